This is an optimization exercise on Yosys and OpenROAD, whose aim is small area, not a production implementation.
Where RTL was checked, it was by simulation tests only, not by an equivalence proof against the original.
Order is by start time. A run may have started before the one above it ended, and the first run may already hold edits.
Some runs may be left out. An edit can pass the tests and still lose a function that they never use.
No functional check of the RTL was part of runs 4, 5 and 11.

$ cat flow/design.v
`timescale 1ns/1ps
package tcp_pkg;
    typedef struct packed {
        logic       valid;
        logic [7:0] data;
        logic       last;
    } ip_beat_t;
    typedef struct packed {
        logic [15:0] src;
        logic [15:0] dst;
    } tcp_ports_t;
    typedef struct packed {
        logic        req;
        logic        is_wr;
        logic [5:0]  addr;
        logic [31:0] wr_data;
    } cpu_req_t;
    typedef struct packed {
        logic        rd_ack;
        logic        wr_ack;
        logic [31:0] rd_data;
    } cpu_rsp_t;
    typedef enum logic {
        DECAP_HEADER,
        DECAP_PAYLOAD
    } decap_state_e;
    typedef enum logic [2:0] {
        STREAM_IDLE,
        STREAM_RECEIVE,
        STREAM_REQUEST,
        STREAM_SEND_HEADER,
        STREAM_SEND_PAYLOAD
    } stream_state_e;
endpackage
`timescale 1ns/1ps
module tcp_regfile (
    input  logic                          i_clk,
    input  logic                          i_reset,
    input  tcp_pkg::cpu_req_t             i_cpu_req,
    output tcp_pkg::cpu_rsp_t             o_cpu_rsp,
    output logic [4-1:0][15:0] o_stream_ports,
    output logic [4-1:0]   o_stream_enable,
    input  logic [4-1:0]   i_rx_accept,
    input  logic                          i_rx_drop
);
    localparam int N = 4;
    logic [N-1:0][15:0] port_q;
    logic [N-1:0] enable_q;
    logic [31:0] rx_count_q [N];
    logic [31:0] drop_count_q;
    logic [31:0] rd_data;
    logic wr_en;
    logic rd_en;
    assign wr_en = i_cpu_req.req && i_cpu_req.is_wr;
    assign rd_en = i_cpu_req.req && !i_cpu_req.is_wr;
    always_comb begin
        rd_data = '0;
        for (int i = 0; i < N; i++) begin
            if (i_cpu_req.addr == 6'(0 + i)) begin
                rd_data = {16'h0000, port_q[i]};
            end
            if (i_cpu_req.addr == 6'(8 + i)) begin
                rd_data = rx_count_q[i];
            end
        end
        if (i_cpu_req.addr == 6'(4)) begin
            rd_data = 32'(enable_q);
        end
        if (i_cpu_req.addr == 6'(12)) begin
            rd_data = drop_count_q;
        end
    end
    always_ff @(posedge i_clk) begin
        if (i_reset) begin
            for (int i = 0; i < N; i++) begin
                port_q[i] <= '0;
                rx_count_q[i] <= '0;
            end
            enable_q <= '0;
            drop_count_q <= '0;
            o_cpu_rsp <= '0;
        end else begin
            o_cpu_rsp.rd_ack <= rd_en;
            o_cpu_rsp.wr_ack <= wr_en;
            o_cpu_rsp.rd_data <= rd_en ? rd_data : 32'h0;
            for (int i = 0; i < N; i++) begin
                if (wr_en && i_cpu_req.addr == 6'(0 + i)) begin
                    port_q[i] <= i_cpu_req.wr_data[15:0];
                end
                if (wr_en && i_cpu_req.addr == 6'(8 + i)) begin
                    rx_count_q[i] <= i_cpu_req.wr_data;
                end else if (i_rx_accept[i]) begin
                    rx_count_q[i] <= rx_count_q[i] + 32'd1;
                end
            end
            if (wr_en && i_cpu_req.addr == 6'(4)) begin
                enable_q <= i_cpu_req.wr_data[N-1:0];
            end
            if (wr_en && i_cpu_req.addr == 6'(12)) begin
                drop_count_q <= i_cpu_req.wr_data;
            end else if (i_rx_drop) begin
                drop_count_q <= drop_count_q + 32'd1;
            end
        end
    end
    assign o_stream_ports = port_q;
    assign o_stream_enable = enable_q;
endmodule
`timescale 1ns/1ps
module tcp_dest_decap (
    input  logic                  i_clk,
    input  logic                  i_reset,
    input  tcp_pkg::ip_beat_t     i_rx,
    output tcp_pkg::ip_beat_t     o_payload,
    output tcp_pkg::tcp_ports_t   o_ports,
    output logic                  o_ports_valid
);
    tcp_pkg::decap_state_e state_q;
    logic [1:0] hdr_cnt_q;
    logic [31:0] hdr_q;
    logic first_q;
    assign o_ports = tcp_pkg::tcp_ports_t'(hdr_q);
    always_ff @(posedge i_clk) begin
        if (i_reset) begin
            state_q <= tcp_pkg::DECAP_HEADER;
            hdr_cnt_q <= '0;
            hdr_q <= '0;
            first_q <= 1'b0;
            o_payload <= '0;
            o_ports_valid <= 1'b0;
        end else begin
            o_payload <= '0;
            o_ports_valid <= 1'b0;
            case (state_q)
                tcp_pkg::DECAP_HEADER: begin
                    if (i_rx.valid) begin
                        hdr_q <= {hdr_q[23:0], i_rx.data};
                        if (i_rx.last) begin
                            hdr_cnt_q <= '0;
                        end else if (hdr_cnt_q == 2'd3) begin
                            hdr_cnt_q <= '0;
                            first_q <= 1'b1;
                            state_q <= tcp_pkg::DECAP_PAYLOAD;
                        end else begin
                            hdr_cnt_q <= hdr_cnt_q + 2'd1;
                        end
                    end
                end
                tcp_pkg::DECAP_PAYLOAD: begin
                    if (i_rx.valid) begin
                        o_payload <= i_rx;
                        o_ports_valid <= first_q;
                        first_q <= 1'b0;
                        if (i_rx.last) begin
                            state_q <= tcp_pkg::DECAP_HEADER;
                        end
                    end
                end
                default: begin
                    state_q <= tcp_pkg::DECAP_HEADER;
                end
            endcase
        end
    end
endmodule
`timescale 1ns/1ps
module tcp_rx_demux (
    input  logic                          i_clk,
    input  logic                          i_reset,
    input  tcp_pkg::ip_beat_t             i_payload,
    input  tcp_pkg::tcp_ports_t           i_ports,
    input  logic                          i_ports_valid,
    input  logic [4-1:0][15:0] i_stream_ports,
    input  logic [4-1:0]   i_stream_enable,
    input  logic [4-1:0]   i_stream_busy,
    output logic [4-1:0][9:0] o_stream_rx,
    output logic [15:0]                   o_remote_port,
    output logic                          o_drop
);
    localparam int N = 4;
    localparam int SEL_W = (N > 1) ? $clog2(N) : 1;
    logic match_found;
    logic [SEL_W-1:0] match_sel;
    logic hit_q;
    logic [SEL_W-1:0] sel_q;
    logic cur_hit;
    logic [SEL_W-1:0] cur_sel;
    always_comb begin
        match_found = 1'b0;
        match_sel = '0;
        for (int i = N - 1; i >= 0; i--) begin
            if (i_stream_enable[i] && !i_stream_busy[i] &&
                i_stream_ports[i] == i_ports.dst) begin
                match_found = 1'b1;
                match_sel = SEL_W'(i);
            end
        end
    end
    assign cur_hit = i_ports_valid ? match_found : hit_q;
    assign cur_sel = i_ports_valid ? match_sel : sel_q;
    always_ff @(posedge i_clk) begin
        if (i_reset) begin
            hit_q <= 1'b0;
            sel_q <= '0;
            o_remote_port <= '0;
            o_drop <= 1'b0;
            for (int i = 0; i < N; i++) begin
                o_stream_rx[i] <= '0;
            end
        end else begin
            o_drop <= i_ports_valid && !match_found;
            if (i_ports_valid) begin
                sel_q <= match_sel;
                o_remote_port <= i_ports.src;
            end
            if (i_payload.valid && i_payload.last) begin
                hit_q <= 1'b0;
            end else if (i_ports_valid) begin
                hit_q <= match_found;
            end
            for (int i = 0; i < N; i++) begin
                if (i_payload.valid && cur_hit && cur_sel == SEL_W'(i)) begin
                    o_stream_rx[i] <= i_payload;
                end else begin
                    o_stream_rx[i] <= '0;
                end
            end
        end
    end
endmodule
`timescale 1ns/1ps
module tcp_tx_arb_mux (
    input  logic                          i_clk,
    input  logic                          i_reset,
    input  logic [4-1:0]   i_req,
    input  logic [4-1:0][9:0] i_tx,
    output logic [4-1:0]   o_grant,
    output tcp_pkg::ip_beat_t             o_tx
);
    localparam int N = 4;
    localparam int SEL_W = (N > 1) ? $clog2(N) : 1;
    logic [SEL_W-1:0] ptr_q;
    logic [SEL_W-1:0] pick;
    logic pick_found;
    tcp_pkg::ip_beat_t sel_beat;
    always_comb begin
        pick_found = 1'b0;
        pick = ptr_q;
        for (int k = N; k >= 1; k--) begin
            if (i_req[(int'(ptr_q) + k) % N]) begin
                pick_found = 1'b1;
                pick = SEL_W'((int'(ptr_q) + k) % N);
            end
        end
    end
    assign sel_beat = i_tx[ptr_q];
    always_ff @(posedge i_clk) begin
        if (i_reset) begin
            ptr_q <= '0;
            o_grant <= '0;
            o_tx <= '0;
        end else begin
            o_tx <= (|o_grant) ? sel_beat : '0;
            if (|o_grant) begin
                if (sel_beat.valid && sel_beat.last) begin
                    o_grant <= '0;
                end
            end else if (pick_found) begin
                o_grant <= N'(1) << pick;
                ptr_q <= pick;
            end
        end
    end
endmodule
`timescale 1ns/1ps
module tcp_stream (
    input  logic                i_clk,
    input  logic                i_reset,
    input  tcp_pkg::ip_beat_t   i_rx,
    input  logic [15:0]         i_remote_port,
    input  logic [15:0]         i_local_port,
    input  logic                i_grant,
    output logic                o_req,
    output tcp_pkg::ip_beat_t   o_tx,
    output logic                o_busy,
    output logic                o_accept
);
    localparam int DEPTH = 16;
    localparam int IDX_W = $clog2(DEPTH);
    localparam int LEN_W = $clog2(DEPTH + 1);
    tcp_pkg::stream_state_e state_q;
    logic [7:0] mem [DEPTH];
    logic [LEN_W-1:0] len_q;
    logic [IDX_W-1:0] rd_idx_q;
    logic [1:0] hdr_idx_q;
    logic [15:0] remote_q;
    logic [7:0] hdr_byte;
    logic pay_last;
    logic wr_en;
    logic [IDX_W-1:0] wr_idx;
    always_comb begin
        case (hdr_idx_q)
            2'd0: hdr_byte = i_local_port[15:8];
            2'd1: hdr_byte = i_local_port[7:0];
            2'd2: hdr_byte = remote_q[15:8];
            default: hdr_byte = remote_q[7:0];
        endcase
    end
    assign pay_last = (LEN_W'(rd_idx_q) == len_q - LEN_W'(1));
    always_comb begin
        o_tx = '0;
        case (state_q)
            tcp_pkg::STREAM_SEND_HEADER: begin
                o_tx.valid = 1'b1;
                o_tx.data = hdr_byte;
            end
            tcp_pkg::STREAM_SEND_PAYLOAD: begin
                o_tx.valid = 1'b1;
                o_tx.data = mem[rd_idx_q];
                o_tx.last = pay_last;
            end
            default: begin
                o_tx = '0;
            end
        endcase
    end
    assign o_req = (state_q == tcp_pkg::STREAM_REQUEST) ||
                   (state_q == tcp_pkg::STREAM_SEND_HEADER) ||
                   (state_q == tcp_pkg::STREAM_SEND_PAYLOAD && !pay_last);
    assign o_busy = (state_q != tcp_pkg::STREAM_IDLE);
    assign wr_en = i_rx.valid && ((state_q == tcp_pkg::STREAM_IDLE) ||
                   (state_q == tcp_pkg::STREAM_RECEIVE && len_q < LEN_W'(DEPTH)));
    assign wr_idx = (state_q == tcp_pkg::STREAM_IDLE) ? '0 : len_q[IDX_W-1:0];
    always_ff @(posedge i_clk) begin
        if (wr_en) begin
            mem[wr_idx] <= i_rx.data;
        end
    end
    always_ff @(posedge i_clk) begin
        if (i_reset) begin
            state_q <= tcp_pkg::STREAM_IDLE;
            len_q <= '0;
            rd_idx_q <= '0;
            hdr_idx_q <= '0;
            remote_q <= '0;
            o_accept <= 1'b0;
        end else begin
            o_accept <= 1'b0;
            case (state_q)
                tcp_pkg::STREAM_IDLE: begin
                    if (i_rx.valid) begin
                        remote_q <= i_remote_port;
                        len_q <= LEN_W'(1);
                        o_accept <= i_rx.last;
                        state_q <= i_rx.last ? tcp_pkg::STREAM_REQUEST
                                             : tcp_pkg::STREAM_RECEIVE;
                    end
                end
                tcp_pkg::STREAM_RECEIVE: begin
                    if (wr_en) begin
                        len_q <= len_q + LEN_W'(1);
                    end
                    if (i_rx.valid && i_rx.last) begin
                        o_accept <= 1'b1;
                        state_q <= tcp_pkg::STREAM_REQUEST;
                    end
                end
                tcp_pkg::STREAM_REQUEST: begin
                    if (i_grant) begin
                        hdr_idx_q <= '0;
                        state_q <= tcp_pkg::STREAM_SEND_HEADER;
                    end
                end
                tcp_pkg::STREAM_SEND_HEADER: begin
                    hdr_idx_q <= hdr_idx_q + 2'd1;
                    if (hdr_idx_q == 2'd3) begin
                        rd_idx_q <= '0;
                        state_q <= tcp_pkg::STREAM_SEND_PAYLOAD;
                    end
                end
                tcp_pkg::STREAM_SEND_PAYLOAD: begin
                    rd_idx_q <= rd_idx_q + IDX_W'(1);
                    if (pay_last) begin
                        state_q <= tcp_pkg::STREAM_IDLE;
                    end
                end
                default: begin
                    state_q <= tcp_pkg::STREAM_IDLE;
                end
            endcase
        end
    end
endmodule
`timescale 1ns/1ps
module tcp_offload (
    input  logic                i_clk,
    input  logic                i_reset,
    input  logic [39:0]         i_cpu_req,
    output logic [33:0]         o_cpu_rsp,
    input  logic [9:0]          i_rx,
    output logic [9:0]          o_tx
);
    tcp_pkg::cpu_req_t cpu_req;
    tcp_pkg::cpu_rsp_t cpu_rsp;
    tcp_pkg::ip_beat_t rx_beat;
    tcp_pkg::ip_beat_t tx_beat;
    assign cpu_req = tcp_pkg::cpu_req_t'(i_cpu_req);
    assign o_cpu_rsp = cpu_rsp;
    assign rx_beat = tcp_pkg::ip_beat_t'(i_rx);
    assign o_tx = tx_beat;
    localparam int N = 4;
    logic [N-1:0][15:0] stream_ports;
    logic [N-1:0] stream_enable;
    logic [N-1:0] stream_accept;
    logic [N-1:0] stream_busy;
    logic [N-1:0] stream_req;
    logic [N-1:0] stream_grant;
    logic rx_drop;
    tcp_pkg::ip_beat_t decap_payload;
    tcp_pkg::tcp_ports_t decap_ports;
    logic decap_ports_valid;
    logic [N-1:0][9:0] stream_rx;
    logic [N-1:0][9:0] stream_tx;
    logic [15:0] remote_port;
    tcp_regfile u_tcp_regfile (
        .i_clk            (i_clk),
        .i_reset          (i_reset),
        .i_cpu_req        (cpu_req),
        .o_cpu_rsp        (cpu_rsp),
        .o_stream_ports   (stream_ports),
        .o_stream_enable  (stream_enable),
        .i_rx_accept      (stream_accept),
        .i_rx_drop        (rx_drop)
    );
    tcp_dest_decap u_tcp_dest_decap (
        .i_clk            (i_clk),
        .i_reset          (i_reset),
        .i_rx             (rx_beat),
        .o_payload        (decap_payload),
        .o_ports          (decap_ports),
        .o_ports_valid    (decap_ports_valid)
    );
    tcp_rx_demux u_tcp_rx_demux (
        .i_clk            (i_clk),
        .i_reset          (i_reset),
        .i_payload        (decap_payload),
        .i_ports          (decap_ports),
        .i_ports_valid    (decap_ports_valid),
        .i_stream_ports   (stream_ports),
        .i_stream_enable  (stream_enable),
        .i_stream_busy    (stream_busy),
        .o_stream_rx      (stream_rx),
        .o_remote_port    (remote_port),
        .o_drop           (rx_drop)
    );
    generate
        for (genvar i = 0; i < N; i++) begin : g_streams
            tcp_stream u_tcp_stream (
                .i_clk          (i_clk),
                .i_reset        (i_reset),
                .i_rx           (stream_rx[i]),
                .i_remote_port  (remote_port),
                .i_local_port   (stream_ports[i]),
                .i_grant        (stream_grant[i]),
                .o_req          (stream_req[i]),
                .o_tx           (stream_tx[i]),
                .o_busy         (stream_busy[i]),
                .o_accept       (stream_accept[i])
            );
        end
    endgenerate
    tcp_tx_arb_mux u_tcp_tx_arb_mux (
        .i_clk            (i_clk),
        .i_reset          (i_reset),
        .i_req            (stream_req),
        .i_tx             (stream_tx),
        .o_grant          (stream_grant),
        .o_tx             (tx_beat)
    );
endmodule
$ cat flow/run.sh
#!/bin/bash
# synth_recipe.tcl (not shown) runs the flow's synth.tcl, then flattens the netlist and writes it again
# the make line also repeats each setting of config.mk as NAME=value (left out here)
make -C /OpenROAD-flow-scripts/flow DESIGN_CONFIG=/design/flow/config.mk WORK_HOME=/design/flow/orfs CLKGATE_MAP_FILE= SYNTH_SCRIPT=/design/flow/synth_recipe.tcl finish
$ cat flow/config.mk
export PLATFORM = sky130hd
export DESIGN_NAME = tcp_offload
export DESIGN_NICKNAME = tcp_offload
export VERILOG_FILES = /design/flow/design.v
export SDC_FILE = /design/flow/constraint.sdc
export NUM_CORES = 4
export LEC_CHECK = 0
export CAP_MARGIN = 20
export CORE_MARGIN = 2
export CORE_UTILIZATION = 40
export SLEW_MARGIN = 20
$ cat flow/constraint.sdc
create_clock -name core_clock -period 5.0 [get_ports {i_clk}]
set_input_delay 1.0000 -clock core_clock [delete_from_list [all_inputs] [get_ports {i_clk}]]
set_output_delay 1.0000 -clock core_clock [all_outputs]
set_load 0.01 [all_outputs]
==> impl_results.md, run 1 <==
- Min Hold Slack: ~0.46 ns
- Initial antenna violation count: 7
- RSZ-0062 raised after global routing: false
- WP data required: 5.53 ns
- Setup tns final: 0 ns
- Place WS: 1.268 ns
- Crit share post-route: about 68%
- Remaining global-route overflow: 0
- Routed len/inst: ~23 microns
- Final setup margin: 1.602 ns
- Cells after Synth: just under 4k
- Clock Pin Slew Worst Setup and Hold Paths: around 0.06 ns
- Max Root-Sink Buffers: 3
- DR vias: ~31k
- Root Buffer: clkbuf_16
- Part of the Yosys area used for sequential elements: between 50 and 60%
- Synth warnings: 6
- WHS Endpoint: g_streams[2].u_tcp_stream.remote_q[0]
- Hold path cells: 2
- Crit start category: flip-flop
- Area delta synth->final: 13.14%
- Residual DRC count: 0
- Clock Latency Late Sink: ~0.73 ns
- Final Hold Vio Count: 0
- CTS resizes: 0
- Row count: between 100 and 150
- Hpwl dp: between 80,000 and 90,000 microns
- Final slew viol count: 0
- Drt pass-1 iters: 9
- TritonCTS Sinks: roughly 1.0k
- Max Freq: around 300 MHz
- Number of H-tree levels: 3
- Largest net degree at the start of global routing: 112
- Die X: between 300 and 400 microns
- Fill cells: 10.15k
- Min Tclk post-route: approximately 3.4 ns
- Die Ht: roughly 340 microns
- Postcts setup bufs: 0
- Final Setup Violations: 0
- Post-synth EDFFs: 512
- Critical path class: flip-flop to flip-flop
- Final cell count without fillers: ~5.5k
- Most common cell after layout, fill and taps aside: nand2_1
- HP Start: g_streams[2].u_tcp_stream.remote_q[0]
- Final WL: roughly 130,000 microns
- Ys async rst share: 0%
- TritonCTS Buffers: ~110
- Port-buffer cells: 95
- CORE AREA: 110,500 sq um
- HP Class: flip-flop to flip-flop
- GP Congestion: ~0.90
- Share of post-route cells with drive strength above 1: between 10% and 20%
- FF+latch area: approximately 26,000 sq um
- Inst Count DP: 5,248
- Slew @ Worst Pin: 1.024 ns
- CP Capture Type: flip-flop
- Vias in the first global route: about 29k
- CTS tree: done
- Slack of the worst reg-to-reg path: approximately 1.6 ns
- Synth Register Bits: slightly above 1k
- Area of the multi-input gates: 17,380 sq um
- Global-route wire length before repair: around 190,000 microns
- Crit Path Max Fanout: 20
- # hold bufs at CTS: 0
- Initial cell density of the core: between 40 and 50%
- Worst Reg-to-Reg Cells: 7
- Routed Antenna Nets: 0
- Status: no timing/DRC/antenna violations
- Syn Area/Cell: between 10 and 15 sq um
- Initial DRC count: 3,597
- Crit path arrival time: between 3 and 4 ns
- Synth Flop Type: dfxtp_1
- I/O pins: 96
- Vias per cell: 5.654
- Mapped Nets: roughly 4.0k
- Total GRT Usage: between 20% and 30%
- DIE AREA: roughly 110,000 sq um
- Clk_skew: around 0.048 ns
- Worst R2R End: u_tcp_tx_arb_mux.o_tx[3]
- Final nets: slightly below 4k
- Max Cap Viol: 0
- Slew headroom: approximately a third
- Cell variety after synth: 72
- Most frequent cells in the layout: nand2_1 (521), dfxtp_1 (518), edfxtp_1 (512), nor2_1 (380), a21oi_1 (269)
- Mapped cell area: about 44,000 sq um
-- worst max-delay path: stages, from the launching register on --
cell	delay (ns)
dfxtp_2	0.62
buf_4	0.47
mux4_2	0.62
mux4_2	0.52
nand2_1	0.09
o21ai_0	0.14
a22oi_1	0.49
a21oi_1	0.27
-- metal layers --
metal	up-vias	wire length [microns]	GRT usage (%)	share of wire [%]
met5	-	25	0	0.020
met2	1151	58500	34.84	46
met1	15211	55530	30.56	44
li1	14226	-	-	-
met3	229	8591	3.768	6.8
met4	4	4329	7.915	3.4
-- worst max path at each step --
stage                                                     from                         endpoint  slack, ns  cells past startpoint
after global routing      g_streams[0].u_tcp_stream.state_q[0]   u_tcp_rx_demux.o_stream_rx[18]       1.48                      9
final                                                flip-flop         u_tcp_tx_arb_mux.o_tx[3]       1.60                      7
after floorplan                                  i_cpu_req[34]         u_tcp_regfile.port_q[37]       2.06                      9
after detailed placement                         i_cpu_req[32]   u_tcp_regfile.drop_count_q[24]       1.27                      8
after global placement                           i_cpu_req[34]  u_tcp_regfile.rx_count_q[1][13]       1.37                     10
after CTS                                            flip-flop         u_tcp_tx_arb_mux.o_tx[7]       1.58                      7
-- cells in the mapped netlist (5+ instances only) --
cell / number / share of area [%]
a221oi_1: 10 / 0.20
mux2i_1: 49 / 1.1
xor2_1: 143 / 2.8
o221ai_1: 9 / 0.18
a211oi_1: 153 / 2.6
o22a_1: 9 / 0.18
a22o_1: 6 / 0.12
ha_1: 34 / 0.96
a222oi_1: 32 / 0.72
or3_1: 15 / 0.21
buf_1: 18 / 0.15
nor3_1: 55 / 0.62
nand4_1: 54 / 0.76
o22ai_1: 13 / 0.18
and3_1: 55 / 0.77
mux4_2: 161 / 8.2
a211o_1: 5 / 0.098
buf_2: 22 / 0.25
nand2b_1: 6 / 0.084
o21ai_0: 73 / 0.82
nor3b_1: 11 / 0.19
a22oi_1: 64 / 1.1
nor2b_1: 13 / 0.18
xnor2_1: 96 / 1.9
a31oi_1: 26 / 0.37
edfxtp_1: 512 / 35
nand3b_1: 15 / 0.25
or2_2: 8 / 0.11
nand2_1: 526 / 4.4
clkbuf_1: 229 / 1.9
nor4_1: 20 / 0.28
nand3_1: 82 / 0.92
a21oi_1: 269 / 3.0
inv_1: 39 / 0.33
dfxtp_1: 525 / 24
and2_1: 56 / 0.79
and4_1: 13 / 0.26
nor2_1: 381 / 3.2
a311oi_1: 14 / 0.28
-- metrics by stage --
stage	util [%]	cell area, sq um
finish	45.52	50300
global route	45.52	50300
CTS	45.50	50290
detailed placement	42.26	46700
global placement	42.26	46700
floorplan	-	44460
-- layout make-up --
type                    count  area share [%]
diodes                      1        0.004975
flip-flops and latches   1037           51.47
repair buffers            158           2.863
multi-input cells        2526           34.54
clock inverters            62           1.249
well taps                1488           3.701
clock buffers             139           5.870
inverters                  40          0.2985
-- cell families (layout without fill, tap and decap cells) --
group                    count (synthesis)  after routing  synth area share, %
buffers and inverters                  315            399                2.805
flip-flops                            1037           1037                58.22
adder cells (fa/ha/maj)                 34             34               0.9568
AO/OA/AOI/OAI                          713            713                10.46
other                                    0              1                    0
multiplexers                           213            213                9.334
AND/OR/NAND/NOR                       1324           1324                13.40
XOR/XNOR                               242            242                4.832
-- sequential cells by signal, indices dropped and copies added, names as in the netlist, 2 cells and up, named ones only --
name,flops
g_streams.u_tcp_stream.mem,512
u_tcp_regfile.rx_count_q,128
g_streams.u_tcp_stream.remote_q,64
u_tcp_regfile.port_q,64
u_tcp_rx_demux.o_stream_rx,40
u_tcp_regfile.o_cpu_rsp,34
u_tcp_dest_decap.hdr_q,32
u_tcp_regfile.drop_count_q,32
g_streams.u_tcp_stream.len_q,20
g_streams.u_tcp_stream.rd_idx_q,16
u_tcp_rx_demux.o_remote_port,16
g_streams.u_tcp_stream.state_q,12
u_tcp_dest_decap.o_payload,10
u_tcp_tx_arb_mux.o_tx,10
g_streams.u_tcp_stream.hdr_idx_q,8
g_streams.u_tcp_stream.o_accept,4
u_tcp_regfile.enable_q,4
u_tcp_tx_arb_mux.o_grant,4
u_tcp_dest_decap.hdr_cnt_q,2
u_tcp_rx_demux.sel_q,2
u_tcp_tx_arb_mux.ptr_q,2
Power of run 1 is not shown: the default activity estimate is doubtful for this run.
==> run 2: changes to the inputs <==
==> flow/design.v (replaced) <==
`timescale 1ns/1ps
package tcp_pkg;
    typedef struct packed {
        logic       valid;
        logic [7:0] data;
        logic       last;
    } ip_beat_t;
    typedef struct packed {
        logic [15:0] src;
        logic [15:0] dst;
    } tcp_ports_t;
    typedef struct packed {
        logic        req;
        logic        is_wr;
        logic [5:0]  addr;
        logic [31:0] wr_data;
    } cpu_req_t;
    typedef struct packed {
        logic        rd_ack;
        logic        wr_ack;
        logic [31:0] rd_data;
    } cpu_rsp_t;
    typedef enum logic {
        DECAP_HEADER,
        DECAP_PAYLOAD
    } decap_state_e;
    typedef enum logic [2:0] {
        STREAM_IDLE,
        STREAM_RECEIVE,
        STREAM_REQUEST,
        STREAM_SEND_HEADER,
        STREAM_SEND_PAYLOAD
    } stream_state_e;
endpackage
`timescale 1ns/1ps
module tcp_offload (
    input  logic                i_clk,
    input  logic                i_reset,
    input  logic [39:0]         i_cpu_req,
    output logic [33:0]         o_cpu_rsp,
    input  logic [9:0]          i_rx,
    output logic [9:0]          o_tx
);
    logic       rst;
    logic       rx_v, rx_l;
    logic [7:0] rx_d;
    logic       c_req, c_wr;
    logic [5:0] c_addr;
    logic [31:0] c_wd;
    assign rst    = i_reset;
    assign rx_v   = i_rx[9];
    assign rx_d   = i_rx[8:1];
    assign rx_l   = i_rx[0];
    assign c_req  = i_cpu_req[39];
    assign c_wr   = i_cpu_req[38];
    assign c_addr = i_cpu_req[37:32];
    assign c_wd   = i_cpu_req[31:0];
    logic        st_pay_q;
    logic [1:0]  hcnt_q;
    logic        first_q;
    logic [31:0] hdr_q;
    logic        p_v_q, p_l_q, pv_q;
    logic [7:0]  p_d_q;
    always_ff @(posedge i_clk) begin
        if (rst) begin
            st_pay_q <= 1'b0;
            hcnt_q <= 2'd0;
            first_q <= 1'b0;
            p_v_q <= 1'b0;
            pv_q <= 1'b0;
        end else begin
            p_v_q <= st_pay_q & rx_v;
            pv_q <= st_pay_q & rx_v & first_q;
            if (rx_v) begin
                if (!st_pay_q) begin
                    if (rx_l) begin
                        hcnt_q <= 2'd0;
                    end else if (hcnt_q == 2'd3) begin
                        hcnt_q <= 2'd0;
                        first_q <= 1'b1;
                        st_pay_q <= 1'b1;
                    end else begin
                        hcnt_q <= hcnt_q + 2'd1;
                    end
                end else begin
                    first_q <= 1'b0;
                    if (rx_l) st_pay_q <= 1'b0;
                end
            end
        end
    end
    always_ff @(posedge i_clk) begin
        p_d_q <= rx_d;
        p_l_q <= rx_l;
        if (rx_v && !st_pay_q) hdr_q <= {hdr_q[23:0], rx_d};
    end
    logic [3:0]       s_busy_q;      
    logic [3:0]       s_full_q;      
    logic [3:0]       s_lenm1_q [4];
    logic [15:0]      s_remote_q [4];
    logic [15:0]      port_q [4];
    logic [3:0]       en_q;
    logic [3:0] match, m1;
    logic       found;
    logic [1:0] msel;
    logic       hit_q;
    logic [1:0] sel_q;           
    logic [1:0] cur_sel;
    logic       cur_hit;
    logic       drop_q;
    logic       r_v_q, r_first_q, r_l_q;
    logic [7:0] r_d_q;
    logic [4:0] wp_q;
    always_comb begin
        for (int i = 0; i < 4; i++) begin
            match[i] = en_q[i] & ~s_busy_q[i] & (port_q[i] == hdr_q[15:0]);
        end
        m1[0] = match[0];
        m1[1] = match[1] & ~match[0];
        m1[2] = match[2] & ~match[1] & ~match[0];
        m1[3] = match[3] & ~match[2] & ~match[1] & ~match[0];
        found = |match;
        msel = {~match[0] & ~match[1], ~match[0] & (match[1] | ~match[2])};
    end
    assign cur_hit = pv_q ? found : hit_q;
    assign cur_sel = pv_q ? msel : sel_q;
    always_ff @(posedge i_clk) begin
        if (rst) begin
            hit_q <= 1'b0;
            drop_q <= 1'b0;
            r_v_q <= 1'b0;
        end else begin
            drop_q <= pv_q & ~found;
            r_v_q <= p_v_q & cur_hit;
            if (p_v_q && p_l_q) hit_q <= 1'b0;
            else if (pv_q) hit_q <= found;
        end
    end
    always_ff @(posedge i_clk) begin
        sel_q <= cur_sel;
        r_first_q <= pv_q;
        r_d_q <= p_d_q;
        r_l_q <= p_l_q;
        for (int i = 0; i < 4; i++) begin
            if (pv_q && m1[i]) s_remote_q[i] <= hdr_q[31:16];
        end
    end
    logic [3:0] r_hit;           
    logic       w_en;
    logic [3:0] w_row;
    logic [3:0] last_row;
    logic [7:0] mem [64];
    always_comb begin
        for (int i = 0; i < 4; i++) r_hit[i] = r_v_q & (sel_q == 2'(i));
    end
    assign w_en = r_v_q & (r_first_q | ~wp_q[4]);
    assign w_row = r_first_q ? 4'd0 : wp_q[3:0];
    assign last_row = r_first_q ? 4'd0 : (wp_q[3:0] | {4{wp_q[4]}});
    always_ff @(posedge i_clk) begin
        if (r_v_q) begin
            if (r_first_q) wp_q <= 5'd1;
            else if (!wp_q[4]) wp_q <= wp_q + 5'd1;
        end
        for (int i = 0; i < 4; i++) begin
            if (r_hit[i] && r_l_q) s_lenm1_q[i] <= last_row;
        end
        if (w_en) mem[{sel_q, w_row}] <= r_d_q;
    end
    logic       g_q;
    logic [1:0] ptr_q;
    logic [4:0] idx_q;           
    logic       pick_found;
    logic [1:0] pick;
    logic       done;
    logic [3:0] done_s;
    logic [7:0] hbyte;
    logic [7:0] tbyte;
    logic       tv_q, tl_q;
    logic [7:0] td_q;
    always_comb begin
        pick_found = 1'b0;
        pick = ptr_q;
        for (int k = 4; k >= 1; k--) begin
            if (s_full_q[2'(ptr_q + 2'(k))]) begin
                pick_found = 1'b1;
                pick = 2'(ptr_q + 2'(k));
            end
        end
    end
    assign done = g_q & ~idx_q[4] & (idx_q[3:0] == s_lenm1_q[ptr_q]);
    always_comb begin
        for (int i = 0; i < 4; i++) done_s[i] = done & (ptr_q == 2'(i));
    end
    always_comb begin
        case (idx_q[1:0])
            2'd0: hbyte = port_q[ptr_q][15:8];
            2'd1: hbyte = port_q[ptr_q][7:0];
            2'd2: hbyte = s_remote_q[ptr_q][15:8];
            default: hbyte = s_remote_q[ptr_q][7:0];
        endcase
        tbyte = idx_q[4] ? hbyte : mem[{ptr_q, idx_q[3:0]}];
    end
    always_ff @(posedge i_clk) begin
        if (rst) begin
            g_q <= 1'b0;
            ptr_q <= 2'd0;
            tv_q <= 1'b0;
            tl_q <= 1'b0;
            s_busy_q <= 4'd0;
            s_full_q <= 4'd0;
        end else begin
            tv_q <= g_q & ~(idx_q[4] & ~idx_q[2]);
            tl_q <= done;
            if (g_q) begin
                if (done) g_q <= 1'b0;
            end else if (pick_found) begin
                g_q <= 1'b1;
                ptr_q <= pick;
            end
            for (int i = 0; i < 4; i++) begin
                if (r_hit[i]) begin
                    s_busy_q[i] <= 1'b1;
                    if (r_l_q) s_full_q[i] <= 1'b1;
                end else if (done_s[i]) begin
                    s_busy_q[i] <= 1'b0;
                    s_full_q[i] <= 1'b0;
                end
            end
        end
    end
    always_ff @(posedge i_clk) begin
        idx_q <= g_q ? idx_q + 5'd1 : 5'd27;
        td_q <= tbyte;
    end
    assign o_tx = {tv_q, td_q & {8{tv_q}}, tl_q};
    logic        wr_en, rd_en;
    logic [31:0] wdr;
    logic        rda_q, wra_q;
    logic [5:0]  aq;
    logic        acc_v_q, a2_v_q, d2_q;
    logic [1:0]  acc_s_q, a2_s_q;
    logic [31:0] cnt_q [4];
    logic [31:0] dcnt_q;
    logic [31:0] rdata;
    assign wr_en = c_req & c_wr;
    assign rd_en = c_req & ~c_wr;
    assign wdr = c_wd & {32{~rst}};
    always_ff @(posedge i_clk) begin
        for (int i = 0; i < 4; i++) begin
            if (rst || (wr_en && c_addr == 6'(i))) port_q[i] <= wdr[15:0];
            if (rst || (wr_en && c_addr == 6'(8 + i))) cnt_q[i] <= wdr;
            else cnt_q[i] <= cnt_q[i] + 32'(a2_v_q && a2_s_q == 2'(i));
        end
        if (rst || (wr_en && c_addr == 6'd4)) en_q <= wdr[3:0];
        if (rst || (wr_en && c_addr == 6'd12)) dcnt_q <= wdr;
        else dcnt_q <= dcnt_q + 32'(d2_q);
    end
    always_ff @(posedge i_clk) begin
        if (rst) begin
            rda_q <= 1'b0;
            wra_q <= 1'b0;
            acc_v_q <= 1'b0;
            a2_v_q <= 1'b0;
            d2_q <= 1'b0;
        end else begin
            rda_q <= rd_en;
            wra_q <= wr_en;
            acc_v_q <= r_v_q & r_l_q;
            a2_v_q <= acc_v_q & ~(wr_en && c_addr == {4'b0010, acc_s_q});
            d2_q <= drop_q & ~(wr_en && c_addr == 6'd12);
        end
    end
    always_ff @(posedge i_clk) begin
        aq <= c_addr;
        acc_s_q <= sel_q;
        a2_s_q <= acc_s_q;
    end
    always_comb begin
        rdata = 32'd0;
        case (aq)
            6'd0: rdata = {16'd0, port_q[0]};
            6'd1: rdata = {16'd0, port_q[1]};
            6'd2: rdata = {16'd0, port_q[2]};
            6'd3: rdata = {16'd0, port_q[3]};
            6'd4: rdata = {28'd0, en_q};
            6'd8: rdata = cnt_q[0];
            6'd9: rdata = cnt_q[1];
            6'd10: rdata = cnt_q[2];
            6'd11: rdata = cnt_q[3];
            6'd12: rdata = dcnt_q;
            default: rdata = 32'd0;
        endcase
    end
    assign o_cpu_rsp = {rda_q, wra_q, rdata & {32{rda_q}}};
endmodule
==> run 2 against run 1 <==
  * Utilization up 0.37 points
  * Register-to-register slack got worse by 0.33 ns
  * Sequential cell count fell by 109
  * Via count decreased by 17%
  * Hold slack lost 0.13 ns
  * Design area shrank 10%
  * Synthesized cell count decreased by 26%
  * Critical endpoint is now o_cpu_rsp[15]
  * Highest routed layer unchanged
==> impl_results.md, run 2 <==
- Total GRT Usage: between 20% and 30%
- Residual DRC count: 0
- Max Cap Viol: 0
- Critical-path cell list: or4_1 > nor2_1 > a22oi_1 > a31oi_1 > clkdlybuf4s50_1
- Most frequent cell after synthesis: edfxtp_1
- Area delta synth->final: 13.76%
- Max Root-Sink Buffers: 3
- Final WL: ~110,000 microns
- Number of H-tree levels: 3
- Clock Latency Late Sink: between 0.6 and 0.7 ns
- Crit start category: flip-flop
- Part of the Yosys area used for sequential elements: 64.51%
- Port-buffer cells: 95
- Crit path arrival time: about 3.7 ns
- Status: no timing/DRC/antenna violations
- Post-synth EDFFs: between 600 and 700
- Largest net degree at the start of global routing: 101
- Largest register by flop count: mem
- CTS resizes: 0
- Die Ht: roughly 320 microns
- Routed len/inst: about 26 microns
- Remaining global-route overflow: 0
- Initial DRC count: 3,274
- Critical path class: flip-flop to primary output
- DR vias: about 26k
- Synth Flop Type: edfxtp_1
- Most frequent cells in the layout: edfxtp_1 (699), nor2_1 (318), dfxtp_1 (216), a211oi_1 (151), nand2_1 (148)
- CORE AREA: approximately 100,000 sq um
- Drt pass-1 iters: 7
- Postcts setup bufs: 0
- Mapped cell area: around 40,000 sq um
- Row count: ~120
- Synth area leader: edfxtp_1
- GP Congestion: about 0.96
- Share of post-route cells with drive strength above 1: between 10% and 20%
- WP data required: 4.00 ns
- Cell variety after synth: 74
- CP peak stage delay: ~0.73 ns
- RSZ-0062 raised after global routing: false
- Min Tclk post-route: approximately 4.7 ns
- Vias in the first global route: approximately 25k
- Setup tns final: 0 ns
- Mapped Nets: about 2.9k
- Top-area cell type share of the netlist area: between 50% and 60%
- Worst path slowest cell: nor2_1
- Crit Path Max Fanout: 13
- Slew @ Worst Pin: roughly 1.1 ns
- Synth warnings: 5
- Ys async rst share: 0%
- Global-route wire length before repair: 167,400 microns
- Most common cell after layout, fill and taps aside: edfxtp_1
- HP Class: flip-flop to flip-flop
- Final Hold Vio Count: 0
- Final slew viol count: 0
- Largest registers: mem x512, cnt_q x128
- Initial cell density of the core: between 40% and 50%
- Slew headroom: 27.57%
- Max Freq: ~210 MHz
- Die X: 318.8 microns
- Synth top area cells: edfxtp_1 (53%), dfxtp_1 (12%), mux4_2 (6.3%)
- Clock Pin Slew Worst Setup and Hold Paths: approximately 0.060 ns
- Root Buffer: clkbuf_16
- I/O pins: 96
- Final nets: roughly 3.0k
- CTS tree: done
- Routed Antenna Nets: 0
- Max reg flops: roughly 500
- TritonCTS Buffers: 96
- Final Setup Violations: 0
- DIE AREA: 101,600 sq um
- Hpwl dp: 75,480 microns
- Vias per cell: ~5.9
- # hold bufs at CTS: 0
- CP Capture Type: primary output
- Synth Register Bits: 928
- Clk_skew: 0.03532 ns
- Crit share post-route: between 90% and 100%
- Most frequent cells after synthesis: edfxtp_1 (699), nor2_1 (320), dfxtp_1 (229)
- TritonCTS Sinks: about 930
- Syn Area/Cell: approximately 14 sq um
- Cells after Synth: about 2.9k
- Initial antenna violation count: 2
run 2: cell count changes after synthesis, sizes merged, moves of 23 or more:
cell / before / now
mux4: 161 / 111
mux2i: 49 / 102
nor2b: 13 / 36
and2: 56 / 23
o22ai: 13 / 39
clkbuf: 229 / 100
nor2: 381 / 321
dfxtp: 525 / 229
nand2: 528 / 151
o21ai: 74 / 39
and3: 56 / 19
edfxtp: 512 / 699
a21oi: 269 / 48
run 2: through the flow:
step                worst slack [ns]  cells  instance area, sq um  hold WS [ns]  utilization, %
global placement               1.171   4138                 41920        0.3126           42.65
floorplan                      1.454   2866                 39640        0.3096               -
global route                  0.2885   4315                 45090        0.3291           45.89
finish                        0.3444   4316                 45100        0.3280           45.89
CTS                           0.4378   4315                 45080        0.3283           45.88
detailed placement             1.168   4138                 41920        0.3145           42.65
run 2: path summary, 6_finish.rpt:
path            start       endpoint  slack (ns)  depth (start not counted)
max reg2reg  ptr_q[1]        td_q[6]        1.27                          8
min reg2reg  p_d_q[3]       r_d_q[3]        0.33                          0
max             aq[3]  o_cpu_rsp[15]        0.34                          5
min          p_d_q[3]       r_d_q[3]        0.33                          0
run 2: cell families (layout without fill, tap and decap cells):
| kind of cell | count (synthesis) | after routing | share of synthesized area [%] |
|---|---|---|---|
| DFF | 928 | 928 | 64.51 |
| and+or+nand+nor | 782 | 782 | 9.466 |
| AOI/OAI and AO/OA | 491 | 491 | 9.125 |
| xor gates and xnor gates | 221 | 221 | 4.883 |
| muxes | 219 | 219 | 9.052 |
| buffers and inverters | 204 | 366 | 2.298 |
| adders and majority gates | 21 | 21 | 0.6628 |
| other | 0 | 1 | 0 |
run 2: metal layers:
layer  global-route usage, %  wire length, microns
met1                   31.20                 48360
met2                   34.02                 51720
met3                   3.448                  8827
met4                   7.794                  3966
met5                       0                    23
run 2: critical path, delay by kind of cell (launching register included):
kind	cells	cell delay, ns
flip-flops	1	0.43
AO/OA/AOI/OAI	2	0.60
buffers and inverters	1	0.62
AND/OR/NAND/NOR	2	1.33
run 2: layout make-up:
| class | count | area (sq um) |
|---|---|---|
| fill | 8569 | 53180 |
| multi-input combinational | 1734 | 13200 |
| tap | 1287 | 1610 |
| inverter | 44 | 165.2 |
| clock buffer | 129 | 2638 |
| sequential | 928 | 25600 |
| antenna | 1 | 2.502 |
| timing repair buffer | 145 | 1353 |
| clock inverter | 48 | 529.3 |
Power of run 2 is not shown: the default activity estimate is doubtful for this run.
==> run 3: changes to the inputs <==
--- a/flow/config.mk
+++ b/flow/config.mk
@@ -8,4 +8,5 @@
 export CAP_MARGIN = 20
 export CORE_MARGIN = 2
 export CORE_UTILIZATION = 40
+export CTS_BUF_LIST = sky130_fd_sc_hd__clkbuf_2 sky130_fd_sc_hd__clkbuf_4
 export SLEW_MARGIN = 20
==> run 3 against run 2 <==
  * Setup slack worse by 0.18 ns
  * Wire length increased by 1.3%
  * Global-route usage rose by 0.32 points
  * First-iteration DRC count down 7.8%
  * Hold slack worse by 0.037 ns
  * Still clean on timing, DRC and antenna
  * Critical path depth up 1
  * Register-to-register slack got worse by 0.07 ns
  * Clock-buffer cell count is 207 higher
  * Sequential cell count did not move
  * Utilization is 0.22 points lower
  * Synthesized area did not move
==> impl_results.md, run 3 <==
- Status: no timing/DRC/antenna violations
- CP Capture Type: primary output
- Clock Pin Slew Worst Setup and Hold Paths: about 0.070 ns
- WP buf/inv: 2
- Most common cell after layout, fill and taps aside: edfxtp_1
- Hpwl dp: about 75,000 microns
- Routed len/inst: approximately 25 microns
- Largest net degree at the start of global routing: 101
- HP Start: p_d_q[2]
- Vias per cell: a little under 6
- Final nets: approximately 3.2k
- Slew @ Worst Pin: roughly 1.0 ns
- WHS Endpoint: r_d_q[2]
- Mapped Nets: about 2.9k
- Initial cell density of the core: 40.34%
- CP peak stage delay: approximately 0.70 ns
- TritonCTS Sinks: 928
- Routed Antenna Nets: 0
- Worst Reg-to-Reg Cells: 8
- Area of the multi-input gates: roughly 13,000 sq um
- Max reg flops: approximately 510
- Most frequent cells in the layout: edfxtp_1 (699), clkbuf_4 (336), nor2_1 (316), dfxtp_1 (216), a211oi_1 (151)
- Critical-path cell list: nor2b_1 > buf_4 > and2_1 > a22oi_1 > a31oi_1 > clkdlybuf4s50_1
- Initial DRC count: approximately 3.0k
- Syn Area/Cell: around 14 sq um
- Top-area cell type share of the netlist area: approximately 53%
- CTS tree: done
- Crit share post-route: a little over nine tenths
- HP Class: flip-flop to flip-flop
- Worst R2R End: td_q[6]
- Total GRT Usage: between 20% and 30%
- DIE AREA: 101,600 sq um
- Clock Latency Late Sink: approximately 1.2 ns
- Crit path arrival time: approximately 3.8 ns
- Synth area leader: edfxtp_1
- Max Cap Viol: 0
- Ys async rst share: 0%
- Crit start category: flip-flop
- Worst path slowest cell: dfxtp_2
- Synth Register Bits: between 900 and 1k
- Synth Flop Type: edfxtp_1
- Synth top area cells: edfxtp_1 (53%), dfxtp_1 (12%), mux4_2 (6.3%)
- Die X: 318.8 microns
- Max Freq: around 210 MHz
- Fill cells: 8,752
- GP Congestion: approximately 0.96
- Final slew viol count: 0
- Drt pass-1 iters: 8
- Initial antenna violation count: 5
- Remaining global-route overflow: 0
- Inst Count DP: between 4k and 5k
- Vias in the first global route: approximately 26k
- Area delta synth->final: 13.22%
- Final cell count without fillers: 4,553
- Slew headroom: between 20% and 30%
- Cells after Synth: around 2.9k
- Largest register by flop count: mem
- Share of post-route cells with drive strength above 1: between 10% and 20%
- Post-synth EDFFs: around 700
- Clk_skew: about 0.084 ns
- Critical path's top delay family: buffers and inverters
- Cell variety after synth: between 70 and 80
- DR vias: around 27k
- Max Root-Sink Buffers: 3
- Crit Path Max Fanout: 24
- CORE AREA: around 98,000 sq um
- Slack of the worst reg-to-reg path: between 1 and 1.5 ns
- Min Tclk post-route: ~4.8 ns
- Number of H-tree levels: 4
- Synth warnings: 5
- Mapped cell area: slightly below 40,000 sq um
- TritonCTS Buffers: 230
- WP data required: roughly 4.0 ns
- Final WL: roughly 110,000 microns
- Die Ht: about 320 microns
- Row count: 115
- Setup tns final: 0 ns
- Most frequent cells after synthesis: edfxtp_1 (699), nor2_1 (320), dfxtp_1 (229)
- Hold path cells: 0
- Port-buffer cells: 95
- Part of the Yosys area used for sequential elements: 64.51%
- Worst reg2reg startpoint: ptr_q[1]
- Largest registers: mem x512, cnt_q x128
- Root Buffer: clkbuf_4
- # hold bufs at CTS: 0
- I/O pins: between 90 and 100
- Most frequent cell after synthesis: edfxtp_1
- Final Setup Violations: 0
- Postcts setup bufs: 0
- Final Hold Vio Count: 0
- FF+latch area: 25,600 sq um
- Global-route wire length before repair: approximately 170,000 microns
- RSZ-0062 raised after global routing: false
- Residual DRC count: 0
- Critical path class: flip-flop to primary output
run 3: how the worst max path moves through the flow:
stage | startpoint | to | slack [ns] | cells past startpoint
finish | aq[1] | o_cpu_rsp[15] | 0.17 | 6
global route | aq[1] | o_cpu_rsp[15] | 0.006 | 6
floorplan | hdr_q[5] | s_remote_q[3][0] | 1.45 | 6
CTS | aq[0] | o_cpu_rsp[7] | 0.01 | 7
global placement | aq[3] | o_cpu_rsp[7] | 1.17 | 7
detailed placement | aq[3] | o_cpu_rsp[15] | 1.17 | 5
run 3: metrics by stage:
step                setup slack, ns  hold WS [ns]  util [%]  area, sq um
floorplan                     1.454        0.3096         -        39640
global placement              1.171        0.3126     42.65        41920
detailed placement            1.168        0.3145     42.65        41920
CTS                         0.01105        0.2618     45.62        44840
global route               0.005968        0.2881     45.66        44870
finish                       0.1673        0.2913     45.67        44880
run 3: cell families (layout without fill, tap and decap cells):
kind of cell               Yosys count  after routing  share of synthesized area [%]
DFF                                928            928                          64.51
and+or+nand+nor                    782            782                          9.466
AOI/OAI and AO/OA                  491            491                          9.125
xor gates and xnor gates           221            221                          4.883
muxes                              219            219                          9.052
buffers and inverters              204            596                          2.298
adders and majority gates           21             21                         0.6628
other                                0              8                              0
run 3: what timing repair did:
item / CTS / global route
resized for setup: 1 / 4
pin swaps: 0 / 0
gates cloned: 0 / 0
endpoints found under the setup margin: 6 / 8
run 3: layout make-up:
type	instances	share of cell area [%]
diodes	8	0.04461
repair buffers	145	3.022
clock inverters	71	0.8782
flip-flops and latches	928	57.04
multi-input cells	1734	29.44
well taps	1287	3.588
clock buffers	336	5.620
inverters	44	0.3680
run 3: worst reg2reg max path, cell delays in order (launching register included):
cell       delay, ns
dfxtp_1         0.72
clkinv_1        0.61
ha_1            0.55
clkinv_1        0.49
o21ai_0         0.17
o22ai_1         0.15
a21oi_1         0.06
mux4_2          0.59
a2bb2oi_1       0.31
run 3: layer usage:
metal  vias up  global-route usage, %  wire length, microns
li1      11685                      -                     -
met1     13354                  30.66                 48410
met2      1284                  34.25                 52590
met3       213                  4.649                  9417
met4         2                  9.089                  3918
met5         -                      0                     9
Power of run 3 is not shown: the default activity estimate is doubtful for this run.
==> run 4: changes to the inputs <==
--- a/flow/design.v
+++ b/flow/design.v
@@ -108,8 +108,7 @@
     logic [1:0] cur_sel;
     logic       cur_hit;
     logic       drop_q;
-    logic       r_v_q, r_first_q, r_l_q;
-    logic [7:0] r_d_q;
+    logic       r_v_q, r_l_q;
     logic [4:0] wp_q;
     always_comb begin
         for (int i = 0; i < 4; i++) begin
@@ -138,45 +137,44 @@
     end
     always_ff @(posedge i_clk) begin
         sel_q <= cur_sel;
-        r_first_q <= pv_q;
-        r_d_q <= p_d_q;
         r_l_q <= p_l_q;
         for (int i = 0; i < 4; i++) begin
             if (pv_q && m1[i]) s_remote_q[i] <= hdr_q[31:16];
         end
     end
-    logic [3:0] r_hit;           
-    logic       w_en;
-    logic [3:0] w_row;
-    logic [3:0] last_row;
-    logic [7:0] mem [64];
+    logic [3:0]   r_hit;         
+    logic         w_en;
+    logic [3:0]   last_row;
+    logic [127:0] buf_q [4];
+    logic [3:0]   shift;
     always_comb begin
         for (int i = 0; i < 4; i++) r_hit[i] = r_v_q & (sel_q == 2'(i));
     end
-    assign w_en = r_v_q & (r_first_q | ~wp_q[4]);
-    assign w_row = r_first_q ? 4'd0 : wp_q[3:0];
-    assign last_row = r_first_q ? 4'd0 : (wp_q[3:0] | {4{wp_q[4]}});
+    assign w_en = p_v_q & cur_hit & (pv_q | ~wp_q[4]);
+    assign last_row = pv_q ? 4'd0 : (wp_q[3:0] | {4{wp_q[4]}});
     always_ff @(posedge i_clk) begin
-        if (r_v_q) begin
-            if (r_first_q) wp_q <= 5'd1;
+        if (p_v_q && cur_hit) begin
+            if (pv_q) wp_q <= 5'd1;
             else if (!wp_q[4]) wp_q <= wp_q + 5'd1;
         end
         for (int i = 0; i < 4; i++) begin
-            if (r_hit[i] && r_l_q) s_lenm1_q[i] <= last_row;
+            if (p_v_q && cur_hit && p_l_q && cur_sel == 2'(i)) s_lenm1_q[i] <= last_row;
+            if (shift[i]) buf_q[i] <= {buf_q[i][119:0], p_d_q};
         end
-        if (w_en) mem[{sel_q, w_row}] <= r_d_q;
     end
-    logic       g_q;
-    logic [1:0] ptr_q;
-    logic [4:0] idx_q;           
+    logic       g;
+    logic [3:0] gnt_q;           
+    logic [1:0] ptr_q;           
+    logic [20:0] ph_q;           
     logic       pick_found;
     logic [1:0] pick;
     logic       done;
-    logic [3:0] done_s;
-    logic [7:0] hbyte;
+    logic [3:0] row;
+    logic [7:0] ys [4];
     logic [7:0] tbyte;
     logic       tv_q, tl_q;
     logic [7:0] td_q;
+    assign g = |gnt_q;
     always_comb begin
         pick_found = 1'b0;
         pick = ptr_q;
@@ -187,41 +185,65 @@
             end
         end
     end
-    assign done = g_q & ~idx_q[4] & (idx_q[3:0] == s_lenm1_q[ptr_q]);
     always_comb begin
-        for (int i = 0; i < 4; i++) done_s[i] = done & (ptr_q == 2'(i));
+        row = 4'd0;
+        for (int k = 0; k < 16; k++) row = row | (ph_q[5 + k] ? 4'(k) : 4'd0);
     end
+    logic [3:0] x;
+    logic       reg_a, reg_b, reg_c;
+    logic [3:0] thr;
+    logic       pay, hrot;
+    assign x = s_lenm1_q[ptr_q];
+    assign reg_a = (x <= 4'd5);
+    assign reg_b = ~reg_a & (x <= 4'd11);
+    assign reg_c = ~reg_a & ~reg_b;
+    assign thr = reg_a ? x : (reg_b ? x - 4'd6 : x - 4'd10);
+    assign pay = |ph_q[20:5];
     always_comb begin
-        case (idx_q[1:0])
-            2'd0: hbyte = port_q[ptr_q][15:8];
-            2'd1: hbyte = port_q[ptr_q][7:0];
-            2'd2: hbyte = s_remote_q[ptr_q][15:8];
-            default: hbyte = s_remote_q[ptr_q][7:0];
-        endcase
-        tbyte = idx_q[4] ? hbyte : mem[{ptr_q, idx_q[3:0]}];
+        hrot = 1'b0;
+        for (int k = 0; k < 5; k++) hrot = hrot | (ph_q[k] & (4'(k) >= thr));
+    end
+    always_comb begin
+        for (int i = 0; i < 4; i++) begin
+            shift[i] = (w_en & (cur_sel == 2'(i))) | (gnt_q[i] & (pay | hrot));
+        end
+    end
+    assign done = pay & (row == x);
+    always_comb begin
+        tbyte = 8'd0;
+        for (int i = 0; i < 4; i++) begin
+            ys[i] = (port_q[i][15:8] & {8{ph_q[1]}}) | (port_q[i][7:0] & {8{ph_q[2]}}) |
+                    (s_remote_q[i][15:8] & {8{ph_q[3]}}) | (s_remote_q[i][7:0] & {8{ph_q[4]}});
+            ys[i] = ys[i] | (buf_q[i][8*5 +: 8] & {8{pay & reg_a}}) |
+                    (buf_q[i][8*11 +: 8] & {8{pay & reg_b}}) |
+                    (buf_q[i][8*15 +: 8] & {8{pay & reg_c}});
+            tbyte = tbyte | (ys[i] & {8{gnt_q[i]}});
+        end
     end
     always_ff @(posedge i_clk) begin
         if (rst) begin
-            g_q <= 1'b0;
+            gnt_q <= 4'd0;
             ptr_q <= 2'd0;
             tv_q <= 1'b0;
             tl_q <= 1'b0;
+            td_q <= 8'd0;
             s_busy_q <= 4'd0;
             s_full_q <= 4'd0;
         end else begin
-            tv_q <= g_q & ~(idx_q[4] & ~idx_q[2]);
-            tl_q <= done;
-            if (g_q) begin
-                if (done) g_q <= 1'b0;
+            tv_q <= g & ~ph_q[0];
+            tl_q <= g & done;
+            td_q <= tbyte;
+            if (g) begin
+                if (done) gnt_q <= 4'd0;
             end else if (pick_found) begin
-                g_q <= 1'b1;
+                gnt_q <= 4'd1 << pick;
                 ptr_q <= pick;
             end
             for (int i = 0; i < 4; i++) begin
                 if (r_hit[i]) begin
                     s_busy_q[i] <= 1'b1;
                     if (r_l_q) s_full_q[i] <= 1'b1;
-                end else if (done_s[i]) begin
+                end else if (gnt_q[i] && done) begin
                     s_busy_q[i] <= 1'b0;
                     s_full_q[i] <= 1'b0;
                 end
@@ -229,14 +251,13 @@
         end
     end
     always_ff @(posedge i_clk) begin
-        idx_q <= g_q ? idx_q + 5'd1 : 5'd27;
-        td_q <= tbyte;
+        ph_q <= g ? {ph_q[19:0], 1'b0} : 21'd1;
     end
-    assign o_tx = {tv_q, td_q & {8{tv_q}}, tl_q};
+    assign o_tx = {tv_q, td_q, tl_q};
     logic        wr_en, rd_en;
     logic [31:0] wdr;
     logic        rda_q, wra_q;
-    logic [5:0]  aq;
+    logic [9:0]  rsel_q;        
     logic        acc_v_q, a2_v_q, d2_q;
     logic [1:0]  acc_s_q, a2_s_q;
     logic [31:0] cnt_q [4];
@@ -245,15 +266,28 @@
     assign wr_en = c_req & c_wr;
     assign rd_en = c_req & ~c_wr;
     assign wdr = c_wd & {32{~rst}};
+    function automatic logic [31:0] incr(input logic [31:0] q, input logic inc);
+        logic [4:0] bc;
+        logic c;
+        bc[0] = inc;
+        for (int b = 0; b < 4; b++) bc[b+1] = bc[b] & (&q[8*b +: 8]);
+        for (int b = 0; b < 4; b++) begin
+            c = bc[b];
+            for (int i = 8*b; i < 8*b + 8; i++) begin
+                incr[i] = q[i] ^ c;
+                c = q[i] & c;
+            end
+        end
+    endfunction
     always_ff @(posedge i_clk) begin
         for (int i = 0; i < 4; i++) begin
             if (rst || (wr_en && c_addr == 6'(i))) port_q[i] <= wdr[15:0];
             if (rst || (wr_en && c_addr == 6'(8 + i))) cnt_q[i] <= wdr;
-            else cnt_q[i] <= cnt_q[i] + 32'(a2_v_q && a2_s_q == 2'(i));
+            else cnt_q[i] <= incr(cnt_q[i], a2_v_q && a2_s_q == 2'(i));
         end
         if (rst || (wr_en && c_addr == 6'd4)) en_q <= wdr[3:0];
         if (rst || (wr_en && c_addr == 6'd12)) dcnt_q <= wdr;
-        else dcnt_q <= dcnt_q + 32'(d2_q);
+        else dcnt_q <= incr(dcnt_q, d2_q);
     end
     always_ff @(posedge i_clk) begin
         if (rst) begin
@@ -271,25 +305,19 @@
         end
     end
     always_ff @(posedge i_clk) begin
-        aq <= c_addr;
+        for (int i = 0; i < 5; i++) rsel_q[i] <= ~rst & rd_en & (c_addr == 6'(i));
+        for (int i = 0; i < 5; i++) rsel_q[5 + i] <= ~rst & rd_en & (c_addr == 6'(8 + i));
         acc_s_q <= sel_q;
         a2_s_q <= acc_s_q;
     end
     always_comb begin
         rdata = 32'd0;
-        case (aq)
-            6'd0: rdata = {16'd0, port_q[0]};
-            6'd1: rdata = {16'd0, port_q[1]};
-            6'd2: rdata = {16'd0, port_q[2]};
-            6'd3: rdata = {16'd0, port_q[3]};
-            6'd4: rdata = {28'd0, en_q};
-            6'd8: rdata = cnt_q[0];
-            6'd9: rdata = cnt_q[1];
-            6'd10: rdata = cnt_q[2];
-            6'd11: rdata = cnt_q[3];
-            6'd12: rdata = dcnt_q;
-            default: rdata = 32'd0;
-        endcase
+        for (int i = 0; i < 4; i++) begin
+            rdata = rdata | ({16'd0, port_q[i]} & {32{rsel_q[i]}});
+            rdata = rdata | (cnt_q[i] & {32{rsel_q[5 + i]}});
+        end
+        rdata = rdata | ({28'd0, en_q} & {32{rsel_q[4]}});
+        rdata = rdata | (dcnt_q & {32{rsel_q[9]}});
     end
-    assign o_cpu_rsp = {rda_q, wra_q, rdata & {32{rda_q}}};
+    assign o_cpu_rsp = {rda_q, wra_q, rdata};
 endmodule
==> flow/flow/run.sh (new file) <==
#!/bin/bash
cat >> config.mk <<'EOF'
export CTS_ARGS = -sink_clustering_enable -repair_clock_nets -dont_use_dummy_load -buf_list "sky130_fd_sc_hd__clkbuf_8" -sink_clustering_size 16 -sink_clustering_max_diameter 50
export BUFFER_PORTS_ARGS = -buffer_cell sky130_fd_sc_hd__buf_1
EOF
bash standard.sh > standard.log 2>&1
==> flow/standard.sh (new file) <==
#!/bin/bash
# synth_recipe.tcl (not shown) runs the flow's synth.tcl, then flattens the netlist and writes it again
# the make line also repeats each setting of config.mk as NAME=value (left out here)
make -C /OpenROAD-flow-scripts/flow DESIGN_CONFIG=/design/flow/config.mk WORK_HOME=/design/flow/orfs CLKGATE_MAP_FILE= SYNTH_SCRIPT=/design/flow/synth_recipe.tcl "${@:-finish}"
--- a/flow/config.mk
+++ b/flow/config.mk
@@ -8,5 +8,6 @@
 export CAP_MARGIN = 20
 export CORE_MARGIN = 2
 export CORE_UTILIZATION = 40
-export CTS_BUF_LIST = sky130_fd_sc_hd__clkbuf_2 sky130_fd_sc_hd__clkbuf_4
 export SLEW_MARGIN = 20
+export CTS_ARGS = -sink_clustering_enable -repair_clock_nets -dont_use_dummy_load -buf_list "sky130_fd_sc_hd__clkbuf_8" -sink_clustering_size 16 -sink_clustering_max_diameter 50
+export BUFFER_PORTS_ARGS = -buffer_cell sky130_fd_sc_hd__buf_1
removed: flow/run.sh
==> run 4 against run 3 <==
  * Still clean
  * Register-to-register slack got worse by 0.78 ns
  * Sequential share of layout area rose by 10 points
  * Die area fell by 11%
  * Global-route usage fell by 4.0 points
  * Utilization fell by 1.9 points
  * Critical path depth rose by 6
  * Wire length fell by 27%
  * Hold slack improved by 0.012 ns
  * Highest routed layer is now met4
==> impl_results.md, run 4 <==
- Most frequent cells in the layout: edfxtp_1 (697), nand2_1 (352), dfxtp_1 (245), a21oi_1 (182), ha_1 (146)
- Clk_skew: 0.09862 ns
- Min Tclk post-route: about 4.6 ns
- Syn Area/Cell: ~14 sq um
- GP Congestion: between 0.9 and 1
- DIE AREA: approximately 91,000 sq um
- Synth area leader: edfxtp_1
- Crit Path Max Fanout: 42
- Area of the multi-input gates: roughly 9000 sq um
- Worst reg2reg startpoint: ptr_q[0]
- Crit path arrival time: 4.91 ns
- Setup tns final: 0 ns
- Residual DRC count: 0
- Largest net degree at the start of global routing: 92
- Largest registers: buf_q x512, cnt_q x128
- Cell variety after synth: slightly above 70
- Most frequent cells after synthesis: edfxtp_1 (697), nand2_1 (353), dfxtp_1 (245)
- Mapped cell area: about 35,000 sq um
- Share of post-route cells with drive strength above 1: under 10%
- WP data required: 5.32 ns
- CP Capture Type: flip-flop
- Slack of the worst reg-to-reg path: between 0.4 and 0.5 ns
- Most common cell after layout, fill and taps aside: edfxtp_1
- Max Root-Sink Buffers: 3
- CTS tree: done
- Max reg flops: between 500 and 600
- CTS resizes: 0
- HP Class: flip-flop to flip-flop
- Critical path class: flip-flop to flip-flop
- FF+latch area: between 20,000 and 30,000 sq um
- Worst Reg-to-Reg Cells: 12
- TritonCTS Sinks: 942
- Initial DRC count: 2,160
- Post-synth EDFFs: 697
- Initial antenna violation count: 2
- Vias per cell: 5.507
- Slew @ Worst Pin: approximately 1.1 ns
- Adder and majority gate portion of the synthesized area: around 5.2%
- Xor/xnor cell area share of the yosys netlist: under 10%
- Hpwl dp: 56,550 microns
- Final WL: 83,390 microns
- Number of H-tree levels: 3
- Worst Setup SP: ptr_q[0]
- HP Start: p_l_q
- Final nets: 2,756
- DR vias: around 21k
- Post-synthesis mux area share: less than 1%
- TritonCTS Buffers: 96
- Post-synthesis compound-gate area fraction: 9.628%
- Root Buffer: clkbuf_8
- Crit share post-route: 91.64%
- I/O pins: 96
- Crit start category: flip-flop
- CORE AREA: about 88,000 sq um
- Synth top area cells: edfxtp_1 (59%), dfxtp_1 (14%), ha_1 (5.2%)
- Routed Antenna Nets: 0
- Slew headroom: roughly a quarter
- Cells after Synth: 2,450
- Largest register by flop count: buf_q
- Simple-gate area share of the yosys netlist: 7.929%
- Postcts setup bufs: 0
- Total GRT Usage: a little under a fifth
- Global-route wire length before repair: 124,800 microns
- Final Hold Vio Count: 0
- Remaining global-route overflow: 0
- Drt pass-1 iters: 6
- Clock Latency Late Sink: 0.76 ns
- Port-buffer cells: 95
- Most frequent cell after synthesis: edfxtp_1
- Hold path cells: 0
- Final slew viol count: 0
- Max Cap Viol: 0
- Row count: around 110
- Top-area cell type share of the netlist area: about three fifths
- Largest family of logic cells by synthesized area: compound AO/OA/AOI/OAI gates
- Area delta synth->final: 8.855%
- Fill cells: 7,890
- Max Freq: ~220 MHz
- Final Setup Violations: 0
- Synth Register Bits: around 940
- # hold bufs at CTS: 0
- Ys async rst share: 0%
- RSZ-0062 raised after global routing: false
- Die Ht: a little over 300 microns
- Routed len/inst: around 22 microns
- Part of the Yosys area used for sequential elements: 72.93%
- Mapped Nets: between 2k and 3k
- Synth warnings: 7
- Initial cell density of the core: between 40% and 50%
- Synth Flop Type: edfxtp_1
- Vias in the first global route: 19.78k
- Die X: approximately 300 microns
- Status: no timing/DRC/antenna violations
- Clock Pin Slew Worst Setup and Hold Paths: around 0.090 ns
[run 4: cell types whose count changed in the layout (fill, tap and decap cells not counted), moves of 96 or more]
| cell | delta |
|---|---|
| nor2_1 | -240 |
| clkbuf_8 | +96 |
| mux4_2 | -110 |
| a21oi_1 | +134 |
| clkbuf_4 | -335 |
| nand2_1 | +204 |
| ha_1 | +125 |
| mux2i_1 | -99 |
| xor2_1 | -105 |
| a211oi_1 | -127 |
[run 4: path summary, 6_finish.rpt]
kind / end
setup / recovery: buf_q[3][120]
hold / removal: r_l_q
setup reg to reg: buf_q[3][120]
hold reg to reg: r_l_q
[run 4: layout make-up]
cell class | count | share of cell area [%]
multi-input combinational | 1355 | 23.56
inverter | 30 | 0.2953
timing repair buffer | 132 | 1.914
sequential | 942 | 67.00
tap | 1165 | 3.780
antenna | 4 | 0.02596
clock buffer | 96 | 3.426
[run 4: logic make-up after synthesis]
kind of cell,count (synthesis)
buf+inv,153
mux,8
simple gates,622
xor+xnor,90
fa+ha+maj,147
flops,942
compound gates,488
[run 4: stage by stage]
step                utilization, %  std cells  instance area (sq um)  setup slack [ns]  hold WS, ns
floorplan                        -       2450                  35430          -0.04495       0.3487
global placement             42.25       3624                  37220            0.7765       0.3886
detailed placement           42.25       3624                  37220            0.6117       0.3843
CTS                          43.75       3720                  38540            0.5461       0.3001
global route                 43.76       3722                  38560            0.1236       0.2991
finish                       43.77       3724                  38560            0.4182       0.3032
[run 4: routing by layer]
metal | track usage, % | vias up | wire, microns
met5 | 0 | - | 0
met4 | 6.907 | 0 | 2855
met3 | 2.471 | 164 | 4869
met2 | 29.19 | 684 | 39220
met1 | 25.24 | 10252 | 36440
li1 | - | 9407 | -
[run 4: critical path, cell delays in order (launching register included)]
cell,delay (ns)
dfxtp_1,0.51
inv_1,0.16
ha_1,0.29
a222oi_1,0.38
mux2i_1,0.33
nand2_1,0.27
nand2_1,0.11
fa_1,0.57
a21boi_0,0.22
o22a_1,0.17
o31a_1,0.31
a32o_4,0.33
buf_4,0.49
Power of run 4 is not shown: the default activity estimate is doubtful for this run.
==> run 5: changes to the inputs <==
==> flow/flow/run.sh (replaced) <==
#!/bin/bash
cat >> config.mk <<'EOF'
export CTS_ARGS = -sink_clustering_enable -repair_clock_nets -dont_use_dummy_load -buf_list "sky130_fd_sc_hd__clkbuf_8 sky130_fd_sc_hd__clkbuf_16" -sink_clustering_size 20 -sink_clustering_max_diameter 60
export BUFFER_PORTS_ARGS = -buffer_cell sky130_fd_sc_hd__buf_1
EOF
bash standard.sh > standard.log 2>&1
--- a/flow/config.mk
+++ b/flow/config.mk
@@ -9,5 +9,5 @@
 export CORE_MARGIN = 2
 export CORE_UTILIZATION = 40
 export SLEW_MARGIN = 20
-export CTS_ARGS = -sink_clustering_enable -repair_clock_nets -dont_use_dummy_load -buf_list "sky130_fd_sc_hd__clkbuf_8" -sink_clustering_size 16 -sink_clustering_max_diameter 50
+export CTS_ARGS = -sink_clustering_enable -repair_clock_nets -dont_use_dummy_load -buf_list "sky130_fd_sc_hd__clkbuf_8 sky130_fd_sc_hd__clkbuf_16" -sink_clustering_size 20 -sink_clustering_max_diameter 60
 export BUFFER_PORTS_ARGS = -buffer_cell sky130_fd_sc_hd__buf_1
==> run 5 against run 4 <==
  * Still clean
  * Synthesized area unchanged
  * Clock-buffer cell count down 23
  * Register-to-register slack better by 0.04 ns
  * Die area unchanged
==> impl_results.md, run 5 <==
- Largest net degree at the start of global routing: between 90 and 100
- Synth top area cells: edfxtp_1 (59%), dfxtp_1 (14%), ha_1 (5.2%)
- Initial antenna violation count: 1
- Remaining global-route overflow: 0
- Crit share post-route: between 90% and 100%
- Part of the Yosys area used for sequential elements: 72.93%
- Hpwl dp: 56,550 microns
- Area of the multi-input gates: about 9000 sq um
- Port-buffer cells: between 90 and 100
- Die X: around 300 microns
- Top-area cell type share of the netlist area: 59.08%
- Max reg flops: between 500 and 600
- Most frequent cells after synthesis: edfxtp_1 (697), nand2_1 (353), dfxtp_1 (245)
- Initial DRC count: 2,277
- RSZ-0062 raised after global routing: false
- TritonCTS Buffers: 73
- Clock Latency Late Sink: 0.65 ns
- Fin area: between 30,000 and 40,000 sq um
- Inst Count DP: about 3.6k
- Residual DRC count: 0
- Final Setup Violations: 0
- Total GRT Usage: between 10% and 20%
- DP Area: around 37,000 sq um
- Crit start category: flip-flop
- Clk_skew: approximately 0.098 ns
- Postcts setup bufs: 0
- Most frequent cells in the layout: edfxtp_1 (697), nand2_1 (352), dfxtp_1 (245), a21oi_1 (182), ha_1 (146)
- Crit path arrival time: approximately 4.8 ns
- Clock Pin Slew Worst Setup and Hold Paths: 0.07 ns
- Status: no timing/DRC/antenna violations
- Number of H-tree levels: 3
- Root Buffer: clkbuf_16
- Final WL: just over 80,000 microns
- Synth warnings: 7
- Post-synth EDFFs: ~700
- TritonCTS Sinks: between 900 and 1k
- FF+latch area: 25,830 sq um
- WP data required: ~5.2 ns
- Routed len/inst: 22.39 microns
- Mapped Nets: 2,649
- Fill cells: between 7k and 8k
- Slew @ Worst Pin: 1.117 ns
- Ys async rst share: 0%
- CORE AREA: 88,100 sq um
- Setup tns final: 0 ns
- Syn Area/Cell: about 14 sq um
- DR vias: about 20k
- Cells after Synth: between 2k and 2.5k
- Critical path class: flip-flop to flip-flop
- Final slew viol count: 0
- Share of post-route cells with drive strength above 1: between 5 and 6%
- Max Root-Sink Buffers: 3
- CTS tree: done
- Mapped cell area: about 35,000 sq um
- CTS resizes: 0
- Most frequent cell after synthesis: edfxtp_1
- Final Hold Vio Count: 0
- HP Class: flip-flop to flip-flop
- Area delta synth->final: 10.27%
- Largest registers: buf_q x512, cnt_q x128
- Initial cell density of the core: between 40% and 50%
- Synth Register Bits: around 940
- Max Cap Viol: 0
- Crit Path Max Fanout: 42
- Global-route wire length before repair: around 120,000 microns
- Synth area leader: edfxtp_1
- Most common cell after layout, fill and taps aside: edfxtp_1
- Drt pass-1 iters: 7
- GP Congestion: 0.9266
- Final nets: 2,733
- Min Tclk post-route: around 4.5 ns
- CP Capture Type: flip-flop
- DIE AREA: between 90,000 and 100,000 sq um
- Row count: approximately 110
- Max Freq: roughly 220 MHz
- Vias per cell: 5.512
- I/O pins: 96
- # hold bufs at CTS: 0
- Vias in the first global route: slightly below 20k
- Slew headroom: between 20% and 30%
- Routed Antenna Nets: 0
- Synth Flop Type: edfxtp_1
- Largest register by flop count: buf_q
- Die Ht: 301.6 microns
- Final cell count without fillers: around 3.7k
- Cell variety after synth: 72
[run 5: cell count changes in the layout (fill, tap and decap cells not counted)]
cell and change:
clkbuf_16 +73, diode_2 -2, clkbuf_8 -96
[run 5: worst paths after layout]
check	startpoint	to	slack, ns	cells past startpoint
setup / recovery	ptr_q[0]	buf_q[3][64]	0.46	12
hold / removal	buf_q[2][29]	buf_q[2][37]	0.35	0
setup reg to reg	ptr_q[0]	buf_q[3][64]	0.46	12
hold reg to reg	buf_q[2][29]	buf_q[2][37]	0.35	0
[run 5: worst max-delay path, stage by stage (launching register included)]
cell,delay (ns)
dfxtp_1,0.50
inv_1,0.16
ha_1,0.28
a222oi_1,0.38
mux2i_1,0.34
nand2_1,0.27
nand2_1,0.11
fa_1,0.57
a21boi_0,0.22
o22a_1,0.17
o31a_1,0.31
a32o_4,0.33
buf_4,0.49
[run 5: per-layer routing]
layer	track usage, %	up-vias	routed length [microns]
met1	25.20	10191	36290
met4	5.434	0	2250
met3	2.536	146	4826
li1	-	9365	-
met5	0	-	0
met2	29.45	687	39460
[run 5: logic make-up after synthesis]
logic type / synth area share [%]
AOI/OAI and AO/OA: 9.628
xor gates and xnor gates: 2.225
adders and majority gates: 5.213
buffers and inverters: 1.738
DFF: 72.93
muxes: 0.3391
and+or+nand+nor: 7.929
[run 5: per-stage QoR]
step                      utilization [%]  hold slack [ns]  worst slack (ns)
after floorplan                         -           0.3487          -0.04495
after global placement              42.25           0.3886            0.7765
after detailed placement            42.25           0.3843            0.6117
after CTS                           44.32           0.3563            0.5739
after global routing                44.33           0.3635            0.1629
final                               44.34           0.3523            0.4587
[run 5: final cells by class]
type	instances	area share, %
multi-input cells	1355	23.26
well taps	1165	3.732
inverters	30	0.2915
flip-flops and latches	942	66.14
clock buffers	73	4.676
diodes	2	0.01281
repair buffers	132	1.890
Power of run 5 is not shown: the default activity estimate is doubtful for this run.
==> run 6: changes to the inputs <==
--- a/flow/design.v
+++ b/flow/design.v
@@ -56,8 +56,7 @@
     assign c_addr = i_cpu_req[37:32];
     assign c_wd   = i_cpu_req[31:0];
     logic        st_pay_q;
-    logic [1:0]  hcnt_q;
-    logic        first_q;
+    logic [1:0]  hcnt_q;         
     logic [31:0] hdr_q;
     logic        p_v_q, p_l_q, pv_q;
     logic [7:0]  p_d_q;
@@ -65,25 +64,23 @@
         if (rst) begin
             st_pay_q <= 1'b0;
             hcnt_q <= 2'd0;
-            first_q <= 1'b0;
             p_v_q <= 1'b0;
             pv_q <= 1'b0;
         end else begin
             p_v_q <= st_pay_q & rx_v;
-            pv_q <= st_pay_q & rx_v & first_q;
+            pv_q <= st_pay_q & rx_v & hcnt_q[0];
             if (rx_v) begin
                 if (!st_pay_q) begin
                     if (rx_l) begin
                         hcnt_q <= 2'd0;
                     end else if (hcnt_q == 2'd3) begin
-                        hcnt_q <= 2'd0;
-                        first_q <= 1'b1;
+                        hcnt_q <= 2'd1;
                         st_pay_q <= 1'b1;
                     end else begin
                         hcnt_q <= hcnt_q + 2'd1;
                     end
                 end else begin
-                    first_q <= 1'b0;
+                    hcnt_q <= 2'd0;
                     if (rx_l) st_pay_q <= 1'b0;
                 end
             end
@@ -165,11 +162,11 @@
     logic       g;
     logic [3:0] gnt_q;           
     logic [1:0] ptr_q;           
-    logic [20:0] ph_q;           
+    logic [5:0] ph_q;            
+    logic [3:0] row_q;           
     logic       pick_found;
     logic [1:0] pick;
     logic       done;
-    logic [3:0] row;
     logic [7:0] ys [4];
     logic [7:0] tbyte;
     logic       tv_q, tl_q;
@@ -185,10 +182,6 @@
             end
         end
     end
-    always_comb begin
-        row = 4'd0;
-        for (int k = 0; k < 16; k++) row = row | (ph_q[5 + k] ? 4'(k) : 4'd0);
-    end
     logic [3:0] x;
     logic       reg_a, reg_b, reg_c;
     logic [3:0] thr;
@@ -198,7 +191,7 @@
     assign reg_b = ~reg_a & (x <= 4'd11);
     assign reg_c = ~reg_a & ~reg_b;
     assign thr = reg_a ? x : (reg_b ? x - 4'd6 : x - 4'd10);
-    assign pay = |ph_q[20:5];
+    assign pay = ph_q[5];
     always_comb begin
         hrot = 1'b0;
         for (int k = 0; k < 5; k++) hrot = hrot | (ph_q[k] & (4'(k) >= thr));
@@ -208,7 +201,7 @@
             shift[i] = (w_en & (cur_sel == 2'(i))) | (gnt_q[i] & (pay | hrot));
         end
     end
-    assign done = pay & (row == x);
+    assign done = pay & (row_q == x);
     always_comb begin
         tbyte = 8'd0;
         for (int i = 0; i < 4; i++) begin
@@ -251,7 +244,8 @@
         end
     end
     always_ff @(posedge i_clk) begin
-        ph_q <= g ? {ph_q[19:0], 1'b0} : 21'd1;
+        ph_q <= g ? {ph_q[5] | ph_q[4], ph_q[3:0], 1'b0} : 6'd1;
+        row_q <= pay ? row_q + 4'd1 : 4'd0;
     end
     assign o_tx = {tv_q, td_q, tl_q};
     logic        wr_en, rd_en;
@@ -259,7 +253,6 @@
     logic        rda_q, wra_q;
     logic [9:0]  rsel_q;        
     logic        acc_v_q, a2_v_q, d2_q;
-    logic [1:0]  acc_s_q, a2_s_q;
     logic [31:0] cnt_q [4];
     logic [31:0] dcnt_q;
     logic [31:0] rdata;
@@ -283,7 +276,7 @@
         for (int i = 0; i < 4; i++) begin
             if (rst || (wr_en && c_addr == 6'(i))) port_q[i] <= wdr[15:0];
             if (rst || (wr_en && c_addr == 6'(8 + i))) cnt_q[i] <= wdr;
-            else cnt_q[i] <= incr(cnt_q[i], a2_v_q && a2_s_q == 2'(i));
+            else cnt_q[i] <= incr(cnt_q[i], a2_v_q && sel_q == 2'(i));
         end
         if (rst || (wr_en && c_addr == 6'd4)) en_q <= wdr[3:0];
         if (rst || (wr_en && c_addr == 6'd12)) dcnt_q <= wdr;
@@ -300,15 +293,13 @@
             rda_q <= rd_en;
             wra_q <= wr_en;
             acc_v_q <= r_v_q & r_l_q;
-            a2_v_q <= acc_v_q & ~(wr_en && c_addr == {4'b0010, acc_s_q});
+            a2_v_q <= acc_v_q & ~(wr_en && c_addr == {4'b0010, sel_q});
             d2_q <= drop_q & ~(wr_en && c_addr == 6'd12);
         end
     end
     always_ff @(posedge i_clk) begin
         for (int i = 0; i < 5; i++) rsel_q[i] <= ~rst & rd_en & (c_addr == 6'(i));
         for (int i = 0; i < 5; i++) rsel_q[5 + i] <= ~rst & rd_en & (c_addr == 6'(8 + i));
-        acc_s_q <= sel_q;
-        a2_s_q <= acc_s_q;
     end
     always_comb begin
         rdata = 32'd0;
==> flow/flow/run.sh (replaced) <==
#!/bin/bash
cat >> config.mk <<'EOF'
export CTS_ARGS = -sink_clustering_enable -repair_clock_nets -dont_use_dummy_load -buf_list "sky130_fd_sc_hd__clkbuf_8" -sink_clustering_size 16 -sink_clustering_max_diameter 50
export BUFFER_PORTS_ARGS = -buffer_cell sky130_fd_sc_hd__buf_1
EOF
bash standard.sh > standard.log 2>&1
==> flow/config.mk (replaced) <==
export PLATFORM = sky130hd
export DESIGN_NAME = tcp_offload
export DESIGN_NICKNAME = tcp_offload
export VERILOG_FILES = /design/flow/design.v
export SDC_FILE = /design/flow/constraint.sdc
export NUM_CORES = 4
export LEC_CHECK = 0
export CAP_MARGIN = 20
export CORE_MARGIN = 2
export CORE_UTILIZATION = 40
export SLEW_MARGIN = 20
export CTS_ARGS = -sink_clustering_enable -repair_clock_nets -dont_use_dummy_load -buf_list "sky130_fd_sc_hd__clkbuf_8" -sink_clustering_size 16 -sink_clustering_max_diameter 50
export BUFFER_PORTS_ARGS = -buffer_cell sky130_fd_sc_hd__buf_1
==> run 6 against run 5 <==
  * Still clean
  * Register-to-register slack gained 0.11 ns
  * Setup slack gained 0.11 ns
  * Fmax is 2.5% higher
  * Clock skew is 0.063 ns higher
  * Critical path depth rose by 1
  * Non-clock buffer count is 7 higher
  * Cell count up 1.5%
  * Sequential share of layout area rose by 0.36 points
  * Wire length grew 1.8%
  * Sequential cell count decreased by 16
  * Utilization shrank 0.24 points
==> impl_results.md, run 6 <==
- Slack of the worst reg-to-reg path: between 0.5 and 0.6 ns
- Synth top area cells: edfxtp_1 (59%), dfxtp_1 (13%), ha_1 (5.3%)
- TritonCTS Sinks: between 900 and 1k
- Mapped Nets: roughly 2.7k
- Syn Area/Cell: roughly 14 sq um
- Most frequent cell after synthesis: edfxtp_1
- Crit path arrival time: 4.80 ns
- DP Area: approximately 37,000 sq um
- Crit Path Max Fanout: 40
- Clock Pin Slew Worst Setup and Hold Paths: 0.10 ns
- Cell variety after synth: 64
- Synth Flop Type: edfxtp_1
- Fill cells: roughly 7.8k
- Min Hold Slack: 0.3433 ns
- Initial cell density of the core: between 40% and 50%
- Ys async rst share: 0%
- Root Buffer: clkbuf_8
- Worst Reg-to-Reg Cells: 13
- Synth area leader: edfxtp_1
- FF+latch area: roughly 26,000 sq um
- Postcts setup bufs: 0
- Most frequent cells in the layout: edfxtp_1 (697), nand2_1 (352), dfxtp_1 (228), a21oi_1 (156), ha_1 (148)
- Die Ht: ~300 microns
- DR vias: approximately 21k
- TritonCTS Buffers: 93
- Most common cell after layout, fill and taps aside: edfxtp_1
- Slew @ Worst Pin: about 1.1 ns
- Vias per cell: approximately 5.5
- Critical path class: flip-flop to flip-flop
- HP Start: buf_q[1][106]
- Routed len/inst: roughly 22 microns
- Final slew viol count: 0
- Synth warnings: 7
- Fin area: around 38,000 sq um
- Largest register by flop count: buf_q
- Final Setup Violations: 0
- CORE AREA: between 80,000 and 90,000 sq um
- Initial DRC count: 2,516
- Max Freq: approximately 230 MHz
- CP Capture Type: flip-flop
- Mapped cell area: between 30,000 and 40,000 sq um
- Most frequent cells after synthesis: edfxtp_1 (697), nand2_1 (352), dfxtp_1 (229)
- Port-buffer cells: 95
- Die X: approximately 300 microns
- Most frequent CP cell: nand2_1
- Worst path slowest cell: fa_1
- DIE AREA: between 90,000 and 100,000 sq um
- # hold bufs at CTS: 0
- Residual DRC count: 0
- Largest registers: buf_q x512, cnt_q x128
- Post-synth EDFFs: between 600 and 700
- Status: no timing/DRC/antenna violations
- GP Congestion: 0.9221
- Share of post-route cells with drive strength above 1: 6.585%
- Max Root-Sink Buffers: 3
- Min Tclk post-route: about 4.4 ns
- Slew headroom: 29.68%
- Area delta synth->final: 8.957%
- Part of the Yosys area used for sequential elements: 72.45%
- Critical-path cell list: inv_1 > ha_1 > a222oi_1 > mux2i_1 > nand2_1 > o21ai_2 > fa_1 > o22ai_1 > nand2_1 > a41oi_1 > o21ai_1 > a32o_4 > buf_12
- Crit share post-route: between 80 and 90%
- I/O pins: 96
- Number of H-tree levels: 3
- Cells after Synth: ~2.5k
- Final WL: ~84,000 microns
- CP peak stage delay: around 0.60 ns
- Clk_skew: around 0.16 ns
- Top-area cell type share of the netlist area: about three fifths
- Initial antenna violation count: 6
- RSZ-0062 raised after global routing: false
- Area of the multi-input gates: about 9100 sq um
- Clock Latency Late Sink: around 0.74 ns
- Global-route wire length before repair: approximately 120,000 microns
- Worst Setup SP: ptr_q[0]
- HP Class: flip-flop to flip-flop
- Largest net degree at the start of global routing: 170
- Routed Antenna Nets: 0
- Crit start category: flip-flop
- Final nets: ~2.8k
- Max reg flops: between 500 and 600
- Total GRT Usage: 18.28%
- CTS tree: done
- Final Hold Vio Count: 0
- Max Cap Viol: 0
- Worst reg2reg startpoint: ptr_q[0]
- Hold path cells: 0
- CTS resizes: 0
- Drt pass-1 iters: 6
- Hpwl dp: roughly 57,000 microns
- Row count: 108
- Remaining global-route overflow: 0
- WP data required: between 5 and 6 ns
- Synth Register Bits: roughly 930
- Vias in the first global route: 19.96k
run 6: cell count changes in the layout (fill, tap and decap cells not counted), sizes merged, moves of 20 or more:
cell / delta
a21oi: -28
inv: +35
clkbuf: +20
o21ai: +61
and3: +32
xor2: +22
a221o: -32
a31oi: +26
run 6: per-stage QoR:
stage | util (%) | TNS [ns] | setup WS [ns] | std cells
after global placement | 42.59 | 0 | 0.7514 | 3658
after CTS | 44.06 | 0 | 0.6293 | 3751
after detailed placement | 42.59 | 0 | 0.6086 | 3658
after global routing | 44.09 | 0 | 0.1959 | 3754
after floorplan | - | -115.91 | -0.2264 | 2489
final | 44.09 | 0 | 0.5695 | 3754
run 6: kinds of logic (layout without fill, tap and decap cells):
| family | Yosys count | count (layout) | share of synthesized area, % |
|---|---|---|---|
| buf+inv | 184 | 292 | 2.071 |
| flops | 926 | 926 | 72.45 |
| simple gates | 631 | 631 | 8.200 |
| fa+ha+maj | 149 | 149 | 5.315 |
| mux | 9 | 9 | 0.3304 |
| compound gates | 496 | 496 | 9.298 |
| other cells | 0 | 2 | 0 |
| xor+xnor | 94 | 94 | 2.338 |
run 6: final timing paths:
check	endpoint
worst min-delay path	buf_q[1][114]
worst max register to register	buf_q[0][0]
worst max-delay path	buf_q[0][0]
worst min register to register	buf_q[1][114]
run 6: critical path: cells and delay by family, from the launching register on:
kind,cells,cell delay [ns]
AOI/OAI and AO/OA,6,1.66
muxes,1,0.32
adders and majority gates,2,0.87
and+or+nand+nor,2,0.28
buffers and inverters,2,0.41
DFF,1,0.57
run 6: final cells by class:
cell class	instances	area share, %
tap	1155	3.766
multi-input combinational	1379	23.61
clock buffer	93	3.336
timing repair buffer	139	2.191
antenna	2	0.01304
inverter	60	0.5869
sequential	926	66.50
run 6: routing by layer:
layer | vias to the layer above | routed length, microns | GRT usage, %
met5 | - | 0 | 0
met4 | 0 | 2131 | 5.686
met3 | 138 | 5976 | 3.788
met2 | 747 | 38480 | 28.22
met1 | 10451 | 37730 | 25.99
li1 | 9461 | - | -
Power of run 6 is not shown: the default activity estimate is doubtful for this run.
==> run 7: changes to the inputs <==
--- a/flow/config.mk
+++ b/flow/config.mk
@@ -7,7 +7,8 @@
 export LEC_CHECK = 0
 export CAP_MARGIN = 20
 export CORE_MARGIN = 2
-export CORE_UTILIZATION = 40
+export CORE_UTILIZATION = 65
+export PLACE_DENSITY = 0.75
 export SLEW_MARGIN = 20
 export CTS_ARGS = -sink_clustering_enable -repair_clock_nets -dont_use_dummy_load -buf_list "sky130_fd_sc_hd__clkbuf_8" -sink_clustering_size 16 -sink_clustering_max_diameter 50
 export BUFFER_PORTS_ARGS = -buffer_cell sky130_fd_sc_hd__buf_1
==> run 7 against run 6 <==
  * First-iteration DRC count up 6.2%
  * Still clean
  * Utilization up 26 points
  * Register-to-register slack worse by 0.06 ns
  * Wire length down 5.6%
  * Synthesized area unchanged
  * Sequential share of layout area up 1.5 points
  * Sequential cell count unchanged
  * Hold slack better by 0.046 ns
  * Design area down 2.2%
  * Largest cell class unchanged
  * Non-clock buffer count down 4
==> impl_results.md, run 7 <==
- Inst Count DP: approximately 3.2k
- Initial antenna violation count: 5
- Residual DRC count: 0
- CTS tree: done
- Initial cell density of the core: roughly two thirds
- Vias per cell: 6.386
- Crit Path Max Fanout: 48
- CORE AREA: roughly 54,000 sq um
- Routed len/inst: about 24 microns
- Slew @ Worst Pin: between 1 and 1.5 ns
- Worst path slowest cell: o21ai_1
- Status: no timing/DRC/antenna violations
- Area delta synth->final: 6.573%
- Number of H-tree levels: 3
- Clock Pin Slew Worst Setup and Hold Paths: around 0.090 ns
- Top-area cell type share of the netlist area: around 59%
- Ys async rst share: 0%
- DR vias: between 20k and 25k
- Total GRT Usage: between 20 and 30%
- Largest registers: buf_q x512, cnt_q x128
- WP data required: between 5 and 6 ns
- Vias in the first global route: about 20k
- Synth Flop Type: edfxtp_1
- Most frequent cells after synthesis: edfxtp_1 (697), nand2_1 (352), dfxtp_1 (229)
- Crit start category: flip-flop
- Max Root-Sink Buffers: 3
- Most frequent cells in the layout: edfxtp_1 (697), nand2_1 (352), dfxtp_1 (228), a21oi_1 (156), ha_1 (148)
- Drt pass-1 iters: 7
- Final Hold Vio Count: 0
- Crit path arrival time: about 4.8 ns
- Port-buffer cells: between 90 and 100
- Hpwl dp: 53,770 microns
- Part of the Yosys area used for sequential elements: around 72%
- WP buf/inv: 2
- Mapped cell area: 35,220 sq um
- Global-route wire length before repair: 119,900 microns
- Max Cap Viol: 0
- Critical path's top delay family: compound AO/OA/AOI/OAI gates
- Most frequent cell after synthesis: edfxtp_1
- Largest net degree at the start of global routing: 173
- GP Congestion: ~0.93
- Min Tclk post-route: approximately 4.5 ns
- Max reg flops: 512
- Share of post-route cells with drive strength above 1: between 5 and 6%
- DP Area: approximately 36,000 sq um
- Clk_skew: about 0.084 ns
- CP peak stage delay: just under 0.6 ns
- Remaining global-route overflow: 0
- Die Ht: 236.8 microns
- Die X: 236.8 microns
- Fin area: 37,530 sq um
- TritonCTS Buffers: 79
- Max Freq: between 200 and 250 MHz
- I/O pins: 96
- TritonCTS Sinks: slightly above 900
- Synth area leader: edfxtp_1
- Crit share post-route: between 80% and 90%
- Core Util, Final: a little over two thirds
- Synth Register Bits: between 900 and 1k
- Largest register by flop count: buf_q
- Initial DRC count: about 2.7k
- Cell variety after synth: 64
- Clock Latency Late Sink: approximately 0.7 ns
- Slew headroom: 29.58%
- RSZ-0062 raised after global routing: false
- CP Capture Type: flip-flop
- Row count: 85
- # hold bufs at CTS: 0
- Final WL: between 70,000 and 80,000 microns
- Synth warnings: 7
- HP Class: flip-flop to flip-flop
- Routed Antenna Nets: 0
- Setup tns final: 0 ns
- Syn Area/Cell: approximately 14 sq um
- Final cell count without fillers: ~3.3k
- Root Buffer: clkbuf_8
- Postcts setup bufs: 0
- Cells after Synth: about 2.5k
- Mapped Nets: 2,690
- Post-synth EDFFs: between 600 and 700
- Most common cell after layout, fill and taps aside: edfxtp_1
- DIE AREA: 56,060 sq um
- Critical path class: flip-flop to flip-flop
- Final slew viol count: 0
- CTS resizes: 0
- Critical-path cell list: inv_1 > ha_1 > a222oi_1 > mux2i_1 > nand2_1 > o21ai_2 > fa_1 > o21ai_0 > a21oi_1 > o21ai_1 > a32o_4 > buf_12
- Synth top area cells: edfxtp_1 (59%), dfxtp_1 (13%), ha_1 (5.3%)
- Final nets: roughly 2.8k
- Final Setup Violations: 0
run 7: cell counts after synthesis:
Identical to the previous run, type by type.
run 7: worst paths after layout:
check | start | to | slack (ns) | cells after the start
worst min register to register | buf_q[1][3] | buf_q[1][11] | 0.39 | 0
worst max register to register | ptr_q[0] | buf_q[1][55] | 0.51 | 12
worst max-delay path | ptr_q[0] | buf_q[1][55] | 0.51 | 12
worst min-delay path | buf_q[1][3] | buf_q[1][11] | 0.39 | 0
run 7: cell families (layout without fill, tap and decap cells):
logic type      after synthesis  count (layout)  synth area share, %
fa+ha+maj                   149             149                5.315
xor+xnor                     94              94                2.338
mux                           9               9               0.3304
buf+inv                     184             274                2.071
simple gates                631             631                8.200
other cells                   0               1                    0
flops                       926             926                72.45
compound gates              496             496                9.298
run 7: final cells by class:
class                           count  area (sq um)
Sequential cell                   926         25520
Fill cell                        3552         16180
Multi-Input combinational cell   1379          9054
Clock buffer                       79          1087
Tap cell                          696         870.8
Timing Repair Buffer              135         777.0
Inverter                           60         225.2
Antenna cell                        1         2.502
run 7: layer usage:
metal / wire [microns] / up-vias / GRT usage (%)
li1: - / 9427 / -
met1: 33770 / 10313 / 42.25
met2: 36090 / 1018 / 43.77
met3: 7439 / 161 / 5.094
met4: 2246 / 2 / 9.168
met5: 13 / - / 0
run 7: through the flow:
stage               setup slack [ns]  hold slack, ns
floorplan                    -0.2264          0.3519
finish                        0.5059          0.3891
global route                  0.2423          0.4024
global placement              0.6778          0.4004
detailed placement            0.5278          0.3951
CTS                           0.5282          0.3936
Power of run 7 is not shown: the default activity estimate is doubtful for this run.
==> run 8: changes to the inputs <==
--- a/flow/config.mk
+++ b/flow/config.mk
@@ -7,8 +7,8 @@
 export LEC_CHECK = 0
 export CAP_MARGIN = 20
 export CORE_MARGIN = 2
-export CORE_UTILIZATION = 65
-export PLACE_DENSITY = 0.75
+export CORE_UTILIZATION = 75
+export PLACE_DENSITY = 0.85
 export SLEW_MARGIN = 20
 export CTS_ARGS = -sink_clustering_enable -repair_clock_nets -dont_use_dummy_load -buf_list "sky130_fd_sc_hd__clkbuf_8" -sink_clustering_size 16 -sink_clustering_max_diameter 50
 export BUFFER_PORTS_ARGS = -buffer_cell sky130_fd_sc_hd__buf_1
==> run 8 against run 7 <==
  * Clock skew is 0.0055 ns lower
  * Synthesized area stayed put
  * Highest routed layer is now met4
  * Register-to-register slack worse by 0.14 ns
  * Global-route usage increased by 5.2 points
  * Still clean on timing, DRC and antenna
  * Sequential share of layout area up 0.34 points
  * Fmax is 3.1% lower
==> impl_results.md, run 8 <==
- CORE AREA: ~46,000 sq um
- CTS tree: done
- DIE AREA: about 50,000 sq um
- Min Tclk post-route: 4.637 ns
- Post-synth EDFFs: between 600 and 700
- Hold path cells: 0
- Syn Area/Cell: 14.15 sq um
- Largest net degree at the start of global routing: 84
- Global-route wire length before repair: ~120,000 microns
- Crit path arrival time: approximately 5 ns
- Most common cell after layout, fill and taps aside: edfxtp_1
- Ys async rst share: 0%
- Die X: 220.7 microns
- Vias per cell: between 6 and 7
- Mapped cell area: between 30,000 and 40,000 sq um
- Final nets: 2,778
- WP data required: ~5.4 ns
- Max Freq: 215.6 MHz
- Clock Pin Slew Worst Setup and Hold Paths: roughly 0.1 ns
- Synth top area cells: edfxtp_1 (59%), dfxtp_1 (13%), ha_1 (5.3%)
- GR met2 Demand/Resource: a little over half
- TritonCTS Sinks: slightly above 900
- Slew @ Worst Pin: around 1.1 ns
- Max Root-Sink Buffers: 3
- RSZ-0062 raised after global routing: false
- Final setup margin: about 0.36 ns
- Initial cell density of the core: ~76%
- Mapped Nets: between 2k and 3k
- # diodes: 0
- Most frequent cells in the layout: edfxtp_1 (697), nand2_1 (352), dfxtp_1 (228), a21oi_1 (156), ha_1 (148)
- Synth Flop Type: edfxtp_1
- Cell variety after synth: 64
- Row count: 79
- Hpwl dp: about 55,000 microns
- Number of H-tree levels: 3
- Top-area cell type share of the netlist area: just under 60%
- Postcts setup bufs: 0
- GRT busiest layer: met2
- Clock Latency Late Sink: roughly 0.70 ns
- Met3 usage: 6.405%
- Routed len/inst: 25.37 microns
- Max reg flops: about 510
- Initial antenna violation count: 0
- Place WS: between 0.3 and 0.4 ns
- HP Start: buf_q[2][100]
- Crit start category: flip-flop
- HP Class: flip-flop to flip-flop
- Largest register by flop count: buf_q
- Clk_skew: 0.07899 ns
- Root Buffer: clkbuf_8
- Setup tns final: 0 ns
- Residual DRC count: 0
- Crit Path Max Fanout: 39
- Final Setup Violations: 0
- Cells after Synth: around 2.5k
- Status: no timing/DRC/antenna violations
- GP Congestion: 0.9792
- Vias in the first global route: just over 20k
- Crit share post-route: around 93%
- TritonCTS Buffers: 71
- Initial DRC count: between 3k and 4k
- Final WL: ~81,000 microns
- Met1 Usage GRT: 48.75%
- CTS resizes: 0
- CP Capture Type: flip-flop
- Part of the Yosys area used for sequential elements: between 70 and 80%
- Final Hold Vio Count: 0
- Remaining global-route overflow: 0
- Port-buffer cells: 95
- Routed Antenna Nets: 0
- I/O pins: 96
- # hold bufs at CTS: 0
- WHS Endpoint: buf_q[2][108]
- Slack of the worst reg-to-reg path: 0.36 ns
- Area delta synth->final: 6.036%
- Synth warnings: 7
- Fill cells: roughly 2.5k
- Most frequent cells after synthesis: edfxtp_1 (697), nand2_1 (352), dfxtp_1 (229)
- Core Util, Final: 80.38%
- Synth Register Bits: 926
- Die Ht: roughly 220 microns
- Drt pass-1 iters: 9
- Synth area leader: edfxtp_1
- Most frequent cell after synthesis: edfxtp_1
- DR vias: approximately 21k
- Min Hold Slack: roughly 0.40 ns
- Share of post-route cells with drive strength above 1: 5.786%
- Total GRT Usage: between 30 and 40%
- Largest registers: buf_q x512, cnt_q x128
- Max Cap Viol: 0
- Worst Reg-to-Reg Cells: 13
- Final slew viol count: 0
- Slew headroom: approximately a quarter
- Critical path class: flip-flop to flip-flop
- Worst reg2reg startpoint: ptr_q[0]
- Worst R2R End: buf_q[0][73]
## run 8: cell counts after synthesis
No cell type changed its count.
## run 8: worst max-delay path by stage
stage             start            to  slack [ns]  cells after the start
5_1_grt        ptr_q[0]  buf_q[0][42]        0.05                     13
3_3_place_gp   ptr_q[0]  buf_q[0][19]        0.83                     12
4_1_cts        ptr_q[0]  buf_q[0][73]        0.40                     13
3_5_place_dp   ptr_q[0]   buf_q[0][9]        0.38                     13
2_1_floorplan  ptr_q[0]   buf_q[0][0]       -0.23                     14
6_report       ptr_q[0]  buf_q[0][73]        0.36                     13
## run 8: kinds of logic (layout without fill, tap and decap cells)
| kind of cell | after synthesis | after routing | synth area share [%] |
|---|---|---|---|
| simple gates | 631 | 631 | 8.200 |
| xor+xnor | 94 | 94 | 2.338 |
| fa+ha+maj | 149 | 149 | 5.315 |
| mux | 9 | 9 | 0.3304 |
| flops | 926 | 926 | 72.45 |
| buf+inv | 184 | 270 | 2.071 |
| compound gates | 496 | 496 | 9.298 |
## run 8: metrics by stage
stage / cells / area, sq um
after detailed placement: 3111 / 36360
after global placement: 3110 / 36350
final: 3182 / 37340
after floorplan: 2489 / 35220
after global routing: 3182 / 37340
after CTS: 3182 / 37340
## run 8: routing by layer
metal | up-vias | wire, microns
met5 | - | 0
met1 | 10382 | 31360
li1 | 9413 | -
met2 | 1446 | 37560
met3 | 245 | 8950
met4 | 0 | 2843
## run 8: final cells by class
class | count | area, sq um | share of cell area (%)
Clock buffer | 71 | 977.2 | 2.617
Sequential cell | 926 | 25520 | 68.33
Inverter | 60 | 225.2 | 0.6031
Multi-Input combinational cell | 1379 | 9055 | 24.25
Timing Repair Buffer | 139 | 810.8 | 2.171
Tap cell | 607 | 759.5 | 2.034
## run 8: worst max-delay path: stages, from the launching register on
cell and delay [ns]:
dfxtp_1 0.56, inv_1 0.12, ha_1 0.27, a222oi_1 0.52, mux2i_2 0.27, nand2_1 0.16, o21ai_2 0.09, fa_1 0.61
o21ai_0 0.12, nand3b_1 0.15, a41oi_1 0.14, o21ai_1 0.32, a32o_4 0.66, buf_4 0.33
Power of run 8 is not shown: the default activity estimate is doubtful for this run.
==> run 9: changes to the inputs <==
==> flow/flow/run.sh (replaced) <==
#!/bin/bash
cat >> config.mk <<'EOF'
export CTS_ARGS = -sink_clustering_enable -repair_clock_nets -dont_use_dummy_load -buf_list "sky130_fd_sc_hd__clkbuf_4" -sink_clustering_size 10 -sink_clustering_max_diameter 40
export BUFFER_PORTS_ARGS = -buffer_cell sky130_fd_sc_hd__buf_1
EOF
bash standard.sh > standard.log 2>&1
==> flow/config.mk (replaced) <==
export PLATFORM = sky130hd
export DESIGN_NAME = tcp_offload
export DESIGN_NICKNAME = tcp_offload
export VERILOG_FILES = /design/flow/design.v
export SDC_FILE = /design/flow/constraint.sdc
export NUM_CORES = 4
export LEC_CHECK = 0
export CAP_MARGIN = 20
export CORE_MARGIN = 2
export CORE_UTILIZATION = 65
export PLACE_DENSITY = 0.75
export SLEW_MARGIN = 20
export CTS_ARGS = -sink_clustering_enable -repair_clock_nets -dont_use_dummy_load -buf_list "sky130_fd_sc_hd__clkbuf_4" -sink_clustering_size 10 -sink_clustering_max_diameter 40
export BUFFER_PORTS_ARGS = -buffer_cell sky130_fd_sc_hd__buf_1
==> run 9 against run 8 <==
  * Still clean
  * Cell count increased by 4.1%
  * Via count decreased by 1.6%
  * Synthesized area unchanged
  * Die area increased by 15%
  * Register-to-register slack improved by 0.13 ns
  * Critical path type unchanged
  * Largest cell class unchanged
  * Highest routed layer unchanged
==> impl_results.md, run 9 <==
- Final cell count without fillers: 3,313
- Core Util, Final: a little over two thirds
- Initial cell density of the core: roughly two thirds
- Slew @ Worst Pin: 1.051 ns
- Inst Count DP: 3,195
- CTS resizes: 0
- Syn Area/Cell: around 14 sq um
- Slack of the worst reg-to-reg path: slightly below 0.5 ns
- Residual DRC count: 0
- Crit start category: flip-flop
- Cells after Synth: 2,489
- Final slew viol count: 0
- Min Tclk post-route: ~4.5 ns
- Hpwl dp: 53,770 microns
- CORE AREA: between 50,000 and 60,000 sq um
- Max reg flops: between 500 and 600
- Die Ht: about 240 microns
- Mapped cell area: ~35,000 sq um
- Crit share post-route: 90.11%
- Synth area leader: edfxtp_1
- HP Class: input pin to flip-flop
- Final nets: around 2.8k
- Max Cap Viol: 0
- Number of H-tree levels: 3
- Synth warnings: 7
- Port-buffer cells: 95
- GP Congestion: around 0.93
- Clock Latency Late Sink: between 0.9 and 1 ns
- CTS tree: done
- # hold bufs at CTS: 0
- Root Buffer: clkbuf_4
- Row count: 85
- Clk_skew: about 0.095 ns
- Post-synth EDFFs: between 600 and 700
- Fill cells: between 3k and 4k
- Share of post-route cells with drive strength above 1: between 7 and 8%
- Final Setup Violations: 0
- Initial DRC count: around 2.6k
- Crit path arrival time: 5.04 ns
- Largest register by flop count: buf_q
- Max Freq: ~220 MHz
- Final setup margin: between 0.4 and 0.5 ns
- Mapped Nets: ~2.7k
- Worst reg2reg startpoint: ptr_q[0]
- Worst Reg-to-Reg Cells: 12
- Synth Flop Type: edfxtp_1
- Critical path class: flip-flop to flip-flop
- Initial antenna violation count: 3
- CP peak stage delay: roughly 0.58 ns
- Vias in the first global route: around 20k
- WP data required: ~5.5 ns
- Worst path slowest cell: o21ai_1
- Part of the Yosys area used for sequential elements: slightly above 70%
- I/O pins: between 90 and 100
- Drt pass-1 iters: 8
- Vias per cell: around 6.4
- TritonCTS Sinks: 926
- Worst Setup EP: buf_q[1][55]
- Cell variety after synth: 64
- Largest net degree at the start of global routing: around 170
- Ys async rst share: 0%
- Synth top area cells: edfxtp_1 (59%), dfxtp_1 (13%), ha_1 (5.3%)
- Synth Register Bits: about 930
- DR vias: roughly 21k
- Critical-path cell list: inv_1 > ha_1 > a222oi_1 > mux2i_1 > nand2_1 > o21ai_2 > fa_1 > o21ai_0 > a21oi_1 > o21ai_1 > a32o_4 > buf_12
- Clock Pin Slew Worst Setup and Hold Paths: between 0.1 and 0.15 ns
- Remaining global-route overflow: 0
- CP Capture Type: flip-flop
- Crit Path Max Fanout: between 40 and 50
- Most frequent cell after synthesis: edfxtp_1
- Global-route wire length before repair: about 120,000 microns
- Top-area cell type share of the netlist area: 59.43%
- Routed Antenna Nets: 0
- TritonCTS Buffers: between 100 and 150
- Worst R2R End: buf_q[1][55]
- Die X: between 200 and 250 microns
- Final WL: approximately 80,000 microns
- Status: no timing/DRC/antenna violations
- Most common cell after layout, fill and taps aside: edfxtp_1
- Slew headroom: between 20% and 30%
- Min Hold Slack: approximately 0.24 ns
- Max Root-Sink Buffers: 3
- Worst Setup SP: ptr_q[0]
- Routed len/inst: between 20 and 25 microns
- Most frequent cells in the layout: edfxtp_1 (697), nand2_1 (352), dfxtp_1 (228), a21oi_1 (156), ha_1 (148)
- Area delta synth->final: 5.958%
- Most frequent cells after synthesis: edfxtp_1 (697), nand2_1 (352), dfxtp_1 (229)
- Total GRT Usage: about 29%
- Final Hold Vio Count: 0
- Place WS: around 0.53 ns
- Largest registers: buf_q x512, cnt_q x128
- Postcts setup bufs: 0
- DIE AREA: roughly 56,000 sq um
- RSZ-0062 raised after global routing: false
==> run 9: worst min path at each step <==
| stage | cells after the start | slack [ns] | from | to |
|---|---|---|---|---|
| final | 1 | 0.24 | i_rx[0] | p_l_q |
| after global placement | 0 | 0.40 | buf_q[0][10] | buf_q[0][18] |
| after floorplan | 0 | 0.35 | p_l_q | r_l_q |
| after detailed placement | 0 | 0.40 | p_l_q | r_l_q |
| after CTS | 1 | 0.17 | i_rx[0] | p_l_q |
| after global routing | 1 | 0.22 | i_rx[0] | p_l_q |
==> run 9: kinds of logic after synthesis <==
family,share of synthesized area [%]
AO/OA/AOI/OAI,9.298
flip-flops,72.45
adder cells (fa/ha/maj),5.315
multiplexers,0.3304
buffers and inverters,2.071
AND/OR/NAND/NOR,8.200
XOR/XNOR,2.338
==> run 9: routing by layer <==
| layer | GRT usage, % | part of all wire, % |
|---|---|---|
| met1 | 42.41 | 42 |
| met2 | 43.69 | 45 |
| met3 | 5.736 | 10 |
| met4 | 9.264 | 2.8 |
| met5 | 0 | 0 |
==> run 9: critical path: cells and delay by family, from the launching register on <==
kind | cells | cell delay [ns]
AOI/OAI and AO/OA | 6 | 1.92
adders and majority gates | 2 | 0.78
DFF | 1 | 0.55
buffers and inverters | 2 | 0.43
muxes | 1 | 0.33
and+or+nand+nor | 1 | 0.17
==> run 9: metrics by stage <==
step	setup TNS, ns	cell area, sq um
floorplan	-115.91	35220
global placement	0	36430
detailed placement	0	36430
CTS	0	37300
global route	0	37320
finish	0	37320
==> run 9: layout make-up <==
cell class	count	area, sq um	area share, %
Sequential cell	926	25520	68.38
Tap cell	696	870.8	2.334
Multi-Input combinational cell	1379	9054	24.26
Clock buffer	116	870.8	2.334
Inverter	60	225.2	0.6035
Timing Repair Buffer	135	777.0	2.082
Antenna cell	1	2.502	0.006706
Power of run 9 is not shown: the default activity estimate is doubtful for this run.
==> run 10: changes to the inputs <==
--- a/flow/design.v
+++ b/flow/design.v
@@ -91,13 +91,12 @@
         p_l_q <= rx_l;
         if (rx_v && !st_pay_q) hdr_q <= {hdr_q[23:0], rx_d};
     end
-    logic [3:0]       s_busy_q;      
     logic [3:0]       s_full_q;      
     logic [3:0]       s_lenm1_q [4];
     logic [15:0]      s_remote_q [4];
     logic [15:0]      port_q [4];
     logic [3:0]       en_q;
-    logic [3:0] match, m1;
+    logic [3:0] match;
     logic       found;
     logic [1:0] msel;
     logic       hit_q;
@@ -109,12 +108,8 @@
     logic [4:0] wp_q;
     always_comb begin
         for (int i = 0; i < 4; i++) begin
-            match[i] = en_q[i] & ~s_busy_q[i] & (port_q[i] == hdr_q[15:0]);
+            match[i] = en_q[i] & ~s_full_q[i] & (port_q[i] == hdr_q[15:0]);
         end
-        m1[0] = match[0];
-        m1[1] = match[1] & ~match[0];
-        m1[2] = match[2] & ~match[1] & ~match[0];
-        m1[3] = match[3] & ~match[2] & ~match[1] & ~match[0];
         found = |match;
         msel = {~match[0] & ~match[1], ~match[0] & (match[1] | ~match[2])};
     end
@@ -136,7 +131,7 @@
         sel_q <= cur_sel;
         r_l_q <= p_l_q;
         for (int i = 0; i < 4; i++) begin
-            if (pv_q && m1[i]) s_remote_q[i] <= hdr_q[31:16];
+            if (pv_q && !s_full_q[i]) s_remote_q[i] <= hdr_q[31:16];
         end
     end
     logic [3:0]   r_hit;         
@@ -155,7 +150,7 @@
             else if (!wp_q[4]) wp_q <= wp_q + 5'd1;
         end
         for (int i = 0; i < 4; i++) begin
-            if (p_v_q && cur_hit && p_l_q && cur_sel == 2'(i)) s_lenm1_q[i] <= last_row;
+            if (p_v_q && p_l_q && !s_full_q[i]) s_lenm1_q[i] <= last_row;
             if (shift[i]) buf_q[i] <= {buf_q[i][119:0], p_d_q};
         end
     end
@@ -220,7 +215,6 @@
             tv_q <= 1'b0;
             tl_q <= 1'b0;
             td_q <= 8'd0;
-            s_busy_q <= 4'd0;
             s_full_q <= 4'd0;
         end else begin
             tv_q <= g & ~ph_q[0];
@@ -233,13 +227,8 @@
                 ptr_q <= pick;
             end
             for (int i = 0; i < 4; i++) begin
-                if (r_hit[i]) begin
-                    s_busy_q[i] <= 1'b1;
-                    if (r_l_q) s_full_q[i] <= 1'b1;
-                end else if (gnt_q[i] && done) begin
-                    s_busy_q[i] <= 1'b0;
-                    s_full_q[i] <= 1'b0;
-                end
+                if (r_hit[i] && r_l_q) s_full_q[i] <= 1'b1;
+                else if (gnt_q[i] && done) s_full_q[i] <= 1'b0;
             end
         end
     end
==> run 10 against run 9 <==
  * Synthesized cell count decreased by 4.5%
  * Sequential cell count is 4 lower
  * Hold slack lost 0.018 ns
  * Via count is 2.5% lower
  * Sequential share of layout area grew 0.56 points
  * Wire length decreased by 1.4%
  * Register-to-register slack gained 0.37 ns
  * Non-clock buffer count decreased by 4
  * Die area down 1.2%
  * Cell count fell by 3.5%
  * Global-route usage decreased by 0.14 points
==> impl_results.md, run 10 <==
- Total GRT Usage: ~29%
- Crit share post-route: ~83%
- Final WL: between 70,000 and 80,000 microns
- I/O pins: 96
- GP Congestion: between 0.9 and 1
- Hpwl dp: approximately 53,000 microns
- Drt pass-1 iters: 7
- Post-synth EDFFs: approximately 700
- Die X: roughly 240 microns
- WP data required: 5.52 ns
- Slew headroom: 29.04%
- DIE AREA: 55,400 sq um
- Routed Antenna Nets: 0
- Crit Path Max Fanout: 128
- Inst Count DP: between 3k and 4k
- Synth Flop Type: edfxtp_1
- Most frequent cell after synthesis: edfxtp_1
- Vias in the first global route: about 20k
- Max Cap Viol: 0
- Synth area leader: edfxtp_1
- Max reg flops: approximately 500
- Final nets: between 2k and 3k
- Crit path arrival time: ~4.7 ns
- Slew @ Worst Pin: 1.062 ns
- Critical path class: flip-flop to flip-flop
- Min Tclk post-route: about 4.1 ns
- Initial cell density of the core: about two thirds
- Met3 usage: 5.758%
- Part of the Yosys area used for sequential elements: between 70% and 80%
- Crit start category: flip-flop
- Status: no timing/DRC/antenna violations
- Synth Register Bits: 922
- Mapped cell area: 34,800 sq um
- # hold bufs at CTS: 0
- CTS tree: done
- Final cell count without fillers: approximately 3.2k
- Vias per cell: about 6.4
- Synth warnings: 7
- Initial antenna violation count: 8
- Cell variety after synth: between 60 and 70
- Routed len/inst: 24.63 microns
- Global-route wire length before repair: about 120,000 microns
- Post-synthesis mux area share: less than 1%
- Final Hold Vio Count: 0
- Share of post-route cells with drive strength above 1: between 7 and 8%
- Largest net degree at the start of global routing: around 130
- Most common cell after layout, fill and taps aside: edfxtp_1
- Final slew viol count: 0
- Most frequent cells after synthesis: edfxtp_1 (697), nand2_1 (325), dfxtp_1 (225)
- Initial DRC count: between 2k and 3k
- Die Ht: 235.4 microns
- Area delta synth->final: 6.040%
- Top-area cell type share of the netlist area: between 60% and 70%
- Cells after Synth: roughly 2.4k
- Mapped Nets: approximately 2.6k
- CP Capture Type: flip-flop
- Xor/xnor cell area share of the yosys netlist: 2.366%
- Clock Latency Late Sink: about 0.99 ns
- CP peak stage delay: approximately 0.59 ns
- GRT busiest layer: met2
- DR vias: between 20k and 25k
- Remaining global-route overflow: 0
- Ys async rst share: 0%
- TritonCTS Sinks: between 900 and 1k
- Simple-gate area share of the yosys netlist: 7.709%
- Number of H-tree levels: 3
- HP Class: input pin to flip-flop
- Adder and majority gate portion of the synthesized area: between 5 and 6%
- Row count: 84
- Residual DRC count: 0
- Most frequent cells in the layout: edfxtp_1 (697), nand2_1 (325), dfxtp_1 (222), a21oi_1 (149), ha_1 (145)
- Postcts setup bufs: 0
- Clk_skew: 0.1607 ns
- Final Setup Violations: 0
- Max Root-Sink Buffers: 3
- RSZ-0062 raised after global routing: false
- Critical-path cell list: inv_4 > ha_4 > a222oi_1 > mux2i_1 > o21ai_4 > inv_2 > fa_1 > a22oi_1 > o311a_1 > a211oi_4 > o22ai_4 > buf_12
- Worst path slowest cell: fa_1
- Largest family of logic cells by synthesized area: compound AO/OA/AOI/OAI gates
- Largest registers: buf_q x512, cnt_q x128
- Setup tns final: 0 ns
- GR met2 Demand/Resource: between 40% and 50%
- Post-synthesis compound-gate area fraction: between 9 and 10%
- Clock Pin Slew Worst Setup and Hold Paths: about 0.10 ns
- CTS resizes: 0
- TritonCTS Buffers: approximately 120
- Met1 Usage GRT: roughly two fifths
- Root Buffer: clkbuf_4
- Synth top area cells: edfxtp_1 (60%), dfxtp_1 (13%), ha_1 (5.3%)
- Syn Area/Cell: between 10 and 15 sq um
- Largest register by flop count: buf_q
- CORE AREA: around 53,000 sq um
- Max Freq: around 240 MHz
- Port-buffer cells: 95
[run 10: cell families after synthesis]
family                   after synthesis
AND/OR/NAND/NOR                      597
adder cells (fa/ha/maj)              149
AO/OA/AOI/OAI                        449
multiplexers                          10
XOR/XNOR                              94
flip-flops                           922
buffers and inverters                155
[run 10: worst max-delay path, delay by kind of cell (launching register included)]
family                   cells  cell delay (ns)
adder cells (fa/ha/maj)      2             0.77
multiplexers                 1             0.26
AO/OA/AOI/OAI                6             1.73
flip-flops                   1             0.48
buffers and inverters        3             0.41
[run 10: routing by layer]
layer / wire length (microns) / vias to the layer above / part of all wire [%]
met5: 16 / - / 0.020
met4: 2606 / 2 / 3.3
met3: 6839 / 198 / 8.7
met2: 36080 / 1008 / 46
met1: 33210 / 10117 / 42
li1: - / 9287 / -
[run 10: path summary, 6_finish.rpt]
check / depth (start not counted) / start / end / slack, ns
worst max-delay path: 12 / ptr_q[0] / buf_q[3][7] / 0.87
worst min-delay path: 1 / i_rx[5] / p_d_q[4] / 0.23
worst max register to register: 12 / ptr_q[0] / buf_q[3][7] / 0.87
worst min register to register: 0 / buf_q[0][101] / buf_q[0][109] / 0.36
[run 10: final cells by class]
type                    instances  area [sq um]
well taps                     688         860.8
diodes                          9         22.52
multi-input cells            1299          8887
inverters                      32         130.1
clock buffers                 117         878.3
fillers                      3478         15860
repair buffers                131         684.4
flip-flops and latches        922         25440
[run 10: through the flow]
stage / instance area (sq um) / util, % / hold slack [ns] / setup WS, ns
3_3_place_gp: 36000 / 68.22 / 0.3554 / 1.059
2_1_floorplan: 34960 / - / 0.3311 / -0.2334
5_1_grt: 36890 / 69.93 / 0.1620 / 0.6555
3_5_place_dp: 36000 / 68.22 / 0.3570 / 0.9360
4_1_cts: 36870 / 69.89 / 0.1699 / 0.9688
6_report: 36900 / 69.94 / 0.2265 / 0.8674
Power of run 10 is not shown: the default activity estimate is doubtful for this run.
==> run 11: changes to the inputs <==
--- a/flow/design.v
+++ b/flow/design.v
@@ -59,7 +59,6 @@
     logic [1:0]  hcnt_q;         
     logic [31:0] hdr_q;
     logic        p_v_q, p_l_q, pv_q;
-    logic [7:0]  p_d_q;
     always_ff @(posedge i_clk) begin
         if (rst) begin
             st_pay_q <= 1'b0;
@@ -87,7 +86,6 @@
         end
     end
     always_ff @(posedge i_clk) begin
-        p_d_q <= rx_d;
         p_l_q <= rx_l;
         if (rx_v && !st_pay_q) hdr_q <= {hdr_q[23:0], rx_d};
     end
@@ -142,16 +140,20 @@
     always_comb begin
         for (int i = 0; i < 4; i++) r_hit[i] = r_v_q & (sel_q == 2'(i));
     end
-    assign w_en = p_v_q & cur_hit & (pv_q | ~wp_q[4]);
-    assign last_row = pv_q ? 4'd0 : (wp_q[3:0] | {4{wp_q[4]}});
+    logic       d_pay, d_first;
+    logic [3:0] done_s;
+    assign d_pay = st_pay_q & rx_v;
+    assign d_first = hcnt_q[0];
+    assign w_en = d_pay & (d_first | ~wp_q[4]);
+    assign last_row = d_first ? 4'd0 : (wp_q[3:0] | {4{wp_q[4]}});
     always_ff @(posedge i_clk) begin
-        if (p_v_q && cur_hit) begin
-            if (pv_q) wp_q <= 5'd1;
+        if (d_pay) begin
+            if (d_first) wp_q <= 5'd1;
             else if (!wp_q[4]) wp_q <= wp_q + 5'd1;
         end
         for (int i = 0; i < 4; i++) begin
-            if (p_v_q && p_l_q && !s_full_q[i]) s_lenm1_q[i] <= last_row;
-            if (shift[i]) buf_q[i] <= {buf_q[i][119:0], p_d_q};
+            if (d_pay && rx_l && (!s_full_q[i] || done_s[i])) s_lenm1_q[i] <= last_row;
+            if (shift[i]) buf_q[i] <= {buf_q[i][119:0], rx_d};
         end
     end
     logic       g;
@@ -193,7 +195,8 @@
     end
     always_comb begin
         for (int i = 0; i < 4; i++) begin
-            shift[i] = (w_en & (cur_sel == 2'(i))) | (gnt_q[i] & (pay | hrot));
+            shift[i] = (w_en & ~s_full_q[i]) | (gnt_q[i] & (pay | hrot));
+            done_s[i] = gnt_q[i] & done;
         end
     end
     assign done = pay & (row_q == x);
==> run 11 against run 10 <==
  * Cell count grew 3.9%
  * Utilization shrank 0.47 points
  * Setup slack lost 0.38 ns
  * Register-to-register slack lost 0.38 ns
  * Fmax shrank 8.4%
  * Non-clock buffer count is the same
  * Synthesized cell count grew 6.2%
==> impl_results.md, run 11 <==
- Status: no timing/DRC/antenna violations
- FF+latch area: 25,300 sq um
- Cells after Synth: between 2k and 3k
- Min Tclk post-route: ~4.5 ns
- WP data required: 5.55 ns
- Largest net degree at the start of global routing: between 150 and 200
- TritonCTS Buffers: between 100 and 150
- TritonCTS Sinks: between 900 and 1k
- Most frequent cells in the layout: edfxtp_1 (699), nand2_1 (315), dfxtp_1 (211), a21oi_1 (152), ha_1 (147)
- Synth Flop Type: edfxtp_1
- GP Congestion: approximately 0.94
- Critical-path cell list: inv_1 > ha_1 > a222oi_1 > a21o_1 > inv_4 > nand2_1 > nor2_4 > a21oi_4 > fa_2 > a21oi_2 > o311ai_4 > a31oi_4 > buf_12
- Xor/xnor cell area share of the yosys netlist: 2.328%
- Critical path class: flip-flop to flip-flop
- Cell variety after synth: between 60 and 70
- Top-area cell type share of the netlist area: between 50% and 60%
- Share of post-route cells with drive strength above 1: 7.279%
- Final WL: around 80,000 microns
- Total GRT Usage: approximately 28%
- Part of the Yosys area used for sequential elements: a little under three quarters
- Postcts setup bufs: 0
- Max Cap Viol: 0
- Root Buffer: clkbuf_4
- CORE AREA: approximately 54,000 sq um
- Final slew viol count: 0
- Largest family of logic cells by synthesized area: compound AO/OA/AOI/OAI gates
- Area of the multi-input gates: around 9400 sq um
- Initial cell density of the core: between 60% and 70%
- Initial DRC count: between 2k and 3k
- Area delta synth->final: 5.725%
- Worst Reg-to-Reg Cells: 13
- Most frequent cells after synthesis: edfxtp_1 (699), nand2_1 (316), dfxtp_1 (215)
- Post-synthesis compound-gate area fraction: under 10%
- Die X: 237.2 microns
- Crit start category: flip-flop
- Most common cell after layout, fill and taps aside: edfxtp_1
- HP Class: input pin to flip-flop
- RSZ-0062 raised after global routing: false
- Routed len/inst: approximately 24 microns
- Crit path arrival time: around 5.1 ns
- Most frequent cell after synthesis: edfxtp_1
- Clock Latency Late Sink: 0.95 ns
- Number of H-tree levels: 3
- Syn Area/Cell: between 10 and 15 sq um
- Simple-gate area share of the yosys netlist: 8.651%
- Final Setup Violations: 0
- Adder and majority gate portion of the synthesized area: 5.294%
- Row count: 85
- Synth area leader: edfxtp_1
- Global-route wire length before repair: about 120,000 microns
- Post-synthesis mux area share: less than 1%
- CTS tree: done
- Synth top area cells: edfxtp_1 (59%), dfxtp_1 (12%), ha_1 (5.2%)
- Die Ht: about 240 microns
- Hold path cells: 1
- Mapped cell area: approximately 35,000 sq um
- Final Hold Vio Count: 0
- Vias in the first global route: around 20k
- Post-synth EDFFs: between 600 and 700
- CP peak stage delay: just over 0.7 ns
- CTS resizes: 0
- Largest registers: buf_q x512, cnt_q x128
- Final setup margin: just under 0.5 ns
- Crit share post-route: 90.27%
- Crit Path Max Fanout: approximately 110
- DR vias: roughly 21k
- Clk_skew: approximately 0.13 ns
- Fill cells: around 3.7k
- Mapped Nets: approximately 2.7k
- DIE AREA: 56,280 sq um
- Vias per cell: ~6.4
- Port-buffer cells: between 90 and 100
- Synth warnings: 7
- Final nets: ~2.8k
- Clock Pin Slew Worst Setup and Hold Paths: ~0.10 ns
- Residual DRC count: 0
- Place WS: ~0.47 ns
- Initial antenna violation count: 4
- Largest register by flop count: buf_q
- Slew headroom: a little under a third
- Synth Register Bits: ~900
- I/O pins: 96
- Drt pass-1 iters: 6
- CP Capture Type: flip-flop
- Slew @ Worst Pin: just over 1 ns
- Hpwl dp: 53,330 microns
- Routed Antenna Nets: 0
- # hold bufs at CTS: 0
- Max reg flops: slightly above 500
- Ys async rst share: 0%
- Worst path slowest cell: a31oi_4
- Remaining global-route overflow: 0
- Max Root-Sink Buffers: 3
- Max Freq: 221.6 MHz
==> run 11: per-stage QoR <==
step	TNS (ns)	util [%]	instance area, sq um	hold WS [ns]	std cells
CTS	0	69.42	37360	0.2686	3319
detailed placement	0	67.76	36470	0.3487	3200
finish	0	69.47	37380	0.3409	3323
global route	0	69.47	37380	0.2880	3323
floorplan	-220.06	-	35550	0.3309	2523
global placement	0	67.76	36470	0.3373	3200
==> run 11: final timing paths <==
path | start | to | slack [ns]
worst max-delay path | ptr_q[1] | buf_q[0][19] | 0.49
worst min register to register | p_l_q | r_l_q | 0.36
worst min-delay path | i_rx[0] | p_l_q | 0.34
worst max register to register | ptr_q[1] | buf_q[0][19] | 0.49
==> run 11: area by class of cell <==
class | instances | area share [%]
Sequential cell | 914 | 67.67
Multi-Input combinational cell | 1404 | 25.15
Clock buffer | 119 | 2.390
Tap cell | 696 | 2.329
Timing Repair Buffer | 131 | 1.864
Inverter | 56 | 0.5757
Antenna cell | 3 | 0.02008
==> run 11: cell families (layout without fill, tap and decap cells) <==
logic type,Yosys count,in the layout
mux,6,6
buf+inv,205,306
other cells,0,3
simple gates,656,656
compound gates,499,499
xor+xnor,94,94
fa+ha+maj,149,149
flops,914,914
==> run 11: per-layer routing <==
metal / vias to the layer above / share of wire (%) / track usage [%]
li1: 9673 / - / -
met1: 10265 / 41 / 40.76
met2: 1114 / 45 / 42.48
met3: 195 / 9.7 / 6.143
met4: 4 / 3.6 / 10.29
met5: - / 0.034 / 0
==> run 11: critical path: cells and delay by family (launching register included) <==
family / cells / cell delay, ns
compound gates: 6 / 2.00
fa+ha+maj: 2 / 0.75
buf+inv: 3 / 0.67
flops: 1 / 0.44
simple gates: 2 / 0.21
Power of run 11 is not shown: the default activity estimate is doubtful for this run.
==> run 12: changes to the inputs <==
--- a/flow/design.v
+++ b/flow/design.v
@@ -59,6 +59,7 @@
     logic [1:0]  hcnt_q;         
     logic [31:0] hdr_q;
     logic        p_v_q, p_l_q, pv_q;
+    logic [7:0]  p_d_q;
     always_ff @(posedge i_clk) begin
         if (rst) begin
             st_pay_q <= 1'b0;
@@ -86,6 +87,7 @@
         end
     end
     always_ff @(posedge i_clk) begin
+        p_d_q <= rx_d;
         p_l_q <= rx_l;
         if (rx_v && !st_pay_q) hdr_q <= {hdr_q[23:0], rx_d};
     end
@@ -140,20 +142,16 @@
     always_comb begin
         for (int i = 0; i < 4; i++) r_hit[i] = r_v_q & (sel_q == 2'(i));
     end
-    logic       d_pay, d_first;
-    logic [3:0] done_s;
-    assign d_pay = st_pay_q & rx_v;
-    assign d_first = hcnt_q[0];
-    assign w_en = d_pay & (d_first | ~wp_q[4]);
-    assign last_row = d_first ? 4'd0 : (wp_q[3:0] | {4{wp_q[4]}});
+    assign w_en = p_v_q & cur_hit & (pv_q | ~wp_q[4]);
+    assign last_row = pv_q ? 4'd0 : (wp_q[3:0] | {4{wp_q[4]}});
     always_ff @(posedge i_clk) begin
-        if (d_pay) begin
-            if (d_first) wp_q <= 5'd1;
+        if (p_v_q && cur_hit) begin
+            if (pv_q) wp_q <= 5'd1;
             else if (!wp_q[4]) wp_q <= wp_q + 5'd1;
         end
         for (int i = 0; i < 4; i++) begin
-            if (d_pay && rx_l && (!s_full_q[i] || done_s[i])) s_lenm1_q[i] <= last_row;
-            if (shift[i]) buf_q[i] <= {buf_q[i][119:0], rx_d};
+            if (p_v_q && p_l_q && !s_full_q[i]) s_lenm1_q[i] <= last_row;
+            if (shift[i]) buf_q[i] <= {buf_q[i][119:0], p_d_q};
         end
     end
     logic       g;
@@ -195,8 +193,7 @@
     end
     always_comb begin
         for (int i = 0; i < 4; i++) begin
-            shift[i] = (w_en & ~s_full_q[i]) | (gnt_q[i] & (pay | hrot));
-            done_s[i] = gnt_q[i] & done;
+            shift[i] = (w_en & (cur_sel == 2'(i))) | (gnt_q[i] & (pay | hrot));
         end
     end
     assign done = pay & (row_q == x);
--- a/flow/config.mk
+++ b/flow/config.mk
@@ -5,10 +5,10 @@
 export SDC_FILE = /design/flow/constraint.sdc
 export NUM_CORES = 4
 export LEC_CHECK = 0
-export CAP_MARGIN = 20
+export CAP_MARGIN = 5
 export CORE_MARGIN = 2
 export CORE_UTILIZATION = 65
 export PLACE_DENSITY = 0.75
-export SLEW_MARGIN = 20
+export SLEW_MARGIN = 5
 export CTS_ARGS = -sink_clustering_enable -repair_clock_nets -dont_use_dummy_load -buf_list "sky130_fd_sc_hd__clkbuf_4" -sink_clustering_size 10 -sink_clustering_max_diameter 40
 export BUFFER_PORTS_ARGS = -buffer_cell sky130_fd_sc_hd__buf_1
==> run 12 against run 11 <==
  * Highest routed layer unchanged
  * Largest cell class unchanged
  * Non-clock buffer count unchanged
  * Global-route usage is 0.51 points higher
  * Design area decreased by 1.3%
  * Via count shrank 3.1%
==> impl_results.md, run 12 <==
- Status: no timing/DRC/antenna violations
- Share of post-route cells with drive strength above 1: roughly 7.6%
- DIE AREA: between 50,000 and 60,000 sq um
- Clock Pin Slew Worst Setup and Hold Paths: approximately 0.1 ns
- TritonCTS Buffers: roughly 120
- Synth Flop Type: edfxtp_1
- Final Setup Violations: 0
- CP Capture Type: flip-flop
- Slew headroom: between 20 and 25%
- RSZ-0062 raised after global routing: false
- Initial cell density of the core: 65.96%
- Crit path arrival time: ~4.7 ns
- Vias in the first global route: around 20k
- DR vias: between 20k and 25k
- Max reg flops: 512
- Final slew viol count: 0
- Drt pass-1 iters: 9
- Most frequent cells in the layout: edfxtp_1 (697), nand2_1 (325), dfxtp_1 (222), a21oi_1 (149), ha_1 (145)
- Synth warnings: 7
- Max Cap Viol: 0
- Mapped Nets: 2,577
- Vias per cell: 6.442
- Port-buffer cells: 95
- WP data required: 5.52 ns
- Final nets: 2,704
- Total GRT Usage: approximately 29%
- Number of H-tree levels: 3
- Initial DRC count: 2,546
- Largest net degree at the start of global routing: roughly 130
- Mapped cell area: roughly 35,000 sq um
- Row count: 84
- Cell variety after synth: between 60 and 70
- Routed len/inst: between 20 and 25 microns
- CORE AREA: around 53,000 sq um
- Critical path class: flip-flop to flip-flop
- Hpwl dp: 53,180 microns
- GP Congestion: a little under 1
- Die X: roughly 240 microns
- Slew @ Worst Pin: approximately 1.2 ns
- Cells after Synth: approximately 2.4k
- Area delta synth->final: 6.026%
- Residual DRC count: 0
- Final Hold Vio Count: 0
- Crit share post-route: 82.71%
- Inst Count DP: about 3k
- Routed Antenna Nets: 0
- Most frequent cell after synthesis: edfxtp_1
- Synth top area cells: edfxtp_1 (60%), dfxtp_1 (13%), ha_1 (5.3%)
- Die Ht: approximately 240 microns
- # hold bufs at CTS: 0
- CTS resizes: 0
- HP Class: input pin to flip-flop
- Min Tclk post-route: between 4 and 5 ns
- Ys async rst share: 0%
- Max Root-Sink Buffers: 3
- Final cell count without fillers: between 3k and 4k
- Synth area leader: edfxtp_1
- Clock Latency Late Sink: 1.00 ns
- Part of the Yosys area used for sequential elements: between 70% and 80%
- I/O pins: 96
- Clk_skew: 0.1600 ns
- Initial antenna violation count: 8
- Top-area cell type share of the netlist area: about three fifths
- Remaining global-route overflow: 0
- CTS tree: done
- Global-route wire length before repair: between 100,000 and 150,000 microns
- Largest register by flop count: buf_q
- Most common cell after layout, fill and taps aside: edfxtp_1
- Largest registers: buf_q x512, cnt_q x128
- Synth Register Bits: 922
- Syn Area/Cell: approximately 15 sq um
- Post-synth EDFFs: 697
- Most frequent cells after synthesis: edfxtp_1 (697), nand2_1 (325), dfxtp_1 (225)
- Max Freq: ~240 MHz
- Crit start category: flip-flop
- Final WL: between 70,000 and 80,000 microns
- TritonCTS Sinks: 922
- Postcts setup bufs: 0
- Root Buffer: clkbuf_4
- Crit Path Max Fanout: between 100 and 150
-- run 12: per-layer routing --
layer | track usage, % | wire length [microns] | up-vias
met5 | 0 | 16 | -
met4 | 9.844 | 2626 | 2
met3 | 5.758 | 6884 | 198
met2 | 43.60 | 36050 | 1012
met1 | 41.74 | 33200 | 10102
li1 | - | - | 9287
-- run 12: critical path, cell delays in order, from the launching register on --
cell	delay (ns)
dfxtp_2	0.49
inv_4	0.09
ha_4	0.18
a222oi_1	0.40
mux2i_1	0.26
o21ai_4	0.20
inv_2	0.05
fa_1	0.59
a22oi_1	0.12
o311a_1	0.40
a211oi_4	0.47
o22ai_4	0.14
buf_12	0.27
-- run 12: stage by stage --
step / hold slack [ns] / utilization (%) / cell area, sq um / setup slack (ns) / setup TNS, ns
after detailed placement: 0.3570 / 68.22 / 36000 / 0.9360 / 0
after global routing: 0.1620 / 69.92 / 36890 / 0.6555 / 0
after CTS: 0.1699 / 69.89 / 36870 / 0.9688 / 0
after global placement: 0.3554 / 68.22 / 36000 / 1.059 / 0
after floorplan: 0.3311 / - / 34960 / -0.2334 / -111.25
final: 0.2244 / 69.93 / 36900 / 0.8647 / 0
-- run 12: path summary, 6_finish.rpt --
kind                                      end     startpoint  slack [ns]  cells after the start
worst max register to register    buf_q[3][7]       ptr_q[0]        0.86                     12
worst min-delay path                 p_d_q[4]        i_rx[5]        0.22                      1
worst min register to register  buf_q[0][109]  buf_q[0][101]        0.36                      0
worst max-delay path              buf_q[3][7]       ptr_q[0]        0.86                     12
-- run 12: layout make-up --
class                   instances  area (sq um)
diodes                          9         22.52
fillers                      3480         15860
inverters                      32         130.1
repair buffers                131         680.7
multi-input cells            1299          8886
clock buffers                 117         878.3
flip-flops and latches        922         25440
well taps                     688         860.8
-- run 12: cells by family (layout without fill, tap and decap cells) --
family / count (synthesis) / in the layout / share of synthesized area [%]
other: 0 / 9 / 0
buffers and inverters: 155 / 280 / 1.816
multiplexers: 10 / 10 / 0.3451
XOR/XNOR: 94 / 94 / 2.366
flip-flops: 922 / 922 / 73.09
AO/OA/AOI/OAI: 449 / 449 / 9.298
adder cells (fa/ha/maj): 149 / 149 / 5.379
AND/OR/NAND/NOR: 597 / 597 / 7.709
Power of run 12 is not shown: the default activity estimate is doubtful for this run.
==> run 13: changes to the inputs <==
==> flow/config.mk (replaced) <==
export PLATFORM = sky130hd
export DESIGN_NAME = tcp_offload
export DESIGN_NICKNAME = tcp_offload
export VERILOG_FILES = /design/flow/design.v
export SDC_FILE = /design/flow/constraint.sdc
export NUM_CORES = 4
export LEC_CHECK = 0
export CAP_MARGIN = 20
export CORE_MARGIN = 2
export CORE_UTILIZATION = 70
export PLACE_DENSITY = 0.8
export SLEW_MARGIN = 20
export CTS_ARGS = -sink_clustering_enable -repair_clock_nets -dont_use_dummy_load -buf_list "sky130_fd_sc_hd__clkbuf_4" -sink_clustering_size 10 -sink_clustering_max_diameter 40
export BUFFER_PORTS_ARGS = -buffer_cell sky130_fd_sc_hd__buf_1
==> run 13 against run 12 <==
  * Still clean
  * Cell count shrank 0.81%
  * Utilization rose by 5.3 points
  * Wire length shrank 1.0%
  * Setup slack got worse by 0.20 ns
  * Global-route usage increased by 2.1 points
  * Sequential cell count is the same
  * Critical path depth did not move
==> impl_results.md, run 13 <==
- WP buf/inv: 3
- Critical path class: flip-flop to flip-flop
- Most frequent cells after synthesis: edfxtp_1 (697), nand2_1 (325), dfxtp_1 (225)
- Clock Pin Slew Worst Setup and Hold Paths: 0.10 ns
- Synth area leader: edfxtp_1
- Max Freq: 230.5 MHz
- Hold path cells: 1
- Clk_skew: between 0.1 and 0.15 ns
- Initial antenna violation count: 3
- Most frequent cells in the layout: edfxtp_1 (697), nand2_1 (325), dfxtp_1 (222), a21oi_1 (149), ha_1 (145)
- Residual DRC count: 0
- Largest registers: buf_q x512, cnt_q x128
- Final cell count without fillers: approximately 3.2k
- Number of H-tree levels: 3
- TritonCTS Buffers: between 100 and 150
- Final nets: 2,706
- CTS resizes: 0
- Slack of the worst reg-to-reg path: between 0.6 and 0.7 ns
- Max Cap Viol: 0
- Largest register by flop count: buf_q
- Clock Latency Late Sink: about 0.95 ns
- Die X: around 230 microns
- Synth Register Bits: 922
- Inst Count DP: slightly above 3k
- WP data required: between 5 and 6 ns
- Row count: 81
- Routed Antenna Nets: 0
- Ys async rst share: 0%
- Final WL: a little under 80,000 microns
- HP Start: i_rx[5]
- Worst reg2reg startpoint: ptr_q[1]
- Crit start category: flip-flop
- Total GRT Usage: about 30%
- I/O pins: 96
- Port-buffer cells: between 90 and 100
- Crit share post-route: slightly below 90%
- Worst Reg-to-Reg Cells: 12
- Area delta synth->final: 5.997%
- Most common cell after layout, fill and taps aside: edfxtp_1
- TritonCTS Sinks: slightly above 900
- Worst Setup SP: ptr_q[1]
- Die Ht: 227.0 microns
- DIE AREA: a little over 50,000 sq um
- HP Class: input pin to flip-flop
- CORE AREA: about 49,000 sq um
- CP peak stage delay: between 0.5 and 0.6 ns
- Routed len/inst: between 20 and 25 microns
- Fill cells: around 3k
- Mapped Nets: between 2k and 3k
- Mapped cell area: roughly 35,000 sq um
- GP Congestion: 0.9528
- Max reg flops: roughly 510
- Share of post-route cells with drive strength above 1: a little under 8%
- RSZ-0062 raised after global routing: false
- Syn Area/Cell: 14.65 sq um
- # hold bufs at CTS: 0
- Initial DRC count: approximately 2.5k
- Slew @ Worst Pin: 1.154 ns
- Largest net degree at the start of global routing: 129
- Max Root-Sink Buffers: 3
- Crit path arrival time: approximately 4.9 ns
- Status: no timing/DRC/antenna violations
- Vias per cell: ~6.6
- Top-area cell type share of the netlist area: between 60% and 70%
- Vias in the first global route: around 20k
- Hpwl dp: 52,660 microns
- Cell variety after synth: between 60 and 70
- CP Capture Type: flip-flop
- WHS Endpoint: p_d_q[4]
- Critical-path cell list: inv_4 > ha_2 > a222oi_1 > mux2i_1 > o21ai_4 > inv_2 > fa_1 > a22oi_1 > o311a_1 > a211oi_4 > o22ai_4 > buf_12
- Slew headroom: between 20% and 30%
- Cells after Synth: roughly 2.4k
- Synth top area cells: edfxtp_1 (60%), dfxtp_1 (13%), ha_1 (5.3%)
- Worst path slowest cell: fa_1
- Most frequent cell after synthesis: edfxtp_1
- Min Tclk post-route: 4.339 ns
- Final Setup Violations: 0
- Post-synth EDFFs: approximately 700
- Global-route wire length before repair: between 100,000 and 150,000 microns
- Final Hold Vio Count: 0
- Postcts setup bufs: 0
- Part of the Yosys area used for sequential elements: roughly 73%
- Root Buffer: clkbuf_4
- Remaining global-route overflow: 0
- CTS tree: done
- Final slew viol count: 0
- Crit Path Max Fanout: just over 90
- Drt pass-1 iters: 7
- Synth warnings: 7
- Worst R2R End: buf_q[2][74]
- Critical path's top delay family: compound AO/OA/AOI/OAI gates
- Synth Flop Type: edfxtp_1
- Initial cell density of the core: between 70 and 80%
- DR vias: approximately 21k
-- run 13: cell types whose count changed in the layout (fill, tap and decap cells not counted) --
cell      delta
and3_2       +1
clkbuf_4     +1
buf_16       +1
nor3_2       +1
and3_1       -1
diode_2      -4
nor3_4       -1
-- run 13: cell type report --
class	count	area, sq um	area share, %
diodes	5	12.51	0.03392
clock buffers	118	885.9	2.402
inverters	32	130.1	0.3528
multi-input cells	1299	8881	24.08
flip-flops and latches	922	25440	68.96
well taps	664	830.8	2.252
repair buffers	132	708.2	1.920
-- run 13: how the worst max path moves through the flow --
stage | slack, ns | to | depth (start not counted)
global placement | 0.79 | buf_q[2][21] | 13
global route | 0.41 | buf_q[2][30] | 13
finish | 0.66 | buf_q[2][74] | 12
CTS | 0.72 | buf_q[2][30] | 13
floorplan | -0.23 | buf_q[2][0] | 15
detailed placement | 0.64 | buf_q[2][3] | 13
-- run 13: stage by stage --
stage	utilization [%]	TNS [ns]	area, sq um	hold slack [ns]	worst slack [ns]
after floorplan	-	-111.25	34960	0.3311	-0.2334
after global placement	73.31	0	35960	0.3636	0.7875
after detailed placement	73.31	0	35960	0.3664	0.6374
after CTS	75.12	0	36850	0.2120	0.7199
after global routing	75.18	0	36880	0.2110	0.4065
final	75.20	0	36890	0.2754	0.6610
-- run 13: logic make-up after synthesis --
| group | share of synthesized area, % |
|---|---|
| simple gates | 7.709 |
| buf+inv | 1.816 |
| xor+xnor | 2.366 |
| mux | 0.3451 |
| flops | 73.09 |
| fa+ha+maj | 5.379 |
| compound gates | 9.298 |
-- run 13: routing by layer --
layer,wire (microns),up-vias,global-route usage (%)
li1,-,9280,-
met1,31610,10256,44.60
met2,36910,1071,47.98
met3,6911,186,5.434
met4,2526,0,10.23
met5,0,-,0
-- run 13: worst register-to-register path, cell delays in order, from the launching register on --
cell and delay, ns:
dfxtp_2 0.50, inv_4 0.07, ha_2 0.21, a222oi_1 0.38, mux2i_1 0.26, o21ai_4 0.20
inv_2 0.05, fa_1 0.58, a22oi_1 0.11, o311a_1 0.40, a211oi_4 0.51, o22ai_4 0.38
buf_12 0.35
Power of run 13 is not shown: the default activity estimate is doubtful for this run.
==> run 14: changes to the inputs <==
==> flow/run.sh (new file) <==
#!/bin/bash
# synth_recipe.tcl (not shown) runs the flow's synth.tcl, then flattens the netlist and writes it again
# the make line also repeats each setting of config.mk as NAME=value (left out here)
make -C /OpenROAD-flow-scripts/flow DESIGN_CONFIG=/design/flow/config.mk WORK_HOME=/design/flow/orfs CLKGATE_MAP_FILE= SYNTH_SCRIPT=/design/flow/synth_recipe.tcl finish
==> flow/config.mk (replaced) <==
export PLATFORM = sky130hd
export DESIGN_NAME = tcp_offload
export DESIGN_NICKNAME = tcp_offload
export VERILOG_FILES = /design/flow/design.v
export SDC_FILE = /design/flow/constraint.sdc
export NUM_CORES = 4
export LEC_CHECK = 0
export CAP_MARGIN = 20
export CORE_MARGIN = 2
export CORE_UTILIZATION = 65
export CTS_BUF_LIST = sky130_fd_sc_hd__clkbuf_8
export CTS_CLUSTER_DIAMETER = 45
export CTS_CLUSTER_SIZE = 14
export PLACE_DENSITY = 0.75
export SLEW_MARGIN = 20
removed: flow/flow/run.sh
removed: flow/standard.sh
==> run 14 against run 13 <==
  * Synthesized cell count stayed put
  * Still clean
  * Clock skew is 0.081 ns lower
  * Hold slack better by 0.080 ns
  * Fmax is 3.8% higher
  * Clock-buffer cell count is 26 lower
  * First-iteration DRC count is 5.9% lower
  * Critical endpoint is now buf_q[3][92]
  * Utilization is 2.0 points lower
  * Global-route usage is 2.2 points lower
==> impl_results.md, run 14 <==
- Final setup margin: around 0.82 ns
- DR vias: approximately 21k
- Place WS: 0.8779 ns
- Global-route wire length before repair: roughly 120,000 microns
- Clock Latency Late Sink: 0.73 ns
- Critical-path cell list: inv_4 > ha_2 > a222oi_1 > mux2i_1 > o21ai_4 > inv_2 > fa_1 > a22oi_1 > o311a_1 > a211oi_4 > o22ai_4 > buf_12
- Cells after Synth: between 2k and 2.5k
- Max reg flops: ~510
- Root Buffer: clkbuf_8
- Status: no timing/DRC/antenna violations
- Max Freq: between 200 and 250 MHz
- Synth area leader: edfxtp_1
- DP Area: between 30,000 and 40,000 sq um
- Final nets: 2,676
- WP buf/inv: 3
- Final Hold Vio Count: 0
- Mapped cell area: approximately 35,000 sq um
- Die X: ~240 microns
- Slew headroom: between 20 and 25%
- Initial DRC count: ~2.4k
- TritonCTS Sinks: 922
- Fin area: 38,600 sq um
- Synth Register Bits: approximately 920
- Crit share post-route: 83.60%
- Mapped Nets: between 2k and 3k
- Final cell count without fillers: between 3k and 4k
- Drt pass-1 iters: 6
- Remaining global-route overflow: 0
- CP Capture Type: flip-flop
- Min Hold Slack: about 0.36 ns
- Synth warnings: 7
- Inst Count DP: a little over 3k
- TritonCTS Buffers: 91
- Residual DRC count: 0
- Routed Antenna Nets: 0
- Number of H-tree levels: 3
- Largest registers: buf_q x512, cnt_q x128
- Cell variety after synth: 67
- Fill cells: around 3.3k
- Largest register by flop count: buf_q
- Die Ht: ~240 microns
- Vias in the first global route: just under 20k
- Top-area cell type share of the netlist area: between 60% and 70%
- # hold bufs at CTS: 0
- Ys async rst share: 0%
- Total GRT Usage: about 29%
- Crit start category: flip-flop
- Synth Flop Type: edfxtp_1
- Area of the multi-input gates: 8887 sq um
- Syn Area/Cell: 14.65 sq um
- CTS tree: done
- GP Congestion: approximately 0.96
- Clock Pin Slew Worst Setup and Hold Paths: around 0.08 ns
- Most frequent cells after synthesis: edfxtp_1 (697), nand2_1 (325), dfxtp_1 (225)
- Vias per cell: roughly 6.4
- Hpwl dp: between 50,000 and 60,000 microns
- Critical path's top delay family: compound AO/OA/AOI/OAI gates
- Initial antenna violation count: 2
- Most frequent cells in the layout: edfxtp_1 (697), nand2_1 (325), dfxtp_1 (221), a21oi_1 (149), ha_1 (145)
- Port-buffer cells: between 90 and 100
- I/O pins: 96
- HP Class: flip-flop to flip-flop
- Crit Path Max Fanout: roughly 130
- Most frequent cell after synthesis: edfxtp_1
- Most common cell after layout, fill and taps aside: edfxtp_1
- CP peak stage delay: about 0.6 ns
- Worst path slowest cell: fa_1
- Routed len/inst: about 24 microns
- Area delta synth->final: 10.91%
- Post-synth EDFFs: between 600 and 700
- Final WL: 79,250 microns
- Clk_skew: 0.03714 ns
- Crit path arrival time: 4.51 ns
- Critical path class: flip-flop to flip-flop
- Slew @ Worst Pin: ~1.2 ns
- Min Tclk post-route: between 4 and 5 ns
- Final slew viol count: 0
- DIE AREA: ~55,000 sq um
- Share of post-route cells with drive strength above 1: 8.242%
- Max Root-Sink Buffers: 3
- Part of the Yosys area used for sequential elements: 73.09%
- Largest net degree at the start of global routing: between 100 and 150
- Synth top area cells: edfxtp_1 (60%), dfxtp_1 (13%), ha_1 (5.3%)
- Postcts setup bufs: 0
- CTS resizes: 0
- Initial cell density of the core: approximately two thirds
- RSZ-0062 raised after global routing: false
- CORE AREA: 52,760 sq um
- Final Setup Violations: 0
- WP data required: ~5.3 ns
- FF+latch area: ~25,000 sq um
- Row count: between 80 and 90
- Max Cap Viol: 0
## run 14: cell count changes in the layout (fill, tap and decap cells not counted), sizes merged, moves of 8 or more
cell / previous run / this run
clkdlybuf4s50: 0 / 94
inv: 27 / 65
clkbuf: 119 / 92
clkinv: 5 / 21
clkinvlp: 0 / 8
bufinv: 0 / 12
buf: 131 / 35
## run 14: area by class of cell
cell class | count | area share, %
Timing Repair Buffer | 129 | 3.258
Inverter | 32 | 0.3371
Antenna cell | 1 | 0.006484
Clock buffer | 92 | 3.281
Multi-Input combinational cell | 1299 | 23.03
Tap cell | 688 | 2.230
Sequential cell | 922 | 65.91
Clock inverter | 74 | 1.948
## run 14: final timing paths
kind	start	cells past startpoint	endpoint	slack (ns)
setup / recovery	ptr_q[1]	12	buf_q[3][92]	0.82
hold / removal	p_l_q	0	r_l_q	0.36
setup reg to reg	ptr_q[1]	12	buf_q[3][92]	0.82
hold reg to reg	p_l_q	0	r_l_q	0.36
## run 14: worst register-to-register path: stages (launching register included)
cell,delay [ns]
dfxtp_2,0.48
inv_4,0.06
ha_2,0.21
a222oi_1,0.38
mux2i_1,0.26
o21ai_4,0.19
inv_2,0.06
fa_1,0.61
a22oi_1,0.12
o311a_1,0.40
a211oi_4,0.50
o22ai_4,0.14
buf_12,0.23
## run 14: routing by layer
| metal | vias up | wire length (microns) | global-route usage, % |
|---|---|---|---|
| met5 | - | 12 | 0 |
| met4 | 2 | 2474 | 9.207 |
| met3 | 181 | 7122 | 5.910 |
| met2 | 1043 | 36510 | 43.75 |
| met1 | 10230 | 33130 | 41.50 |
| li1 | 9255 | - | - |
## run 14: through the flow
stage	setup TNS, ns	utilization [%]
6_report	0	73.15
5_1_grt	0	73.15
4_1_cts	0	73.15
3_5_place_dp	0	69.32
3_3_place_gp	0	69.32
2_1_floorplan	-111.25	-
## run 14: cells by family after synthesis
family / synth area share [%]
AND/OR/NAND/NOR: 7.709
adder cells (fa/ha/maj): 5.379
flip-flops: 73.09
XOR/XNOR: 2.366
buffers and inverters: 1.816
multiplexers: 0.3451
AO/OA/AOI/OAI: 9.298
Power of run 14 is not shown: the default activity estimate is doubtful for this run.
==> run 15: changes to the inputs <==
==> flow/flow/run.sh (new file) <==
#!/bin/bash
cat >> config.mk <<'EOF'
export CTS_ARGS = -sink_clustering_enable -repair_clock_nets -dont_use_dummy_load -buf_list "sky130_fd_sc_hd__clkbuf_4" -sink_clustering_size 11 -sink_clustering_max_diameter 35
export BUFFER_PORTS_ARGS = -buffer_cell sky130_fd_sc_hd__buf_1
EOF
bash standard.sh > standard.log 2>&1
==> flow/standard.sh (new file) <==
#!/bin/bash
# synth_recipe.tcl (not shown) runs the flow's synth.tcl, then flattens the netlist and writes it again
# the make line also repeats each setting of config.mk as NAME=value (left out here)
make -C /OpenROAD-flow-scripts/flow DESIGN_CONFIG=/design/flow/config.mk WORK_HOME=/design/flow/orfs CLKGATE_MAP_FILE= SYNTH_SCRIPT=/design/flow/synth_recipe.tcl "${@:-finish}"
--- a/flow/config.mk
+++ b/flow/config.mk
@@ -8,8 +8,7 @@
 export CAP_MARGIN = 20
 export CORE_MARGIN = 2
 export CORE_UTILIZATION = 65
-export CTS_BUF_LIST = sky130_fd_sc_hd__clkbuf_8
-export CTS_CLUSTER_DIAMETER = 45
-export CTS_CLUSTER_SIZE = 14
 export PLACE_DENSITY = 0.75
 export SLEW_MARGIN = 20
+export CTS_ARGS = -sink_clustering_enable -repair_clock_nets -dont_use_dummy_load -buf_list "sky130_fd_sc_hd__clkbuf_4" -sink_clustering_size 11 -sink_clustering_max_diameter 35
+export BUFFER_PORTS_ARGS = -buffer_cell sky130_fd_sc_hd__buf_1
removed: flow/run.sh
==> run 15 against run 14 <==
  * Still clean on timing, DRC and antenna
  * Critical path depth unchanged
  * Via count grew 0.32%
  * Highest routed layer unchanged
  * Cell count decreased by 0.77%
  * Utilization decreased by 3.0 points
  * Largest cell class unchanged
  * Synthesized area unchanged
  * Critical endpoint is now buf_q[2][121]
==> impl_results.md, run 15 <==
- Syn Area/Cell: 14.65 sq um
- TritonCTS Sinks: a little over 900
- Mapped Nets: 2,577
- Most frequent cells after synthesis: edfxtp_1 (697), nand2_1 (325), dfxtp_1 (225)
- DIE AREA: about 55,000 sq um
- Vias in the first global route: between 20k and 25k
- Clock Latency Late Sink: approximately 1.0 ns
- Row count: 84
- Fill cells: roughly 3.5k
- Global-route wire length before repair: ~120,000 microns
- Largest register by flop count: buf_q
- Synth area leader: edfxtp_1
- GP Congestion: between 0.9 and 1
- Most frequent cells in the layout: edfxtp_1 (697), nand2_1 (325), dfxtp_1 (222), a21oi_1 (149), ha_1 (145)
- CORE AREA: 52,760 sq um
- Crit Path Max Fanout: ~130
- Inst Count DP: around 3.1k
- HP Class: input pin to flip-flop
- Post-synth EDFFs: around 700
- Crit start category: flip-flop
- Number of H-tree levels: 4
- TritonCTS Buffers: about 130
- WP data required: ~5.5 ns
- Cells after Synth: around 2.4k
- Share of post-route cells with drive strength above 1: under 10%
- Area delta synth->final: 6.386%
- Critical path class: flip-flop to flip-flop
- Max Cap Viol: 0
- Clock Pin Slew Worst Setup and Hold Paths: about 0.11 ns
- Ys async rst share: 0%
- Die X: 235.4 microns
- Mapped cell area: about 35,000 sq um
- Cell variety after synth: 67
- Crit path arrival time: just under 5 ns
- Drt pass-1 iters: 9
- Part of the Yosys area used for sequential elements: 73.09%
- Area of the multi-input gates: about 9000 sq um
- Max reg flops: 512
- DR vias: around 21k
- Top-area cell type share of the netlist area: between 60% and 70%
- RSZ-0062 raised after global routing: false
- Largest net degree at the start of global routing: around 130
- Most common cell after layout, fill and taps aside: edfxtp_1
- CP Capture Type: flip-flop
- Residual DRC count: 0
- CTS tree: done
- Initial cell density of the core: ~66%
- Postcts setup bufs: 0
- Remaining global-route overflow: 0
- # hold bufs at CTS: 0
- Slew headroom: roughly 29%
- Hpwl dp: between 50,000 and 60,000 microns
- Max Root-Sink Buffers: 3
- FF+latch area: around 25,000 sq um
- Die Ht: approximately 240 microns
- Final Setup Violations: 0
- Largest registers: buf_q x512, cnt_q x128
- Synth top area cells: edfxtp_1 (60%), dfxtp_1 (13%), ha_1 (5.3%)
- Clk_skew: about 0.12 ns
- Status: no timing/DRC/antenna violations
- Total GRT Usage: 28.89%
- Routed len/inst: ~25 microns
- Slew @ Worst Pin: between 1 and 1.5 ns
- Synth Register Bits: 922
- Initial antenna violation count: 7
- Final cell count without fillers: approximately 3.2k
- Final slew viol count: 0
- Initial DRC count: ~2.6k
- I/O pins: 96
- Max Freq: around 230 MHz
- Crit share post-route: 86.22%
- Root Buffer: clkbuf_4
- Min Tclk post-route: about 4.3 ns
- Vias per cell: between 6 and 7
- Most frequent cell after synthesis: edfxtp_1
- Core Util, Final: a little over two thirds
- Routed Antenna Nets: 0
- Final WL: approximately 80,000 microns
- Synth warnings: 7
- Port-buffer cells: 95
- Final Hold Vio Count: 0
- CTS resizes: 0
- Synth Flop Type: edfxtp_1
- Final nets: about 2.7k
[run 15: cell types whose count changed in the layout (fill, tap and decap cells not counted), sizes merged]
cell / previous run / this run
inv: 65 / 27
diode: 1 / 6
bufinv: 12 / 0
buf: 35 / 130
clkbuf: 92 / 135
clkinvlp: 8 / 0
clkdlybuf4s50: 94 / 0
clkinv: 21 / 5
[run 15: per-layer routing]
| metal | wire [microns] | global-route usage (%) | vias up | part of all wire [%] |
|---|---|---|---|---|
| met4 | 2689 | 11.97 | 2 | 3.4 |
| met5 | 16 | 0 | - | 0.020 |
| li1 | - | - | 9338 | - |
| met2 | 35920 | 42.98 | 1075 | 46 |
| met3 | 7264 | 6.273 | 185 | 9.2 |
| met1 | 32880 | 41.88 | 10178 | 42 |
[run 15: final timing paths]
check	startpoint	end	slack (ns)	cells after the start
min reg2reg	buf_q[1][74]	buf_q[1][82]	0.37	0
min	i_rx[5]	p_d_q[4]	0.17	1
max	ptr_q[1]	buf_q[2][121]	0.69	12
max reg2reg	ptr_q[1]	buf_q[2][121]	0.69	12
[run 15: cell type report]
class | instances | share of cell area (%)
well taps | 688 | 2.325
flip-flops and latches | 922 | 68.71
inverters | 32 | 0.3515
clock buffers | 134 | 2.717
diodes | 6 | 0.04056
repair buffers | 131 | 1.849
multi-input cells | 1299 | 24.01
[run 15: logic make-up (layout without fill, tap and decap cells)]
kind of cell,Yosys count,in the layout,synth area share (%)
compound gates,449,449,9.298
xor+xnor,94,94,2.366
fa+ha+maj,149,149,5.379
buf+inv,155,297,1.816
flops,922,922,73.09
mux,10,10,0.3451
other cells,0,6,0
simple gates,597,597,7.709
[run 15: critical path, stage by stage, from the launching register on]
cell and delay (ns):
dfxtp_2 0.49, inv_4 0.07, ha_2 0.22, a222oi_1 0.38, mux2i_1 0.26, o21ai_4 0.20, inv_2 0.05, fa_1 0.59
a22oi_1 0.12, o311a_1 0.40, a211oi_4 0.46, o22ai_4 0.16, buf_12 0.23
[run 15: metrics by stage]
stage               area, sq um  setup WS (ns)  hold slack [ns]  TNS, ns
floorplan                 34960        -0.2334           0.3311  -111.25
detailed placement        36000         0.9360           0.3570        0
global placement          36000          1.059           0.3554        0
finish                    37020         0.6890           0.1701        0
CTS                       37000         0.9216          0.07177        0
global route              37020         0.6307          0.08102        0
Power of run 15 is not shown: the default activity estimate is doubtful for this run.

-- afterwards: timing with drivers on the ports --
In the flow no input, the clock included, has a driving cell. The finished layouts below were timed again as built, in two steps.
Step 1, drivers: a clkbuf_16 drives i_clk and a buf_2 each remaining input, both assumed.
Step 2 adds t to the input delays and takes it off the output delays; t is the mean of the earliest and latest rising clock arrival at the registers after step 1. Input paths then give back, and output paths get back, about the clock's delay inside the block.
Three values: ideal, step 1, step 2; two values: the first two.
| run | t, ns | slack for setup (ns) | worst hold slack (ns) | slew at the worst register clock pin (ns) | pins driven straight from the clock port |
|---|---|---|---|---|---|
| run 1 | 0.773 | 1.602 / 1.602 / 1.117 | 0.455 / 0.455 / 0.455 | 0.07 / 0.07 | 1 |
| run 2 | 0.724 | 0.344 / 0.286 / 1.010 | 0.328 / 0.328 / 0.328 | 0.07 / 0.07 | 1 |
| run 3 | 1.185 | 0.167 / 0.105 / 1.201 | 0.291 / 0.291 / 0.291 | 0.08 / 0.08 | 1 |
| run 4 | 0.772 | 0.418 / 0.418 / 0.418 | 0.303 / 0.303 / 0.303 | 0.10 / 0.10 | 1 |
| run 5 | 0.664 | 0.459 / 0.459 / 0.459 | 0.352 / 0.352 / 0.352 | 0.08 / 0.08 | 1 |
| run 6 | 0.722 | 0.569 / 0.569 / 0.569 | 0.343 / 0.343 / 0.343 | 0.10 / 0.10 | 1 |
| run 7 | 0.710 | 0.506 / 0.506 / 0.506 | 0.389 / 0.389 / 0.389 | 0.10 / 0.10 | 1 |
| run 8 | 0.712 | 0.363 / 0.363 / 0.363 | 0.404 / 0.404 / 0.404 | 0.10 / 0.10 | 1 |
| run 9 | 0.932 | 0.495 / 0.495 / 0.495 | 0.245 / 0.208 / 0.368 | 0.12 / 0.12 | 1 |
| run 10 | 0.970 | 0.867 / 0.867 / 0.867 | 0.227 / 0.195 / 0.359 | 0.11 / 0.11 | 1 |
| run 11 | 0.944 | 0.486 / 0.486 / 0.486 | 0.341 / 0.309 / 0.355 | 0.12 / 0.12 | 1 |
| run 12 | 0.972 | 0.865 / 0.865 / 0.865 | 0.224 / 0.193 / 0.360 | 0.11 / 0.11 | 1 |
| run 13 | 0.949 | 0.661 / 0.661 / 0.661 | 0.275 / 0.240 / 0.375 | 0.11 / 0.11 | 1 |
| run 14 | 0.766 | 0.820 / 0.820 / 0.820 | 0.355 / 0.355 / 0.355 | 0.09 / 0.09 | 1 |
| run 15 | 1.012 | 0.689 / 0.689 / 0.689 | 0.170 / 0.143 / 0.372 | 0.11 / 0.11 | 1 |
After both steps every run listed still meets setup and hold. The setup slack of run 1, which loses most, moves by 0.000 ns with the drivers and by -0.485 ns with both steps.
